Source: an optimization exercise on an open RTL-to-GDS flow (aim: a short achievable clock period and few clock cycles). Production flows keep margins and buffers that such runs may drop. RTL that was checked went through simulation tests only; none was proved equivalent to the original. Order is by start time. A run may have started before the one above it ended, and the first run may already hold edits. Not every run is shown, and edits may drop behaviour that the tests do not exercise. For runs 2, 3, 5 and 6, only the layout was checked, not whether the RTL still works.

[design/flow/run.sh]
#!/bin/bash
# synth_recipe.tcl (not shown) runs the flow's synth.tcl, then flattens the netlist and writes it again
# the make line also repeats each setting of config.mk as NAME=value (left out here)
make -C /OpenROAD-flow-scripts/flow DESIGN_CONFIG=/design/flow/config.mk WORK_HOME=/design/flow/orfs CLKGATE_MAP_FILE= SYNTH_SCRIPT=/design/flow/synth_recipe.tcl finish
[design/flow/config.mk]
export PLATFORM = sky130hd
export DESIGN_NAME = cpu_pipeline
export DESIGN_NICKNAME = cpu_pipeline
export VERILOG_FILES = /design/flow/design.v
export SDC_FILE = /design/flow/constraint.sdc
export NUM_CORES = 4
export LEC_CHECK = 0
export CAP_MARGIN = 20
export CORE_MARGIN = 2
export CORE_UTILIZATION = 40
export SLEW_MARGIN = 20
[design/flow/constraint.sdc]
create_clock -name core_clock -period 6.5 [get_ports {clk}]
set_input_delay 1.3000 -clock core_clock [delete_from_list [all_inputs] [get_ports {clk}]]
set_output_delay 1.3000 -clock core_clock [all_outputs]
set_load 0.01 [all_outputs]
[design/flow/design.v]
package rv32i_isa_pkg;
  typedef logic [32-1:0] rv32i_word;
  typedef logic [$clog2(32)-1:0] rv32i_reg;
  typedef logic [3:0] byte_mask;   
  typedef enum logic [6:0] {
    op_lui   = 7'b0110111,
    op_load  = 7'b0000011,
    op_store = 7'b0100011,
    op_imm   = 7'b0010011,
    op_reg   = 7'b0110011
  } rv32i_opcode_e;
  typedef enum logic [2:0] {
    f3_add  = 3'b000,   
    f3_sll  = 3'b001,
    f3_slt  = 3'b010,
    f3_sltu = 3'b011,
    f3_xor  = 3'b100,
    f3_sr   = 3'b101,   
    f3_or   = 3'b110,
    f3_and  = 3'b111
  } arith_funct3_e;
  typedef enum logic [2:0] {
    mem_word = 3'b010
  } mem_width_e;
  typedef enum logic [3:0] {
    alu_add, alu_sub, alu_sll, alu_slt, alu_sltu,
    alu_xor, alu_srl, alu_sra, alu_or, alu_and
  } alu_op_e;
endpackage
package pipe_pkg;
  typedef enum logic [1:0] {wb_alu, wb_imm, wb_load} wb_sel_e;
  typedef enum logic [1:0] {fwd_none, fwd_mem, fwd_wrb} fwd_sel_e;
  typedef struct packed {
    logic      valid;
    logic [31:0] pc;
    logic [31:0] instr;
  } fetch_word_t;
  typedef struct packed {
    logic          valid;
    logic [6:0]   opcode;
    logic [4:0]   rs1;
    logic [4:0]   rs2;
    logic [4:0]   rd;
    logic          has_rd;
    logic [3:0]    alu_op;
    logic          use_imm;   
    logic [31:0] imm;
    logic          mem_read;
    logic          mem_write;
    wb_sel_e       wb_sel;
    logic [31:0] rs1_data;
    logic [31:0] rs2_data;
  } exe_ctrl_t;
  typedef struct packed {
    logic      valid;
    logic [4:0] rd;
    logic      has_rd;
    logic      mem_read;
    logic      mem_write;
    wb_sel_e   wb_sel;
    logic [31:0] alu_out;   
    logic [31:0] imm;
    logic [31:0] store_data;
  } mem_ctrl_t;
  typedef struct packed {
    logic      valid;
    logic [4:0] rd;
    logic      has_rd;
    logic [31:0] result;
  } wrb_ctrl_t;
endpackage
module fetch_stage (
  input  logic                     clk,
  input  logic                     rst,
  input  logic                     freeze,
  input  logic                     load_stall,
  input  rv32i_isa_pkg::rv32i_word instr_mem_rdata,
  output logic                     instr_read,
  output rv32i_isa_pkg::rv32i_word instr_mem_address,
  output pipe_pkg::fetch_word_t    fetch_word
);
  rv32i_isa_pkg::rv32i_word pc;
  logic      hold;   
  assign hold = freeze || load_stall;
  assign instr_mem_address = pc;   
  always_ff @(posedge clk) begin
    if (rst) begin
      pc         <= 32'h8000_0000;
      instr_read <= 1'b0;
    end else begin
      instr_read <= 1'b1;   
      if (!hold && instr_read) pc <= pc + 4;
    end
  end
  always_ff @(posedge clk) begin
    if (rst) begin
      fetch_word.valid <= 1'b0;
      fetch_word.instr <= 32'h0000_0013;
    end else if (!hold) begin
      fetch_word.valid <= instr_read;   
      fetch_word.instr <= instr_mem_rdata;
    end
    if (!hold) fetch_word.pc <= pc;
  end
endmodule
module instr_decoder (
  input  logic                     clk,
  input  logic                     rst,
  input  logic                     freeze,
  input  logic                     load_stall,
  input  pipe_pkg::fetch_word_t    fetch_word,
  input  rv32i_isa_pkg::rv32i_word rs1_data,
  input  rv32i_isa_pkg::rv32i_word rs2_data,
  output pipe_pkg::exe_ctrl_t      exe_ctrl
);
  rv32i_isa_pkg::rv32i_word     instr;
  rv32i_isa_pkg::rv32i_opcode_e opcode;
  rv32i_isa_pkg::arith_funct3_e funct3;
  logic          alt;   
  pipe_pkg::exe_ctrl_t     dec;
  assign instr  = fetch_word.instr;
  assign opcode = rv32i_isa_pkg::rv32i_opcode_e'(instr[6:0]);
  assign funct3 = rv32i_isa_pkg::arith_funct3_e'(instr[14:12]);
  assign alt    = instr[30];
  function automatic rv32i_isa_pkg::alu_op_e alu_fn(rv32i_isa_pkg::arith_funct3_e f3, logic sub, logic arith);
    case (f3)
      rv32i_isa_pkg::f3_add:  alu_fn = sub ? rv32i_isa_pkg::alu_sub : rv32i_isa_pkg::alu_add;
      rv32i_isa_pkg::f3_sll:  alu_fn = rv32i_isa_pkg::alu_sll;
      rv32i_isa_pkg::f3_slt:  alu_fn = rv32i_isa_pkg::alu_slt;
      rv32i_isa_pkg::f3_sltu: alu_fn = rv32i_isa_pkg::alu_sltu;
      rv32i_isa_pkg::f3_xor:  alu_fn = rv32i_isa_pkg::alu_xor;
      rv32i_isa_pkg::f3_sr:   alu_fn = arith ? rv32i_isa_pkg::alu_sra : rv32i_isa_pkg::alu_srl;
      rv32i_isa_pkg::f3_or:   alu_fn = rv32i_isa_pkg::alu_or;
      default: alu_fn = rv32i_isa_pkg::alu_and;
    endcase
  endfunction
  always_comb begin
    dec          = '0;
    dec.valid    = fetch_word.valid;
    dec.opcode   = opcode;
    dec.rs1      = instr[19:15];
    dec.rs2      = instr[24:20];
    dec.rd       = instr[11:7];
    dec.alu_op   = rv32i_isa_pkg::alu_add;   
    dec.imm      = rv32i_isa_pkg::rv32i_word'(signed'(instr[31:20]));   
    dec.wb_sel   = pipe_pkg::wb_alu;
    dec.rs1_data = rs1_data;
    dec.rs2_data = rs2_data;
    case (opcode)
      rv32i_isa_pkg::op_imm: begin
        dec.has_rd  = 1'b1;
        dec.use_imm = 1'b1;
        dec.alu_op  = alu_fn(funct3, 1'b0, alt);   
      end
      rv32i_isa_pkg::op_reg: begin
        dec.has_rd = 1'b1;
        dec.alu_op = alu_fn(funct3, alt, alt);
      end
      rv32i_isa_pkg::op_lui: begin
        dec.has_rd = 1'b1;
        dec.imm    = {instr[31:12], 12'b0};   
        dec.wb_sel = pipe_pkg::wb_imm;
      end
      rv32i_isa_pkg::op_load: begin
        dec.valid    = fetch_word.valid && (instr[14:12] == rv32i_isa_pkg::mem_word);
        dec.has_rd   = 1'b1;
        dec.use_imm  = 1'b1;
        dec.mem_read = 1'b1;
        dec.wb_sel   = pipe_pkg::wb_load;
      end
      rv32i_isa_pkg::op_store: begin
        dec.valid     = fetch_word.valid && (instr[14:12] == rv32i_isa_pkg::mem_word);
        dec.use_imm   = 1'b1;
        dec.mem_write = 1'b1;
        dec.imm       = rv32i_isa_pkg::rv32i_word'(signed'({instr[31:25], instr[11:7]}));   
      end
      default: dec.valid = 1'b0;   
    endcase
  end
  always_ff @(posedge clk) begin
    if (rst) exe_ctrl <= '0;
    else if (!freeze && !load_stall) exe_ctrl <= dec;
  end
endmodule
module regfile (
  input  logic                     clk,
  input  logic                     rst,
  input  rv32i_isa_pkg::rv32i_reg  rs1_addr,
  input  rv32i_isa_pkg::rv32i_reg  rs2_addr,
  input  pipe_pkg::wrb_ctrl_t      wrb_ctrl,
  input  logic                     freeze,
  output rv32i_isa_pkg::rv32i_word rs1_data,
  output rv32i_isa_pkg::rv32i_word rs2_data
);
  rv32i_isa_pkg::rv32i_word regs [1:32-1];   
  logic      wr_en;
  assign wr_en = wrb_ctrl.valid && wrb_ctrl.has_rd && (wrb_ctrl.rd != '0) && !freeze;
  always_ff @(posedge clk) begin
    if (rst) begin
      for (int i = 1; i < 32; i++) begin
        regs[i] <= '0;
      end
    end else if (wr_en) begin
      regs[wrb_ctrl.rd] <= wrb_ctrl.result;
    end
  end
  function automatic rv32i_isa_pkg::rv32i_word read_port(rv32i_isa_pkg::rv32i_reg addr);
    if (addr == '0) read_port = '0;
    else if (wr_en && (wrb_ctrl.rd == addr)) read_port = wrb_ctrl.result;   
    else read_port = regs[addr];
  endfunction
  assign rs1_data = read_port(rs1_addr);
  assign rs2_data = read_port(rs2_addr);
endmodule
module hazard_unit (
  input  pipe_pkg::exe_ctrl_t exe_ctrl,
  input  pipe_pkg::mem_ctrl_t mem_ctrl,
  input  pipe_pkg::wrb_ctrl_t wrb_ctrl,
  input  logic                instr_mem_resp,
  input  logic                data_mem_resp,
  output logic                freeze,
  output logic                load_stall,
  output pipe_pkg::fwd_sel_e  fwd_rs1,
  output pipe_pkg::fwd_sel_e  fwd_rs2
);
  logic use_rs1;       
  logic use_rs2;       
  logic mem_writes;    
  logic wrb_writes;
  logic data_access;
  assign use_rs1 = exe_ctrl.valid && (exe_ctrl.opcode != rv32i_isa_pkg::op_lui);
  assign use_rs2 = exe_ctrl.valid &&
                   ((exe_ctrl.opcode == rv32i_isa_pkg::op_reg) || (exe_ctrl.opcode == rv32i_isa_pkg::op_store));
  assign mem_writes = mem_ctrl.valid && mem_ctrl.has_rd && (mem_ctrl.rd != '0);
  assign wrb_writes = wrb_ctrl.valid && wrb_ctrl.has_rd && (wrb_ctrl.rd != '0);
  function automatic pipe_pkg::fwd_sel_e pick_src(rv32i_isa_pkg::rv32i_reg src, logic used, rv32i_isa_pkg::rv32i_reg mem_rd,
                                        logic mem_ok, rv32i_isa_pkg::rv32i_reg wrb_rd, logic wrb_ok);
    if (!used) pick_src = pipe_pkg::fwd_none;
    else if (mem_ok && (mem_rd == src)) pick_src = pipe_pkg::fwd_mem;   
    else if (wrb_ok && (wrb_rd == src)) pick_src = pipe_pkg::fwd_wrb;
    else pick_src = pipe_pkg::fwd_none;
  endfunction
  assign fwd_rs1 = pick_src(exe_ctrl.rs1, use_rs1, mem_ctrl.rd, mem_writes,
                            wrb_ctrl.rd, wrb_writes);
  assign fwd_rs2 = pick_src(exe_ctrl.rs2, use_rs2, mem_ctrl.rd, mem_writes,
                            wrb_ctrl.rd, wrb_writes);
  assign load_stall = mem_ctrl.valid && mem_ctrl.mem_read && (mem_ctrl.rd != '0) &&
                      ((use_rs1 && (exe_ctrl.rs1 == mem_ctrl.rd)) ||
                       (use_rs2 && (exe_ctrl.rs2 == mem_ctrl.rd)));
  assign data_access = mem_ctrl.valid && (mem_ctrl.mem_read || mem_ctrl.mem_write);
  assign freeze = !instr_mem_resp || (data_access && !data_mem_resp);
endmodule
module execute_stage (
  input  logic                clk,
  input  logic                rst,
  input  logic                freeze,
  input  logic                load_stall,
  input  pipe_pkg::exe_ctrl_t exe_ctrl,
  input  pipe_pkg::fwd_sel_e  fwd_rs1,
  input  pipe_pkg::fwd_sel_e  fwd_rs2,
  input  pipe_pkg::wrb_ctrl_t wrb_ctrl,
  output pipe_pkg::mem_ctrl_t mem_ctrl
);
  rv32i_isa_pkg::rv32i_word mem_result;   
  rv32i_isa_pkg::rv32i_word base_a;
  rv32i_isa_pkg::rv32i_word base_b;
  rv32i_isa_pkg::rv32i_word op_a;
  rv32i_isa_pkg::rv32i_word op_b_reg;
  rv32i_isa_pkg::rv32i_word op_b;
  rv32i_isa_pkg::rv32i_word alu_out;
  rv32i_isa_pkg::rv32i_word held_a;       
  rv32i_isa_pkg::rv32i_word held_b;
  logic      stall_q;
  pipe_pkg::mem_ctrl_t nxt;
  assign mem_result = (mem_ctrl.wb_sel == pipe_pkg::wb_imm) ? mem_ctrl.imm : mem_ctrl.alu_out;
  assign base_a = stall_q ? held_a : exe_ctrl.rs1_data;
  assign base_b = stall_q ? held_b : exe_ctrl.rs2_data;
  function automatic rv32i_isa_pkg::rv32i_word fwd_mux(pipe_pkg::fwd_sel_e sel, rv32i_isa_pkg::rv32i_word base, rv32i_isa_pkg::rv32i_word mem_v,
                                        rv32i_isa_pkg::rv32i_word wrb_v);
    case (sel)
      pipe_pkg::fwd_mem: fwd_mux = mem_v;
      pipe_pkg::fwd_wrb: fwd_mux = wrb_v;
      default: fwd_mux = base;
    endcase
  endfunction
  assign op_a     = fwd_mux(fwd_rs1, base_a, mem_result, wrb_ctrl.result);
  assign op_b_reg = fwd_mux(fwd_rs2, base_b, mem_result, wrb_ctrl.result);
  assign op_b     = exe_ctrl.use_imm ? exe_ctrl.imm : op_b_reg;
  always_comb begin
    case (exe_ctrl.alu_op)
      rv32i_isa_pkg::alu_add:  alu_out = op_a + op_b;
      rv32i_isa_pkg::alu_sub:  alu_out = op_a - op_b;
      rv32i_isa_pkg::alu_sll:  alu_out = op_a << op_b[4:0];
      rv32i_isa_pkg::alu_slt:  alu_out = rv32i_isa_pkg::rv32i_word'($signed(op_a) < $signed(op_b));
      rv32i_isa_pkg::alu_sltu: alu_out = rv32i_isa_pkg::rv32i_word'(op_a < op_b);
      rv32i_isa_pkg::alu_xor:  alu_out = op_a ^ op_b;
      rv32i_isa_pkg::alu_srl:  alu_out = op_a >> op_b[4:0];
      rv32i_isa_pkg::alu_sra:  alu_out = rv32i_isa_pkg::rv32i_word'($signed(op_a) >>> op_b[4:0]);
      rv32i_isa_pkg::alu_or:   alu_out = op_a | op_b;
      default:  alu_out = op_a & op_b;
    endcase
  end
  always_comb begin
    nxt.valid      = exe_ctrl.valid;
    nxt.rd         = exe_ctrl.rd;
    nxt.has_rd     = exe_ctrl.has_rd;
    nxt.mem_read   = exe_ctrl.mem_read;
    nxt.mem_write  = exe_ctrl.mem_write;
    nxt.wb_sel     = exe_ctrl.wb_sel;
    nxt.alu_out    = alu_out;
    nxt.imm        = exe_ctrl.imm;
    nxt.store_data = op_b_reg;   
  end
  always_ff @(posedge clk) begin
    if (rst) stall_q <= 1'b0;
    else if (!freeze) stall_q <= load_stall;
  end
  always_ff @(posedge clk) begin
    if (!freeze && load_stall) begin
      held_a <= op_a;
      held_b <= op_b_reg;
    end
  end
  always_ff @(posedge clk) begin
    if (rst) mem_ctrl <= '0;
    else if (!freeze) mem_ctrl <= load_stall ? '0 : nxt;   
  end
endmodule
module memory_stage (
  input  logic                     clk,
  input  logic                     rst,
  input  logic                     freeze,
  input  pipe_pkg::mem_ctrl_t      mem_ctrl,
  input  rv32i_isa_pkg::rv32i_word data_mem_rdata,
  output logic                     data_read,
  output logic                     data_write,
  output rv32i_isa_pkg::byte_mask  data_mbe,
  output rv32i_isa_pkg::rv32i_word data_mem_address,
  output rv32i_isa_pkg::rv32i_word data_mem_wdata,
  output pipe_pkg::wrb_ctrl_t      wrb_ctrl
);
  logic      access;
  rv32i_isa_pkg::rv32i_word result;
  assign data_read  = mem_ctrl.valid && mem_ctrl.mem_read;
  assign data_write = mem_ctrl.valid && mem_ctrl.mem_write;
  assign access     = data_read || data_write;
  assign data_mem_address = mem_ctrl.alu_out & ~rv32i_isa_pkg::rv32i_word'(3);   
  assign data_mbe         = access ? 4'b1111 : 4'b0000;           
  assign data_mem_wdata   = mem_ctrl.store_data;
  always_comb begin
    case (mem_ctrl.wb_sel)
      pipe_pkg::wb_imm:  result = mem_ctrl.imm;
      pipe_pkg::wb_load: result = data_mem_rdata;   
      default: result = mem_ctrl.alu_out;
    endcase
  end
  always_ff @(posedge clk) begin
    if (rst) begin
      wrb_ctrl.valid  <= 1'b0;
      wrb_ctrl.has_rd <= 1'b0;
    end else if (!freeze) begin
      wrb_ctrl.valid  <= mem_ctrl.valid;
      wrb_ctrl.has_rd <= mem_ctrl.has_rd;
    end
    if (!freeze) begin
      wrb_ctrl.rd     <= mem_ctrl.rd;
      wrb_ctrl.result <= result;
    end
  end
endmodule
module cpu_pipeline (
  input  logic                     clk,
  input  logic                     rst,
  input  logic                     instr_mem_resp,
  input  rv32i_isa_pkg::rv32i_word instr_mem_rdata,
  input  logic                     data_mem_resp,
  input  rv32i_isa_pkg::rv32i_word data_mem_rdata,
  output logic                     instr_read,
  output rv32i_isa_pkg::rv32i_word instr_mem_address,
  output logic                     data_read,
  output logic                     data_write,
  output rv32i_isa_pkg::byte_mask  data_mbe,
  output rv32i_isa_pkg::rv32i_word data_mem_address,
  output rv32i_isa_pkg::rv32i_word data_mem_wdata
);
  pipe_pkg::fetch_word_t fetch_word;
  pipe_pkg::exe_ctrl_t   exe_ctrl;
  pipe_pkg::mem_ctrl_t   mem_ctrl;
  pipe_pkg::wrb_ctrl_t   wrb_ctrl;
  rv32i_isa_pkg::rv32i_word   rs1_data;
  rv32i_isa_pkg::rv32i_word   rs2_data;
  logic        freeze;
  logic        load_stall;
  pipe_pkg::fwd_sel_e    fwd_rs1;
  pipe_pkg::fwd_sel_e    fwd_rs2;
  fetch_stage u_fetch (
    .clk(clk), .rst(rst), .freeze(freeze), .load_stall(load_stall),
    .instr_mem_rdata(instr_mem_rdata), .instr_read(instr_read),
    .instr_mem_address(instr_mem_address), .fetch_word(fetch_word)
  );
  instr_decoder u_decode (
    .clk(clk), .rst(rst), .freeze(freeze), .load_stall(load_stall), .fetch_word(fetch_word),
    .rs1_data(rs1_data), .rs2_data(rs2_data), .exe_ctrl(exe_ctrl)
  );
  regfile u_regfile (
    .clk(clk), .rst(rst), .rs1_addr(fetch_word.instr[19:15]),
    .rs2_addr(fetch_word.instr[24:20]), .wrb_ctrl(wrb_ctrl), .freeze(freeze),
    .rs1_data(rs1_data), .rs2_data(rs2_data)
  );
  hazard_unit u_hazard (
    .exe_ctrl(exe_ctrl), .mem_ctrl(mem_ctrl), .wrb_ctrl(wrb_ctrl),
    .instr_mem_resp(instr_mem_resp), .data_mem_resp(data_mem_resp), .freeze(freeze),
    .load_stall(load_stall), .fwd_rs1(fwd_rs1), .fwd_rs2(fwd_rs2)
  );
  execute_stage u_execute (
    .clk(clk), .rst(rst), .freeze(freeze), .load_stall(load_stall), .exe_ctrl(exe_ctrl),
    .fwd_rs1(fwd_rs1), .fwd_rs2(fwd_rs2), .wrb_ctrl(wrb_ctrl), .mem_ctrl(mem_ctrl)
  );
  memory_stage u_memory (
    .clk(clk), .rst(rst), .freeze(freeze), .mem_ctrl(mem_ctrl),
    .data_mem_rdata(data_mem_rdata), .data_read(data_read), .data_write(data_write),
    .data_mbe(data_mbe), .data_mem_address(data_mem_address),
    .data_mem_wdata(data_mem_wdata), .wrb_ctrl(wrb_ctrl)
  );
endmodule
==> flow_summary.toml, run 1 <==
[status]
outcome = "complete, no violations"

[global_route]
grt_usage_pct = 30.2
antenna_found_initial = 17
grt_start_max_net_pins = 180
first_global_vias = 58600
grt_overflow = 0
grt_pass1_wl_mm = 446

[cts]
htree_levels = 4
ctsHoldBuffers = 0
cts.sinks = 1438
cts.clk_slew.worst_paths_ns = 0.06
cts_buffer_depth = 3
cts_tree = "built"
cts-root-buf = "clkbuf_16"
cts_made_buffers = 157
clk_latency_ns = 0.81

[floorplan]
core.rowCount = 165
fp.dieW_um = 455
ios = 171
start_util_pct = 40.3
core_area_um2 = 202000
die_y_um = 455
dieArea_um2 = 207000

[yosys]
yosysSeqAreaShare_pct = 49.2
synth_top_cells_by_count = "1125 x edfxtp_1, 975 x and2_1, 640 x mux4_2, 566 x nand2_1, 504 x clkbuf_1"
yosysMostFrequentCell = "edfxtp_1"
syn_area_um2 = 81400
ys_ff_latch = 1438
syn_avg_cell_area_um2 = 12.3
ys.flop_type = "edfxtp_1"
ys_types = 99
yosys.area.top_type = "edfxtp_1"
async_flop_share_pct = 0
synth_top_area_share_pct = 41.5
netlist_instances = 6634
post_synth_main_area_contributors = "edfxtp_1 42%, mux4_2 18%, dfxtp_1 7.7%"
ys_warn_count = 6
synth_edf_count = 1125

[routing]
routed-via-count = 59700
drtPass1Iterations = 6
wire_per_inst_um = 33.5
drt_iter0_drc = 8226
wirelength_mm = 316
drc = 0
vias_per_cell = 6.33
route.antenna.remaining_nets = 0

[timing]
fin_setup_tns_ns = 0
finalHoldViolations = 0
slew_headroom_pct = 15.6
worst_pin_slew_ns = 1.26
max_freq_mhz = 161
setup_violations = 0
layout_min_cycle_time_ns = 6.20
finClkSkew_ns = 0.0436
rsz0062_at_grt = "false"
min_period_over_period_pct = 95.5
slew_viol_final = 0

[worst_setup_path]
cp_max_fo = 8
reg2reg_slack_ns = 0.30
start_kind = "flop"
cp.arrival_ns = 6.88
cp-end-kind = "flop"
crit_required_ns = 7.17
crit_type = "flop to flop"

[layout]
finalNetCount = 6793
drive_gt1_share_pct = 21.3
syn2layout_area_growth_pct = 13.3

[flow_run]
maxCapViolations = 0

[placed_design]
post-dp-hpwl_mm = 212
place_congestion = 1.06
io_buffers = 166

[min_path]
hold_class = "flop to flop"
==> state kept, by name (all words and copies together), names as in the netlist, named ones only <==
signal              cells
u_fetch.pc             30
u_decode.exe_ctrl     129
u_execute.mem_ctrl    107
u_memory.wrb_ctrl      39
u_fetch.instr_read      1
u_execute.held_a       32
u_execute.held_b       32
u_fetch.fetch_word     33
u_regfile.regs       1024
u_execute.stall_q       1
==> cell families after synthesis <==
logic type | count (synthesis) | synth area share [%]
other | 1 | 0.00461
adders and majority gates | 102 | 1.59
AOI/OAI and AO/OA | 1102 | 8.64
buffers and inverters | 801 | 4.16
and+or+nand+nor | 2155 | 13.7
DFF | 1438 | 49.2
xor gates and xnor gates | 64 | 0.689
muxes | 971 | 22.0
==> cells in the final DEF (no fill, tap or decap), types with 15 or more instances in the layout <==
cell type        instances
nand2b_1                21
buf_12                  29
buf_4                  290
a221oi_1                34
and2_1                 974
dfxtp_1                301
nand3_1                 92
conb_1                  36
ha_1                    98
clkbuf_16              160
a31oi_1                 20
mux2_2                  99
o21ai_4                 32
clkinv_2                31
nor2_4                  17
mux2i_1                227
nor2_2                  19
a211oi_1                51
clkbuf_1                29
nor2_1                 257
edfxtp_1              1125
o211ai_1                46
nand2_1                564
o22ai_1                 85
clkinv_1                33
nand4_1                 17
mux4_2                 640
a22oi_1                 80
a21o_1                  17
nor3_1                  99
a21oi_1                232
o21ai_0                314
inv_1                   97
clkdlybuf4s50_1        165
bufinv_16               15
xnor2_1                 20
xor2_1                  44
nor2b_1                 18
==> layout make-up <==
| type | count | area (µm²) |
|---|---|---|
| sequential | 1438 | 40100 |
| inverter | 105 | 399 |
| timing repair buffer | 491 | 4510 |
| multi-input combinational | 4430 | 38700 |
| clock inverter | 88 | 913 |
| clock buffer | 199 | 4250 |
| antenna | 5 | 12.5 |
| tap | 2672 | 3340 |
| fill | 18100 | 110000 |
==> layer usage <==
layer	vias to the layer above	GRT usage, %	part of all wire [%]
li1	24800	-	-
met1	30500	40.1	39
met2	3540	46.9	46
met3	769	6.68	9.7
met4	10	14.5	5.6
met5	-	0	0.022
==> critical path, stage by stage, from the launching register on <==
cell and delay, ns:
edfxtp_1 0.54, xor2_1 0.19, or4_1 0.55, or3b_1 0.56
o22ai_1 0.23, a21oi_1 0.11, inv_1 0.11, ha_1 0.20
fa_1 0.26, nor2b_1 0.08, o31a_1 0.27, or4_1 0.45
a31o_2 0.32, a2111oi_2 0.52, o31ai_1 0.17, buf_4 0.19
a211o_1 0.34, a311o_1 0.43, a21oi_1 0.21, a2111oi_0 0.10
a211oi_1 0.24
==> stage by stage <==
step                hold slack, ns  area, µm²  setup WS [ns]  util, %  instances
finish                       0.457      92200          0.296     45.6       9428
global route                 0.476      92200         0.0748     45.6       9423
CTS                          0.458      92100          0.160     45.6       9418
detailed placement           0.444      86900         0.0345     43.0       9131
global placement             0.439      86900          0.232     43.0       9130
floorplan                    0.421      81500          0.797        -       6669
==> path summary, 6_finish.rpt <==
path	startpoint	to	cells past startpoint
worst max register to register	u_memory.wrb_ctrl[34]$_DFFE_PN_	u_execute.mem_ctrl[64]$_SDFFE_PP0N_	20
worst min-delay path	u_memory.wrb_ctrl[32]$_SDFFE_PP0N_	u_memory.wrb_ctrl[32]$_SDFFE_PP0N_	2
worst max-delay path	u_memory.wrb_ctrl[34]$_DFFE_PN_	u_execute.mem_ctrl[64]$_SDFFE_PP0N_	20
worst min register to register	u_memory.wrb_ctrl[32]$_SDFFE_PP0N_	u_memory.wrb_ctrl[32]$_SDFFE_PP0N_	2
==> timing repair <==
item	4_1_cts	5_1_grt
pin swaps	0	0
setup endpoints to repair	1	3
setup buffers	0	0
resized for setup	1	3
cloned	0	0
Testbench counts, summed over its fixed seeds: cycles 34,625.
Power of run 1 is not shown: the default activity estimate is doubtful for this run.
==> inputs of run 2 (changes only) <==
==> design/flow/design.v (replaced) <==
package rv32i_isa_pkg;
  typedef logic [32-1:0] rv32i_word;
  typedef logic [$clog2(32)-1:0] rv32i_reg;
  typedef logic [3:0] byte_mask;   
  typedef enum logic [6:0] {
    op_lui   = 7'b0110111,
    op_load  = 7'b0000011,
    op_store = 7'b0100011,
    op_imm   = 7'b0010011,
    op_reg   = 7'b0110011
  } rv32i_opcode_e;
  typedef enum logic [2:0] {
    f3_add  = 3'b000,   
    f3_sll  = 3'b001,
    f3_slt  = 3'b010,
    f3_sltu = 3'b011,
    f3_xor  = 3'b100,
    f3_sr   = 3'b101,   
    f3_or   = 3'b110,
    f3_and  = 3'b111
  } arith_funct3_e;
  typedef enum logic [2:0] {
    mem_word = 3'b010
  } mem_width_e;
  typedef enum logic [3:0] {
    alu_add, alu_sub, alu_sll, alu_slt, alu_sltu,
    alu_xor, alu_srl, alu_sra, alu_or, alu_and
  } alu_op_e;
endpackage
package pipe_pkg;
  typedef enum logic [1:0] {wb_alu, wb_imm, wb_load} wb_sel_e;
  typedef enum logic [1:0] {fwd_none, fwd_mem, fwd_wrb} fwd_sel_e;
  typedef struct packed {
    logic      valid;
    logic [31:0] pc;
    logic [31:0] instr;
  } fetch_word_t;
  typedef struct packed {
    logic          valid;
    logic [6:0]   opcode;
    logic [4:0]   rs1;
    logic [4:0]   rs2;
    logic [4:0]   rd;
    logic          has_rd;
    logic [3:0]    alu_op;
    logic          use_imm;   
    logic [31:0] imm;
    logic          mem_read;
    logic          mem_write;
    wb_sel_e       wb_sel;
    logic [31:0] rs1_data;
    logic [31:0] rs2_data;
  } exe_ctrl_t;
  typedef struct packed {
    logic      valid;
    logic [4:0] rd;
    logic      has_rd;
    logic      mem_read;
    logic      mem_write;
    wb_sel_e   wb_sel;
    logic [31:0] alu_out;   
    logic [31:0] imm;
    logic [31:0] store_data;
  } mem_ctrl_t;
  typedef struct packed {
    logic      valid;
    logic [4:0] rd;
    logic      has_rd;
    logic [31:0] result;
  } wrb_ctrl_t;
endpackage
module ks_add32 (
  input  logic [31:0] a,
  input  logic [31:0] b,
  input  logic        cin,
  output logic [31:0] sum,
  output logic        cout
);
  logic [31:0] p;
  logic [31:0] gl [0:5];
  logic [31:0] pl [0:5];
  assign p = a ^ b;
  always_comb begin
    gl[0] = a & b;
    gl[0][0] = (a[0] & b[0]) | (p[0] & cin);
    pl[0] = p;
    for (int k = 1; k <= 5; k++) begin
      for (int i = 0; i < 32; i++) begin
        if (i >= (1 << (k - 1))) begin
          gl[k][i] = gl[k-1][i] | (pl[k-1][i] & gl[k-1][i - (1 << (k - 1))]);
          pl[k][i] = pl[k-1][i] & pl[k-1][i - (1 << (k - 1))];
        end else begin
          gl[k][i] = gl[k-1][i];
          pl[k][i] = pl[k-1][i];
        end
      end
    end
  end
  assign sum  = p ^ {gl[5][30:0], cin};
  assign cout = gl[5][31];
endmodule
module cpu_pipeline (
  input  logic                     clk,
  input  logic                     rst,
  input  logic                     instr_mem_resp,
  input  rv32i_isa_pkg::rv32i_word instr_mem_rdata,
  input  logic                     data_mem_resp,
  input  rv32i_isa_pkg::rv32i_word data_mem_rdata,
  output logic                     instr_read,
  output rv32i_isa_pkg::rv32i_word instr_mem_address,
  output logic                     data_read,
  output logic                     data_write,
  output rv32i_isa_pkg::byte_mask  data_mbe,
  output rv32i_isa_pkg::rv32i_word data_mem_address,
  output rv32i_isa_pkg::rv32i_word data_mem_wdata
);
  logic [29:0] pc;           
  logic        fetch_on;     
  logic        d_valid;      
  logic [31:0] d_instr;
  logic        e_wr;         
  logic        e_load;
  logic        e_store;
  logic [4:0]  e_rd;
  logic [31:0] e_a;          
  logic [31:0] e_b;          
  logic [31:0] e_sd;         
  logic        e_fa;         
  logic        e_fb;         
  logic        e_fsd;        
  logic        e_fsd_ld;     
  logic        e_sub;        
  logic        e_arith;      
  logic        e_sel_add, e_sel_sll, e_sel_sr, e_sel_slt, e_sel_sltu;
  logic        e_sel_xor, e_sel_or, e_sel_and, e_sel_lui;
  logic        m_rdreq;
  logic        m_wrreq;
  logic        m_wr;
  logic        m_load;
  logic [4:0]  m_rd;
  logic [31:0] m_res;        
  logic [31:0] m_sd;
  logic        w_wr;
  logic [4:0]  w_rd;
  logic [31:0] w_res;
  logic [31:0] rf [1:32-1];
  logic        rst_q;
  assign instr_read        = fetch_on;
  assign instr_mem_address = {pc, 2'b00};
  assign data_read         = m_rdreq;
  assign data_write        = m_wrreq;
  assign data_mbe          = {4{m_rdreq | m_wrreq}};
  assign data_mem_address  = {m_res[31:2], 2'b00};
  assign data_mem_wdata    = m_sd;
  logic m_stall;     
  logic load_stall;  
  logic if_load;     
  assign m_stall = (m_rdreq | m_wrreq) & ~(data_mem_resp & instr_mem_resp);
  logic [6:0] opc;
  logic [2:0] f3;
  logic [4:0] rs1, rs2, rd;
  logic       is_lui, is_imm, is_op, is_ld, is_st, is_alu;
  logic       uses1, uses2, uses2_alu, dwr;
  logic [31:0] imm;
  assign opc = d_instr[6:0];
  assign f3  = d_instr[14:12];
  assign rs1 = d_instr[19:15];
  assign rs2 = d_instr[24:20];
  assign rd  = d_instr[11:7];
  assign is_lui = d_valid && opc == 7'b0110111;
  assign is_imm = d_valid && opc == 7'b0010011;
  assign is_op  = d_valid && opc == 7'b0110011;
  assign is_ld  = d_valid && opc == 7'b0000011 && f3 == 3'b010;
  assign is_st  = d_valid && opc == 7'b0100011 && f3 == 3'b010;
  assign is_alu = is_imm || is_op;
  assign uses1     = is_alu || is_ld || is_st;
  assign uses2_alu = is_op;
  assign uses2     = is_op || is_st;
  assign dwr       = (is_lui || is_alu || is_ld) && rd != 5'd0;
  always_comb begin
    if (is_lui)     imm = {d_instr[31:12], 12'b0};
    else if (is_st) imm = {{20{d_instr[31]}}, d_instr[31:25], d_instr[11:7]};
    else            imm = {{20{d_instr[31]}}, d_instr[31:20]};
  end
  logic e_hit1, e_hit2, m_hit1, m_hit2, w_hit1, w_hit2;
  assign e_hit1 = e_wr && e_rd == rs1;
  assign e_hit2 = e_wr && e_rd == rs2;
  assign m_hit1 = m_wr && m_rd == rs1;
  assign m_hit2 = m_wr && m_rd == rs2;
  assign w_hit1 = w_wr && w_rd == rs1;
  assign w_hit2 = w_wr && w_rd == rs2;
  assign load_stall = e_load && ((uses1 && e_hit1) || (uses2_alu && e_hit2));
  logic [31:0] m_fwd;
  logic [31:0] rf1, rf2, v1, v2;
  assign m_fwd = m_load ? data_mem_rdata : m_res;
  assign rf1 = (rs1 == 5'd0) ? 32'd0 : rf[rs1];
  assign rf2 = (rs2 == 5'd0) ? 32'd0 : rf[rs2];
  assign v1 = m_hit1 ? m_fwd : w_hit1 ? w_res : rf1;
  assign v2 = m_hit2 ? m_fwd : w_hit2 ? w_res : rf2;
  assign if_load = !d_valid || (!m_stall && !load_stall);
  always_ff @(posedge clk) begin
    if (rst) begin
      pc       <= 30'(32'h8000_0000 >> 2);
      fetch_on <= 1'b0;
      d_valid  <= 1'b0;
    end else begin
      fetch_on <= 1'b1;
      if (if_load) begin
        d_valid <= fetch_on && instr_mem_resp;
        if (fetch_on && instr_mem_resp) pc <= pc + 30'd1;
      end
    end
  end
  always_ff @(posedge clk) begin
    if (if_load) d_instr <= instr_mem_rdata;
  end
  always_ff @(posedge clk) begin
    if (rst) begin
      e_wr    <= 1'b0;
      e_load  <= 1'b0;
      e_store <= 1'b0;
    end else if (!m_stall) begin
      e_wr    <= dwr && !load_stall;
      e_load  <= is_ld && !load_stall;
      e_store <= is_st && !load_stall;
    end
  end
  always_ff @(posedge clk) begin
    if (!m_stall) begin
      e_rd       <= rd;
      e_a        <= v1;
      e_b        <= (is_op) ? v2 : imm;
      e_sd       <= v2;
      e_fa       <= uses1 && e_hit1;
      e_fb       <= uses2_alu && e_hit2;
      e_fsd      <= is_st && e_hit2 && !e_load;
      e_fsd_ld   <= is_st && e_hit2 && e_load;
      e_sub      <= (is_op && f3 == 3'b000 && d_instr[30]) ||
                    (is_alu && (f3 == 3'b010 || f3 == 3'b011));
      e_arith    <= d_instr[30];
      e_sel_add  <= (is_alu && f3 == 3'b000) || is_ld || is_st;
      e_sel_sll  <= is_alu && f3 == 3'b001;
      e_sel_slt  <= is_alu && f3 == 3'b010;
      e_sel_sltu <= is_alu && f3 == 3'b011;
      e_sel_xor  <= is_alu && f3 == 3'b100;
      e_sel_sr   <= is_alu && f3 == 3'b101;
      e_sel_or   <= is_alu && f3 == 3'b110;
      e_sel_and  <= is_alu && f3 == 3'b111;
      e_sel_lui  <= is_lui;
    end
  end
  logic [31:0] op_a, op_b, sum, shl, shr, res, sd;
  logic        cout, slt, sltu;
  assign op_a = e_fa ? m_res : e_a;
  assign op_b = e_fb ? m_res : e_b;
  ks_add32 u_add (.a(op_a), .b(op_b ^ {32{e_sub}}), .cin(e_sub), .sum(sum), .cout(cout));
  assign slt  = (op_a[31] ^ op_b[31]) ? op_a[31] : sum[31];
  assign sltu = !cout;
  assign shl  = op_a << op_b[4:0];
  assign shr  = 32'($signed({e_arith & op_a[31], op_a}) >>> op_b[4:0]);
  assign res = ({32{e_sel_add}}  & sum) |
               ({32{e_sel_sll}}  & shl) |
               ({32{e_sel_sr}}   & shr) |
               ({32{e_sel_slt}}  & {31'd0, slt}) |
               ({32{e_sel_sltu}} & {31'd0, sltu}) |
               ({32{e_sel_xor}}  & (op_a ^ op_b)) |
               ({32{e_sel_or}}   & (op_a | op_b)) |
               ({32{e_sel_and}}  & (op_a & op_b)) |
               ({32{e_sel_lui}}  & e_b);
  assign sd = e_fsd_ld ? data_mem_rdata : e_fsd ? m_res : e_sd;
  always_ff @(posedge clk) begin
    if (rst) begin
      m_rdreq <= 1'b0;
      m_wrreq <= 1'b0;
      m_wr    <= 1'b0;
      m_load  <= 1'b0;
    end else if (!m_stall) begin
      m_rdreq <= e_load;
      m_wrreq <= e_store;
      m_wr    <= e_wr;
      m_load  <= e_load;
    end
  end
  always_ff @(posedge clk) begin
    if (!m_stall) begin
      m_rd  <= e_rd;
      m_res <= res;
      m_sd  <= sd;
    end
  end
  always_ff @(posedge clk) begin
    if (rst) w_wr <= 1'b0;
    else     w_wr <= m_wr && !m_stall;
  end
  always_ff @(posedge clk) begin
    w_rd  <= m_rd;
    w_res <= m_fwd;
  end
  always_ff @(posedge clk) rst_q <= rst;
  always_ff @(posedge clk) begin
    if (rst_q) begin
      for (int i = 1; i < 32; i++) rf[i] <= '0;
    end else if (w_wr) begin
      rf[w_rd] <= w_res;
    end
  end
endmodule
--- a/design/flow/config.mk
+++ b/design/flow/config.mk
@@ -5,7 +5,9 @@
 export SDC_FILE = /design/flow/constraint.sdc
 export NUM_CORES = 4
 export LEC_CHECK = 0
+export ABC_CLOCK_PERIOD_IN_PS = 3000
 export CAP_MARGIN = 20
 export CORE_MARGIN = 2
 export CORE_UTILIZATION = 40
+export SETUP_SLACK_MARGIN = 3.0
 export SLEW_MARGIN = 20
==> run 2 against run 1 <==
  * Via count decreased by 17%
  * Routed wire length decreased by 14%
  * Synthesized cell count decreased by 19%
  * Hold slack improved by 0.013 ns
  * Final cell count decreased by 14%
  * Count of clock-buffer cells in the layout decreased by 7
  * Register-to-register slack improved by 2.3 ns
  * First-iteration DRC count decreased by 31%
  * Worst setup slack improved by 2.3 ns
  * Fmax increased by 59%
  * Largest cell class unchanged
==> flow_summary.toml, run 2 <==
[yosys]
ys_warn_count = 4
synth_top_cells_by_count = "1241 x edfxtp_1, 1008 x and2_1, 643 x mux4_2, 379 x clkbuf_1, 287 x mux2i_1"
yosysMostFrequentCell = "edfxtp_1"
netlist_instances = 5388
syn_area_um2 = 75100
synth_edf_count = 1241
post_synth_main_area_contributors = "edfxtp_1 50%, mux4_2 19%, and2_1 8.4%"
synth_top_area_share_pct = 49.6
yosys.area.top_type = "edfxtp_1"
syn_avg_cell_area_um2 = 13.9
ys_types = 88
async_flop_share_pct = 0
ys_ff_latch = 1328
ys.flop_type = "edfxtp_1"
yosysSeqAreaShare_pct = 51.9

[global_route]
grt_pass1_wl_mm = 377
grt_start_max_net_pins = 91
grt_overflow = 0
antenna_found_initial = 9
first_global_vias = 49800
grt_usage_pct = 27.7

[worst_setup_path]
timing.rr.start = "e_fb$_DFFE_PN_"
crit_required_ns = 7.05
crit_type = "flop to flop"
crit_path_end = "m_res[30]$_DFFE_PN_"
r2r-end = "m_res[30]$_DFFE_PN_"
path_buf_inv = 6
cp.arrival_ns = 4.46
cp.depth = 17
reg2reg_slack_ns = 2.60
slowest_delay_ns = 0.51
cp_max_fo = 5
cp-end-kind = "flop"
start_kind = "flop"
path_cells = "buf_6 > buf_12 > buf_8 > mux2i_4 > xnor2_1 > ha_1 > buf_4 > nand3_1 > nand2_1 > a311o_2 > o2111ai_4 > a31oi_4 > buf_4 > buf_6 > o21ai_2 > mux2i_1 > a21o_1"
rr_worst_depth = 17
slowest_stage = "edfxtp_1"
critical_path.startpoint = "e_fb$_DFFE_PN_"
critical_path.top_delay_family = "compound AO/OA/AOI/OAI gates"

[floorplan]
fp.dieW_um = 437
dieArea_um2 = 191000
core_area_um2 = 187000
core.rowCount = 159
die_y_um = 437
start_util_pct = 40.1
ios = 171

[timing]
slew_viol_final = 0
slew_headroom_pct = 21.4
setup_violations = 0
max_freq_mhz = 256
fin_setup_tns_ns = 0
worst_pin_slew_ns = 1.18
finClkSkew_ns = 0.0341
min_period_over_period_pct = 60.0
rsz0062_at_grt = "true"
layout_min_cycle_time_ns = 3.90
finalHoldViolations = 0

[layout]
syn2layout_area_growth_pct = 15.3
layout_commonest_cell = "edfxtp_1"
layout_common_cells = "1241 x edfxtp_1, 1003 x and2_1, 643 x mux4_2, 228 x mux2i_1, 216 x buf_4"
regMostFlops = "rf"
utilization_pct = 46.3
finalNetCount = 5619
largest_register_ffs = 1024
drive_gt1_share_pct = 26.8

[status]
outcome = "complete, no violations"

[cts]
ctsHoldBuffers = 0
cts_buffer_depth = 3
cts_made_buffers = 148
cts.clk_slew.worst_paths_ns = 0.07
cts-root-buf = "clkbuf_16"
cts_tree = "built"
cts.sinks = 1328
htree_levels = 4
clk_latency_ns = 0.81

[routing]
drtPass1Iterations = 6
wire_per_inst_um = 33.5
drt_iter0_drc = 5682
routed-via-count = 49600
drc = 0
wirelength_mm = 271
route.antenna.remaining_nets = 0
vias_per_cell = 6.15

[placed_design]
io_buffers = 166
place_congestion = 1.02
post-dp-hpwl_mm = 170

[flow_run]
maxCapViolations = 0

[min_path]
hold_class = "flop to flop"
## run 2: cell types whose count changed after synthesis, moves of 116 or more
cell	change
dfxtp_1	-226
nor2_1	-142
edfxtp_1	+116
o21ai_0	-188
nand2_1	-353
clkbuf_1	-125
## run 2: per-layer routing
metal / global-route usage (%) / vias up / part of all wire (%)
met4: 13.4 / 2 / 5.8
met2: 46.7 / 2528 / 49
met5: 0 / - / 0.0041
li1: - / 20700 / -
met1: 34.5 / 25800 / 37
met3: 4.94 / 623 / 8.0
## run 2: tightest hold or removal path: stages (launching register included)
cell and delay (ns):
dfxtp_1 0.31, nand2_1 0.05, a21oi_1 0.06
## run 2: stage by stage
step | hold WS [ns] | cells | cell area [µm²] | setup slack, ns
6_report | 0.470 | 8064 | 86600 | 2.60
5_1_grt | 0.480 | 8058 | 86600 | 2.54
4_1_cts | 0.467 | 8016 | 85800 | 2.72
3_5_place_dp | 0.432 | 7669 | 79400 | 1.88
3_3_place_gp | 0.439 | 7669 | 79400 | 1.85
2_1_floorplan | 0.408 | 5391 | 75300 | 0.772
## run 2: final cells by class
type | instances | area (µm²)
fillers | 16300 | 101000
flip-flops and latches | 1328 | 39100
multi-input cells | 3399 | 34600
repair buffers | 455 | 4520
clock buffers | 192 | 4050
well taps | 2495 | 3120
clock inverters | 67 | 742
inverters | 119 | 487
repair inverters | 2 | 18.8
diodes | 7 | 17.5
## run 2: kinds of logic (layout without fill, tap and decap cells)
logic type	count (synthesis)	count (layout)	synth area share [%]
buf+inv	669	835	3.81
fa+ha+maj	98	98	1.64
xor+xnor	94	94	1.10
mux	998	998	24.2
simple gates	1571	1576	11.9
compound gates	629	629	5.52
flops	1328	1328	51.9
other cells	1	11	0.00499
## run 2: worst min-delay path by stage
stage	startpoint	to	slack [ns]	depth (start not counted)
finish	e_store$_SDFFE_PP0N_	m_wrreq$_SDFFE_PP0N_	0.47	2
global route	m_rd[1]$_DFFE_PN_	w_rd[1]$_DFF_P_	0.48	0
CTS	m_rd[3]$_DFFE_PN_	w_rd[3]$_DFF_P_	0.47	0
detailed placement	m_rd[3]$_DFFE_PN_	w_rd[3]$_DFF_P_	0.43	0
global placement	m_rd[3]$_DFFE_PN_	w_rd[3]$_DFF_P_	0.44	0
floorplan	m_rd[0]$_DFFE_PN_	w_rd[0]$_DFF_P_	0.41	0
## run 2: timing repair
action	in CTS	in global routing
pin swaps	58	43
setup buffers	81	36
gates resized for setup	194	96
gates cloned	7	5
endpoints found under the setup margin	795	182
Power of run 2 is not shown: the default activity estimate is doubtful for this run.
==> inputs of run 3 (changes only) <==
--- a/design/flow/design.v
+++ b/design/flow/design.v
@@ -114,8 +114,11 @@
   output rv32i_isa_pkg::rv32i_word data_mem_address,
   output rv32i_isa_pkg::rv32i_word data_mem_wdata
 );
+  localparam int QD = 3;   
   logic [29:0] pc;           
   logic        fetch_on;     
+  logic [31:0] q [0:QD-1];   
+  logic [1:0]  q_cnt;
   logic        d_valid;      
   logic [31:0] d_instr;
   logic        e_wr;         
@@ -125,16 +128,13 @@
   logic [31:0] e_a;          
   logic [31:0] e_b;          
   logic [31:0] e_sd;         
-  logic        e_fa;         
-  logic        e_fb;         
-  logic        e_fsd;        
   logic        e_fsd_ld;     
-  logic        e_sub;        
   logic        e_arith;      
-  logic        e_sel_add, e_sel_sll, e_sel_sr, e_sel_slt, e_sel_sltu;
+  logic        e_sel_add, e_sel_sub, e_sel_sll, e_sel_sr, e_sel_slt, e_sel_sltu;
   logic        e_sel_xor, e_sel_or, e_sel_and, e_sel_lui;
   logic        m_rdreq;
   logic        m_wrreq;
+  logic        m_acc;        
   logic        m_wr;
   logic        m_load;
   logic [4:0]  m_rd;
@@ -144,23 +144,23 @@
   logic [4:0]  w_rd;
   logic [31:0] w_res;
   logic [31:0] rf [1:32-1];
-  logic        rst_q;
+  logic [32-1:1] rf_set;
   assign instr_read        = fetch_on;
   assign instr_mem_address = {pc, 2'b00};
   assign data_read         = m_rdreq;
   assign data_write        = m_wrreq;
-  assign data_mbe          = {4{m_rdreq | m_wrreq}};
+  assign data_mbe          = {4{m_acc}};
   assign data_mem_address  = {m_res[31:2], 2'b00};
   assign data_mem_wdata    = m_sd;
   logic m_stall;     
   logic load_stall;  
   logic if_load;     
-  assign m_stall = (m_rdreq | m_wrreq) & ~(data_mem_resp & instr_mem_resp);
+  assign m_stall = m_acc & ~(data_mem_resp & instr_mem_resp);
   logic [6:0] opc;
   logic [2:0] f3;
   logic [4:0] rs1, rs2, rd;
   logic       is_lui, is_imm, is_op, is_ld, is_st, is_alu;
-  logic       uses1, uses2, uses2_alu, dwr;
+  logic       uses1, uses2, dwr;
   logic [31:0] imm;
   assign opc = d_instr[6:0];
   assign f3  = d_instr[14:12];
@@ -173,10 +173,9 @@
   assign is_ld  = d_valid && opc == 7'b0000011 && f3 == 3'b010;
   assign is_st  = d_valid && opc == 7'b0100011 && f3 == 3'b010;
   assign is_alu = is_imm || is_op;
-  assign uses1     = is_alu || is_ld || is_st;
-  assign uses2_alu = is_op;
-  assign uses2     = is_op || is_st;
-  assign dwr       = (is_lui || is_alu || is_ld) && rd != 5'd0;
+  assign uses1 = is_alu || is_ld || is_st;
+  assign uses2 = is_op || is_st;
+  assign dwr   = (is_lui || is_alu || is_ld) && rd != 5'd0;
   always_comb begin
     if (is_lui)     imm = {d_instr[31:12], 12'b0};
     else if (is_st) imm = {{20{d_instr[31]}}, d_instr[31:25], d_instr[11:7]};
@@ -189,31 +188,64 @@
   assign m_hit2 = m_wr && m_rd == rs2;
   assign w_hit1 = w_wr && w_rd == rs1;
   assign w_hit2 = w_wr && w_rd == rs2;
-  assign load_stall = e_load && ((uses1 && e_hit1) || (uses2_alu && e_hit2));
+  assign load_stall = e_load && ((uses1 && e_hit1) || (is_op && e_hit2));
   logic [31:0] m_fwd;
   logic [31:0] rf1, rf2, v1, v2;
+  logic [31:0] rfx [0:32-1];
+  logic [32-1:0] rfx_set;
+  always_comb begin
+    rfx[0] = 32'd0;
+    for (int i = 1; i < 32; i++) rfx[i] = rf[i];
+  end
+  assign rfx_set = {rf_set, 1'b0};
   assign m_fwd = m_load ? data_mem_rdata : m_res;
-  assign rf1 = (rs1 == 5'd0) ? 32'd0 : rf[rs1];
-  assign rf2 = (rs2 == 5'd0) ? 32'd0 : rf[rs2];
+  assign rf1 = rfx_set[rs1] ? rfx[rs1] : 32'd0;
+  assign rf2 = rfx_set[rs2] ? rfx[rs2] : 32'd0;
   assign v1 = m_hit1 ? m_fwd : w_hit1 ? w_res : rf1;
   assign v2 = m_hit2 ? m_fwd : w_hit2 ? w_res : rf2;
+  logic fetched, pop, push;
   assign if_load = !d_valid || (!m_stall && !load_stall);
+  assign fetched = fetch_on && instr_mem_resp && (q_cnt != 2'(QD));
+  assign pop     = if_load && q_cnt != 2'd0;
+  assign push    = fetched && !(if_load && q_cnt == 2'd0);
   always_ff @(posedge clk) begin
     if (rst) begin
       pc       <= 30'(32'h8000_0000 >> 2);
       fetch_on <= 1'b0;
       d_valid  <= 1'b0;
+      q_cnt    <= 2'd0;
     end else begin
       fetch_on <= 1'b1;
-      if (if_load) begin
-        d_valid <= fetch_on && instr_mem_resp;
-        if (fetch_on && instr_mem_resp) pc <= pc + 30'd1;
-      end
+      if (if_load) d_valid <= (q_cnt != 2'd0) || fetched;
+      q_cnt <= q_cnt + 2'(push) - 2'(pop);
+      if (fetched) pc <= pc + 30'd1;
     end
   end
   always_ff @(posedge clk) begin
-    if (if_load) d_instr <= instr_mem_rdata;
-  end
+    if (if_load) d_instr <= (q_cnt != 2'd0) ? q[0] : instr_mem_rdata;
+    for (int i = 0; i < QD; i++) begin
+      if (push && 2'(i) == q_cnt - 2'(pop)) q[i] <= instr_mem_rdata;
+      else if (pop) q[i] <= (i + 1 < QD) ? q[(i + 1) % QD] : q[i];
+    end
+  end
+  logic [31:0] sum, diff, shl, shr, res;
+  logic        cout_add, cout_sub, slt, sltu;
+  ks_add32 u_add (.a(e_a), .b(e_b), .cin(1'b0), .sum(sum), .cout(cout_add));
+  ks_add32 u_sub (.a(e_a), .b(~e_b), .cin(1'b1), .sum(diff), .cout(cout_sub));
+  assign slt  = (e_a[31] ^ e_b[31]) ? e_a[31] : diff[31];
+  assign sltu = !cout_sub;
+  assign shl  = e_a << e_b[4:0];
+  assign shr  = 32'($signed({e_arith & e_a[31], e_a}) >>> e_b[4:0]);
+  assign res = ({32{e_sel_add}}  & sum) |
+               ({32{e_sel_sub}}  & diff) |
+               ({32{e_sel_sll}}  & shl) |
+               ({32{e_sel_sr}}   & shr) |
+               ({32{e_sel_slt}}  & {31'd0, slt}) |
+               ({32{e_sel_sltu}} & {31'd0, sltu}) |
+               ({32{e_sel_xor}}  & (e_a ^ e_b)) |
+               ({32{e_sel_or}}   & (e_a | e_b)) |
+               ({32{e_sel_and}}  & (e_a & e_b)) |
+               ({32{e_sel_lui}}  & e_b);
   always_ff @(posedge clk) begin
     if (rst) begin
       e_wr    <= 1'b0;
@@ -228,17 +260,13 @@
   always_ff @(posedge clk) begin
     if (!m_stall) begin
       e_rd       <= rd;
-      e_a        <= v1;
-      e_b        <= (is_op) ? v2 : imm;
-      e_sd       <= v2;
-      e_fa       <= uses1 && e_hit1;
-      e_fb       <= uses2_alu && e_hit2;
-      e_fsd      <= is_st && e_hit2 && !e_load;
-      e_fsd_ld   <= is_st && e_hit2 && e_load;
-      e_sub      <= (is_op && f3 == 3'b000 && d_instr[30]) ||
-                    (is_alu && (f3 == 3'b010 || f3 == 3'b011));
+      e_a        <= e_hit1 ? res : v1;
+      e_b        <= !is_op ? imm : e_hit2 ? res : v2;
+      e_sd       <= e_hit2 ? res : v2;
+      e_fsd_ld   <= e_load && e_hit2;
       e_arith    <= d_instr[30];
-      e_sel_add  <= (is_alu && f3 == 3'b000) || is_ld || is_st;
+      e_sel_add  <= (is_alu && f3 == 3'b000 && !(is_op && d_instr[30])) || is_ld || is_st;
+      e_sel_sub  <= is_op && f3 == 3'b000 && d_instr[30];
       e_sel_sll  <= is_alu && f3 == 3'b001;
       e_sel_slt  <= is_alu && f3 == 3'b010;
       e_sel_sltu <= is_alu && f3 == 3'b011;
@@ -249,34 +277,17 @@
       e_sel_lui  <= is_lui;
     end
   end
-  logic [31:0] op_a, op_b, sum, shl, shr, res, sd;
-  logic        cout, slt, sltu;
-  assign op_a = e_fa ? m_res : e_a;
-  assign op_b = e_fb ? m_res : e_b;
-  ks_add32 u_add (.a(op_a), .b(op_b ^ {32{e_sub}}), .cin(e_sub), .sum(sum), .cout(cout));
-  assign slt  = (op_a[31] ^ op_b[31]) ? op_a[31] : sum[31];
-  assign sltu = !cout;
-  assign shl  = op_a << op_b[4:0];
-  assign shr  = 32'($signed({e_arith & op_a[31], op_a}) >>> op_b[4:0]);
-  assign res = ({32{e_sel_add}}  & sum) |
-               ({32{e_sel_sll}}  & shl) |
-               ({32{e_sel_sr}}   & shr) |
-               ({32{e_sel_slt}}  & {31'd0, slt}) |
-               ({32{e_sel_sltu}} & {31'd0, sltu}) |
-               ({32{e_sel_xor}}  & (op_a ^ op_b)) |
-               ({32{e_sel_or}}   & (op_a | op_b)) |
-               ({32{e_sel_and}}  & (op_a & op_b)) |
-               ({32{e_sel_lui}}  & e_b);
-  assign sd = e_fsd_ld ? data_mem_rdata : e_fsd ? m_res : e_sd;
   always_ff @(posedge clk) begin
     if (rst) begin
       m_rdreq <= 1'b0;
       m_wrreq <= 1'b0;
+      m_acc   <= 1'b0;
       m_wr    <= 1'b0;
       m_load  <= 1'b0;
     end else if (!m_stall) begin
       m_rdreq <= e_load;
       m_wrreq <= e_store;
+      m_acc   <= e_load || e_store;
       m_wr    <= e_wr;
       m_load  <= e_load;
     end
@@ -285,7 +296,7 @@
     if (!m_stall) begin
       m_rd  <= e_rd;
       m_res <= res;
-      m_sd  <= sd;
+      m_sd  <= e_fsd_ld ? data_mem_rdata : e_sd;
     end
   end
   always_ff @(posedge clk) begin
@@ -296,12 +307,11 @@
     w_rd  <= m_rd;
     w_res <= m_fwd;
   end
-  always_ff @(posedge clk) rst_q <= rst;
   always_ff @(posedge clk) begin
-    if (rst_q) begin
-      for (int i = 1; i < 32; i++) rf[i] <= '0;
-    end else if (w_wr) begin
-      rf[w_rd] <= w_res;
-    end
+    if (rst) rf_set <= '0;
+    else if (w_wr) rf_set[w_rd] <= 1'b1;
+  end
+  always_ff @(posedge clk) begin
+    if (w_wr) rf[w_rd] <= w_res;
   end
 endmodule
==> design/flow/config.mk (replaced) <==
export PLATFORM = sky130hd
export DESIGN_NAME = cpu_pipeline
export DESIGN_NICKNAME = cpu_pipeline
export VERILOG_FILES = /design/flow/design.v
export SDC_FILE = /design/flow/constraint.sdc
export NUM_CORES = 4
export LEC_CHECK = 0
export ABC_CLOCK_PERIOD_IN_PS = 2500
export CAP_MARGIN = 20
export CORE_MARGIN = 2
export CORE_UTILIZATION = 40
export SETUP_SLACK_MARGIN = 3.8
export SLEW_MARGIN = 20
==> run 3 against run 2 <==
  * Count of clock-buffer cells in the layout fell by 17
  * Worst setup slack worse by 0.38 ns
  * Sequential cell count grew 84
  * Clock skew up 0.0083 ns
  * Global-route usage rose by 12 points
  * Critical path type unchanged
  * Critical endpoint is now e_a[31]$_DFFE_PN_
==> flow_summary.toml, run 3 <==
[status]
outcome = "complete, no violations"

[placed_design]
dp_slack_ns = 1.20
post-place-cells = 7909
io_buffers = 166
post-dp-hpwl_mm = 218
place_congestion = 1.04

[layout]
layout_commonest_cell = "edfxtp_1"
drive_gt1_share_pct = 32.1
regMostFlops = "rf"
finalNetCount = 6495
final_cell_count_no_fill = 8774
reg_top3 = "rf x992, q x96"
syn2layout_area_growth_pct = 28.9
largest_register_ffs = 992
layout_common_cells = "1302 x edfxtp_1, 838 x a22oi_1, 559 x buf_4, 374 x nand2_1, 239 x nor2_1"
fillers = 14600

[flow_run]
maxCapViolations = 0

[cts]
clk_latency_ns = 0.85
cts.clk_slew.worst_paths_ns = 0.06
htree_levels = 4
cts_buffer_depth = 3
ctsHoldBuffers = 0
cts_tree = "built"
cts-root-buf = "clkbuf_16"
cts_made_buffers = 146
cts.sinks = 1412

[yosys]
ys_ff_latch = 1412
syn_area_um2 = 69700
syn_avg_cell_area_um2 = 12.4
netlist_instances = 5607
ys_warn_count = 6
yosys.area.top_type = "edfxtp_1"
ys.flop_type = "edfxtp_1"
synth_edf_count = 1302
synth_top_area_share_pct = 56.1
yosysSeqAreaShare_pct = 59.3
async_flop_share_pct = 0
ys_types = 102
synth_top_cells_by_count = "1302 x edfxtp_1, 841 x a22oi_1, 403 x nand2_1, 352 x nor2_1, 275 x clkbuf_1"
post_synth_main_area_contributors = "edfxtp_1 56%, a22oi_1 9.1%, dfxtp_1 3.2%"
yosysMostFrequentCell = "edfxtp_1"

[timing]
fin_ws_ns = 2.21
slew_headroom_pct = 14.3
finClkSkew_ns = 0.0423
setup_violations = 0
layout_min_cycle_time_ns = 4.29
finalHoldViolations = 0
rsz0062_at_grt = "true"
worst_pin_slew_ns = 1.28
slew_viol_final = 0
min_period_over_period_pct = 65.9
fin_setup_tns_ns = 0
max_freq_mhz = 233

[floorplan]
dieArea_um2 = 178000
fp.dieW_um = 421
start_util_pct = 40.2
core.rowCount = 153
core_area_um2 = 173000
ios = 171
die_y_um = 421

[worst_setup_path]
crit_required_ns = 7.04
cp.arrival_ns = 4.82
cp_max_fo = 4
crit_type = "flop to flop"
reg2reg_slack_ns = 2.21
start_kind = "flop"
cp-end-kind = "flop"

[global_route]
grt_overflow = 0
antenna_found_initial = 32
grt_pass1_wl_mm = 492
grt_start_max_net_pins = 184
grt_usage_pct = 39.9
first_global_vias = 59100

[routing]
route.antenna.remaining_nets = 0
drtPass1Iterations = 15
drc = 0
vias_per_cell = 7.23
wirelength_mm = 368
routed-via-count = 63500
drt_iter0_drc = 14400
wire_per_inst_um = 41.9

[min_path]
hold_class = "flop to flop"
## run 3: cell count changes after synthesis, moves of 70 or more
cell,change
and2_1,-991
a22oi_1,+826
and3_1,+70
nand2_1,+190
mux2i_1,-228
clkbuf_1,-104
mux2_2,+112
mux4_2,-557
nor2_1,+203
nand4_1,+89
## run 3: cells by family (layout without fill, tap and decap cells)
logic type               Yosys count  after routing  synth area share, %
AO/OA/AOI/OAI                   1731           1731                 18.0
flip-flops                      1412           1412                 59.3
AND/OR/NAND/NOR                 1344           1357                 9.23
buffers and inverters            583           1389                 3.63
multiplexers                     325            325                 6.56
adder cells (fa/ha/maj)          116            116                 2.12
XOR/XNOR                          95             95                 1.19
other                              1             24              0.00538
## run 3: worst max-delay path: stages, from the launching register on
cell and delay (ns):
edfxtp_1 0.53, inv_4 0.14, ha_4 0.22, o21ba_4 0.20, or4_4 0.47, a21oi_4 0.26
o21ai_4 0.10, a31oi_4 0.20, o31a_1 0.15, nor2_1 0.06, o31ai_2 0.25, fa_2 0.47
a222oi_1 0.29, nor3b_2 0.21, nand3_1 0.13, a21oi_4 0.24, o22ai_1 0.10
## run 3: metal layers
layer	wire, µm	vias up	global-route usage [%]
li1	-	23900	-
met1	121000	30600	48.2
met2	148000	6860	55.9
met3	61400	2082	18.3
met4	36400	38	28.8
met5	655	-	1.56
## run 3: stage by stage
stage               utilization [%]  hold slack [ns]  cell area (µm²)
floorplan                         -            0.407            70400
global placement               43.5            0.455            75400
detailed placement             43.6            0.441            75600
CTS                            50.7            0.436            88000
global route                   51.7            0.451            89800
finish                         51.8            0.450            89800
## run 3: final cells by class
class / instances / area [µm²] / area share [%]
clock inverter: 91 / 1270 / 1.41
antenna: 20 / 50.0 / 0.0557
inverter: 143 / 578 / 0.644
timing repair buffer: 978 / 9430 / 10.5
clock buffer: 175 / 3840 / 4.28
sequential: 1412 / 41400 / 46.1
tap: 2325 / 2910 / 3.24
timing repair inverter: 2 / 17.5 / 0.0195
multi-input combinational: 3628 / 30300 / 33.7
## run 3: what timing repair did
| action | in CTS | in global routing |
|---|---|---|
| cloned | 32 | 1 |
| resized for setup | 1089 | 210 |
| pin swaps | 194 | 90 |
| setup buffers | 448 | 98 |
| setup endpoints to repair | 894 | 677 |
| hold endpoints to repair | 0 | 0 |
## run 3: final timing paths
| kind | startpoint | end | cells after the start |
|---|---|---|---|
| max | e_b[1]$_DFFE_PN_ | e_a[31]$_DFFE_PN_ | 16 |
| max reg2reg | e_b[1]$_DFFE_PN_ | e_a[31]$_DFFE_PN_ | 16 |
| min reg2reg | m_rd[4]$_DFFE_PN_ | w_rd[4]$_DFF_P_ | 0 |
| min | m_rd[4]$_DFFE_PN_ | w_rd[4]$_DFF_P_ | 0 |
Power of run 3 is not shown: the default activity estimate is doubtful for this run.
==> inputs of run 4 (changes only) <==
--- a/design/flow/design.v
+++ b/design/flow/design.v
@@ -73,16 +73,17 @@
   input  logic [31:0] a,
   input  logic [31:0] b,
   input  logic        cin,
-  output logic [31:0] sum,
-  output logic        cout
+  output logic [31:0] sum
 );
   logic [31:0] p;
   logic [31:0] gl [0:5];
   logic [31:0] pl [0:5];
-  assign p = a ^ b;
+  logic        g0;
+  assign p  = a ^ b;
+  assign g0 = (a[0] & b[0]) | (p[0] & cin);
   always_comb begin
     gl[0] = a & b;
-    gl[0][0] = (a[0] & b[0]) | (p[0] & cin);
+    gl[0][0] = g0;
     pl[0] = p;
     for (int k = 1; k <= 5; k++) begin
       for (int i = 0; i < 32; i++) begin
@@ -95,9 +96,34 @@
         end
       end
     end
+    gl[1][1] = (a[1] & b[1]) | (p[1] & a[0] & b[0]) | (p[1] & p[0] & cin);
+    for (int k = 2; k <= 5; k++) gl[k][1] = gl[1][1];
   end
-  assign sum  = p ^ {gl[5][30:0], cin};
-  assign cout = gl[5][31];
+  assign sum = p ^ {gl[5][30:0], cin};
+endmodule
+module lt_cmp31 (
+  input  logic [30:0] a,
+  input  logic [30:0] b,
+  output logic        lt
+);
+  logic [31:0] l [0:5];
+  logic [31:0] e [0:5];
+  always_comb begin
+    l[0] = {1'b0, ~a & b};
+    e[0] = {1'b1, ~(a ^ b)};
+    for (int k = 1; k <= 5; k++) begin
+      for (int i = 0; i < 32; i++) begin
+        if (i[k-1]) begin
+          l[k][i] = l[k-1][i] | (e[k-1][i] & l[k-1][((i >> (k - 1)) << (k - 1)) - 1]);
+          e[k][i] = e[k-1][i] & e[k-1][((i >> (k - 1)) << (k - 1)) - 1];
+        end else begin
+          l[k][i] = l[k-1][i];
+          e[k][i] = e[k-1][i];
+        end
+      end
+    end
+  end
+  assign lt = l[5][30];
 endmodule
 module cpu_pipeline (
   input  logic                     clk,
@@ -118,7 +144,6 @@
   logic [29:0] pc;           
   logic        fetch_on;     
   logic [31:0] q [0:QD-1];   
-  logic [1:0]  q_cnt;
   logic        d_valid;      
   logic [31:0] d_instr;
   logic        e_wr;         
@@ -203,49 +228,65 @@
   assign rf2 = rfx_set[rs2] ? rfx[rs2] : 32'd0;
   assign v1 = m_hit1 ? m_fwd : w_hit1 ? w_res : rf1;
   assign v2 = m_hit2 ? m_fwd : w_hit2 ? w_res : rf2;
-  logic fetched, pop, push;
+  logic [QD-1:0] qv_r;
+  logic [QD:0]   qv;         
+  logic        fetched, pop, push;
+  logic [QD-1:0] put;        
+  assign qv      = {1'b0, qv_r};
   assign if_load = !d_valid || (!m_stall && !load_stall);
-  assign fetched = fetch_on && instr_mem_resp && (q_cnt != 2'(QD));
-  assign pop     = if_load && q_cnt != 2'd0;
-  assign push    = fetched && !(if_load && q_cnt == 2'd0);
+  assign fetched = fetch_on && instr_mem_resp && !qv[QD-1];
+  assign pop     = if_load && qv[0];
+  assign push    = fetched && !(if_load && !qv[0]);
+  always_comb begin
+    for (int i = 0; i < QD; i++) begin
+      if (pop) put[i] = qv[i] && !qv[i+1];
+      else     put[i] = !qv[i] && (i == 0 || qv[(i + QD) % (QD + 1)]);
+    end
+  end
   always_ff @(posedge clk) begin
     if (rst) begin
       pc       <= 30'(32'h8000_0000 >> 2);
       fetch_on <= 1'b0;
       d_valid  <= 1'b0;
-      q_cnt    <= 2'd0;
+      qv_r     <= '0;
     end else begin
       fetch_on <= 1'b1;
-      if (if_load) d_valid <= (q_cnt != 2'd0) || fetched;
-      q_cnt <= q_cnt + 2'(push) - 2'(pop);
+      if (if_load) d_valid <= qv[0] || fetched;
+      for (int i = 0; i < QD; i++)
+        qv_r[i] <= (pop ? qv[i+1] : qv[i]) || (push && put[i]);
       if (fetched) pc <= pc + 30'd1;
     end
   end
   always_ff @(posedge clk) begin
-    if (if_load) d_instr <= (q_cnt != 2'd0) ? q[0] : instr_mem_rdata;
+    if (if_load) d_instr <= qv[0] ? q[0] : instr_mem_rdata;
     for (int i = 0; i < QD; i++) begin
-      if (push && 2'(i) == q_cnt - 2'(pop)) q[i] <= instr_mem_rdata;
+      if (push && put[i]) q[i] <= instr_mem_rdata;
       else if (pop) q[i] <= (i + 1 < QD) ? q[(i + 1) % QD] : q[i];
     end
   end
-  logic [31:0] sum, diff, shl, shr, res;
-  logic        cout_add, cout_sub, slt, sltu;
-  ks_add32 u_add (.a(e_a), .b(e_b), .cin(1'b0), .sum(sum), .cout(cout_add));
-  ks_add32 u_sub (.a(e_a), .b(~e_b), .cin(1'b1), .sum(diff), .cout(cout_sub));
-  assign slt  = (e_a[31] ^ e_b[31]) ? e_a[31] : diff[31];
-  assign sltu = !cout_sub;
-  assign shl  = e_a << e_b[4:0];
-  assign shr  = 32'($signed({e_arith & e_a[31], e_a}) >>> e_b[4:0]);
-  assign res = ({32{e_sel_add}}  & sum) |
-               ({32{e_sel_sub}}  & diff) |
-               ({32{e_sel_sll}}  & shl) |
-               ({32{e_sel_sr}}   & shr) |
-               ({32{e_sel_slt}}  & {31'd0, slt}) |
-               ({32{e_sel_sltu}} & {31'd0, sltu}) |
-               ({32{e_sel_xor}}  & (e_a ^ e_b)) |
-               ({32{e_sel_or}}   & (e_a | e_b)) |
-               ({32{e_sel_and}}  & (e_a & e_b)) |
-               ({32{e_sel_lui}}  & e_b);
+  logic [31:0] sum, diff, shl, shr, res_o, res;
+  logic        lt_low, sgn_ne, slt, sltu;
+  ks_add32 u_add (.a(e_a), .b(e_b), .cin(1'b0), .sum(sum));
+  ks_add32 u_sub (.a(e_a), .b(~e_b), .cin(1'b1), .sum(diff));
+  lt_cmp31 u_lt (.a(e_a[30:0]), .b(e_b[30:0]), .lt(lt_low));
+  assign sgn_ne = e_a[31] ^ e_b[31];
+  assign slt    = sgn_ne ? e_a[31] : lt_low;
+  assign sltu   = sgn_ne ? e_b[31] : lt_low;
+  assign shl    = e_a << e_b[4:0];
+  assign shr    = 32'($signed({e_arith & e_a[31], e_a}) >>> e_b[4:0]);
+  assign res_o = ({32{e_sel_sll}}  & shl) |
+                 ({32{e_sel_sr}}   & shr) |
+                 ({32{e_sel_slt}}  & {31'd0, slt}) |
+                 ({32{e_sel_sltu}} & {31'd0, sltu}) |
+                 ({32{e_sel_xor}}  & (e_a ^ e_b)) |
+                 ({32{e_sel_or}}   & (e_a | e_b)) |
+                 ({32{e_sel_and}}  & (e_a & e_b)) |
+                 ({32{e_sel_lui}}  & e_b);
+  assign res = ({32{e_sel_add}} & sum) | ({32{e_sel_sub}} & diff) | res_o;
+  function automatic logic [31:0] byp(logic hit, logic [31:0] other);
+    byp = ({32{hit & e_sel_add}} & sum) | ({32{hit & e_sel_sub}} & diff) |
+          (hit ? res_o : other);
+  endfunction
   always_ff @(posedge clk) begin
     if (rst) begin
       e_wr    <= 1'b0;
@@ -260,9 +301,9 @@
   always_ff @(posedge clk) begin
     if (!m_stall) begin
       e_rd       <= rd;
-      e_a        <= e_hit1 ? res : v1;
-      e_b        <= !is_op ? imm : e_hit2 ? res : v2;
-      e_sd       <= e_hit2 ? res : v2;
+      e_a        <= byp(e_hit1, v1);
+      e_b        <= byp(e_hit2 && is_op, is_op ? v2 : imm);
+      e_sd       <= byp(e_hit2, v2);
       e_fsd_ld   <= e_load && e_hit2;
       e_arith    <= d_instr[30];
       e_sel_add  <= (is_alu && f3 == 3'b000 && !(is_op && d_instr[30])) || is_ld || is_st;
==> design/flow/config.mk (replaced) <==
export PLATFORM = sky130hd
export DESIGN_NAME = cpu_pipeline
export DESIGN_NICKNAME = cpu_pipeline
export VERILOG_FILES = /design/flow/design.v
export SDC_FILE = /design/flow/constraint.sdc
export NUM_CORES = 4
export LEC_CHECK = 0
export CAP_MARGIN = 20
export CORE_MARGIN = 2
export CORE_UTILIZATION = 40
export SETUP_SLACK_MARGIN = 3.0
export SLEW_MARGIN = 20
==> run 4 against run 3 <==
  * Still clean
  * Synthesized area about the same
  * Sequential cell count up 1
  * First-iteration DRC count down 4.5%
  * Synthesized cell count up 0.95%
  * Design area down 4.3%
  * Critical endpoint is now e_sd[28]$_DFFE_PN_
  * Highest routed layer unchanged
==> flow_summary.toml, run 4 <==
[global_route]
grt_pass1_wl_mm = 475
grt_start_max_net_pins = 125
first_global_vias = 57800
grt_usage_pct = 38.3
grt_overflow = 0
antenna_found_initial = 23

[timing]
fin_setup_tns_ns = 0
slew_headroom_pct = 9.98
max_freq_mhz = 268
finalHoldViolations = 0
slew_viol_final = 0
rsz0062_at_grt = "true"
layout_min_cycle_time_ns = 3.73
worst_pin_slew_ns = 1.34
finClkSkew_ns = 0.0702
min_period_over_period_pct = 57.4
setup_violations = 0

[worst_setup_path]
cp.arrival_ns = 4.29
cp_max_fo = 4
start_kind = "flop"
cp-end-kind = "flop"
timing.rr.start = "e_b[0]$_DFFE_PN_"
slowest_stage = "a2111o_1"
critical_path.top_delay_family = "compound AO/OA/AOI/OAI gates"
path_cells = "buf_6 > ha_4 > fa_2 > o21bai_4 > nand3_2 > a2111o_1 > a31oi_4 > nand2b_4 > a21oi_4 > mux2_4 > a2111oi_4 > buf_4 > mux2i_2"
critical_path.startpoint = "e_b[0]$_DFFE_PN_"
slowest_delay_ns = 0.48
crit_required_ns = 7.06
path_buf_inv = 2
crit_type = "flop to flop"

[layout]
finalNetCount = 6333
syn2layout_area_growth_pct = 23.3
regMostFlops = "rf"
drive_gt1_share_pct = 23.9
layout_common_cells = "1302 x edfxtp_1, 801 x a22oi_1, 453 x buf_4, 426 x nand2_1, 229 x nor2_1"
reg_top3 = "rf x992, q x96"
layout_commonest_cell = "edfxtp_1"
largest_register_ffs = 992

[routing]
vias_per_cell = 7.20
drtPass1Iterations = 13
drc = 0
route.antenna.remaining_nets = 0
wire_per_inst_um = 41.2
routed-via-count = 61800
wirelength_mm = 354
drt_iter0_drc = 13800

[floorplan]
ios = 171
start_util_pct = 40.2
die_y_um = 421
dieArea_um2 = 177000
fp.dieW_um = 421
core.rowCount = 153
core_area_um2 = 173000

[cts]
clk_latency_ns = 0.86
cts_buffer_depth = 3
ctsHoldBuffers = 0
cts.clk_slew.worst_paths_ns = 0.06
htree_levels = 4
cts.sinks = 1413
cts_tree = "built"
cts_made_buffers = 154
cts-root-buf = "clkbuf_16"

[yosys]
yosysMostFrequentCell = "edfxtp_1"
synth_edf_count = 1302
async_flop_share_pct = 0
syn_area_um2 = 69600
yosysSeqAreaShare_pct = 59.3
ys.flop_type = "edfxtp_1"
synth_top_cells_by_count = "1302 x edfxtp_1, 801 x a22oi_1, 434 x nand2_1, 330 x nor2_1, 269 x clkbuf_1"
ys_warn_count = 9
ys_types = 102
post_synth_main_area_contributors = "edfxtp_1 56%, a22oi_1 8.6%, dfxtp_1 3.2%"
synth_top_area_share_pct = 56.1
yosys.area.top_type = "edfxtp_1"
syn_avg_cell_area_um2 = 12.3
ys_ff_latch = 1413
netlist_instances = 5660

[placed_design]
io_buffers = 166
place_congestion = 1.03
post-dp-hpwl_mm = 213

[min_path]
hold_class = "flop to flop"
min_from = "m_rd[0]$_DFFE_PN_"

[status]
outcome = "complete, no violations"

[flow_run]
maxCapViolations = 0
[run 4: cells by family (layout without fill, tap and decap cells)]
kind of cell             Yosys count  count (layout)  synth area share [%]
multiplexers                     321             321                  5.87
other                              1              19               0.00538
AO/OA/AOI/OAI                   1795            1796                  18.5
flip-flops                      1413            1413                  59.3
AND/OR/NAND/NOR                 1298            1299                  8.77
buffers and inverters            588            1176                  3.65
XOR/XNOR                         102             102                  1.28
adder cells (fa/ha/maj)          142             142                  2.57
[run 4: final timing paths]
kind | to | slack, ns | cells past startpoint
worst max-delay path | e_sd[28]$_DFFE_PN_ | 2.77 | 13
worst min-delay path | w_rd[0]$_DFF_P_ | 0.44 | 0
worst max register to register | e_sd[28]$_DFFE_PN_ | 2.77 | 13
worst min register to register | w_rd[0]$_DFF_P_ | 0.44 | 0
[run 4: layout make-up]
cell class | count | area, µm²
Clock buffer | 195 | 4170
Timing Repair Buffer | 736 | 7220
Sequential cell | 1413 | 41400
Antenna cell | 15 | 37.5
Clock inverter | 91 | 1150
Inverter | 154 | 614
Fill cell | 15000 | 87500
Tap cell | 2325 | 2910
Multi-Input combinational cell | 3664 | 28400
[run 4: metal layers]
| layer | share of wire [%] | global-route usage (%) | wire (µm) | vias up |
|---|---|---|---|---|
| li1 | - | - | - | 23400 |
| met1 | 33 | 45.6 | 117000 | 30000 |
| met2 | 41 | 55.0 | 145000 | 6424 |
| met4 | 11 | 30.4 | 38000 | 28 |
| met3 | 15 | 14.9 | 53300 | 2034 |
| met5 | 0.079 | 0 | 279 | - |
[run 4: worst reg2reg max path, stage by stage (launching register included)]
cell       delay (ns)
edfxtp_1         0.47
buf_6            0.18
ha_4             0.16
fa_2             0.39
o21bai_4         0.15
nand3_2          0.11
a2111o_1         0.48
a31oi_4          0.32
nand2b_4         0.21
a21oi_4          0.09
mux2_4           0.35
a2111oi_4        0.27
buf_4            0.20
mux2i_2          0.08
[run 4: timing repair]
action / in CTS / in global routing
cloned: 6 / 5
resized for setup: 277 / 184
pin swaps: 102 / 73
setup buffers: 261 / 66
endpoints found under the setup margin: 362 / 231
[run 4: metrics by stage]
stage          hold slack (ns)  std cells  setup WS [ns]  instance area, µm²  utilization (%)
2_1_floorplan            0.407       5663          0.241               69800                -
3_3_place_gp             0.437       7946           1.35               74900             43.2
3_5_place_dp             0.438       7952           1.31               75100             43.3
4_1_cts                  0.426       8505           2.81               84300             48.6
5_1_grt                  0.443       8578           2.71               85900             49.5
6_report                 0.443       8593           2.77               85900             49.5
Testbench counts for the RTL of run 4, summed over its fixed seeds: cycles 33,675.
Power of run 4 is not shown: the default activity estimate is doubtful for this run.
==> inputs of run 5 (changes only) <==
--- a/design/flow/design.v
+++ b/design/flow/design.v
@@ -140,22 +140,34 @@
   output rv32i_isa_pkg::rv32i_word data_mem_address,
   output rv32i_isa_pkg::rv32i_word data_mem_wdata
 );
-  localparam int QD = 3;   
+  localparam int QD = 4;   
   logic [29:0] pc;           
+  logic [29:0] pc_ao;        
   logic        fetch_on;     
   logic [31:0] q [0:QD-1];   
   logic        d_valid;      
   logic [31:0] d_instr;
+  logic        x_valid;
+  logic [4:0]  x_rs1, x_rs2, x_rd;
+  logic        x_uses1, x_op, x_ld, x_st, x_wr;
+  logic [31:0] x_r1, x_r2;   
+  logic [31:0] x_b;          
+  logic        x_arith;
+  logic        x_sel_add, x_sel_sub, x_sel_sll, x_sel_sr, x_sel_slt, x_sel_sltu;
+  logic        x_sel_xor, x_sel_or, x_sel_and, x_sel_lui;
   logic        e_wr;         
   logic        e_load;
   logic        e_store;
   logic [4:0]  e_rd;
   logic [31:0] e_a;          
   logic [31:0] e_b;          
+  logic [31:0] e_bx;         
+  logic        e_sub;
   logic [31:0] e_sd;         
   logic        e_fsd_ld;     
+  logic        e_fsd;        
   logic        e_arith;      
-  logic        e_sel_add, e_sel_sub, e_sel_sll, e_sel_sr, e_sel_slt, e_sel_sltu;
+  logic        e_sel_add, e_sel_sll, e_sel_sr, e_sel_slt, e_sel_sltu;
   logic        e_sel_xor, e_sel_or, e_sel_and, e_sel_lui;
   logic        m_rdreq;
   logic        m_wrreq;
@@ -168,6 +180,9 @@
   logic        w_wr;
   logic [4:0]  w_rd;
   logic [31:0] w_res;
+  logic        w2_wr;
+  logic [4:0]  w2_rd;
+  logic [31:0] w2_res;
   logic [31:0] rf [1:32-1];
   logic [32-1:1] rf_set;
   assign instr_read        = fetch_on;
@@ -179,95 +194,154 @@
   assign data_mem_wdata    = m_sd;
   logic m_stall;     
   logic load_stall;  
+  logic x_go;        
+  logic x_load;      
   logic if_load;     
   assign m_stall = m_acc & ~(data_mem_resp & instr_mem_resp);
+  assign x_go    = !m_stall && !load_stall;
+  assign x_load  = !x_valid || x_go;
+  assign if_load = !d_valid || x_load;
   logic [6:0] opc;
   logic [2:0] f3;
   logic [4:0] rs1, rs2, rd;
   logic       is_lui, is_imm, is_op, is_ld, is_st, is_alu;
-  logic       uses1, uses2, dwr;
   logic [31:0] imm;
   assign opc = d_instr[6:0];
   assign f3  = d_instr[14:12];
   assign rs1 = d_instr[19:15];
   assign rs2 = d_instr[24:20];
   assign rd  = d_instr[11:7];
-  assign is_lui = d_valid && opc == 7'b0110111;
-  assign is_imm = d_valid && opc == 7'b0010011;
-  assign is_op  = d_valid && opc == 7'b0110011;
-  assign is_ld  = d_valid && opc == 7'b0000011 && f3 == 3'b010;
-  assign is_st  = d_valid && opc == 7'b0100011 && f3 == 3'b010;
+  assign is_lui = opc == 7'b0110111;
+  assign is_imm = opc == 7'b0010011;
+  assign is_op  = opc == 7'b0110011;
+  assign is_ld  = opc == 7'b0000011 && f3 == 3'b010;
+  assign is_st  = opc == 7'b0100011 && f3 == 3'b010;
   assign is_alu = is_imm || is_op;
-  assign uses1 = is_alu || is_ld || is_st;
-  assign uses2 = is_op || is_st;
-  assign dwr   = (is_lui || is_alu || is_ld) && rd != 5'd0;
   always_comb begin
     if (is_lui)     imm = {d_instr[31:12], 12'b0};
     else if (is_st) imm = {{20{d_instr[31]}}, d_instr[31:25], d_instr[11:7]};
     else            imm = {{20{d_instr[31]}}, d_instr[31:20]};
   end
-  logic e_hit1, e_hit2, m_hit1, m_hit2, w_hit1, w_hit2;
-  assign e_hit1 = e_wr && e_rd == rs1;
-  assign e_hit2 = e_wr && e_rd == rs2;
-  assign m_hit1 = m_wr && m_rd == rs1;
-  assign m_hit2 = m_wr && m_rd == rs2;
-  assign w_hit1 = w_wr && w_rd == rs1;
-  assign w_hit2 = w_wr && w_rd == rs2;
-  assign load_stall = e_load && ((uses1 && e_hit1) || (is_op && e_hit2));
-  logic [31:0] m_fwd;
-  logic [31:0] rf1, rf2, v1, v2;
   logic [31:0] rfx [0:32-1];
   logic [32-1:0] rfx_set;
+  logic [31:0] rf1, rf2;
   always_comb begin
     rfx[0] = 32'd0;
     for (int i = 1; i < 32; i++) rfx[i] = rf[i];
   end
   assign rfx_set = {rf_set, 1'b0};
-  assign m_fwd = m_load ? data_mem_rdata : m_res;
   assign rf1 = rfx_set[rs1] ? rfx[rs1] : 32'd0;
   assign rf2 = rfx_set[rs2] ? rfx[rs2] : 32'd0;
-  assign v1 = m_hit1 ? m_fwd : w_hit1 ? w_res : rf1;
-  assign v2 = m_hit2 ? m_fwd : w_hit2 ? w_res : rf2;
-  logic [QD-1:0] qv_r;
-  logic [QD:0]   qv;         
-  logic        fetched, pop, push;
-  logic [QD-1:0] put;        
-  assign qv      = {1'b0, qv_r};
-  assign if_load = !d_valid || (!m_stall && !load_stall);
-  assign fetched = fetch_on && instr_mem_resp && !qv[QD-1];
-  assign pop     = if_load && qv[0];
-  assign push    = fetched && !(if_load && !qv[0]);
-  always_comb begin
-    for (int i = 0; i < QD; i++) begin
-      if (pop) put[i] = qv[i] && !qv[i+1];
-      else     put[i] = !qv[i] && (i == 0 || qv[(i + QD) % (QD + 1)]);
+  always_ff @(posedge clk) begin
+    if (rst) x_valid <= 1'b0;
+    else if (x_load) x_valid <= d_valid;
+  end
+  always_ff @(posedge clk) begin
+    if (x_load) begin
+      x_rs1      <= rs1;
+      x_rs2      <= rs2;
+      x_rd       <= rd;
+      x_uses1    <= is_alu || is_ld || is_st;
+      x_op       <= is_op;
+      x_ld       <= is_ld;
+      x_st       <= is_st;
+      x_wr       <= (is_lui || is_alu || is_ld) && rd != 5'd0;
+      x_r1       <= rf1;
+      x_r2       <= rf2;
+      x_b        <= is_op ? rf2 : imm;
+      x_arith    <= d_instr[30];
+      x_sel_add  <= (is_alu && f3 == 3'b000 && !(is_op && d_instr[30])) || is_ld || is_st;
+      x_sel_sub  <= is_op && f3 == 3'b000 && d_instr[30];
+      x_sel_sll  <= is_alu && f3 == 3'b001;
+      x_sel_slt  <= is_alu && f3 == 3'b010;
+      x_sel_sltu <= is_alu && f3 == 3'b011;
+      x_sel_xor  <= is_alu && f3 == 3'b100;
+      x_sel_sr   <= is_alu && f3 == 3'b101;
+      x_sel_or   <= is_alu && f3 == 3'b110;
+      x_sel_and  <= is_alu && f3 == 3'b111;
+      x_sel_lui  <= is_lui;
+    end else begin
+      if (w_hit1) x_r1 <= w_res;
+      else if (w2_hit1) x_r1 <= w2_res;
+      if (w_hit2) x_r2 <= w_res;
+      else if (w2_hit2) x_r2 <= w2_res;
+      if (x_op) begin
+        if (w_hit2) x_b <= w_res;
+        else if (w2_hit2) x_b <= w2_res;
+      end
     end
   end
+  logic e_hit1, e_hit2, m_hit1, m_hit2, w_hit1, w_hit2;
+  assign e_hit1 = e_wr && e_rd == x_rs1;
+  assign e_hit2 = e_wr && e_rd == x_rs2;
+  assign m_hit1 = m_wr && m_rd == x_rs1;
+  assign m_hit2 = m_wr && m_rd == x_rs2;
+  assign w_hit1 = w_wr && w_rd == x_rs1;
+  assign w_hit2 = w_wr && w_rd == x_rs2;
+  logic w2_hit1, w2_hit2;
+  assign w2_hit1 = w2_wr && w2_rd == x_rs1;
+  assign w2_hit2 = w2_wr && w2_rd == x_rs2;
+  assign load_stall = x_valid && e_load && ((x_uses1 && e_hit1) || (x_op && e_hit2));
+  logic [31:0] m_fwd, v1, v2, vb;
+  assign m_fwd = m_load ? data_mem_rdata : m_res;
+  assign v1 = m_hit1 ? m_fwd : w_hit1 ? w_res : w2_hit1 ? w2_res : x_r1;
+  assign v2 = m_hit2 ? m_fwd : w_hit2 ? w_res : w2_hit2 ? w2_res : x_r2;
+  assign vb = !x_op ? x_b : m_hit2 ? m_fwd : w_hit2 ? w_res : w2_hit2 ? w2_res : x_b;
+  logic [QD-1:0] q_head, q_tail, q_fill;
+  logic          q_empty, q_full, fetched, pop, push;
+  logic [31:0]   q_out;
+  assign q_empty = !q_fill[0];
+  assign q_full  = q_fill[QD-1];
+  assign fetched = fetch_on && instr_mem_resp && !q_full;
+  assign pop     = if_load && !q_empty;
+  assign push    = fetched && !(if_load && q_empty);
+  always_comb begin
+    q_out = '0;
+    for (int i = 0; i < QD; i++) q_out |= q[i] & {32{q_head[i]}};
+  end
   always_ff @(posedge clk) begin
     if (rst) begin
-      pc       <= 30'(32'h8000_0000 >> 2);
       fetch_on <= 1'b0;
       d_valid  <= 1'b0;
-      qv_r     <= '0;
+      q_head   <= QD'(1);
+      q_tail   <= QD'(1);
+      q_fill   <= '0;
     end else begin
       fetch_on <= 1'b1;
-      if (if_load) d_valid <= qv[0] || fetched;
-      for (int i = 0; i < QD; i++)
-        qv_r[i] <= (pop ? qv[i+1] : qv[i]) || (push && put[i]);
-      if (fetched) pc <= pc + 30'd1;
+      if (if_load) d_valid <= !q_empty || fetched;
+      if (pop)  q_head <= {q_head[QD-2:0], q_head[QD-1]};
+      if (push) q_tail <= {q_tail[QD-2:0], q_tail[QD-1]};
+      if (push && !pop) q_fill <= {q_fill[QD-2:0], 1'b1};
+      else if (pop && !push) q_fill <= {1'b0, q_fill[QD-1:1]};
     end
   end
   always_ff @(posedge clk) begin
-    if (if_load) d_instr <= qv[0] ? q[0] : instr_mem_rdata;
-    for (int i = 0; i < QD; i++) begin
-      if (push && put[i]) q[i] <= instr_mem_rdata;
-      else if (pop) q[i] <= (i + 1 < QD) ? q[(i + 1) % QD] : q[i];
+    for (int i = 0; i < QD; i++)
+      if (fetched && q_tail[i]) q[i] <= instr_mem_rdata;
+  end
+  logic [29:0] pc_p1, p1_ao;
+  assign pc_p1 = pc ^ pc_ao;
+  always_comb begin
+    p1_ao[0] = 1'b1;
+    for (int i = 1; i < 30; i++) p1_ao[i] = p1_ao[i-1] & pc_p1[i-1];
+  end
+  logic        pc_en;
+  logic [29:0] pc_d, pc_ao_d;
+  assign pc_en   = rst || fetched;
+  assign pc_d    = (pc_p1 & {30{!rst}}) | (30'(32'h8000_0000 >> 2) & {30{rst}});
+  assign pc_ao_d = (p1_ao & {30{!rst}}) | (30'd1 & {30{rst}});   
+  always_ff @(posedge clk) begin
+    if (pc_en) begin
+      pc    <= pc_d;
+      pc_ao <= pc_ao_d;
     end
   end
-  logic [31:0] sum, diff, shl, shr, res_o, res;
+  always_ff @(posedge clk) begin
+    if (if_load) d_instr <= q_empty ? instr_mem_rdata : q_out;
+  end
+  logic [31:0] sum, shl, shr, res_o, res;
   logic        lt_low, sgn_ne, slt, sltu;
-  ks_add32 u_add (.a(e_a), .b(e_b), .cin(1'b0), .sum(sum));
-  ks_add32 u_sub (.a(e_a), .b(~e_b), .cin(1'b1), .sum(diff));
+  ks_add32 u_add (.a(e_a), .b(e_bx), .cin(e_sub), .sum(sum));
   lt_cmp31 u_lt (.a(e_a[30:0]), .b(e_b[30:0]), .lt(lt_low));
   assign sgn_ne = e_a[31] ^ e_b[31];
   assign slt    = sgn_ne ? e_a[31] : lt_low;
@@ -282,10 +356,9 @@
                  ({32{e_sel_or}}   & (e_a | e_b)) |
                  ({32{e_sel_and}}  & (e_a & e_b)) |
                  ({32{e_sel_lui}}  & e_b);
-  assign res = ({32{e_sel_add}} & sum) | ({32{e_sel_sub}} & diff) | res_o;
+  assign res = ({32{e_sel_add}} & sum) | res_o;
   function automatic logic [31:0] byp(logic hit, logic [31:0] other);
-    byp = ({32{hit & e_sel_add}} & sum) | ({32{hit & e_sel_sub}} & diff) |
-          (hit ? res_o : other);
+    byp = ({32{hit & e_sel_add}} & sum) | (hit ? res_o : other);
   endfunction
   always_ff @(posedge clk) begin
     if (rst) begin
@@ -293,29 +366,31 @@
       e_load  <= 1'b0;
       e_store <= 1'b0;
     end else if (!m_stall) begin
-      e_wr    <= dwr && !load_stall;
-      e_load  <= is_ld && !load_stall;
-      e_store <= is_st && !load_stall;
+      e_wr    <= x_valid && x_wr && !load_stall;
+      e_load  <= x_valid && x_ld && !load_stall;
+      e_store <= x_valid && x_st && !load_stall;
     end
   end
   always_ff @(posedge clk) begin
     if (!m_stall) begin
-      e_rd       <= rd;
+      e_rd       <= x_rd;
       e_a        <= byp(e_hit1, v1);
-      e_b        <= byp(e_hit2 && is_op, is_op ? v2 : imm);
-      e_sd       <= byp(e_hit2, v2);
-      e_fsd_ld   <= e_load && e_hit2;
-      e_arith    <= d_instr[30];
-      e_sel_add  <= (is_alu && f3 == 3'b000 && !(is_op && d_instr[30])) || is_ld || is_st;
-      e_sel_sub  <= is_op && f3 == 3'b000 && d_instr[30];
-      e_sel_sll  <= is_alu && f3 == 3'b001;
-      e_sel_slt  <= is_alu && f3 == 3'b010;
-      e_sel_sltu <= is_alu && f3 == 3'b011;
-      e_sel_xor  <= is_alu && f3 == 3'b100;
-      e_sel_sr   <= is_alu && f3 == 3'b101;
-      e_sel_or   <= is_alu && f3 == 3'b110;
-      e_sel_and  <= is_alu && f3 == 3'b111;
-      e_sel_lui  <= is_lui;
+      e_b        <= byp(e_hit2 && x_op, vb);
+      e_bx       <= byp(e_hit2 && x_op, vb) ^ {32{x_sel_sub}};
+      e_sub      <= x_sel_sub;
+      e_sd       <= v2;
+      e_fsd      <= e_hit2 && !e_load;
+      e_fsd_ld   <= e_hit2 && e_load;
+      e_arith    <= x_arith;
+      e_sel_add  <= x_sel_add || x_sel_sub;
+      e_sel_sll  <= x_sel_sll;
+      e_sel_slt  <= x_sel_slt;
+      e_sel_sltu <= x_sel_sltu;
+      e_sel_xor  <= x_sel_xor;
+      e_sel_sr   <= x_sel_sr;
+      e_sel_or   <= x_sel_or;
+      e_sel_and  <= x_sel_and;
+      e_sel_lui  <= x_sel_lui;
     end
   end
   always_ff @(posedge clk) begin
@@ -337,7 +412,7 @@
     if (!m_stall) begin
       m_rd  <= e_rd;
       m_res <= res;
-      m_sd  <= e_fsd_ld ? data_mem_rdata : e_sd;
+      m_sd  <= e_fsd_ld ? data_mem_rdata : e_fsd ? m_res : e_sd;
     end
   end
   always_ff @(posedge clk) begin
@@ -349,6 +424,14 @@
     w_res <= m_fwd;
   end
   always_ff @(posedge clk) begin
+    if (rst) w2_wr <= 1'b0;
+    else     w2_wr <= w_wr;
+  end
+  always_ff @(posedge clk) begin
+    w2_rd  <= w_rd;
+    w2_res <= w_res;
+  end
+  always_ff @(posedge clk) begin
     if (rst) rf_set <= '0;
     else if (w_wr) rf_set[w_rd] <= 1'b1;
   end
--- a/design/flow/config.mk
+++ b/design/flow/config.mk
@@ -5,8 +5,9 @@
 export SDC_FILE = /design/flow/constraint.sdc
 export NUM_CORES = 4
 export LEC_CHECK = 0
+export ABC_AREA = 1
 export CAP_MARGIN = 20
 export CORE_MARGIN = 2
 export CORE_UTILIZATION = 40
-export SETUP_SLACK_MARGIN = 3.0
+export SETUP_SLACK_MARGIN = 3.5
 export SLEW_MARGIN = 20
==> run 5 against run 4 <==
  * Fmax increased by 17%
  * Register-to-register slack better by 0.55 ns
  * Sequential cell count is 268 higher
  * Die area increased by 18%
  * Count of clock-buffer cells in the layout rose by 43
  * Design area is 16% higher
  * Critical endpoint is now x_b[23]$_DFFE_PP_
==> flow_summary.toml, run 5 <==
[yosys]
yosysSeqAreaShare_pct = 59.1
ys_ff_latch = 1681
netlist_instances = 8582
ys_warn_count = 9
synth_top_cells_by_count = "2131 x nand2_1, 1488 x edfxtp_1, 996 x inv_1, 560 x o21ai_0, 482 x nor2_1"
yosysMostFrequentCell = "nand2_1"
async_flop_share_pct = 0
ys_types = 67
synth_top_area_share_pct = 54.4
post_synth_main_area_contributors = "edfxtp_1 54%, nand2_1 9.7%, dfxtp_1 4.7%"
ys.flop_type = "edfxtp_1"
synth_edf_count = 1488
yosys.area.top_type = "edfxtp_1"
syn_area_um2 = 82200
syn_avg_cell_area_um2 = 9.57

[global_route]
grt_pass1_wl_mm = 534
grt_start_max_net_pins = 84
first_global_vias = 66900
antenna_found_initial = 26
grt_overflow = 0
grt_usage_pct = 36.4

[worst_setup_path]
path_cells = "buf_4 > nor2_4 > nand3_4 > buf_4 > o22ai_1 > nor2_1 > nand2_1 > nor2_1 > nand3_2 > nand3_2 > a21oi_1"
path_buf_inv = 2
cp_max_fo = 11
slowest_delay_ns = 0.57
crit_required_ns = 7.18
cp.arrival_ns = 3.86
reg2reg_slack_ns = 3.32
critical_path.top_delay_family = "simple AND/OR/NAND/NOR gates"
slowest_stage = "o22ai_1"
start_kind = "flop"
crit_type = "flop to flop"
cp-end-kind = "flop"

[min_path]
hold_class = "flop to flop"

[cts]
ctsHoldBuffers = 0
cts_made_buffers = 184
cts-root-buf = "clkbuf_16"
clk_latency_ns = 0.89
cts.clk_slew.worst_paths_ns = 0.07
htree_levels = 4
cts_buffer_depth = 3
cts.sinks = 1681
cts_tree = "built"

[placed_design]
io_buffers = 166
place_congestion = 1.06
dp_slack_ns = 1.89
post-dp-hpwl_mm = 265

[status]
outcome = "complete, no violations"

[timing]
layout_min_cycle_time_ns = 3.18
worst_pin_slew_ns = 1.22
finClkSkew_ns = 0.0645
min_period_over_period_pct = 48.9
fin_ws_ns = 3.32
setup_violations = 0
rsz0062_at_grt = "true"
slew_headroom_pct = 18.0
slew_viol_final = 0
finalHoldViolations = 0
max_freq_mhz = 314
fin_setup_tns_ns = 0

[floorplan]
ios = 171
core_area_um2 = 204000
die_y_um = 457
core.rowCount = 166
start_util_pct = 40.2
fp.dieW_um = 457
dieArea_um2 = 209000

[layout]
largest_register_ffs = 992
layout_common_cells = "2064 x nand2_1, 1488 x edfxtp_1, 954 x inv_1, 505 x o21ai_0, 449 x buf_4"
reg_top3 = "rf x992, q x128"
regMostFlops = "rf"
multi_input_area_um2 = 30100
seq_area_um2 = 48600
layout_commonest_cell = "nand2_1"
syn2layout_area_growth_pct = 21.2
drive_gt1_share_pct = 14.7
fillers = 19000
finalNetCount = 9282
utilization_pct = 48.7

[routing]
wirelength_mm = 396
route.antenna.remaining_nets = 0
drt_iter0_drc = 14300
routed-via-count = 74500
drtPass1Iterations = 8
wire_per_inst_um = 33.2
drc = 0
vias_per_cell = 6.24

[flow_run]
maxCapViolations = 0
-- run 5: changes by cell type after synthesis, moves of 186 or more --
cell / change
inv_1: +847
nand3_1: +363
mux2_2: -194
a22oi_1: -741
o22ai_1: +283
o21ai_0: +359
edfxtp_1: +186
nand2_1: +1697
-- run 5: cells by family (layout without fill, tap and decap cells) --
group / after synthesis / after routing / synth area share, %
XOR/XNOR: 40 / 40 / 0.426
multiplexers: 5 / 5 / 0.0624
flip-flops: 1681 / 1681 / 59.1
AND/OR/NAND/NOR: 3484 / 3491 / 17.8
adder cells (fa/ha/maj): 143 / 143 / 2.20
other: 1 / 14 / 0.00456
AO/OA/AOI/OAI: 1740 / 1740 / 13.1
buffers and inverters: 1488 / 2127 / 7.26
-- run 5: worst paths after layout --
check	start	endpoint	depth (start not counted)
max	d_instr[20]$_DFFE_PN_	x_b[23]$_DFFE_PP_	11
min	m_rd[0]$_DFFE_PN_	w_rd[0]$_DFF_P_	0
max reg2reg	d_instr[20]$_DFFE_PN_	x_b[23]$_DFFE_PP_	11
min reg2reg	m_rd[0]$_DFFE_PN_	w_rd[0]$_DFF_P_	0
-- run 5: area by class of cell --
cell class                 instances  share of cell area (%)
antenna                           10                  0.0251
inverter                        1040                    4.24
tap                             2688                    3.38
timing repair inverter             3                  0.0214
clock inverter                   108                    1.17
multi-input combinational       5423                    30.2
sequential                      1681                    48.8
clock buffer                     238                    5.02
timing repair buffer             738                    7.10
-- run 5: routing by layer --
metal	track usage, %	wire length, µm	vias to the layer above	part of all wire [%]
met5	0.253	192	-	0.049
met4	17.7	23500	21	5.9
met3	15.1	64800	1163	16
met2	49.6	156000	6165	40
met1	49.4	151000	36100	38
li1	-	-	31100	-
-- run 5: through the flow --
stage               cell area [µm²]  instances  hold slack [ns]
floorplan                     82400       8585            0.326
global placement              87700      11300            0.399
detailed placement            87800      11300            0.402
CTS                           96800      11800            0.414
global route                  99500      11900            0.427
finish                        99600      11900            0.415
-- run 5: worst register-to-register path, delay by kind of cell, from the launching register on --
kind                   cells  cell delay (ns)
buffers and inverters      2             0.60
AND/OR/NAND/NOR            7             1.21
AO/OA/AOI/OAI              2             0.74
flip-flops                 1             0.46
-- run 5: what timing repair did --
item,CTS,global route
resized for setup,470,360
pin swaps,57,104
hold endpoints to repair,0,0
setup buffers,142,142
cloned,13,7
endpoints found under the setup margin,744,302
Power of run 5 is not shown: the default activity estimate is doubtful for this run.
==> inputs of run 6 (changes only) <==
--- a/design/flow/design.v
+++ b/design/flow/design.v
@@ -147,6 +147,8 @@
   logic [31:0] q [0:QD-1];   
   logic        d_valid;      
   logic [31:0] d_instr;
+  logic [31:1] d_oh1;        
+  logic [31:1] d_oh2;
   logic        x_valid;
   logic [4:0]  x_rs1, x_rs2, x_rd;
   logic        x_uses1, x_op, x_ld, x_st, x_wr;
@@ -222,16 +224,15 @@
     else if (is_st) imm = {{20{d_instr[31]}}, d_instr[31:25], d_instr[11:7]};
     else            imm = {{20{d_instr[31]}}, d_instr[31:20]};
   end
-  logic [31:0] rfx [0:32-1];
-  logic [32-1:0] rfx_set;
   logic [31:0] rf1, rf2;
   always_comb begin
-    rfx[0] = 32'd0;
-    for (int i = 1; i < 32; i++) rfx[i] = rf[i];
+    rf1 = '0;
+    rf2 = '0;
+    for (int i = 1; i < 32; i++) begin
+      rf1 |= rf[i] & {32{d_oh1[i] & rf_set[i]}};
+      rf2 |= rf[i] & {32{d_oh2[i] & rf_set[i]}};
+    end
   end
-  assign rfx_set = {rf_set, 1'b0};
-  assign rf1 = rfx_set[rs1] ? rfx[rs1] : 32'd0;
-  assign rf2 = rfx_set[rs2] ? rfx[rs2] : 32'd0;
   always_ff @(posedge clk) begin
     if (rst) x_valid <= 1'b0;
     else if (x_load) x_valid <= d_valid;
@@ -336,8 +337,16 @@
       pc_ao <= pc_ao_d;
     end
   end
+  logic [31:0] d_src;
+  assign d_src = q_empty ? instr_mem_rdata : q_out;
   always_ff @(posedge clk) begin
-    if (if_load) d_instr <= q_empty ? instr_mem_rdata : q_out;
+    if (if_load) begin
+      d_instr <= d_src;
+      for (int i = 1; i < 32; i++) begin
+        d_oh1[i] <= d_src[19:15] == 5'(i);
+        d_oh2[i] <= d_src[24:20] == 5'(i);
+      end
+    end
   end
   logic [31:0] sum, shl, shr, res_o, res;
   logic        lt_low, sgn_ne, slt, sltu;
==> run 6 against run 5 <==
  * Still clean
  * Fmax fell by 2.4%
  * Clock skew fell by 0.012 ns
  * Hold slack got worse by 0.016 ns
  * Critical path depth did not move
  * Sequential cell count rose by 62
  * Count of clock-buffer cells in the layout rose by 11
  * Utilization fell by 1.4 points
  * Final cell count fell by 1.8%
==> flow_summary.toml, run 6 <==
[yosys]
yosysSeqAreaShare_pct = 60.2
ys_types = 78
synth_top_cells_by_count = "1967 x nand2_1, 1550 x edfxtp_1, 948 x inv_1, 542 x nor2_1, 401 x o21ai_0"
syn_avg_cell_area_um2 = 9.99
post_synth_main_area_contributors = "edfxtp_1 56%, nand2_1 8.8%, dfxtp_1 4.6%"
synth_top_area_share_pct = 55.6
async_flop_share_pct = 0
synth_edf_count = 1550
ys_warn_count = 8
syn_area_um2 = 83800
ys_ff_latch = 1743
ys.flop_type = "edfxtp_1"
yosysMostFrequentCell = "nand2_1"
yosys.area.top_type = "edfxtp_1"
netlist_instances = 8386

[routing]
drt_iter0_drc = 15300
route.antenna.remaining_nets = 0
wire_per_inst_um = 34.3
drtPass1Iterations = 10
drc = 0
wirelength_mm = 402
routed-via-count = 75300
vias_per_cell = 6.43

[status]
outcome = "complete, no violations"

[worst_setup_path]
critical_path.top_delay_family = "simple AND/OR/NAND/NOR gates"
path_cells = "nand2_1 > clkinvlp_4 > buf_4 > nand2_1 > o21ai_0 > a21oi_1 > o2111ai_1 > nor4_1 > nand4_1 > nand2_1 > o21ai_0"
rr_worst_depth = 11
cp.arrival_ns = 4.01
crit_required_ns = 7.25
r2r-end = "x_r1[21]$_DFF_P_"
path_common_cell = "nand2_1"
path_buf_inv = 2
cp-end-kind = "flop"
slowest_stage = "nand4_1"
cp_max_fo = 8
crit_type = "flop to flop"
timing.rr.start = "d_oh1[7]$_DFFE_PN_"
reg2reg_slack_ns = 3.24
start_kind = "flop"
slowest_delay_ns = 0.58

[global_route]
met1_usage_pct = 47.2
grt_overflow = 0
first_global_vias = 67300
grt_usage_pct = 36.5
grtUsageMet2_pct = 49.6
met3_usage_pct = 17.2
grt_start_max_net_pins = 79
antenna_found_initial = 46
grt_pass1_wl_mm = 539
busiest_layer = "met2"

[layout]
drive_gt1_share_pct = 12.0
reg_top3 = "rf x992, q x128"
finalNetCount = 8928
layout_commonest_cell = "nand2_1"
final_cell_count_no_fill = 11700
largest_register_ffs = 992
fillers = 19300
regMostFlops = "rf"
layout_common_cells = "1936 x nand2_1, 1550 x edfxtp_1, 907 x inv_1, 485 x nor2_1, 367 x o21ai_0"
syn2layout_area_growth_pct = 17.3

[placed_design]
post-dp-hpwl_mm = 254
place_congestion = 1.04
post-place-cells = 11200
dp_slack_ns = 1.84
io_buffers = 166

[timing]
fin_setup_tns_ns = 0
slew_viol_final = 0
finalHoldViolations = 0
setup_violations = 0
fin_ws_ns = 3.24
layout_min_cycle_time_ns = 3.26
worst_pin_slew_ns = 1.34
finClkSkew_ns = 0.0528
rsz0062_at_grt = "true"
slew_headroom_pct = 10.7
max_freq_mhz = 307
min_period_over_period_pct = 50.1

[floorplan]
die_y_um = 462
fp.dieW_um = 462
ios = 171
core_area_um2 = 208000
start_util_pct = 40.3
core.rowCount = 167
dieArea_um2 = 213000

[min_path]
holdPathStages = 0
min_from = "m_rd[1]$_DFFE_PN_"
hold_class = "flop to flop"
holdPathEnd = "w_rd[1]$_DFF_P_"

[cts]
cts-root-buf = "clkbuf_16"
htree_levels = 4
ctsHoldBuffers = 0
cts_buffer_depth = 3
cts.clk_slew.worst_paths_ns = 0.06
cts_tree = "built"
cts.sinks = 1743
clk_latency_ns = 0.90
cts_made_buffers = 188

[flow_run]
maxCapViolations = 0
-- run 6: cell types whose count changed after synthesis, moves of 35 or more --
cell	delta
nand3_1	-154
nor4_1	-58
o21ai_0	-159
nor3_1	-38
a221oi_1	+112
a31oi_1	+35
nor2_1	+60
o22ai_1	-77
nand2_1	-164
inv_1	-48
o21ai_1	+110
edfxtp_1	+62
-- run 6: cell families (layout without fill, tap and decap cells) --
group / count (synthesis) / after routing / share of synthesized area (%)
buffers and inverters: 1423 / 1907 / 6.92
flip-flops: 1743 / 1743 / 60.2
AO/OA/AOI/OAI: 1862 / 1862 / 14.4
AND/OR/NAND/NOR: 3168 / 3175 / 15.8
XOR/XNOR: 39 / 39 / 0.457
other: 1 / 55 / 0.00448
multiplexers: 7 / 7 / 0.0851
adder cells (fa/ha/maj): 143 / 143 / 2.15
-- run 6: how the worst max path moves through the flow --
stage / from / end / slack, ns / depth (start not counted)
after floorplan: data_mem_resp / q_fill[0]$_SDFFE_PP0P_ / 3.10 / 11
after global placement: instr_mem_resp / x_b[15]$_DFFE_PP_ / 1.90 / 9
after detailed placement: instr_mem_resp / x_b[1]$_DFFE_PP_ / 1.84 / 9
after CTS: instr_mem_resp / x_b[8]$_DFFE_PP_ / 3.32 / 9
after global routing: instr_mem_resp / q[2][7]$_DFFE_PP_ / 3.40 / 3
final: d_oh1[7]$_DFFE_PN_ / x_r1[21]$_DFF_P_ / 3.24 / 11
-- run 6: per-layer routing --
layer | wire [µm] | share of wire, % | vias to the layer above
met5 | 313 | 0.078 | -
met1 | 144000 | 36 | 36200
met3 | 69100 | 17 | 1703
li1 | - | - | 30400
met2 | 158000 | 39 | 7026
met4 | 30400 | 7.6 | 26
-- run 6: area by class of cell --
type,instances,area (µm²),share of cell area [%]
antenna,51,128,0.130
clock buffer,249,5120,5.21
clock inverter,104,1270,1.30
inverter,989,3880,3.95
multi-input combinational,5230,28900,29.5
sequential,1743,50400,51.3
tap,2788,3490,3.55
timing repair buffer,564,4970,5.05
timing repair inverter,1,5.00,0.00509
-- run 6: through the flow --
step	instance area (µm²)	hold WS, ns	util (%)
finish	98200	0.399	47.3
global route	98100	0.430	47.2
CTS	96700	0.417	46.6
detailed placement	89200	0.406	43.0
global placement	89200	0.404	43.0
floorplan	83900	0.326	-
-- run 6: repair_timing --
action	in CTS	in global routing
hold endpoints to repair	0	0
resized for setup	279	182
gates cloned	9	3
setup buffers	62	69
setup endpoints to repair	697	431
pin swaps	20	37
Power of run 6 is not shown: the default activity estimate is doubtful for this run.
==> inputs of run 7 (changes only) <==
--- a/design/flow/design.v
+++ b/design/flow/design.v
@@ -186,7 +186,7 @@
   logic [4:0]  w2_rd;
   logic [31:0] w2_res;
   logic [31:0] rf [1:32-1];
-  logic [32-1:1] rf_set;
+  logic        rst_q;
   assign instr_read        = fetch_on;
   assign instr_mem_address = {pc, 2'b00};
   assign data_read         = m_rdreq;
@@ -229,8 +229,8 @@
     rf1 = '0;
     rf2 = '0;
     for (int i = 1; i < 32; i++) begin
-      rf1 |= rf[i] & {32{d_oh1[i] & rf_set[i]}};
-      rf2 |= rf[i] & {32{d_oh2[i] & rf_set[i]}};
+      rf1 |= rf[i] & {32{d_oh1[i]}};
+      rf2 |= rf[i] & {32{d_oh2[i]}};
     end
   end
   always_ff @(posedge clk) begin
@@ -440,11 +440,12 @@
     w2_rd  <= w_rd;
     w2_res <= w_res;
   end
+  always_ff @(posedge clk) rst_q <= rst;
   always_ff @(posedge clk) begin
-    if (rst) rf_set <= '0;
-    else if (w_wr) rf_set[w_rd] <= 1'b1;
-  end
-  always_ff @(posedge clk) begin
-    if (w_wr) rf[w_rd] <= w_res;
+    if (rst_q) begin
+      for (int i = 1; i < 32; i++) rf[i] <= '0;
+    end else if (w_wr) begin
+      rf[w_rd] <= w_res;
+    end
   end
 endmodule
--- a/design/flow/config.mk
+++ b/design/flow/config.mk
@@ -9,5 +9,5 @@
 export CAP_MARGIN = 20
 export CORE_MARGIN = 2
 export CORE_UTILIZATION = 40
-export SETUP_SLACK_MARGIN = 3.5
+export SETUP_SLACK_MARGIN = 4.2
 export SLEW_MARGIN = 20
==> run 7 against run 6 <==
  * Hold slack lost 0.052 ns
  * Sequential cell count is 30 lower
  * Synthesized cell count grew 12%
  * Final cell count grew 12%
  * Highest routed layer unchanged
  * Via count rose by 17%
  * Still clean
  * Sequential share of layout area fell by 7.4 points
  * Global-route usage grew 4.9 points
  * Routed wire length up 20%
  * Critical path depth fell by 10
  * Non-clock buffer count grew 613
  * Count of clock-buffer cells in the layout down 10
  * First-iteration DRC count up 24%
==> flow_summary.toml, run 7 <==
[status]
outcome = "complete, no violations"

[worst_setup_path]
rr_worst_depth = 15
slowest_delay_ns = 0.76
start_kind = "flop"
cp_max_fo = 1
cp-end-kind = "output port"
critical_path.top_delay_family = "flip-flops"
path_cells = "buf_2"
crit_type = "flop to output port"
critical_path.startpoint = "m_sd[11]$_DFFE_PN_"
reg2reg_slack_ns = 3.41
crit_path_end = "data_mem_wdata[11]"
crit_required_ns = 5.20
path_buf_inv = 1
r2r-end = "e_bx[12]$_DFFE_PN_"
slowest_stage = "edfxtp_1"
timing.rr.start = "e_a[0]$_DFFE_PN_"
cp.arrival_ns = 1.91
cp.depth = 1

[layout]
drive_gt1_share_pct = 23.5
reg_top3 = "rf x992, q x128"
layout_commonest_cell = "nand2_1"
finalNetCount = 10400
regMostFlops = "rf"
largest_register_ffs = 992
fillers = 18400
syn2layout_area_growth_pct = 32.3
layout_common_cells = "2408 x nand2_1, 1550 x edfxtp_1, 1348 x nor2_1, 535 x buf_4, 437 x inv_1"

[yosys]
synth_top_cells_by_count = "2715 x nand2_1, 1550 x edfxtp_1, 1434 x nor2_1, 495 x clkbuf_1, 475 x inv_1"
yosysMostFrequentCell = "nand2_1"
yosysSeqAreaShare_pct = 58.1
async_flop_share_pct = 0
netlist_instances = 9382
syn_avg_cell_area_um2 = 9.14
ys_ff_latch = 1713
synth_edf_count = 1550
post_synth_main_area_contributors = "edfxtp_1 54%, nand2_1 12%, nor2_1 6.3%"
yosys.area.top_type = "edfxtp_1"
ys_types = 67
syn_area_um2 = 85700
synth_top_area_share_pct = 54.3
ys_warn_count = 8
ys.flop_type = "edfxtp_1"

[timing]
whs_ns = 0.346
finalHoldViolations = 0
layout_min_cycle_time_ns = 3.21
fin_ws_ns = 3.29
max_freq_mhz = 312
slew_headroom_pct = 21.6
finClkSkew_ns = 0.0687
rsz0062_at_grt = "true"
setup_violations = 0
worst_pin_slew_ns = 1.17
fin_setup_tns_ns = 0
slew_viol_final = 0
min_period_over_period_pct = 49.3

[cts]
cts-root-buf = "clkbuf_16"
cts.sinks = 1713
ctsHoldBuffers = 0
htree_levels = 4
cts_made_buffers = 185
clk_latency_ns = 0.92
cts.clk_slew.worst_paths_ns = 0.06
cts_buffer_depth = 3
cts_tree = "built"

[placed_design]
post-dp-hpwl_mm = 253
io_buffers = 166
dp_slack_ns = 1.85
place_congestion = 1.00

[routing]
wire_per_inst_um = 36.6
drc = 0
route.antenna.remaining_nets = 0
drtPass1Iterations = 13
drt_iter0_drc = 19000
routed-via-count = 88500
wirelength_mm = 482
vias_per_cell = 6.71

[global_route]
grt_overflow = 0
grt_usage_pct = 41.4
first_global_vias = 78700
antenna_found_initial = 32
grt_start_max_net_pins = 82
grt_pass1_wl_mm = 625

[flow_run]
maxCapViolations = 0

[floorplan]
core_area_um2 = 213000
fp.dieW_um = 467
ios = 171
dieArea_um2 = 218000
core.rowCount = 169
start_util_pct = 40.3
die_y_um = 467

[min_path]
hold_class = "flop to flop"
-- run 7: changes by cell type after synthesis, sizes merged, moves of 104 or more --
cell,previous run,this run
a22o,48,152
clkbuf,256,495
inv,972,492
nand2,1983,2721
nand4,174,324
nor2,557,1445
o21ai,560,389
o22ai,250,35
-- run 7: per-stage QoR --
stage,area (µm²),util (%),std cells
after detailed placement,90500,42.6,12000
after global routing,113000,53.3,13100
final,113000,53.4,13200
after global placement,90400,42.5,12000
after floorplan,85900,-,9385
after CTS,107000,50.6,12800
-- run 7: kinds of logic (layout without fill, tap and decap cells) --
group           count (synthesis)  after routing  synth area share, %
mux                             6              6               0.0701
fa+ha+maj                     131            131                 1.93
other cells                     1             48              0.00437
xor+xnor                       34             34                0.347
simple gates                 5029           5083                 24.1
buf+inv                      1154           2032                 5.47
flops                        1713           1713                 58.1
compound gates               1314           1314                 10.0
-- run 7: area by class of cell --
cell class | instances | area, µm² | area share, %
repair inverters | 7 | 95.1 | 0.0838
inverters | 500 | 2020 | 1.78
flip-flops and latches | 1713 | 49800 | 43.9
clock inverters | 109 | 1070 | 0.940
multi-input cells | 6572 | 37900 | 33.4
clock buffers | 239 | 4970 | 4.38
well taps | 2821 | 3530 | 3.11
diodes | 44 | 110 | 0.0970
repair buffers | 1177 | 13900 | 12.3
-- run 7: worst min-delay path by stage --
stage	start	end	slack, ns	cells after the start
6_report	w_res[1]$_DFF_P_	w2_res[1]$_DFF_P_	0.35	0
5_1_grt	w_res[1]$_DFF_P_	w2_res[1]$_DFF_P_	0.35	0
4_1_cts	w_res[1]$_DFF_P_	w2_res[1]$_DFF_P_	0.34	0
3_5_place_dp	w_res[2]$_DFF_P_	w2_res[2]$_DFF_P_	0.34	0
3_3_place_gp	w_res[2]$_DFF_P_	w2_res[2]$_DFF_P_	0.34	0
2_1_floorplan	w_res[2]$_DFF_P_	w2_res[2]$_DFF_P_	0.33	0
-- run 7: timing repair --
action	in CTS	in global routing
gates resized for setup	1760	667
cloned	109	37
setup endpoints to repair	2920	1037
setup buffers	428	256
pin swaps	313	264
-- run 7: metal layers --
metal	GRT usage, %	vias to the layer above	wire length (µm)
met5	3.36	-	2220
met1	51.4	42000	159000
li1	-	34100	-
met4	28.7	63	47700
met3	20.6	2839	89500
met2	55.3	9458	184000
Testbench counts for the RTL of run 7, summed over its fixed seeds: cycles 33,769.
Power of run 7 is not shown: the default activity estimate is doubtful for this run.
==> inputs of run 8 (changes only) <==
--- a/design/flow/design.v
+++ b/design/flow/design.v
@@ -179,6 +179,7 @@
   logic [4:0]  m_rd;
   logic [31:0] m_res;        
   logic [31:0] m_sd;
+  logic [29:0] pc_out;       
   logic        w_wr;
   logic [4:0]  w_rd;
   logic [31:0] w_res;
@@ -188,7 +189,7 @@
   logic [31:0] rf [1:32-1];
   logic        rst_q;
   assign instr_read        = fetch_on;
-  assign instr_mem_address = {pc, 2'b00};
+  assign instr_mem_address = {pc_out, 2'b00};
   assign data_read         = m_rdreq;
   assign data_write        = m_wrreq;
   assign data_mbe          = {4{m_acc}};
@@ -337,6 +338,10 @@
       pc_ao <= pc_ao_d;
     end
   end
+  always_ff @(posedge clk) begin
+    if (rst) pc_out <= 30'(32'h8000_0000 >> 2);
+    else if (fetched) pc_out <= pc_p1;
+  end
   logic [31:0] d_src;
   assign d_src = q_empty ? instr_mem_rdata : q_out;
   always_ff @(posedge clk) begin
@@ -418,8 +423,13 @@
     end
   end
   always_ff @(posedge clk) begin
-    if (!m_stall) begin
-      m_rd  <= e_rd;
+    if (!m_stall) m_rd <= e_rd;
+  end
+  always_ff @(posedge clk) begin
+    if (rst) begin
+      m_res <= '0;
+      m_sd  <= '0;
+    end else if (!m_stall) begin
       m_res <= res;
       m_sd  <= e_fsd_ld ? data_mem_rdata : e_fsd ? m_res : e_sd;
     end
==> run 8 against run 7 <==
  * Sequential share of layout area rose by 0.11 points
  * Critical path depth rose by 10
  * Register-to-register slack got worse by 0.26 ns
  * Synthesized area fell by 0.15%
  * Count of clock-buffer cells in the layout rose by 19
  * Utilization barely moved
  * Design area barely moved
  * Clock skew rose by 0.022 ns
  * Global-route usage fell by 2.6 points
==> flow_summary.toml, run 8 <==
[global_route]
first_global_vias = 75800
grtUsageMet2_pct = 55.5
grt_overflow = 0
grt_usage_pct = 38.8
met3_usage_pct = 15.2
met1_usage_pct = 45.3
busiest_layer = "met2"
grt_pass1_wl_mm = 594
antenna_found_initial = 29
grt_start_max_net_pins = 89

[timing]
max_freq_mhz = 298
slew_viol_final = 0
min_period_over_period_pct = 51.5
finClkSkew_ns = 0.0906
fin_setup_tns_ns = 0
fin_ws_ns = 3.15
setup_violations = 0
layout_min_cycle_time_ns = 3.35
finalHoldViolations = 0
rsz0062_at_grt = "true"
worst_pin_slew_ns = 1.43
slew_headroom_pct = 4.58
whs_ns = 0.372

[routing]
drtPass1Iterations = 9
routed-via-count = 82400
vias_per_cell = 6.39
drc = 0
route.antenna.remaining_nets = 0
wirelength_mm = 446
drt_iter0_drc = 13800
wire_per_inst_um = 34.6

[layout]
regMostFlops = "rf"
finalNetCount = 10100
fillers = 18300
layout_common_cells = "2109 x nand2_1, 1486 x edfxtp_1, 1297 x nor2_1, 509 x buf_4, 485 x inv_1"
syn2layout_area_growth_pct = 32.5
reg_top3 = "rf x992, q x128"
drive_gt1_share_pct = 24.8
layout_commonest_cell = "nand2_1"
final_cell_count_no_fill = 12900
largest_register_ffs = 992

[worst_setup_path]
cp.arrival_ns = 4.00
cp-end-kind = "flop"
reg2reg_slack_ns = 3.15
start_kind = "flop"
cp_max_fo = 6
crit_required_ns = 7.15
crit_type = "flop to flop"

[yosys]
synth_top_cells_by_count = "2311 x nand2_1, 1486 x edfxtp_1, 1377 x nor2_1, 546 x inv_1, 536 x clkbuf_1"
synth_comb_area_leader = "simple AND/OR/NAND/NOR gates"
syn_avg_cell_area_um2 = 9.31
post_synth_main_area_contributors = "edfxtp_1 52%, nand2_1 10%, nor2_1 6.0%"
syn_area_um2 = 85600
yosys.area_share.simple_pct = 20.6
synth_top_area_share_pct = 52.1
ys.flop_type = "edfxtp_1"
synth_fa_ha_area_share_pct = 1.93
synth.mux.area_fraction_pct = 0.596
ys_types = 75
netlist_instances = 9192
yosysMostFrequentCell = "nand2_1"
yosysSeqAreaShare_pct = 58.1
synth_edf_count = 1486
async_flop_share_pct = 0
synth_compound_area_share_pct = 12.3
synth-xor-area-share_pct = 0.747
ys_warn_count = 8
yosys.area.top_type = "edfxtp_1"
ys_ff_latch = 1743

[placed_design]
dp_slack_ns = 1.58
place_congestion = 1.02
post-dp-hpwl_mm = 258
io_buffers = 166
post-place-cells = 11800

[cts]
cts-root-buf = "clkbuf_16"
clk_latency_ns = 0.93
cts.sinks = 1743
ctsHoldBuffers = 0
cts_made_buffers = 188
cts_tree = "built"
cts_buffer_depth = 3
cts.clk_slew.worst_paths_ns = 0.06
htree_levels = 4

[min_path]
hold_class = "flop to flop"

[floorplan]
ios = 171
fp.dieW_um = 467
start_util_pct = 40.3
dieArea_um2 = 218000
core_area_um2 = 213000
die_y_um = 467
core.rowCount = 169

[flow_run]
maxCapViolations = 0

[status]
outcome = "complete, no violations"
run 8: worst max-delay path, cell delays in order, from the launching register on:
cell      delay [ns]
edfxtp_1        0.45
buf_12          0.18
buf_4           0.19
buf_4           0.23
nand2_1         0.09
nand4_1         0.10
a21oi_2         0.12
nand4_1         0.55
nor3_4          0.65
nand4_1         0.29
nand2_1         0.14
a41oi_1         0.12
run 8: per-stage QoR:
stage                     util, %  instance area, µm²
after global placement       42.6               90600
final                        53.4              113000
after global routing         53.4              113000
after floorplan                 -               85900
after CTS                    51.2              109000
after detailed placement     42.7               90600
run 8: kinds of logic after synthesis:
kind of cell,after synthesis
flip-flops,1743
other,1
XOR/XNOR,73
adder cells (fa/ha/maj),131
multiplexers,47
AND/OR/NAND/NOR,4337
AO/OA/AOI/OAI,1631
buffers and inverters,1229
run 8: timing repair:
action	in CTS	in global routing
pin swaps	258	251
endpoints found under the hold margin	0	0
resized for setup	2164	645
setup buffers	421	175
endpoints found under the setup margin	2471	1132
gates cloned	105	22
run 8: worst paths after layout:
kind / startpoint / endpoint / depth (start not counted)
max: d_oh2[24]$_DFFE_PN_ / x_b[27]$_DFFE_PP_ / 11
min: w_res[29]$_DFF_P_ / w2_res[29]$_DFF_P_ / 0
max reg2reg: d_oh2[24]$_DFFE_PN_ / x_b[27]$_DFFE_PP_ / 11
min reg2reg: w_res[29]$_DFF_P_ / w2_res[29]$_DFF_P_ / 0
run 8: metal layers:
layer	vias up	part of all wire, %
li1	33400	-
met1	39500	33
met2	7098	41
met3	2431	15
met4	34	11
met5	-	0.13
run 8: cell type report:
| type | instances | area [µm²] | area share (%) |
|---|---|---|---|
| Antenna cell | 10 | 25.0 | 0.0221 |
| Sequential cell | 1743 | 50000 | 44.0 |
| Timing Repair inverter | 12 | 143 | 0.126 |
| Multi-Input combinational cell | 6256 | 37100 | 32.7 |
| Inverter | 557 | 2270 | 2.00 |
| Tap cell | 2821 | 3530 | 3.11 |
| Timing Repair Buffer | 1139 | 14200 | 12.5 |
| Clock inverter | 97 | 1100 | 0.967 |
| Clock buffer | 258 | 5150 | 4.54 |
Testbench counts for the RTL of run 8, summed over its fixed seeds: cycles 33,769.
Power of run 8 is not shown: the default activity estimate is doubtful for this run.
==> inputs of run 9 (changes only) <==
--- a/design/flow/design.v
+++ b/design/flow/design.v
@@ -162,7 +162,6 @@
   logic        e_store;
   logic [4:0]  e_rd;
   logic [31:0] e_a;          
-  logic [31:0] e_b;          
   logic [31:0] e_bx;         
   logic        e_sub;
   logic [31:0] e_sd;         
@@ -356,20 +355,20 @@
   logic [31:0] sum, shl, shr, res_o, res;
   logic        lt_low, sgn_ne, slt, sltu;
   ks_add32 u_add (.a(e_a), .b(e_bx), .cin(e_sub), .sum(sum));
-  lt_cmp31 u_lt (.a(e_a[30:0]), .b(e_b[30:0]), .lt(lt_low));
-  assign sgn_ne = e_a[31] ^ e_b[31];
+  lt_cmp31 u_lt (.a(e_a[30:0]), .b(e_bx[30:0]), .lt(lt_low));
+  assign sgn_ne = e_a[31] ^ e_bx[31];
   assign slt    = sgn_ne ? e_a[31] : lt_low;
-  assign sltu   = sgn_ne ? e_b[31] : lt_low;
-  assign shl    = e_a << e_b[4:0];
-  assign shr    = 32'($signed({e_arith & e_a[31], e_a}) >>> e_b[4:0]);
+  assign sltu   = sgn_ne ? e_bx[31] : lt_low;
+  assign shl    = e_a << e_bx[4:0];
+  assign shr    = 32'($signed({e_arith & e_a[31], e_a}) >>> e_bx[4:0]);
   assign res_o = ({32{e_sel_sll}}  & shl) |
                  ({32{e_sel_sr}}   & shr) |
                  ({32{e_sel_slt}}  & {31'd0, slt}) |
                  ({32{e_sel_sltu}} & {31'd0, sltu}) |
-                 ({32{e_sel_xor}}  & (e_a ^ e_b)) |
-                 ({32{e_sel_or}}   & (e_a | e_b)) |
-                 ({32{e_sel_and}}  & (e_a & e_b)) |
-                 ({32{e_sel_lui}}  & e_b);
+                 ({32{e_sel_xor}}  & (e_a ^ e_bx)) |
+                 ({32{e_sel_or}}   & (e_a | e_bx)) |
+                 ({32{e_sel_and}}  & (e_a & e_bx)) |
+                 ({32{e_sel_lui}}  & e_bx);
   assign res = ({32{e_sel_add}} & sum) | res_o;
   function automatic logic [31:0] byp(logic hit, logic [31:0] other);
     byp = ({32{hit & e_sel_add}} & sum) | (hit ? res_o : other);
@@ -389,7 +388,6 @@
     if (!m_stall) begin
       e_rd       <= x_rd;
       e_a        <= byp(e_hit1, v1);
-      e_b        <= byp(e_hit2 && x_op, vb);
       e_bx       <= byp(e_hit2 && x_op, vb) ^ {32{x_sel_sub}};
       e_sub      <= x_sel_sub;
       e_sd       <= v2;
==> run 9 against run 8 <==
  * The layout now fails its checks (max-capacitance violations, max-slew violations)
  * Synthesized cell count down 0.33%
  * Global-route usage fell by 0.96 points
  * Critical path depth down 1
  * Via count shrank 1.3%
  * First-iteration DRC count grew 5.2%
  * Count of clock-buffer cells in the layout decreased by 26
  * Utilization about the same
  * Highest routed layer unchanged
==> flow_summary.toml, run 9 <==
[min_path]
hold_class = "flop to flop"
min_from = "w_res[13]$_DFF_P_"
holdPathStages = 0
holdPathEnd = "w2_res[13]$_DFF_P_"

[routing]
drtPass1Iterations = 13
drc = 0
wirelength_mm = 428
drt_iter0_drc = 14500
wire_per_inst_um = 33.5
routed-via-count = 81300
route.antenna.remaining_nets = 0
vias_per_cell = 6.35

[layout]
fillers = 18100
drive_gt1_share_pct = 24.6
reg_top3 = "rf x992, q x128"
largest_register_ffs = 992
syn2layout_area_growth_pct = 32.8
finalNetCount = 9990
regMostFlops = "rf"
layout_common_cells = "2189 x nand2_1, 1454 x edfxtp_1, 1314 x nor2_1, 474 x buf_4, 447 x inv_1"
layout_commonest_cell = "nand2_1"

[global_route]
grt_usage_pct = 37.8
grt_pass1_wl_mm = 577
first_global_vias = 74400
grt_start_max_net_pins = 71
grt_overflow = 0
antenna_found_initial = 18

[worst_setup_path]
path_cells = "buf_12 > buf_16 > a22o_1 > a2111oi_4 > nand4_1 > a2111oi_2 > buf_4 > nand4_1 > nand2_1 > o21ai_1"
path_common_cell = "nand4_1"
slowest_stage = "a2111oi_4"
crit_type = "flop to flop"
crit_required_ns = 7.26
cp-end-kind = "flop"
start_kind = "flop"
cp.arrival_ns = 4.18
reg2reg_slack_ns = 3.08
critical_path.startpoint = "d_oh1[16]$_DFFE_PN_"
timing.rr.start = "d_oh1[16]$_DFFE_PN_"
slowest_delay_ns = 0.71
rr_worst_depth = 10
r2r-end = "x_r1[27]$_DFF_P_"
critical_path.top_delay_family = "compound AO/OA/AOI/OAI gates"
cp_max_fo = 2
path_buf_inv = 3

[yosys]
ys.flop_type = "edfxtp_1"
syn_avg_cell_area_um2 = 9.18
ys_warn_count = 8
netlist_instances = 9162
ys_ff_latch = 1711
yosysSeqAreaShare_pct = 58.0
post_synth_main_area_contributors = "edfxtp_1 52%, nand2_1 11%, dfxtp_1 6.1%"
synth_top_cells_by_count = "2378 x nand2_1, 1454 x edfxtp_1, 1363 x nor2_1, 541 x clkbuf_1, 538 x o21ai_0"
async_flop_share_pct = 0
synth_top_area_share_pct = 51.9
syn_area_um2 = 84200
yosysMostFrequentCell = "nand2_1"
ys_types = 77
yosys.area.top_type = "edfxtp_1"
synth_edf_count = 1454

[status]
outcome = "finished with violations"
so_faults = "max-capacitance violations, max-slew violations"

[floorplan]
core_area_um2 = 209000
start_util_pct = 40.2
ios = 171
dieArea_um2 = 214000
core.rowCount = 168
die_y_um = 463
fp.dieW_um = 463

[timing]
worst_pin_slew_ns = 1.54
slew_headroom_pct = -2.86
setup_violations = 0
min_period_over_period_pct = 52.6
slew_viol_final = 9
rsz0062_at_grt = "true"
layout_min_cycle_time_ns = 3.42
finalHoldViolations = 0
fin_setup_tns_ns = 0
finClkSkew_ns = 0.0846
max_freq_mhz = 293

[cts]
cts_tree = "built"
cts_buffer_depth = 3
clk_latency_ns = 0.90
htree_levels = 4
cts.clk_slew.worst_paths_ns = 0.07
cts_made_buffers = 182
cts-root-buf = "clkbuf_16"
cts.sinks = 1711
ctsHoldBuffers = 0

[placed_design]
io_buffers = 166
place_congestion = 0.972
post-dp-hpwl_mm = 248

[flow_run]
maxCapViolations = 1
[run 9: cell count changes after synthesis, sizes merged, moves of 10 or more]
cell / change
nor2: -13
a221oi: -21
a21oi: +32
edfxtp: -32
o211ai: -10
nand3: +29
ha: -31
inv: -36
nand2: +67
[run 9: metal layers]
metal	up-vias	wire length [µm]	track usage, %
met2	6956	176000	54.4
met3	2020	64500	15.2
li1	33100	-	-
met5	-	172	0
met1	39200	145000	45.1
met4	22	42800	28.9
[run 9: cells by family (layout without fill, tap and decap cells)]
kind of cell / Yosys count / in the layout / share of synthesized area, %
adders and majority gates: 100 / 100 / 1.50
other: 1 / 13 / 0.00446
DFF: 1711 / 1711 / 58.0
and+or+nand+nor: 4412 / 4429 / 21.4
muxes: 48 / 48 / 0.619
buffers and inverters: 1200 / 1997 / 5.63
xor gates and xnor gates: 70 / 70 / 0.729
AOI/OAI and AO/OA: 1620 / 1620 / 12.1
[run 9: layout make-up]
class	count	area, µm²	area share (%)
Clock buffer	232	4900	4.38
Sequential cell	1711	49000	43.9
Multi-Input combinational cell	6271	36900	33.0
Timing Repair Buffer	1125	14000	12.5
Timing Repair inverter	12	186	0.167
Clock inverter	109	1070	0.956
Tap cell	2805	3510	3.14
Antenna cell	9	22.5	0.0202
Inverter	519	2180	1.95
[run 9: timing repair]
| action | in CTS | in global routing |
|---|---|---|
| setup endpoints to repair | 2759 | 982 |
| setup buffers | 428 | 165 |
| resized for setup | 2087 | 593 |
| cloned | 114 | 17 |
| pin swaps | 304 | 322 |
[run 9: through the flow]
step | instances | util, % | area, µm² | hold slack [ns] | setup slack (ns)
after global placement | 11700 | 42.6 | 89100 | 0.356 | 1.76
after global routing | 12800 | 53.4 | 112000 | 0.358 | 3.09
after CTS | 12600 | 51.4 | 108000 | 0.346 | 3.25
after detailed placement | 11700 | 42.6 | 89300 | 0.359 | 1.72
after floorplan | 9165 | - | 84800 | 0.338 | 3.19
final | 12800 | 53.4 | 112000 | 0.345 | 3.08
[run 9: worst max path at each step]
stage                        endpoint  slack, ns  cells past startpoint
5_1_grt             e_bx[0]$_DFFE_PN_       3.09                     17
2_1_floorplan  q_fill[1]$_SDFFE_PP0P_       3.19                     16
6_report             x_r1[27]$_DFF_P_       3.08                     10
3_5_place_dp   q_fill[1]$_SDFFE_PP0P_       1.72                     15
3_3_place_gp   q_fill[2]$_SDFFE_PP0P_       1.76                     16
4_1_cts              x_r1[27]$_DFF_P_       3.25                     10
Testbench counts for the RTL of run 9, summed over its fixed seeds: cycles 33,769.
Power of run 9 is not shown: the default activity estimate is doubtful for this run.
==> inputs of run 10 (changes only) <==
--- a/design/flow/design.v
+++ b/design/flow/design.v
@@ -178,7 +178,6 @@
   logic [4:0]  m_rd;
   logic [31:0] m_res;        
   logic [31:0] m_sd;
-  logic [29:0] pc_out;       
   logic        w_wr;
   logic [4:0]  w_rd;
   logic [31:0] w_res;
@@ -188,7 +187,7 @@
   logic [31:0] rf [1:32-1];
   logic        rst_q;
   assign instr_read        = fetch_on;
-  assign instr_mem_address = {pc_out, 2'b00};
+  assign instr_mem_address = {pc, 2'b00};
   assign data_read         = m_rdreq;
   assign data_write        = m_wrreq;
   assign data_mbe          = {4{m_acc}};
@@ -337,10 +336,6 @@
       pc_ao <= pc_ao_d;
     end
   end
-  always_ff @(posedge clk) begin
-    if (rst) pc_out <= 30'(32'h8000_0000 >> 2);
-    else if (fetched) pc_out <= pc_p1;
-  end
   logic [31:0] d_src;
   assign d_src = q_empty ? instr_mem_rdata : q_out;
   always_ff @(posedge clk) begin
@@ -421,13 +416,8 @@
     end
   end
   always_ff @(posedge clk) begin
-    if (!m_stall) m_rd <= e_rd;
-  end
-  always_ff @(posedge clk) begin
-    if (rst) begin
-      m_res <= '0;
-      m_sd  <= '0;
-    end else if (!m_stall) begin
+    if (!m_stall) begin
+      m_rd  <= e_rd;
       m_res <= res;
       m_sd  <= e_fsd_ld ? data_mem_rdata : e_fsd ? m_res : e_sd;
     end
==> run 10 against run 9 <==
  * Now clean on timing, DRC and antenna
  * Utilization grew 0.85 points
  * Synthesized cell count grew 2.5%
  * Worst setup slack gained 0.40 ns
  * Global-route usage grew 2.6 points
  * Fmax grew 13%
  * Critical endpoint is now x_r1[3]$_DFF_P_
==> flow_summary.toml, run 10 <==
[floorplan]
core.rowCount = 168
ios = 171
core_area_um2 = 210000
dieArea_um2 = 214000
start_util_pct = 40.2
fp.dieW_um = 463
die_y_um = 463

[worst_setup_path]
cp-end-kind = "flop"
critical_path.startpoint = "d_oh1[18]$_DFFE_PN_"
cp_max_fo = 6
crit_type = "flop to flop"
start_kind = "flop"
timing.rr.start = "d_oh1[18]$_DFFE_PN_"
crit_required_ns = 7.24
reg2reg_slack_ns = 3.48
rr_worst_depth = 9
cp.arrival_ns = 3.76
r2r-end = "x_r1[3]$_DFF_P_"

[status]
outcome = "complete, no violations"

[cts]
cts.sinks = 1681
cts_tree = "built"
cts_buffer_depth = 3
cts-root-buf = "clkbuf_16"
clk_latency_ns = 0.91
htree_levels = 4
cts_made_buffers = 183
ctsHoldBuffers = 0
cts.clk_slew.worst_paths_ns = 0.06

[routing]
m1WireLength_mm = 152
route.antenna.remaining_nets = 0
wirelength_mm = 466
routed-via-count = 86900
wire_per_inst_um = 35.3
vias_per_cell = 6.59
top_layer_used = "met5"
drtPass1Iterations = 13
routed-wl-met2_mm = 180
drt_iter0_drc = 17000
met3WireLength_mm = 82.8
drc = 0

[timing]
slew_viol_final = 0
layout_min_cycle_time_ns = 3.02
rsz0062_at_grt = "true"
min_period_over_period_pct = 46.4
fin_setup_tns_ns = 0
max_freq_mhz = 332
finalHoldViolations = 0
setup_violations = 0
finClkSkew_ns = 0.0653
worst_pin_slew_ns = 1.31
slew_headroom_pct = 12.9

[layout]
seq_area_um2 = 48900
largest_register_ffs = 992
fillers = 18100
syn2layout_area_growth_pct = 34.9
drive_gt1_share_pct = 26.7
utilization_pct = 54.2
reg_top3 = "rf x992, q x128"
multi_input_area_um2 = 38400
finalNetCount = 10400
layout_commonest_cell = "nand2_1"
final_area_um2 = 114000
regMostFlops = "rf"
layout_common_cells = "2377 x nand2_1, 1518 x edfxtp_1, 1348 x nor2_1, 576 x buf_4, 382 x inv_1"
final_cell_count_no_fill = 13200

[placed_design]
post-place-cells = 11900
postPlaceCellArea_um2 = 89400
place_congestion = 1.07
io_buffers = 166
post-dp-hpwl_mm = 261

[min_path]
holdPathEnd = "w2_res[1]$_DFF_P_"
hold_class = "flop to flop"
holdPathStages = 0
min_from = "w_res[1]$_DFF_P_"

[yosys]
post_synth_main_area_contributors = "edfxtp_1 54%, nand2_1 12%, nor2_1 6.4%"
ys_ff_latch = 1681
ys.flop_type = "edfxtp_1"
synth_top_area_share_pct = 54.1
async_flop_share_pct = 0
ys_types = 61
yosys.area.top_type = "edfxtp_1"
syn_area_um2 = 84300
syn_avg_cell_area_um2 = 8.97
synth_edf_count = 1518
netlist_instances = 9392
ys_warn_count = 8
yosysMostFrequentCell = "nand2_1"
synth_top_cells_by_count = "2804 x nand2_1, 1518 x edfxtp_1, 1435 x nor2_1, 540 x clkbuf_1, 453 x inv_1"
yosysSeqAreaShare_pct = 58.0

[global_route]
antenna_found_initial = 40
grt_start_max_net_pins = 77
first_global_vias = 77400
grt_pass1_wl_mm = 610
grt_overflow = 0
grt_usage_pct = 40.5

[flow_run]
maxCapViolations = 0
## run 10: cells by family (layout without fill, tap and decap cells)
logic type	after synthesis	after routing	share of synthesized area, %
DFF	1681	1681	58.0
and+or+nand+nor	5176	5198	25.1
AOI/OAI and AO/OA	1262	1262	9.66
xor gates and xnor gates	32	32	0.333
adders and majority gates	100	100	1.50
other	1	33	0.00445
muxes	3	3	0.0356
buffers and inverters	1137	2069	5.37
## run 10: through the flow
| step | hold slack [ns] | setup WS [ns] |
|---|---|---|
| floorplan | 0.338 | 2.36 |
| global route | 0.365 | 3.56 |
| finish | 0.365 | 3.48 |
| CTS | 0.363 | 3.55 |
| detailed placement | 0.355 | 2.32 |
| global placement | 0.348 | 2.37 |
## run 10: layer usage
layer  vias up  GRT usage [%]
met5         -           4.06
met4        69           29.5
met3      2777           20.1
met2      8651           55.7
met1     41400           48.2
li1      34000              -
## run 10: area by class of cell
cell class / count / share of cell area (%)
Tap cell: 2805 / 3.09
Sequential cell: 1681 / 43.0
Timing Repair Buffer: 1245 / 12.9
Inverter: 467 / 1.70
Clock inverter: 110 / 1.03
Clock buffer: 235 / 4.29
Antenna cell: 29 / 0.0638
Timing Repair inverter: 12 / 0.141
Multi-Input combinational cell: 6599 / 33.8
## run 10: worst max-delay path by stage
stage                             end  slack (ns)
2_1_floorplan  q_fill[1]$_SDFFE_PP0P_        2.36
3_3_place_gp        x_b[14]$_DFFE_PP_        2.37
3_5_place_dp        x_b[25]$_DFFE_PP_        2.32
6_report              x_r1[3]$_DFF_P_        3.48
4_1_cts          data_mem_address[15]        3.55
5_1_grt          data_mem_address[15]        3.56
## run 10: worst max-delay path, cell delays in order, from the launching register on
cell	delay, ns
edfxtp_1	0.41
buf_12	0.18
buf_16	0.15
buf_8	0.16
nand2_2	0.05
nand4_1	0.14
a211oi_4	0.54
nand4_1	0.67
nor4_2	0.48
nor2_1	0.08
## run 10: repair_timing
item	CTS	global route
resized for setup	1981	984
endpoints found under the setup margin	2743	1159
setup buffers	477	265
cloned	87	29
pin swaps	400	527
Testbench counts for the RTL of run 10, summed over its fixed seeds: cycles 33,769.
Power of run 10 is not shown: the default activity estimate is doubtful for this run.

## port drivers added, routing unchanged
No port has a modelled driver above. Below, the same layouts with a new extraction and two added sets of constraints.
Step 1, drivers: a clkbuf_16 drives clk and a buf_2 each remaining input, both assumed.
Step 2 also shifts input and output timing later by t, the mid clock arrival at the registers, as if the neighbouring blocks saw the same clock.
a / b / c = no drivers / after step 1 / after step 2; a / b = the first two.
run	shift t [ns]	slack for setup (ns)	hold slack, ns	worst register clock-pin slew, ns
run 1	0.882	0.296 / 0.296 / 0.296	0.457 / 0.457 / 0.457	0.07 / 0.07
run 2	0.877	2.598 / 2.598 / 2.422	0.470 / 0.470 / 0.470	0.07 / 0.07
run 3	0.921	2.214 / 2.214 / 2.111	0.450 / 0.450 / 0.450	0.07 / 0.07
run 4	0.921	2.769 / 2.769 / 2.293	0.443 / 0.443 / 0.443	0.07 / 0.07
run 5	0.953	3.319 / 3.319 / 2.628	0.415 / 0.415 / 0.415	0.07 / 0.07
run 6	0.976	3.241 / 3.241 / 2.601	0.399 / 0.399 / 0.399	0.07 / 0.07
run 7	0.972	3.293 / 3.204 / 3.064	0.346 / 0.346 / 0.346	0.07 / 0.07
run 8	0.990	3.150 / 3.150 / 2.526	0.372 / 0.372 / 0.372	0.08 / 0.08
run 9	0.943	3.084 / 3.084 / 2.503	0.345 / 0.345 / 0.345	0.07 / 0.07
run 10	0.990	3.485 / 3.439 / 2.977	0.365 / 0.365 / 0.365	0.07 / 0.07
The setup slack of run 5, which loses most, moves by 0.000 ns with the drivers and by -0.691 ns with both steps.
